Background: an optimization exercise with open tools, aiming at small area. Do not read the settings as production practice.
RTL that was checked went through simulation tests only; none was proved equivalent to the original.
Runs are listed by start time; runs that overlapped did not see each other's results, and the first one shown may already differ from the original design.
Some runs may be left out. An edit can pass the tests and still lose a function that they never use.
Only the layout flow was run in runs 5 to 8, 15 and 22; the RTL was not checked for function there.
No activity file was given, so power comes from the tool's default toggle rates.

==> run.sh <==
#!/bin/bash
# synth_recipe.tcl (not shown) runs the flow's synth.tcl, then flattens the netlist and writes it again
# the make line also repeats each setting of config.mk as NAME=value (left out here)
make -C /OpenROAD-flow-scripts/flow DESIGN_CONFIG=/design/flow/config.mk WORK_HOME=/design/flow/orfs CLKGATE_MAP_FILE= SYNTH_SCRIPT=/design/flow/synth_recipe.tcl finish
==> config.mk <==
export PLATFORM = sky130hd
export DESIGN_NAME = eee_imgproc
export DESIGN_NICKNAME = eee_imgproc
export VERILOG_FILES = /design/flow/design.v
export SDC_FILE = /design/flow/constraint.sdc
export NUM_CORES = 4
export LEC_CHECK = 0
export CAP_MARGIN = 20
export CORE_MARGIN = 2
export CORE_UTILIZATION = 40
export SLEW_MARGIN = 20
==> constraint.sdc <==
create_clock -name core_clock -period 5.0 [get_ports {clk}]
set_input_delay 1.0000 -clock core_clock [delete_from_list [all_inputs] [get_ports {clk}]]
set_output_delay 1.0000 -clock core_clock [all_outputs]
set_load 0.01 [all_outputs]
==> design.v <==
package video_pkg;
	typedef struct packed {
		logic [7:0] red;
		logic [7:0] green;
		logic [7:0] blue;
	} pixel_t;
	typedef struct packed {
		pixel_t pixel;
		logic   sop;
		logic   eop;
	} video_beat_t;
	typedef logic [10:0] coord_t;
	typedef struct packed {
		logic   found;
		coord_t left;
		coord_t right;
		coord_t top;
		coord_t bottom;
	} box_t;
endpackage
package host_pkg;
	typedef logic [2:0] reg_addr_t;
	typedef logic [31:0] msg_word_t;
	typedef logic [4:0] fill_t;
endpackage
`timescale 1ns/10ps
module stream_stage #(
	parameter int W = 8
) (
	input  logic     clk,
	input  logic     reset_n,
	input  logic     in_valid,
	output logic     in_ready,
	input  logic [W-1:0] in_data,
	output logic     out_valid,
	input  logic     out_ready,
	output logic [W-1:0] out_data
);
	assign in_ready = ~out_valid | out_ready;
	always_ff @(posedge clk) begin
		if (!reset_n) begin
			out_valid <= 1'b0;
		end else if (in_ready) begin
			out_valid <= in_valid;
		end
	end
	always_ff @(posedge clk) begin
		if (in_valid & in_ready) begin
			out_data <= in_data;
		end
	end
endmodule
`timescale 1ns/10ps
module frame_tracker (
	input  logic                   clk,
	input  logic                   reset_n,
	input  video_pkg::video_beat_t beat,
	input  logic                   advance,      
	output logic                   frame_done,
	output logic                   video,
	output video_pkg::coord_t      x,
	output video_pkg::coord_t      y,
	output video_pkg::box_t        box
);
	video_pkg::coord_t x_min;
	video_pkg::coord_t x_max;
	video_pkg::coord_t y_min;
	video_pkg::coord_t y_max;
	video_pkg::coord_t nxt_x_min;
	video_pkg::coord_t nxt_x_max;
	video_pkg::coord_t nxt_y_min;
	video_pkg::coord_t nxt_y_max;
	logic              hit;
	logic              nxt_hit;
	logic              bright;
	logic              pixel_hit;
	logic              last_x;
	logic              last_y;
	assign bright    = beat.pixel.red[7] & beat.pixel.green[7] & beat.pixel.blue[7];
	assign pixel_hit = advance & ~beat.sop & video & bright;
	assign last_x    = (x == video_pkg::coord_t'(640 - 1));
	assign last_y    = (y == video_pkg::coord_t'(480 - 1));
	assign frame_done = advance & ~beat.sop & beat.eop & video;
	assign nxt_x_min = (pixel_hit && x < x_min) ? x : x_min;
	assign nxt_x_max = (pixel_hit && x > x_max) ? x : x_max;
	assign nxt_y_min = (pixel_hit && y < y_min) ? y : y_min;
	assign nxt_y_max = (pixel_hit && y > y_max) ? y : y_max;
	assign nxt_hit   = hit | pixel_hit;
	always_ff @(posedge clk) begin
		if (!reset_n) begin
			x     <= '0;
			y     <= '0;
			video <= 1'b0;
			hit   <= 1'b0;
			box   <= '0;
		end else if (advance) begin
			if (beat.sop) begin
				video <= (beat.pixel.blue[3:0] == 4'h0);   
				x     <= '0;
				y     <= '0;
				hit   <= 1'b0;
			end else begin
				hit <= nxt_hit;
				if (last_x) begin
					x <= '0;
					if (!last_y) begin
						y <= y + 1'b1;   
					end
				end else begin
					x <= x + 1'b1;
				end
				if (beat.eop && video) begin
					box <= {nxt_hit, nxt_x_min, nxt_x_max, nxt_y_min, nxt_y_max};
				end
			end
		end
	end
	always_ff @(posedge clk) begin
		if (advance) begin
			if (beat.sop) begin
				x_min <= '1;
				y_min <= '1;
				x_max <= '0;
				y_max <= '0;
			end else begin
				x_min <= nxt_x_min;
				x_max <= nxt_x_max;
				y_min <= nxt_y_min;
				y_max <= nxt_y_max;
			end
		end
	end
endmodule
`timescale 1ns/10ps
module pixel_overlay (
	input  video_pkg::video_beat_t beat,
	input  logic                   mode,
	input  logic                   video,
	input  video_pkg::coord_t      x,
	input  video_pkg::coord_t      y,
	input  video_pkg::box_t        box,
	input  video_pkg::pixel_t      bb_col,
	output video_pkg::video_beat_t out_beat
);
	logic       bright;
	logic       on_edge;
	logic [7:0] grey;
	assign bright = beat.pixel.red[7] & beat.pixel.green[7] & beat.pixel.blue[7];
	assign grey = beat.pixel.green[7:1] + beat.pixel.red[7:2] + beat.pixel.blue[7:2];
	assign on_edge = box.found & ((x == box.left) | (x == box.right) |
		(y == box.top) | (y == box.bottom));
	always_comb begin
		out_beat = beat;   
		if (mode && video && !beat.sop) begin
			if (on_edge) begin
				out_beat.pixel = bb_col;
			end else if (bright) begin
				out_beat.pixel = 24'hffffff;
			end else begin
				out_beat.pixel = {grey, grey, grey};
			end
		end
	end
endmodule
`timescale 1ns/10ps
module msg_queue (
	input  logic                clk,
	input  logic                reset_n,
	input  logic                frame_done,
	input  video_pkg::box_t     box,
	input  logic                flush,
	input  logic                pop,
	output host_pkg::msg_word_t head,
	output host_pkg::fill_t     fill
);
	localparam int PTR_W = $clog2(16);
	localparam int CNT_W = $clog2(6);
	host_pkg::msg_word_t mem [16];
	host_pkg::msg_word_t wr_word;
	logic [PTR_W-1:0]    wr_ptr;
	logic [PTR_W-1:0]    rd_ptr;
	logic [CNT_W-1:0]    frame_cnt;
	logic [1:0]          wr_step;     
	logic                start;
	logic                wr_en;
	logic                rd_en;
	assign start = frame_done & ~flush & (frame_cnt == '0) & (wr_step == 2'd0) &
		(fill <= host_pkg::fill_t'(16 - 3));
	always_comb begin
		case (wr_step)
			2'd1:    wr_word = 32'h00004242;
			2'd2:    wr_word = {5'd0, box.left, 5'd0, box.top};
			default: wr_word = {5'd0, box.right, 5'd0, box.bottom};
		endcase
	end
	always_ff @(posedge clk) begin
		if (!reset_n) begin
			frame_cnt <= '0;
			wr_step   <= 2'd0;
		end else begin
			if (flush) begin
				wr_step <= 2'd0;   
			end else if (start) begin
				wr_step <= 2'd1;
			end else if (wr_step != 2'd0) begin
				wr_step <= wr_step + 1'b1;   
			end
			if (start) begin
				frame_cnt <= CNT_W'(6 - 1);
			end else if (frame_done && frame_cnt != '0) begin
				frame_cnt <= frame_cnt - 1'b1;
			end
		end
	end
	assign wr_en = (wr_step != 2'd0) & ~flush;
	assign rd_en = pop & (fill != '0) & ~flush;   
	assign head  = mem[rd_ptr];
	always_ff @(posedge clk) begin
		if (!reset_n) begin
			wr_ptr <= '0;
			rd_ptr <= '0;
			fill   <= '0;
		end else if (flush) begin
			wr_ptr <= '0;
			rd_ptr <= '0;
			fill   <= '0;
		end else begin
			if (wr_en) begin
				wr_ptr <= wr_ptr + 1'b1;
			end
			if (rd_en) begin
				rd_ptr <= rd_ptr + 1'b1;
			end
			if (wr_en && !rd_en) begin
				fill <= fill + 1'b1;
			end else if (rd_en && !wr_en) begin
				fill <= fill - 1'b1;
			end
		end
	end
	always_ff @(posedge clk) begin
		if (wr_en) begin
			mem[wr_ptr] <= wr_word;
		end
	end
endmodule
`timescale 1ns/10ps
module host_regs (
	input  logic                clk,
	input  logic                reset_n,
	input  logic                s_chipselect,
	input  logic                s_read,
	input  logic                s_write,
	input  host_pkg::reg_addr_t s_address,
	input  logic [31:0]         s_writedata,
	output logic [31:0]         s_readdata,
	input  host_pkg::msg_word_t head,
	input  host_pkg::fill_t     fill,
	output video_pkg::pixel_t   bb_col,
	output logic                flush,
	output logic                pop
);
	logic [7:0] status_byte;
	logic       read_d;       
	logic       wr_sel;
	logic       rd_sel;
	assign wr_sel = s_chipselect & s_write;
	assign rd_sel = s_chipselect & s_read;
	assign flush = wr_sel & (s_address == 3'd0) & s_writedata[4];
	assign pop = rd_sel & ~read_d & (s_address == 3'd1);
	always_ff @(posedge clk) begin
		if (!reset_n) begin
			status_byte <= 8'h00;
			bb_col      <= 24'h00ff00;
		end else if (wr_sel) begin
			if (s_address == 3'd0) begin
				status_byte <= {s_writedata[7:5], 1'b0, s_writedata[3:0]};
			end
			if (s_address == 3'd3) begin
				bb_col <= s_writedata[23:0];
			end
		end
	end
	always_ff @(posedge clk) begin
		if (!reset_n) begin
			s_readdata <= '0;
			read_d     <= 1'b0;
		end else begin
			read_d <= rd_sel;
			if (rd_sel) begin
				case (s_address)
					3'd0: s_readdata <= {16'h0000, 3'b000, fill, status_byte};
					3'd1:    s_readdata <= head;
					3'd2:     s_readdata <= 32'h1234EEE2;
					3'd3:  s_readdata <= {8'h00, bb_col};
					default:     s_readdata <= '0;
				endcase
			end
		end
	end
endmodule
`timescale 1ns/10ps
module eee_imgproc (
	input  logic                clk,
	input  logic                reset_n,
	input  logic [23:0]         sink_data,
	input  logic                sink_valid,
	output logic                sink_ready,
	input  logic                sink_sop,
	input  logic                sink_eop,
	output logic [23:0]         source_data,
	output logic                source_valid,
	input  logic                source_ready,
	output logic                source_sop,
	output logic                source_eop,
	input  logic                mode,              
	input  logic                s_chipselect,
	input  logic                s_read,
	input  logic                s_write,
	input  host_pkg::reg_addr_t s_address,
	output logic [31:0]         s_readdata,
	input  logic [31:0]         s_writedata
);
	video_pkg::video_beat_t sink_beat;
	video_pkg::video_beat_t held_beat;
	video_pkg::video_beat_t ovl_beat;
	video_pkg::video_beat_t source_beat;
	logic                   held_valid;
	logic                   held_ready;
	logic                   advance;
	logic                   frame_done;
	logic                   video;
	video_pkg::coord_t      x;
	video_pkg::coord_t      y;
	video_pkg::box_t        box;
	video_pkg::pixel_t      bb_col;
	logic                   flush;
	logic                   pop;
	host_pkg::msg_word_t    head;
	host_pkg::fill_t        fill;
	assign sink_beat = {sink_data, sink_sop, sink_eop};
	assign {source_data, source_sop, source_eop} = source_beat;
	assign advance = held_valid & held_ready;   
	stream_stage #(.W(26)) in_stage (
		.clk       (clk),
		.reset_n   (reset_n),
		.in_valid  (sink_valid),
		.in_ready  (sink_ready),
		.in_data   (sink_beat),
		.out_valid (held_valid),
		.out_ready (held_ready),
		.out_data  (held_beat)
	);
	frame_tracker frame_tracker_inst (
		.clk        (clk),
		.reset_n    (reset_n),
		.beat       (held_beat),
		.advance    (advance),
		.frame_done (frame_done),
		.video      (video),
		.x          (x),
		.y          (y),
		.box        (box)
	);
	pixel_overlay pixel_overlay_inst (
		.beat     (held_beat),
		.mode     (mode),
		.video    (video),
		.x        (x),
		.y        (y),
		.box      (box),
		.bb_col   (bb_col),
		.out_beat (ovl_beat)
	);
	stream_stage #(.W(26)) out_stage (
		.clk       (clk),
		.reset_n   (reset_n),
		.in_valid  (held_valid),
		.in_ready  (held_ready),
		.in_data   (ovl_beat),
		.out_valid (source_valid),
		.out_ready (source_ready),
		.out_data  (source_beat)
	);
	msg_queue msg_queue_inst (
		.clk        (clk),
		.reset_n    (reset_n),
		.frame_done (frame_done),
		.box        (box),
		.flush      (flush),
		.pop        (pop),
		.head       (head),
		.fill       (fill)
	);
	host_regs host_regs_inst (
		.clk          (clk),
		.reset_n      (reset_n),
		.s_chipselect (s_chipselect),
		.s_read       (s_read),
		.s_write      (s_write),
		.s_address    (s_address),
		.s_writedata  (s_writedata),
		.s_readdata   (s_readdata),
		.head         (head),
		.fill         (fill),
		.bb_col       (bb_col),
		.flush        (flush),
		.pop          (pop)
	);
endmodule
==> results of run 1 <==
kinds of logic (layout without fill, tap and decap cells):
kind of cell,Yosys count,after routing
AOI/OAI and AO/OA,288,288
xor gates and xnor gates,72,72
adders and majority gates,72,72
buffers and inverters,194,375
DFF,617,617
muxes,182,182
other,1,5
and+or+nand+nor,396,396
worst register-to-register path, cell delays in order (launching register included):
cell and delay (ns):
dfxtp_1 0.64, ha_1 0.34, nor2b_1 0.13, o21a_1 0.16, o21a_1 0.17, o41ai_2 0.81, buf_4 0.32, mux2i_1 0.27
nor2_1 0.06
area by class of cell:
type | count | area share (%)
antenna | 1 | 0.00813
clock buffer | 73 | 5.04
clock inverter | 39 | 1.42
inverter | 76 | 0.927
multi-input combinational | 1014 | 28.2
sequential | 617 | 55.3
tap | 864 | 3.51
timing repair buffer | 187 | 5.65
cell usage in the layout (no fill, tap or decap), types with 13 or more instances in the layout:
master / instances
nand2b_1: 28
inv_1: 75
a21boi_0: 22
nand3_1: 49
xnor2_1: 51
edfxtp_1: 464
buf_4: 67
clkbuf_16: 60
clkinv_1: 17
mux4_2: 96
o221a_2: 24
nand2_1: 113
mux2i_1: 69
ha_1: 64
dfxtp_1: 150
nor3_1: 23
a21oi_1: 87
o21ai_0: 96
clkdlybuf4s50_1: 115
clkbuf_1: 13
mux4_1: 13
nor2_1: 81
xor2_1: 21
nor2b_1: 27
nand4_1: 22
sequential cells by signal, summed over array words and instances, names as in the netlist, 3 cells and up, named ones only:
| name | count |
|---|---|
| frame_tracker_inst.x_max | 11 |
| msg_queue_inst.fill | 5 |
| msg_queue_inst.rd_ptr | 4 |
| msg_queue_inst.wr_ptr | 4 |
| in_stage.out_data | 26 |
| frame_tracker_inst.y_max | 11 |
| host_regs_inst.bb_col | 24 |
| frame_tracker_inst.box | 45 |
| frame_tracker_inst.x | 11 |
| msg_queue_inst.mem | 368 |
| frame_tracker_inst.x_min | 11 |
| host_regs_inst.status_byte | 7 |
| frame_tracker_inst.y | 11 |
| frame_tracker_inst.y_min | 11 |
| out_stage.out_data | 26 |
| msg_queue_inst.frame_cnt | 3 |
| host_regs_inst.s_readdata | 28 |
how the worst max path moves through the flow:
stage / slack (ns) / from / cells after the start / endpoint
2_1_floorplan: 0.44 / source_ready / 7 / frame_tracker_inst.x[9]
3_3_place_gp: 0.73 / s_address[0] / 13 / msg_queue_inst.fill[4]
3_5_place_dp: 0.67 / s_address[1] / 13 / msg_queue_inst.fill[4]
4_1_cts: 1.37 / s_address[1] / 13 / msg_queue_inst.fill[4]
5_1_grt: 1.10 / s_address[1] / 13 / msg_queue_inst.fill[4]
6_report: 1.31 / s_address[1] / 13 / msg_queue_inst.fill[4]
report_power, final:
part	switching (mW)	internal (mW)	total, mW	leakage, nW
logic	0.460	0.355	0.815	4.01
clock network	1.96	2.58	4.54	0.947
registers	0.0777	5.62	5.70	5.18
total	2.50	8.56	11.1	10.1
layer usage:
layer,global-route usage (%),vias up,share of wire (%)
met2,31.0,429,47
met1,25.9,7818,43
li1,-,7142,-
met4,6.25,0,2.6
met5,0,-,0
met3,3.43,91,6.5
through the flow:
stage / hold WS [ns] / worst slack (ns) / std cells / area, µm²
after global placement: 0.436 / 0.728 / 2758 / 28800
after floorplan: 0.417 / 0.441 / 1825 / 26400
after detailed placement: 0.446 / 0.673 / 2758 / 28800
after CTS: 0.456 / 1.37 / 2870 / 30800
after global routing: 0.478 / 1.10 / 2870 / 30800
final: 0.453 / 1.31 / 2871 / 30800
==> results.sh, run 1 <==
export IMPL_cts_buffers=60
export IMPL_hpwl_mm=41.9
export IMPL_first_pass_iters=5
export IMPL_ys_seq_area_share_pct=64.3
export IMPL_place_port_buffers=116
export IMPL_ant_nets=0
export IMPL_synthTopCellsByArea="edfxtp_1 53%, dfxtp_1 12%, mux4_2 8.2%"
export IMPL_drcViolationCount=0
export IMPL_synth_compound_area_share_pct=6.99
export IMPL_cts_buffer_depth=3
export IMPL_fin_skew_ns=0.0248
export IMPL_cts_sink_count=617
export IMPL_min_to="host_regs_inst.s_readdata[0]"
export IMPL_fin_setup_tns_ns=0
export IMPL_drt_iter0_markers=1448
export IMPL_finalCriticalPeriod_ns=3.69
export IMPL_gp_congestion=0.851
export IMPL_clock_latency_ns=0.65
export IMPL_num_io_pins=129
export IMPL_critPathTopFamily="compound AO/OA/AOI/OAI gates"
export IMPL_cts_reportedPaths_clkPinSlew_ns=0.07
export IMPL_synth_comb_area_leader="multiplexers"
export IMPL_vias=15480
export IMPL_report_final_slew_viol_count=0
export IMPL_postSynth_topFlopCell="edfxtp_1"
export IMPL_slew_headroom_pct=27.9
export IMPL_die_area_mm2=0.0682
export IMPL_wl_per_cell_um=22.4
export IMPL_fin_nets=2097
export IMPL_critPathArrivalTime_ns=4.25
export IMPL_coreArea_mm2=0.0656
export IMPL_hold_start="host_regs_inst.s_readdata[0]"
export IMPL_slowest_stage="clkdlybuf4s50_1"
export IMPL_ctsResizeCount=0
export IMPL_worstReg2RegStart="frame_tracker_inst.y[1]"
export IMPL_cp_num_buf_inv=3
export IMPL_fillers=5670
export IMPL_std_cell_rows=94
export IMPL_grt_usage_pct=19.0
export IMPL_synth_edff_count=464
export IMPL_rsz0062_at_grt="no"
export IMPL_synthAdderAreaFrac_pct=3.63
export IMPL_critPathLaunchType="input port"
export IMPL_cts_htree_levels=2
export IMPL_critPathMaxStageDelay_ns=0.47
export IMPL_path_common_cell="a21oi_1"
export IMPL_path_cells="clkdlybuf4s50_1 > buf_4 > or2_1 > nor3_4 > a21oi_1 > ha_1 > inv_1 > fa_1 > a21o_1 > a21oi_1 > xnor2_1 > or3_1 > a21oi_1"
export IMPL_final_util_pct=46.9
export IMPL_required_ns=5.56
export IMPL_totalWireLength_mm=64.2
export IMPL_seq_area_mm2=0.0170
export IMPL_tritoncts="built"
export IMPL_synth_xor_area_share_pct=2.39
export IMPL_hp_class="flip-flop to flip-flop"
export IMPL_synthSimpleGateAreaFrac_pct=7.17
export IMPL_syn_area_per_cell_um2=14.5
export IMPL_min_period_over_period_pct=73.7
export IMPL_crit_type="input port to flip-flop"
export IMPL_grt_pass1_wl_mm=97.3
export IMPL_dieHeight_um=261
export IMPL_netlist_instances=1822
export IMPL_hold_viol=0
export IMPL_synthesis_area_mm2=0.0264
export IMPL_synth_top_cell_by_area="edfxtp_1"
export IMPL_yosysMostFrequentCell="edfxtp_1"
export IMPL_cap_violations=0
export IMPL_synthTopCellsByCount="464 x edfxtp_1, 153 x dfxtp_1, 113 x nand2_1, 96 x mux4_2, 96 x o21ai_0"
export IMPL_grt_max_degree=67
export IMPL_overflow=0
export IMPL_yosysUniqueCellTypes=62
export IMPL_ys_async_sr_fraction_pct=0
export IMPL_outcome="timing/DRC/antenna clean"
export IMPL_vias_per_cell=5.39
export IMPL_power_leakage_nw=10.1
export IMPL_grt_antenna_before_repair=1
export IMPL_muxShareOfSynthArea_pct=12.3
export IMPL_ys_seq_elements=617
export IMPL_yosys_warnings=5
export IMPL_reg2regPathDepth=8
export IMPL_clock_fmax_mhz=271
export IMPL_setup_violations=0
export IMPL_cts_hold_buf=0
export IMPL_r2r_end="frame_tracker_inst.y_max[7]"
export IMPL_ir_drop_mv=0.268
export IMPL_cts_root_buffer="clkbuf_16"
export IMPL_cts_setup_buffers=0
export IMPL_cp_max_fo=13
export IMPL_finalPower_mw=11.1
export IMPL_yosysTopAreaCellShare_pct=52.7
export IMPL_worst_slew_pin_transition_ns=1.08
export IMPL_start_util_pct=40.3
export IMPL_grt_pass1_vias=15751
export IMPL_min_path_cells=2
export IMPL_layout_drive_gt1_share_pct=15.4
export IMPL_die_w_um=261
export IMPL_powerDensity_mw_per_mm2=359
export IMPL_endpoint_kind="flip-flop"
export IMPL_syn2layout_area_growth_pct=16.4
export IMPL_multiInputGateArea_mm2=0.00866
export IMPL_rrSetupSlack_ns=1.83
==> run 2: changes to the inputs <==
==> design.v (replaced) <==
package video_pkg;
	typedef struct packed {
		logic [7:0] red;
		logic [7:0] green;
		logic [7:0] blue;
	} pixel_t;
	typedef struct packed {
		pixel_t pixel;
		logic   sop;
		logic   eop;
	} video_beat_t;
	typedef logic [10:0] coord_t;
	typedef struct packed {
		logic   found;
		coord_t left;
		coord_t right;
		coord_t top;
		coord_t bottom;
	} box_t;
endpackage
package host_pkg;
	typedef logic [2:0] reg_addr_t;
	typedef logic [31:0] msg_word_t;
	typedef logic [4:0] fill_t;
endpackage
`timescale 1ns/10ps
module eee_imgproc (
	input  logic                clk,
	input  logic                reset_n,
	input  logic [23:0]         sink_data,
	input  logic                sink_valid,
	output logic                sink_ready,
	input  logic                sink_sop,
	input  logic                sink_eop,
	output logic [23:0]         source_data,
	output logic                source_valid,
	input  logic                source_ready,
	output logic                source_sop,
	output logic                source_eop,
	input  logic                mode,              
	input  logic                s_chipselect,
	input  logic                s_read,
	input  logic                s_write,
	input  host_pkg::reg_addr_t s_address,
	output logic [31:0]         s_readdata,
	input  logic [31:0]         s_writedata
);
	logic        hv;           
	logic [23:0] hd;
	logic        hsop;
	logic        heop;
	logic        held_ready;
	logic        advance;
	assign held_ready = ~source_valid | source_ready;
	assign sink_ready = ~hv | held_ready;
	assign advance    = hv & held_ready;
	always_ff @(posedge clk) begin
		if (!reset_n) begin
			hv <= 1'b0;
		end else if (sink_ready) begin
			hv <= sink_valid;
		end
	end
	always_ff @(posedge clk) begin
		if (sink_valid & sink_ready) begin
			hd   <= sink_data;
			hsop <= sink_sop;
			heop <= sink_eop;
		end
	end
	logic       video;
	logic [9:0] x;
	logic [8:0] y;
	logic [9:0] xmin, xmax;    
	logic [8:0] ymin, ymax;    
	logic       hit;
	logic       bright;
	logic       pix;
	logic       pixel_hit;
	logic       frame_done;
	logic       x_lt, x_gt;
	logic [9:0] nxt_xmin, nxt_xmax;
	logic [8:0] nxt_ymin, nxt_ymax;
	logic       found;
	logic [9:0] bl, br;
	logic [8:0] bt, bb;
	assign bright     = hd[23] & hd[15] & hd[7];
	assign pix        = advance & ~hsop & video;
	assign pixel_hit  = pix & bright;
	assign frame_done = pix & heop;
	assign hit        = ~&ymin;
	assign x_lt = x < xmin;
	assign x_gt = x > xmax;
	assign nxt_xmin = (pixel_hit & x_lt) ? x : xmin;
	assign nxt_xmax = (pixel_hit & x_gt) ? x : xmax;
	assign nxt_ymin = (pixel_hit & ~hit) ? y : ymin;
	assign nxt_ymax = pixel_hit ? y : ymax;   
	always_ff @(posedge clk) begin
		if (!reset_n) begin
			video <= 1'b0;
		end else if (advance & hsop) begin
			video <= (hd[3:0] == 4'h0);
		end
	end
	always_ff @(posedge clk) begin
		if (advance) begin
			if (hsop) begin
				x <= '0;
				y <= '0;
			end else if (x == 10'd639) begin
				x <= '0;
				if (y != 9'd479) begin
					y <= y + 1'b1;
				end
			end else begin
				x <= x + 1'b1;
			end
		end
	end
	always_ff @(posedge clk) begin
		if (advance & hsop) begin
			xmin <= '1;
			xmax <= '0;
			ymin <= '1;
			ymax <= '0;
		end else if (pixel_hit) begin
			xmin <= nxt_xmin;
			xmax <= nxt_xmax;
			ymin <= nxt_ymin;
			ymax <= nxt_ymax;
		end
	end
	always_ff @(posedge clk) begin
		if (!reset_n) begin
			found <= 1'b0;
		end else if (frame_done) begin
			found <= hit | pixel_hit;
		end
	end
	always_ff @(posedge clk) begin
		if (frame_done) begin
			bl <= nxt_xmin;
			br <= nxt_xmax;
			bt <= nxt_ymin;
			bb <= nxt_ymax;
		end
	end
	logic        on_edge;
	logic [7:0]  grey;
	logic [23:0] ovl;
	logic [23:0] bb_col;
	assign grey    = hd[15:9] + hd[23:18] + hd[7:2];
	assign on_edge = found & ((x == bl) | (x == br) | (y == bt) | (y == bb));
	always_comb begin
		ovl = hd;
		if (mode & video & ~hsop) begin
			if (on_edge) begin
				ovl = bb_col;
			end else if (bright) begin
				ovl = 24'hffffff;
			end else begin
				ovl = {grey, grey, grey};
			end
		end
	end
	always_ff @(posedge clk) begin
		if (!reset_n) begin
			source_valid <= 1'b0;
		end else if (held_ready) begin
			source_valid <= hv;
		end
	end
	always_ff @(posedge clk) begin
		if (advance) begin
			source_data <= ovl;
			source_sop  <= hsop;
			source_eop  <= heop;
		end
	end
	logic       wr_sel, rd_sel;
	logic       flush;
	logic       pop;
	logic       read_d;
	logic [7:0] status_byte;
	assign wr_sel = s_chipselect & s_write;
	assign rd_sel = s_chipselect & s_read;
	assign flush  = wr_sel & (s_address == 3'd0) & s_writedata[4];
	assign pop    = rd_sel & ~read_d & (s_address == 3'd1);
	always_ff @(posedge clk) begin
		if (!reset_n) begin
			status_byte <= 8'h00;
			bb_col      <= 24'h00ff00;
		end else if (wr_sel) begin
			if (s_address == 3'd0) begin
				status_byte <= {s_writedata[7:5], 1'b0, s_writedata[3:0]};
			end
			if (s_address == 3'd3) begin
				bb_col <= s_writedata[23:0];
			end
		end
	end
	logic [2:0]  frame_cnt;
	logic [1:0]  wr_step;     
	logic        start;
	logic        wr_en;
	logic        rd_en;
	logic [4:0]  fill;
	logic [3:0]  wp, rp;      
	logic [1:0]  rph;         
	logic        pop_pend;    
	logic [18:0] ring [11];
	logic [18:0] wr_word;
	logic [18:0] rd_word;
	assign start = frame_done & ~flush & (frame_cnt == 3'd0) & (wr_step == 2'd0) &
		(fill <= 5'd13);
	assign wr_en = (wr_step != 2'd0) & ~flush;
	assign rd_en = pop & (fill != 5'd0) & ~flush;
	assign wr_word = wr_step[0] ? {br, bb} : {bl, bt};
	always_ff @(posedge clk) begin
		if (!reset_n) begin
			frame_cnt <= '0;
			wr_step   <= 2'd0;
		end else begin
			if (flush) begin
				wr_step <= 2'd0;
			end else if (start) begin
				wr_step <= 2'd1;
			end else if (wr_step != 2'd0) begin
				wr_step <= wr_step + 1'b1;
			end
			if (start) begin
				frame_cnt <= 3'(6 - 1);
			end else if (frame_done && frame_cnt != '0) begin
				frame_cnt <= frame_cnt - 1'b1;
			end
		end
	end
	always_ff @(posedge clk) begin
		if (!reset_n || flush) begin
			fill <= '0;
			wp   <= '0;
			rp   <= '0;
			rph  <= '0;
		end else begin
			if (wr_en && !rd_en) begin
				fill <= fill + 1'b1;
			end else if (rd_en && !wr_en) begin
				fill <= fill - 1'b1;
			end
			if (wr_en && wr_step != 2'd1) begin
				wp <= (wp == 4'd10) ? 4'd0 : wp + 1'b1;
			end
			if (pop_pend) begin
				rph <= (rph == 2'd2) ? 2'd0 : rph + 1'b1;
				if (rph != 2'd0) begin
					rp <= (rp == 4'd10) ? 4'd0 : rp + 1'b1;
				end
			end
		end
	end
	always_ff @(posedge clk) begin
		if (wr_en && wr_step != 2'd1) begin
			ring[wp] <= wr_word;
		end
	end
	logic [2:0] addr_q;
	logic [4:0] fill_q;
	always_ff @(posedge clk) begin
		read_d   <= rd_sel;
		pop_pend <= rd_en;
		addr_q   <= s_address;
		fill_q   <= fill;
	end
	assign rd_word = ring[rp];
	always_comb begin
		case (addr_q)
			3'd0: s_readdata = {16'h0000, 3'b000, fill_q, status_byte};
			3'd1: begin
				case (rph)
					2'd0:    s_readdata = 32'h00004242;
					2'd1:    s_readdata = {5'd0, &rd_word[18:9], rd_word[18:9],
						5'd0, {2{&rd_word[8:0]}}, rd_word[8:0]};
					default: s_readdata = {5'd0, 1'b0, rd_word[18:9],
						5'd0, 2'b00, rd_word[8:0]};
				endcase
			end
			3'd2:     s_readdata = 32'h1234EEE2;
			3'd3:  s_readdata = {8'h00, bb_col};
			default:     s_readdata = '0;
		endcase
	end
endmodule
==> results.sh, run 2 <==
export IMPL_outcome="timing/DRC/antenna clean"
export IMPL_postPlaceCellArea_mm2=0.0203
export IMPL_layout_common_cells="318 x edfxtp_1, 116 x clkdlybuf4s50_1, 105 x dfxtp_1, 96 x nand2_1, 59 x o21ai_0"
export IMPL_synthTopCellsByArea="edfxtp_1 52%, dfxtp_1 12%, mux4_2 3.4%"
export IMPL_hold_start="fill[4]"
export IMPL_ir_drop_mv=0.300
export IMPL_num_io_pins=129
export IMPL_finalPower_mw=7.99
export IMPL_power_leakage_nw=7.40
export IMPL_slew_headroom_pct=29.8
export IMPL_first_pass_iters=5
export IMPL_die_w_um=219
export IMPL_dieHeight_um=219
export IMPL_yosysTopAreaCellShare_pct=51.8
export IMPL_cts_htree_levels=2
export IMPL_postSynth_topFlopCell="edfxtp_1"
export IMPL_critPathArrivalTime_ns=3.74
export IMPL_grt_max_degree=43
export IMPL_ys_seq_elements=425
export IMPL_cts_reportedPaths_clkPinSlew_ns=0.06
export IMPL_critPathLaunchType="flip-flop"
export IMPL_yosysMostFrequentCell="edfxtp_1"
export IMPL_syn_area_per_cell_um2=13.6
export IMPL_hold_viol=0
export IMPL_design_area_mm2=0.0217
export IMPL_cap_violations=0
export IMPL_required_ns=4.00
export IMPL_vias_per_cell=5.35
export IMPL_fin_skew_ns=0.0183
export IMPL_synth_top_cell_by_area="edfxtp_1"
export IMPL_top_register="ring"
export IMPL_grt_pass1_vias=11196
export IMPL_rsz0062_at_grt="no"
export IMPL_synthTopCellsByCount="318 x edfxtp_1, 107 x dfxtp_1, 96 x nand2_1, 64 x nor2_1, 59 x o21ai_0"
export IMPL_yosys_warnings=1
export IMPL_overflow=0
export IMPL_place_port_buffers=116
export IMPL_fin_setup_tns_ns=0
export IMPL_setup_violations=0
export IMPL_endpoint_kind="output pin"
export IMPL_grt_pass1_wl_mm=67.4
export IMPL_vias=11250
export IMPL_place_inst=2022
export IMPL_totalWireLength_mm=44.6
export IMPL_report_final_slew_viol_count=0
export IMPL_yosysUniqueCellTypes=61
export IMPL_cts_sink_count=425
export IMPL_clock_latency_ns=0.56
export IMPL_ys_seq_area_share_pct=63.4
export IMPL_dp_slack_ns=0.565
export IMPL_synth_edff_count=318
export IMPL_largest_reg_flops=209
export IMPL_critPathMaxStageDelay_ns=0.60
export IMPL_path_common_cell="buf_4"
export IMPL_final_setup_worst_slack_ns=0.258
export IMPL_drcViolationCount=0
export IMPL_powerDensity_mw_per_mm2=369
export IMPL_cts_root_buffer="clkbuf_16"
export IMPL_min_period_over_period_pct=94.8
export IMPL_hp_class="flip-flop to flip-flop"
export IMPL_tritoncts="built"
export IMPL_hpwl_mm=29.3
export IMPL_layout_drive_gt1_share_pct=14.3
export IMPL_die_area_mm2=0.0478
export IMPL_finalCriticalPeriod_ns=4.74
export IMPL_clock_fmax_mhz=211
export IMPL_cts_buffers=44
export IMPL_grt_antenna_before_repair=1
export IMPL_cp_max_fo=17
export IMPL_cts_buffer_depth=3
export IMPL_synthesis_area_mm2=0.0184
export IMPL_fin_hold_ws_ns=0.401
export IMPL_syn2layout_area_growth_pct=17.6
export IMPL_final_util_pct=47.7
export IMPL_netlist_instances=1352
export IMPL_fin_nets=1581
export IMPL_grt_usage_pct=18.8
export IMPL_worstReg2RegStart="wr_step[0]"
export IMPL_layoutNonFillerInstCount=2104
export IMPL_slowest_stage="clkdlybuf4s50_1"
export IMPL_start_util_pct=40.5
export IMPL_coreArea_mm2=0.0455
export IMPL_wl_per_cell_um=21.2
export IMPL_drt_iter0_markers=971
export IMPL_std_cell_rows=78
export IMPL_ant_nets=0
export IMPL_crit_type="flip-flop to output pin"
export IMPL_path_cells="buf_4 > buf_4 > mux4_2 > mux2i_1 > o21ai_0 > nand4_1 > or4_1 > nor4_1 > clkdlybuf4s50_1"
export IMPL_worst_slew_pin_transition_ns=1.05
export IMPL_gp_congestion=0.800
export IMPL_final_common_cell="edfxtp_1"
export IMPL_ys_async_sr_fraction_pct=0
==> run 2: cell types whose count changed after synthesis, moves of 22 or more <==
cell,previous run,this run
a21oi_1,87,42
clkbuf_1,60,38
dfxtp_1,153,107
edfxtp_1,464,318
ha_1,64,35
inv_1,76,41
mux2_2,4,44
mux4_2,96,28
nor2_1,93,64
o211ai_1,0,32
o21ai_0,96,59
==> run 2: kinds of logic (layout without fill, tap and decap cells) <==
family	after synthesis	in the layout	synth area share, %
xor gates and xnor gates	64	64	3.04
and+or+nand+nor	333	333	8.96
DFF	425	425	63.4
buffers and inverters	126	274	3.16
adders and majority gates	43	43	3.24
other	1	5	0.0203
AOI/OAI and AO/OA	234	234	8.79
muxes	126	126	9.39
==> run 2: final timing paths <==
kind         depth (start not counted)  slack [ns]              to
max                                  9        0.26  s_readdata[26]
min                                  0        0.40       fill_q[4]
max reg2reg                         11        1.76         fill[4]
min reg2reg                          0        0.40       fill_q[4]
==> run 2: layer usage <==
layer / GRT usage, % / vias to the layer above / part of all wire, %
li1: - / 5283 / -
met1: 26.3 / 5657 / 46
met2: 30.4 / 249 / 48
met3: 2.99 / 61 / 4.0
met4: 5.09 / 0 / 2.2
met5: 0 / - / 0
==> run 2: critical path, delay by kind of cell, from the launching register on <==
family / cells / cell delay, ns
mux: 2 / 0.31
compound gates: 1 / 0.30
simple gates: 3 / 0.90
buf+inv: 3 / 1.11
flops: 1 / 0.56
==> run 2: layout make-up <==
| type | instances | area [µm²] |
|---|---|---|
| Fill cell | 3998 | 23800 |
| Timing Repair Buffer | 153 | 1460 |
| Clock buffer | 62 | 1240 |
| Tap cell | 600 | 751 |
| Multi-Input combinational cell | 804 | 6250 |
| Clock inverter | 18 | 133 |
| Sequential cell | 425 | 11700 |
| Antenna cell | 1 | 2.50 |
| Inverter | 41 | 154 |
==> run 2: power breakdown <==
part           leakage [nW]  internal [mW]  switching, mW
Clock                 0.671           1.83           1.32
Sequential             3.79           3.98          0.102
Combinational          2.94          0.329          0.431
==> run 2: repair_timing <==
action / in CTS / in global routing
gates resized for setup: 1 / 0
hold buffers: 0 / 0
setup buffers: 1 / 0
endpoints found under the setup margin: 1 / 0
==> run 3: changes to the inputs <==
--- a/config.mk
+++ b/config.mk
@@ -9,3 +9,4 @@
 export CORE_MARGIN = 2
 export CORE_UTILIZATION = 40
+export CTS_BUF_LIST = sky130_fd_sc_hd__clkbuf_4
 export SLEW_MARGIN = 20
==> results.sh, run 3 <==
export IMPL_critPathMaxStageDelay_ns=0.58
export IMPL_grt_antenna_before_repair=1
export IMPL_yosysUniqueCellTypes=61
export IMPL_layoutNonFillerInstCount=2229
export IMPL_min_period_over_period_pct=94.0
export IMPL_hpwl_mm=29.3
export IMPL_cts_root_buffer="clkbuf_4"
export IMPL_clock_latency_ns=0.81
export IMPL_drcViolationCount=0
export IMPL_fin_setup_tns_ns=0
export IMPL_cap_violations=0
export IMPL_ir_drop_mv=0.158
export IMPL_top_layer="met4"
export IMPL_ant_nets=0
export IMPL_layout_common_cells="318 x edfxtp_1, 161 x clkbuf_4, 115 x clkdlybuf4s50_1, 105 x dfxtp_1, 96 x nand2_1"
export IMPL_syn_area_per_cell_um2=13.6
export IMPL_worstReg2RegStart="wr_step[0]"
export IMPL_yosys_warnings=1
export IMPL_critPathLaunchType="flip-flop"
export IMPL_dp_slack_ns=0.565
export IMPL_gp_congestion=0.800
export IMPL_vias=11624
export IMPL_place_port_buffers=116
export IMPL_slew_headroom_pct=29.6
export IMPL_grt_usage_pct=19.2
export IMPL_synthTopCellsByArea="edfxtp_1 52%, dfxtp_1 12%, mux4_2 3.4%"
export IMPL_place_inst=2022
export IMPL_final_common_cell="edfxtp_1"
export IMPL_endpoint_kind="output pin"
export IMPL_first_pass_iters=5
export IMPL_cts_buffers=107
export IMPL_die_w_um=219
export IMPL_grt_pass1_wl_mm=68.6
export IMPL_cts_sink_count=425
export IMPL_num_io_pins=129
export IMPL_crit_end="s_readdata[10]"
export IMPL_start_util_pct=40.5
export IMPL_power_leakage_nw=7.61
export IMPL_tritoncts="built"
export IMPL_finalCriticalPeriod_ns=4.70
export IMPL_ys_async_sr_fraction_pct=0
export IMPL_r2r_end="fill[4]"
export IMPL_std_cell_rows=78
export IMPL_fin_nets=1648
export IMPL_slowest_stage="clkdlybuf4s50_1"
export IMPL_wl_per_cell_um=20.4
export IMPL_overflow=0
export IMPL_powerDensity_mw_per_mm2=356
export IMPL_ys_seq_elements=425
export IMPL_worst_slew_pin_transition_ns=1.06
export IMPL_synth_edff_count=318
export IMPL_path_cells="buf_4 > mux2i_1 > mux4_2 > mux2_2 > or3_1 > nor4_2 > o21bai_1 > clkdlybuf4s50_1"
export IMPL_hold_viol=0
export IMPL_clock_fmax_mhz=213
export IMPL_setup_violations=0
export IMPL_top_register="ring"
export IMPL_design_area_mm2=0.0218
export IMPL_dieHeight_um=219
export IMPL_yosysTopAreaCellShare_pct=51.8
export IMPL_cp_max_fo=6
export IMPL_totalWireLength_mm=45.4
export IMPL_die_area_mm2=0.0478
export IMPL_vias_per_cell=5.21
export IMPL_layout_drive_gt1_share_pct=20.8
export IMPL_final_setup_worst_slack_ns=0.302
export IMPL_required_ns=4.00
export IMPL_postPlaceCellArea_mm2=0.0203
export IMPL_synthTopCellsByCount="318 x edfxtp_1, 107 x dfxtp_1, 96 x nand2_1, 64 x nor2_1, 59 x o21ai_0"
export IMPL_reg2regPathDepth=11
export IMPL_largest_reg_flops=209
export IMPL_wl_met2_mm=21.7
export IMPL_critPathArrivalTime_ns=3.70
export IMPL_coreArea_mm2=0.0455
export IMPL_synth_top_cell_by_area="edfxtp_1"
export IMPL_routedLengthMet1_mm=20.4
export IMPL_synthesis_area_mm2=0.0184
export IMPL_netlist_instances=1352
export IMPL_rsz0062_at_grt="no"
export IMPL_crit_type="flip-flop to output pin"
export IMPL_yosysMostFrequentCell="edfxtp_1"
export IMPL_syn2layout_area_growth_pct=18.1
export IMPL_grt_max_degree=43
export IMPL_cts_reportedPaths_clkPinSlew_ns=0.07
export IMPL_ys_seq_area_share_pct=63.4
export IMPL_report_final_slew_viol_count=0
export IMPL_rrSetupSlack_ns=1.75
export IMPL_grt_pass1_vias=11731
export IMPL_cts_buffer_depth=3
export IMPL_drt_iter0_markers=961
export IMPL_outcome="timing/DRC/antenna clean"
export IMPL_fin_skew_ns=0.0339
export IMPL_wl_met3_mm=2.33
export IMPL_hp_class="flip-flop to flip-flop"
export IMPL_postSynth_topFlopCell="edfxtp_1"
export IMPL_cts_htree_levels=3
run 3: cell counts after synthesis:
No cell type changed its count.
run 3: per-stage QoR:
step                      hold WS, ns  power, mW  util [%]
after floorplan                 0.364       4.60         -
after global placement          0.403       4.90      44.6
after detailed placement        0.402       4.92      44.6
after CTS                       0.410       7.85      47.8
after global routing            0.411       8.11      47.9
final                           0.402       7.76      47.9
run 3: kinds of logic after synthesis:
| kind of cell | synth area share [%] |
|---|---|
| flops | 63.4 |
| simple gates | 8.96 |
| compound gates | 8.79 |
| mux | 9.39 |
| buf+inv | 3.16 |
| xor+xnor | 3.04 |
| fa+ha+maj | 3.24 |
| other cells | 0.0203 |
run 3: final cells by class:
| class | instances | area [µm²] |
|---|---|---|
| fill | 4067 | 23700 |
| sequential | 425 | 11700 |
| multi-input combinational | 804 | 6260 |
| timing repair buffer | 157 | 1520 |
| clock buffer | 161 | 1210 |
| tap | 600 | 751 |
| clock inverter | 40 | 188 |
| inverter | 41 | 154 |
| antenna | 1 | 2.50 |
run 3: where the power goes:
group	total [mW]	switching, mW	internal (mW)
Clock	2.91	1.42	1.49
Combinational	0.765	0.436	0.329
Sequential	4.08	0.101	3.98
Total	7.76	1.96	5.80
run 3: worst min-delay path by stage:
| stage | start | cells after the start | endpoint | slack, ns |
|---|---|---|---|---|
| global route | fill[4] | 0 | fill_q[4] | 0.41 |
| global placement | fill[4] | 0 | fill_q[4] | 0.40 |
| CTS | fill[4] | 0 | fill_q[4] | 0.41 |
| floorplan | fill[4] | 0 | fill_q[4] | 0.36 |
| detailed placement | fill[4] | 0 | fill_q[4] | 0.40 |
| finish | fill[4] | 0 | fill_q[4] | 0.40 |
run 3: worst max-delay path, delay by kind of cell, from the launching register on:
kind                   cells  cell delay [ns]
and+or+nand+nor            2             0.66
muxes                      3             0.87
DFF                        1             0.40
buffers and inverters      2             0.74
AOI/OAI and AO/OA          1             0.21
run 3: repair_timing:
action	CTS	global route
setup buffers	5	0
endpoints found under the setup margin	3	2
resized for setup	1	5
hold buffers	0	0
endpoints found under the hold margin	0	0
run 3: routing by layer:
metal,up-vias,track usage (%)
met5,-,0
li1,5513,-
met1,5742,25.8
met3,64,4.18
met4,0,6.01
met2,305,31.0
==> run 4: changes to the inputs <==
--- a/config.mk
+++ b/config.mk
@@ -6,7 +6,8 @@
 export NUM_CORES = 4
 export LEC_CHECK = 0
-export CAP_MARGIN = 20
+export CAP_MARGIN = 5
 export CORE_MARGIN = 2
 export CORE_UTILIZATION = 40
-export CTS_BUF_LIST = sky130_fd_sc_hd__clkbuf_4
-export SLEW_MARGIN = 20
+export CTS_BUF_LIST = sky130_fd_sc_hd__clkbuf_2
+export CTS_CLUSTER_SIZE = 30
+export SLEW_MARGIN = 5
==> results.sh, run 4 <==
export IMPL_grt_pass1_vias=11701
export IMPL_rrSetupSlack_ns=1.76
export IMPL_slew_headroom_pct=22.6
export IMPL_cts_htree_levels=3
export IMPL_cts_buffer_depth=3
export IMPL_wl_per_cell_um=20.3
export IMPL_yosysUniqueCellTypes=61
export IMPL_pwr_share_comb_pct=10.8
export IMPL_die_w_um=219
export IMPL_overflow=0
export IMPL_final_common_cell="edfxtp_1"
export IMPL_drcViolationCount=0
export IMPL_largest_reg_flops=209
export IMPL_dieHeight_um=219
export IMPL_fin_nets=1646
export IMPL_cap_violations=0
export IMPL_clkPwrFrac_pct=31.9
export IMPL_powerDensity_mw_per_mm2=333
export IMPL_clock_fmax_mhz=211
export IMPL_start_util_pct=40.5
export IMPL_cts_hold_buf=0
export IMPL_cts_root_buffer="clkbuf_2"
export IMPL_worstReg2RegStart="wr_step[0]"
export IMPL_min_path_cells=0
export IMPL_synth_top_cell_by_area="edfxtp_1"
export IMPL_tritoncts="built"
export IMPL_switching_share_pct=27.1
export IMPL_grt_antenna_before_repair=4
export IMPL_synthTopCellsByCount="318 x edfxtp_1, 107 x dfxtp_1, 96 x nand2_1, 64 x nor2_1, 59 x o21ai_0"
export IMPL_synthTopCellsByArea="edfxtp_1 52%, dfxtp_1 12%, mux4_2 3.4%"
export IMPL_synth_edff_count=318
export IMPL_first_pass_iters=5
export IMPL_yosys_warnings=1
export IMPL_p_seq_share_pct=57.4
export IMPL_ir_drop_mv=0.148
export IMPL_std_cell_rows=78
export IMPL_yosysMostFrequentCell="edfxtp_1"
export IMPL_top_register="ring"
export IMPL_drt_iter0_markers=919
export IMPL_finalCriticalPeriod_ns=4.74
export IMPL_postPlaceCellArea_mm2=0.0203
export IMPL_fin_skew_ns=0.0638
export IMPL_multiInputGateArea_mm2=0.00626
export IMPL_layout_common_cells="318 x edfxtp_1, 153 x clkbuf_2, 113 x clkdlybuf4s50_1, 105 x dfxtp_1, 96 x nand2_1"
export IMPL_fin_setup_tns_ns=0
export IMPL_cts_sink_count=425
export IMPL_ys_seq_elements=425
export IMPL_hold_viol=0
export IMPL_power_leakage_nw=7.53
export IMPL_grt_usage_pct=19.2
export IMPL_cts_buffers=104
export IMPL_reg2regPathDepth=11
export IMPL_cts_reportedPaths_clkPinSlew_ns=0.11
export IMPL_fillers=4107
export IMPL_hpwl_mm=29.3
export IMPL_worst_slew_pin_transition_ns=1.15
export IMPL_grt_max_degree=43
export IMPL_crit_type="flip-flop to output pin"
export IMPL_min_to="fill_q[2]"
export IMPL_grt_pass1_wl_mm=69.1
export IMPL_p_int_mw=5.18
export IMPL_setup_violations=0
export IMPL_gp_congestion=0.800
export IMPL_layout_drive_gt1_share_pct=20.1
export IMPL_r2r_end="fill[4]"
export IMPL_vias=11664
export IMPL_vias_per_cell=5.24
export IMPL_syn_area_per_cell_um2=13.6
export IMPL_endpoint_kind="output pin"
export IMPL_ys_seq_area_share_pct=63.4
export IMPL_num_io_pins=129
export IMPL_netlist_instances=1352
export IMPL_critPathArrivalTime_ns=3.74
export IMPL_cp_max_fo=10
export IMPL_yosysTopAreaCellShare_pct=51.8
export IMPL_ys_async_sr_fraction_pct=0
export IMPL_ant_nets=0
export IMPL_coreArea_mm2=0.0455
export IMPL_clock_latency_ns=1.03
export IMPL_die_area_mm2=0.0478
export IMPL_totalWireLength_mm=45.3
export IMPL_hp_class="flip-flop to flip-flop"
export IMPL_required_ns=4.00
export IMPL_fin_hold_ws_ns=0.399
export IMPL_postSynth_topFlopCell="edfxtp_1"
export IMPL_syn2layout_area_growth_pct=15.8
export IMPL_switchingPower_mw=1.93
export IMPL_design_area_mm2=0.0214
export IMPL_place_port_buffers=116
export IMPL_report_final_slew_viol_count=0
export IMPL_min_period_over_period_pct=94.8
export IMPL_synthesis_area_mm2=0.0184
export IMPL_rsz0062_at_grt="no"
export IMPL_hold_start="fill[2]"
export IMPL_outcome="timing/DRC/antenna clean"
export IMPL_seq_area_mm2=0.0117
export IMPL_critPathLaunchType="flip-flop"
==> run 4: kinds of logic (layout without fill, tap and decap cells) <==
logic type | count (synthesis) | after routing | synth area share (%)
buffers and inverters | 126 | 392 | 3.16
flip-flops | 425 | 425 | 63.4
other | 1 | 8 | 0.0203
AO/OA/AOI/OAI | 234 | 234 | 8.79
multiplexers | 126 | 126 | 9.39
AND/OR/NAND/NOR | 333 | 333 | 8.96
XOR/XNOR | 64 | 64 | 3.04
adder cells (fa/ha/maj) | 43 | 43 | 3.24
==> run 4: metrics by stage <==
step	setup slack (ns)	total power, mW	instances	utilization (%)
2_1_floorplan	0.669	4.60	1355	-
3_3_place_gp	0.591	4.90	2022	44.6
3_5_place_dp	0.592	4.92	2022	44.6
4_1_cts	0.0104	7.20	2220	46.9
5_1_grt	0.0241	7.46	2225	47.0
6_report	0.262	7.11	2225	47.0
==> run 4: metal layers <==
layer | up-vias | GRT usage, % | wire [µm]
li1 | 5493 | - | -
met1 | 5795 | 26.0 | 20300
met2 | 321 | 30.9 | 21900
met3 | 55 | 4.38 | 2420
met4 | 0 | 5.77 | 678
met5 | - | 0 | 0
==> run 4: area by class of cell <==
type / count / share of cell area [%]
Antenna cell: 4 / 0.0469
Timing Repair Buffer: 158 / 7.20
Multi-Input combinational cell: 804 / 29.3
Clock buffer: 153 / 3.59
Clock inverter: 40 / 0.873
Sequential cell: 425 / 54.8
Tap cell: 600 / 3.51
Inverter: 41 / 0.721
==> run 4: power groups by stage <==
| stage | clock network (mW) | registers, mW | logic, mW |
|---|---|---|---|
| floorplan | 0 | 4.10 | 0.492 |
| global placement | 0 | 4.16 | 0.746 |
| detailed placement | 0 | 4.16 | 0.757 |
| CTS | 2.35 | 4.08 | 0.767 |
| global route | 2.53 | 4.09 | 0.836 |
| finish | 2.27 | 4.08 | 0.766 |
==> run 4: how the worst max path moves through the flow <==
stage / start / end / slack [ns]
after floorplan: source_ready / bl[0] / 0.67
after global placement: flip-flop / s_readdata[26] / 0.59
after detailed placement: flip-flop / s_readdata[26] / 0.59
after CTS: flip-flop / s_readdata[9] / 0.01
after global routing: flip-flop / s_readdata[26] / 0.02
final: flip-flop / s_readdata[26] / 0.26
==> run 4: repair_timing <==
item / in CTS / in global routing
setup endpoints to repair: 12 / 1
resized for setup: 7 / 4
setup buffers: 5 / 1
pin swaps: 0 / 1
==> run 4: critical path, stage by stage (launching register included) <==
cell,delay (ns)
dfxtp_4,0.39
buf_12,0.15
mux4_1,0.33
mux2_2,0.14
o21ai_1,0.13
or3_1,0.47
or4_1,0.48
nor4_1,0.30
dlygate4sd2_1,0.31
==> run 5: changes to the inputs <==
--- a/design.v
+++ b/design.v
@@ -80,24 +80,21 @@
 	logic       frame_done;
 	logic       x_lt, x_gt;
-	logic [9:0] nxt_xmin, nxt_xmax;
-	logic [8:0] nxt_ymin, nxt_ymax;
+	logic       init;
+	logic       box_pend;      
 	logic       found;
 	logic [9:0] bl, br;
 	logic [8:0] bt, bb;
 	assign bright     = hd[23] & hd[15] & hd[7];
+	assign init       = advance & hsop;
 	assign pix        = advance & ~hsop & video;
 	assign pixel_hit  = pix & bright;
 	assign frame_done = pix & heop;
 	assign hit        = ~&ymin;
-	assign x_lt = x < xmin;
-	assign x_gt = x > xmax;
-	assign nxt_xmin = (pixel_hit & x_lt) ? x : xmin;
-	assign nxt_xmax = (pixel_hit & x_gt) ? x : xmax;
-	assign nxt_ymin = (pixel_hit & ~hit) ? y : ymin;
-	assign nxt_ymax = pixel_hit ? y : ymax;   
+	assign x_lt       = x < xmin;
+	assign x_gt       = x > xmax;
 	always_ff @(posedge clk) begin
 		if (!reset_n) begin
 			video <= 1'b0;
-		end else if (advance & hsop) begin
+		end else if (init) begin
 			video <= (hd[3:0] == 4'h0);
 		end
@@ -119,29 +116,26 @@
 	end
 	always_ff @(posedge clk) begin
-		if (advance & hsop) begin
-			xmin <= '1;
-			xmax <= '0;
-			ymin <= '1;
-			ymax <= '0;
-		end else if (pixel_hit) begin
-			xmin <= nxt_xmin;
-			xmax <= nxt_xmax;
-			ymin <= nxt_ymin;
-			ymax <= nxt_ymax;
-		end
-	end
-	always_ff @(posedge clk) begin
-		if (!reset_n) begin
-			found <= 1'b0;
-		end else if (frame_done) begin
-			found <= hit | pixel_hit;
-		end
-	end
-	always_ff @(posedge clk) begin
-		if (frame_done) begin
-			bl <= nxt_xmin;
-			br <= nxt_xmax;
-			bt <= nxt_ymin;
-			bb <= nxt_ymax;
+		if (init | (pixel_hit & x_lt)) xmin <= x | {10{init}};
+		if (init | (pixel_hit & x_gt)) xmax <= x & ~{10{init}};
+		if (init | (pixel_hit & ~hit)) ymin <= y | {9{init}};
+		if (init | pixel_hit)          ymax <= y & ~{9{init}};
+	end
+	always_ff @(posedge clk) begin
+		if (!reset_n) begin
+			box_pend <= 1'b0;
+			found    <= 1'b0;
+		end else begin
+			box_pend <= frame_done;
+			if (box_pend) begin
+				found <= hit;
+			end
+		end
+	end
+	always_ff @(posedge clk) begin
+		if (box_pend) begin
+			bl <= xmin;
+			br <= xmax;
+			bt <= ymin;
+			bb <= ymax;
 		end
 	end
@@ -216,5 +210,5 @@
 	assign wr_en = (wr_step != 2'd0) & ~flush;
 	assign rd_en = pop & (fill != 5'd0) & ~flush;
-	assign wr_word = wr_step[0] ? {br, bb} : {bl, bt};
+	assign wr_word = wr_step[0] ? ({br, bb} & {19{~box_pend}}) : {bl, bt};
 	always_ff @(posedge clk) begin
 		if (!reset_n) begin
==> flow/run.sh (new file) <==
#!/bin/bash
# Standard ORFS layout, with small port buffers and a clock tree without dummy loads.
set -euo pipefail
bash standard.sh synth > synth.log 2>&1
export BUFFER_PORTS_ARGS="-buffer_cell sky130_fd_sc_hd__buf_1"
export CTS_ARGS="-sink_clustering_enable -repair_clock_nets -dont_use_dummy_load -buf_list sky130_fd_sc_hd__clkbuf_8"
bash standard.sh finish > layout.log 2>&1
==> standard.sh (new file) <==
#!/bin/bash
# synth_recipe.tcl (not shown) runs the flow's synth.tcl, then flattens the netlist and writes it again
# the make line also repeats each setting of config.mk as NAME=value (left out here)
make -C /OpenROAD-flow-scripts/flow DESIGN_CONFIG=/design/flow/config.mk WORK_HOME=/design/flow/orfs CLKGATE_MAP_FILE= SYNTH_SCRIPT=/design/flow/synth_recipe.tcl "${@:-finish}"
--- a/config.mk
+++ b/config.mk
@@ -6,8 +6,6 @@
 export NUM_CORES = 4
 export LEC_CHECK = 0
-export CAP_MARGIN = 5
+export CAP_MARGIN = 20
 export CORE_MARGIN = 2
 export CORE_UTILIZATION = 40
-export CTS_BUF_LIST = sky130_fd_sc_hd__clkbuf_2
-export CTS_CLUSTER_SIZE = 30
-export SLEW_MARGIN = 5
+export SLEW_MARGIN = 20
removed: run.sh
==> results.sh, run 5 <==
export IMPL_ctsResizeCount=0
export IMPL_die_area_mm2=0.0472
export IMPL_worstReg2RegStart="hd[3]"
export IMPL_clkPwrFrac_pct=33.2
export IMPL_grt_antenna_before_repair=0
export IMPL_netlist_instances=1303
export IMPL_cts_sink_count=426
export IMPL_powerDensity_mw_per_mm2=359
export IMPL_cts_buffer_depth=3
export IMPL_yosysTopAreaCellShare_pct=58.8
export IMPL_rrSetupSlack_ns=2.03
export IMPL_setup_violations=0
export IMPL_reg2regPathDepth=10
export IMPL_drcViolationCount=0
export IMPL_power_leakage_nw=6.71
export IMPL_synthTopCellsByArea="edfxtp_1 59%, dfxtp_1 7.7%, mux4_2 3.3%"
export IMPL_worst_slew_pin_transition_ns=1.25
export IMPL_hold_start="fill[4]"
export IMPL_outcome="timing/DRC/antenna clean"
export IMPL_p_seq_share_pct=57.0
export IMPL_multiInputGateArea_mm2=0.00562
export IMPL_layout_common_cells="356 x edfxtp_1, 116 x buf_1, 110 x nand2_1, 104 x nor2_1, 68 x clkbuf_8"
export IMPL_crit_type="flip-flop to output pin"
export IMPL_cts_root_buffer="clkbuf_8"
export IMPL_synthTopCellsByCount="356 x edfxtp_1, 110 x nand2_1, 109 x nor2_1, 70 x dfxtp_1, 60 x mux2i_1"
export IMPL_final_common_cell="edfxtp_1"
export IMPL_min_to="fill_q[4]"
export IMPL_synth_edff_count=356
export IMPL_endpoint_kind="output pin"
export IMPL_dieHeight_um=217
export IMPL_required_ns=4.00
export IMPL_layout_drive_gt1_share_pct=10.9
export IMPL_synthAdderAreaFrac_pct=3.29
export IMPL_num_io_pins=129
export IMPL_fillers=4124
export IMPL_slew_headroom_pct=15.8
export IMPL_min_path_cells=0
export IMPL_design_area_mm2=0.0203
export IMPL_synthesis_area_mm2=0.0182
export IMPL_pwr_share_comb_pct=9.8
export IMPL_vias_per_cell=5.31
export IMPL_tritoncts="built"
export IMPL_syn_area_per_cell_um2=14.0
export IMPL_grt_max_degree=42
export IMPL_cap_violations=0
export IMPL_yosysUniqueCellTypes=67
export IMPL_cts_hold_buf=0
export IMPL_grt_usage_pct=17.8
export IMPL_fin_nets=1560
export IMPL_critPathLaunchType="flip-flop"
export IMPL_overflow=0
export IMPL_switching_share_pct=24.2
export IMPL_grt_pass1_vias=11056
export IMPL_drt_iter0_markers=835
export IMPL_yosys_warnings=1
export IMPL_postPlaceCellArea_mm2=0.0193
export IMPL_start_util_pct=40.4
export IMPL_switchingPower_mw=1.76
export IMPL_cp_max_fo=39
export IMPL_place_port_buffers=116
export IMPL_gp_congestion=0.844
export IMPL_min_period_over_period_pct=86.7
export IMPL_std_cell_rows=78
export IMPL_fin_skew_ns=0.0490
export IMPL_hpwl_mm=27.3
export IMPL_fin_hold_ws_ns=0.407
export IMPL_yosysMostFrequentCell="edfxtp_1"
export IMPL_postSynth_topFlopCell="edfxtp_1"
export IMPL_die_w_um=217
export IMPL_ys_seq_area_share_pct=66.5
export IMPL_p_int_mw=5.51
export IMPL_rsz0062_at_grt="no"
export IMPL_cts_setup_buffers=0
export IMPL_r2r_end="source_data[15]"
export IMPL_ant_nets=0
export IMPL_top_register="ring"
export IMPL_ir_drop_mv=0.207
export IMPL_finalCriticalPeriod_ns=4.33
export IMPL_report_final_slew_viol_count=0
export IMPL_vias=10867
export IMPL_largest_reg_flops=209
export IMPL_cts_buffers=68
export IMPL_grt_pass1_wl_mm=63.5
export IMPL_synth_xor_area_share_pct=3.08
export IMPL_clock_latency_ns=0.60
export IMPL_synth_comb_area_leader="simple AND/OR/NAND/NOR gates"
export IMPL_cts_reportedPaths_clkPinSlew_ns=0.06
export IMPL_first_pass_iters=6
export IMPL_wl_per_cell_um=20.4
export IMPL_coreArea_mm2=0.0451
export IMPL_muxShareOfSynthArea_pct=7.72
export IMPL_synthSimpleGateAreaFrac_pct=9.39
export IMPL_synth_top_cell_by_area="edfxtp_1"
export IMPL_synth_compound_area_share_pct=6.90
export IMPL_fin_setup_tns_ns=0
export IMPL_cts_htree_levels=3
export IMPL_hp_class="flip-flop to flip-flop"
export IMPL_syn2layout_area_growth_pct=11.4
export IMPL_seq_area_mm2=0.0121
export IMPL_finalPower_mw=7.27
export IMPL_ys_seq_elements=426
export IMPL_totalWireLength_mm=41.7
export IMPL_critPathArrivalTime_ns=3.33
export IMPL_hold_viol=0
export IMPL_ys_async_sr_fraction_pct=0
export IMPL_clock_fmax_mhz=231
==> run 5: changes by cell type after synthesis, moves of 18 or more <==
cell	change
dfxtp_1	-37
a21boi_0	-20
xnor2_1	-22
o221a_2	-21
o22ai_1	+21
edfxtp_1	+38
mux2_2	-43
nand3_1	-18
a22o_1	+18
o211ai_1	-30
nor2_1	+45
xor2_1	+22
o21ai_0	-19
==> run 5: cell families after synthesis <==
family	after synthesis
buf+inv	116
fa+ha+maj	43
flops	426
other cells	1
simple gates	363
compound gates	195
xor+xnor	64
mux	95
==> run 5: power by group through the flow <==
| stage | clock (mW) | sequential (mW) | combinational [mW] |
|---|---|---|---|
| after floorplan | 0 | 4.17 | 0.497 |
| after global placement | 0 | 4.21 | 0.684 |
| after detailed placement | 0 | 4.22 | 0.711 |
| after CTS | 2.47 | 4.14 | 0.714 |
| after global routing | 2.60 | 4.15 | 0.788 |
| final | 2.42 | 4.15 | 0.711 |
==> run 5: critical path, cell delays in order (launching register included) <==
cell and delay [ns]:
dfxtp_4 0.85, buf_12 0.31, mux4_2 0.54, mux2i_1 0.15
nor2_1 0.06, a21oi_1 0.29, nor2_1 0.11, nand4_1 0.17
nor4_2 0.07, buf_1 0.16
==> run 5: per-layer routing <==
metal  vias up  track usage [%]  share of wire (%)
met5         -                0                  0
met4         0             5.66                2.5
met3        81             3.59                5.1
met2       307             28.5                 48
met1      5422             24.4                 45
li1       5057                -                  -
==> run 5: worst max path at each step <==
| stage | startpoint | endpoint | slack [ns] | cells after the start |
|---|---|---|---|---|
| 2_1_floorplan | source_ready | ymin[0] | 0.17 | 4 |
| 3_3_place_gp | flip-flop | s_readdata[26] | 1.28 | 7 |
| 3_5_place_dp | flip-flop | s_readdata[26] | 1.26 | 9 |
| 4_1_cts | flip-flop | s_readdata[26] | 0.62 | 9 |
| 5_1_grt | flip-flop | s_readdata[26] | 0.42 | 7 |
| 6_report | flip-flop | s_readdata[26] | 0.67 | 9 |
==> run 5: cell type report <==
cell class	count	share of cell area [%]
tap	600	3.71
sequential	426	59.7
multi-input combinational	764	27.7
timing repair buffer	146	3.42
inverter	42	0.778
antenna	1	0.0124
clock buffer	68	4.62
==> run 5: metrics by stage <==
step                      util, %  cells  setup slack [ns]
after global placement       42.8   1977              1.28
after floorplan                 -   1306             0.169
after CTS                    44.9   2045             0.617
after detailed placement     42.8   1977              1.26
final                        44.9   2047             0.666
after global routing         44.9   2046             0.420
==> run 6: changes to the inputs <==
==> flow/run.sh (replaced) <==
#!/bin/bash
# Standard ORFS layout, with small port buffers and a clock tree without dummy loads.
set -euo pipefail
bash standard.sh synth > synth.log 2>&1
export BUFFER_PORTS_ARGS="-buffer_cell sky130_fd_sc_hd__buf_1"
export CTS_ARGS="-sink_clustering_enable -repair_clock_nets -dont_use_dummy_load -buf_list {sky130_fd_sc_hd__clkbuf_4 sky130_fd_sc_hd__clkbuf_8 sky130_fd_sc_hd__clkbuf_16}"
bash standard.sh finish > layout.log 2>&1
==> results.sh, run 6 <==
export IMPL_synthTopCellsByCount="356 x edfxtp_1, 110 x nand2_1, 109 x nor2_1, 70 x dfxtp_1, 60 x mux2i_1"
export IMPL_rsz0062_at_grt="no"
export IMPL_dieHeight_um=217
export IMPL_power_leakage_nw=6.76
export IMPL_cts_buffer_depth=3
export IMPL_switching_share_pct=23.0
export IMPL_std_cell_rows=78
export IMPL_ir_drop_mv=0.247
export IMPL_design_area_mm2=0.0204
export IMPL_gp_congestion=0.844
export IMPL_coreArea_mm2=0.0451
export IMPL_drcViolationCount=0
export IMPL_postSynth_topFlopCell="edfxtp_1"
export IMPL_postPlaceCellArea_mm2=0.0193
export IMPL_p_int_mw=5.82
export IMPL_synth_edff_count=356
export IMPL_start_util_pct=40.4
export IMPL_report_final_slew_viol_count=0
export IMPL_top_register="ring"
export IMPL_grt_pass1_vias=10960
export IMPL_hold_viol=0
export IMPL_vias_per_cell=5.28
export IMPL_crit_type="flip-flop to output pin"
export IMPL_final_util_pct=45.2
export IMPL_tritoncts="built"
export IMPL_grt_antenna_before_repair=0
export IMPL_worst_slew_pin_transition_ns=1.08
export IMPL_slew_headroom_pct=27.6
export IMPL_pwr_share_comb_pct=9.4
export IMPL_synthesis_area_mm2=0.0182
export IMPL_finalPower_mw=7.55
export IMPL_wl_per_cell_um=20.3
export IMPL_cts_buffers=43
export IMPL_critPathLaunchType="flip-flop"
export IMPL_clock_latency_ns=0.54
export IMPL_cts_reportedPaths_clkPinSlew_ns=0.06
export IMPL_vias=10670
export IMPL_min_period_over_period_pct=85.7
export IMPL_cp_max_fo=39
export IMPL_cts_hold_buf=0
export IMPL_fin_hold_ws_ns=0.404
export IMPL_dp_slack_ns=1.26
export IMPL_yosysMostFrequentCell="edfxtp_1"
export IMPL_yosysTopAreaCellShare_pct=58.8
export IMPL_grt_pass1_wl_mm=63.1
export IMPL_required_ns=4.00
export IMPL_cts_htree_levels=2
export IMPL_syn_area_per_cell_um2=14.0
export IMPL_fin_setup_tns_ns=0
export IMPL_drt_iter0_markers=804
export IMPL_grt_usage_pct=17.5
export IMPL_powerDensity_mw_per_mm2=370
export IMPL_switchingPower_mw=1.73
export IMPL_largest_reg_flops=209
export IMPL_totalWireLength_mm=41.1
export IMPL_hpwl_mm=27.3
export IMPL_syn2layout_area_growth_pct=12.1
export IMPL_ant_nets=0
export IMPL_fin_skew_ns=0.0191
export IMPL_cts_root_buffer="clkbuf_16"
export IMPL_layoutNonFillerInstCount=2022
export IMPL_place_port_buffers=116
export IMPL_cts_sink_count=426
export IMPL_die_area_mm2=0.0472
export IMPL_hp_class="flip-flop to flip-flop"
export IMPL_synth_top_cell_by_area="edfxtp_1"
export IMPL_clock_fmax_mhz=233
export IMPL_yosysUniqueCellTypes=67
export IMPL_layout_common_cells="356 x edfxtp_1, 116 x buf_1, 110 x nand2_1, 104 x nor2_1, 67 x dfxtp_1"
export IMPL_fin_nets=1535
export IMPL_grt_max_degree=42
export IMPL_final_setup_worst_slack_ns=0.713
export IMPL_ys_seq_area_share_pct=66.5
export IMPL_place_inst=1977
export IMPL_layout_drive_gt1_share_pct=9.29
export IMPL_die_w_um=217
export IMPL_num_io_pins=129
export IMPL_setup_violations=0
export IMPL_ys_async_sr_fraction_pct=0
export IMPL_outcome="timing/DRC/antenna clean"
export IMPL_cts_setup_buffers=0
export IMPL_ys_seq_elements=426
export IMPL_overflow=0
export IMPL_netlist_instances=1303
export IMPL_cap_violations=0
export IMPL_synthTopCellsByArea="edfxtp_1 59%, dfxtp_1 7.7%, mux4_2 3.3%"
export IMPL_ctsResizeCount=0
export IMPL_clkPwrFrac_pct=35.7
export IMPL_endpoint_kind="output pin"
export IMPL_final_common_cell="edfxtp_1"
export IMPL_first_pass_iters=5
export IMPL_finalCriticalPeriod_ns=4.29
export IMPL_critPathArrivalTime_ns=3.29
export IMPL_p_seq_share_pct=54.9
export IMPL_yosys_warnings=1
[run 6: path summary, 6_finish.rpt]
| path | startpoint | endpoint | slack (ns) | cells after the start |
|---|---|---|---|---|
| worst max-delay path | flip-flop | s_readdata[26] | 0.71 | 9 |
| worst min-delay path | fill[4] | fill_q[4] | 0.40 | 0 |
| worst max register to register | hd[3] | source_data[15] | 2.04 | 10 |
| worst min register to register | fill[4] | fill_q[4] | 0.40 | 0 |
[run 6: kinds of logic after synthesis]
family | after synthesis | share of synthesized area (%)
compound gates | 195 | 6.90
other cells | 1 | 0.0206
buf+inv | 116 | 3.14
flops | 426 | 66.5
mux | 95 | 7.72
simple gates | 363 | 9.39
fa+ha+maj | 43 | 3.29
xor+xnor | 64 | 3.08
[run 6: metal layers]
layer	track usage, %	up-vias	wire length, µm
met3	2.63	67	2170
li1	-	5025	-
met5	0	-	0
met4	4.84	0	875
met2	28.9	273	19800
met1	24.2	5305	18300
[run 6: power by group through the flow]
| stage | Clock, mW | Combinational (mW) | Sequential [mW] |
|---|---|---|---|
| floorplan | 0 | 0.497 | 4.17 |
| CTS | 2.76 | 0.714 | 4.14 |
| detailed placement | 0 | 0.711 | 4.22 |
| finish | 2.70 | 0.711 | 4.14 |
| global route | 2.87 | 0.788 | 4.15 |
| global placement | 0 | 0.684 | 4.21 |
[run 6: cell type report]
cell class	instances	area [µm²]
well taps	600	751
flip-flops and latches	426	12100
diodes	1	2.50
inverters	42	158
repair buffers	146	693
clock buffers	43	1080
fillers	4082	24700
multi-input cells	764	5620
[run 6: worst max-delay path, cell delays in order, from the launching register on]
cell,delay [ns]
dfxtp_4,0.86
buf_12,0.31
mux4_2,0.54
mux2i_1,0.15
nor2_1,0.06
a21oi_1,0.29
nor2_1,0.11
nand4_1,0.17
nor4_2,0.07
buf_1,0.16
==> run 7: changes to the inputs <==
--- a/design.v
+++ b/design.v
@@ -200,5 +200,6 @@
 	logic        rd_en;
 	logic [4:0]  fill;
-	logic [3:0]  wp, rp;      
+	logic [3:0]  wp;          
+	logic [10:0] rsel;        
 	logic [1:0]  rph;         
 	logic        pop_pend;    
@@ -234,5 +235,5 @@
 			fill <= '0;
 			wp   <= '0;
-			rp   <= '0;
+			rsel <= 11'd1;
 			rph  <= '0;
 		end else begin
@@ -248,5 +249,5 @@
 				rph <= (rph == 2'd2) ? 2'd0 : rph + 1'b1;
 				if (rph != 2'd0) begin
-					rp <= (rp == 4'd10) ? 4'd0 : rp + 1'b1;
+					rsel <= {rsel[9:0], rsel[10]};
 				end
 			end
@@ -266,5 +267,10 @@
 		fill_q   <= fill;
 	end
-	assign rd_word = ring[rp];
+	always_comb begin
+		rd_word = '0;
+		for (int i = 0; i < 11; i++) begin
+			rd_word = rd_word | (ring[i] & {19{rsel[i]}});
+		end
+	end
 	always_comb begin
 		case (addr_q)
==> flow/run.sh (replaced) <==
#!/bin/bash
# Standard ORFS layout, with small port buffers and a clock tree without dummy loads.
set -euo pipefail
bash standard.sh synth > synth.log 2>&1
export BUFFER_PORTS_ARGS="-buffer_cell sky130_fd_sc_hd__buf_1"
export CTS_ARGS="-sink_clustering_enable -repair_clock_nets -dont_use_dummy_load -buf_list sky130_fd_sc_hd__clkbuf_8 -sink_clustering_size 12 -sink_clustering_max_diameter 50 -sink_buffer_max_cap_derate 0.02"
bash standard.sh finish > layout.log 2>&1
==> results.sh, run 7 <==
export IMPL_hpwl_mm=28.9
export IMPL_cts_reportedPaths_clkPinSlew_ns=0.08
export IMPL_die_area_mm2=0.0461
export IMPL_power_leakage_nw=6.41
export IMPL_gp_congestion=0.844
export IMPL_ys_seq_area_share_pct=68.4
export IMPL_hold_viol=0
export IMPL_grt_pass1_vias=10648
export IMPL_yosysMostFrequentCell="edfxtp_1"
export IMPL_start_util_pct=40.3
export IMPL_std_cell_rows=77
export IMPL_outcome="timing/DRC/antenna clean"
export IMPL_cts_hold_buf=0
export IMPL_cts_buffer_depth=3
export IMPL_fin_setup_tns_ns=0
export IMPL_ir_drop_mv=0.186
export IMPL_antenna_cells=0
export IMPL_totalWireLength_mm=43.0
export IMPL_report_final_slew_viol_count=0
export IMPL_grt_usage_pct=18.5
export IMPL_required_ns=4.00
export IMPL_cts_root_buffer="clkbuf_8"
export IMPL_final_common_cell="edfxtp_1"
export IMPL_synth_top_cell_by_area="edfxtp_1"
export IMPL_coreArea_mm2=0.0440
export IMPL_netlist_instances=1263
export IMPL_cts_setup_buffers=0
export IMPL_grt_antenna_before_repair=0
export IMPL_num_io_pins=129
export IMPL_yosys_warnings=1
export IMPL_clock_latency_ns=0.60
export IMPL_drt_iter0_markers=951
export IMPL_hp_class="flip-flop to flip-flop"
export IMPL_clock_fmax_mhz=239
export IMPL_vias=10776
export IMPL_ys_seq_elements=429
export IMPL_fin_hold_ws_ns=0.382
export IMPL_critPathLaunchType="flip-flop"
export IMPL_crit_type="flip-flop to output pin"
export IMPL_syn2layout_area_growth_pct=9.35
export IMPL_first_pass_iters=5
export IMPL_min_period_over_period_pct=83.8
export IMPL_synth_edff_count=356
export IMPL_cap_violations=0
export IMPL_largest_reg_flops=209
export IMPL_finalPower_mw=6.72
export IMPL_slew_headroom_pct=30.4
export IMPL_worst_slew_pin_transition_ns=1.04
export IMPL_powerDensity_mw_per_mm2=346
export IMPL_top_register="ring"
export IMPL_synthTopCellsByArea="edfxtp_1 60%, dfxtp_1 8.2%, a22o_1 2.9%"
export IMPL_postSynth_topFlopCell="edfxtp_1"
export IMPL_synthesis_area_mm2=0.0178
export IMPL_yosysUniqueCellTypes=61
export IMPL_syn_area_per_cell_um2=14.1
export IMPL_final_util_pct=44.1
export IMPL_drcViolationCount=0
export IMPL_cts_buffers=43
export IMPL_dp_slack_ns=1.38
export IMPL_fin_nets=1492
export IMPL_setup_violations=0
export IMPL_grt_max_degree=42
export IMPL_vias_per_cell=5.47
export IMPL_endpoint_kind="output pin"
export IMPL_cts_sink_count=429
export IMPL_postPlaceCellArea_mm2=0.0188
export IMPL_yosysTopAreaCellShare_pct=60.2
export IMPL_ctsResizeCount=0
export IMPL_fin_skew_ns=0.0381
export IMPL_dieHeight_um=215
export IMPL_ant_nets=0
export IMPL_place_port_buffers=116
export IMPL_die_w_um=215
export IMPL_wl_per_cell_um=21.8
export IMPL_final_setup_worst_slack_ns=0.811
export IMPL_critPathArrivalTime_ns=3.19
export IMPL_grt_pass1_wl_mm=65.0
export IMPL_synthTopCellsByCount="356 x edfxtp_1, 97 x nand2_1, 73 x dfxtp_1, 73 x nor2_1, 58 x a22o_1"
export IMPL_cp_max_fo=15
export IMPL_overflow=0
export IMPL_cts_htree_levels=2
export IMPL_layoutNonFillerInstCount=1970
export IMPL_design_area_mm2=0.0194
export IMPL_layout_common_cells="356 x edfxtp_1, 116 x buf_1, 97 x nand2_1, 72 x dfxtp_1, 67 x nor2_1"
export IMPL_layout_drive_gt1_share_pct=8.35
export IMPL_rsz0062_at_grt="no"
export IMPL_tritoncts="built"
export IMPL_place_inst=1927
export IMPL_ys_async_sr_fraction_pct=0
export IMPL_finalCriticalPeriod_ns=4.19
[run 7: worst max-delay path, stage by stage (launching register included)]
cell	delay, ns
dfxtp_1	0.89
a22o_1	0.27
a221oi_1	0.05
and3_1	0.25
nor4_1	0.42
nand2_1	0.18
nor4_1	0.24
buf_1	0.29
[run 7: worst paths after layout]
path,from,endpoint,slack (ns),depth (start not counted)
worst max-delay path,rsel[0],s_readdata[26],0.81,7
worst min-delay path,fill[3],fill_q[3],0.38,0
worst max register to register,x[2],source_data[18],1.83,6
worst min register to register,fill[3],fill_q[3],0.38,0
[run 7: where the power goes]
part / total, mW / switching, mW / internal [mW]
Sequential: 4.16 / 0.0862 / 4.07
Combinational: 0.700 / 0.444 / 0.256
Clock: 1.87 / 1.10 / 0.767
Total: 6.72 / 1.63 / 5.10
[run 7: area by class of cell]
class                   count  area [µm²]
clock buffers              43         592
fillers                  4037       24600
inverters                  43         161
multi-input cells         715        5100
flip-flops and latches    429       12200
well taps                 592         741
repair buffers            148         676
[run 7: layer usage]
metal  track usage, %  up-vias  wire length, µm
met1             25.9     5416            19100
met4             6.13        0             1230
met5                0        -                0
met2             29.4      304            20100
li1                 -     4988                -
met3             3.23       68             2500
[run 7: cells by family after synthesis]
logic type      synth area share [%]
compound gates                  11.6
xor+xnor                        3.22
mux                            0.564
fa+ha+maj                       3.37
flops                           68.4
buf+inv                         3.30
other cells                   0.0211
simple gates                    9.48
==> run 8: changes to the inputs <==
==> flow/run.sh (replaced) <==
#!/bin/bash
# Standard ORFS layout, with small port buffers and a clock tree without dummy loads.
set -euo pipefail
bash standard.sh synth > synth.log 2>&1
export BUFFER_PORTS_ARGS="-buffer_cell sky130_fd_sc_hd__buf_1"
export CTS_ARGS="-sink_clustering_enable -repair_clock_nets -dont_use_dummy_load -buf_list sky130_fd_sc_hd__clkbuf_16 -sink_clustering_size 20 -sink_clustering_max_diameter 60 -sink_buffer_max_cap_derate 0.02"
bash standard.sh finish > layout.log 2>&1
==> results.sh, run 8 <==
export IMPL_powerDensity_mw_per_mm2=357
export IMPL_yosysMostFrequentCell="edfxtp_1"
export IMPL_place_inst=1927
export IMPL_grt_antenna_before_repair=0
export IMPL_report_final_slew_viol_count=0
export IMPL_synthTopCellsByArea="edfxtp_1 60%, dfxtp_1 8.2%, a22o_1 2.9%"
export IMPL_ys_seq_elements=429
export IMPL_rrSetupSlack_ns=1.86
export IMPL_cts_hold_buf=0
export IMPL_fin_nets=1478
export IMPL_outcome="timing/DRC/antenna clean"
export IMPL_rsz0062_at_grt="no"
export IMPL_dieHeight_um=215
export IMPL_slew_headroom_pct=30.8
export IMPL_die_w_um=215
export IMPL_synthTopCellsByCount="356 x edfxtp_1, 97 x nand2_1, 73 x dfxtp_1, 73 x nor2_1, 58 x a22o_1"
export IMPL_synthesis_area_mm2=0.0178
export IMPL_drcViolationCount=0
export IMPL_synthAdderAreaFrac_pct=3.37
export IMPL_cts_reportedPaths_clkPinSlew_ns=0.07
export IMPL_synthSimpleGateAreaFrac_pct=9.48
export IMPL_grt_pass1_wl_mm=64.6
export IMPL_final_setup_worst_slack_ns=0.886
export IMPL_totalWireLength_mm=42.8
export IMPL_endpoint_kind="output pin"
export IMPL_postPlaceCellArea_mm2=0.0188
export IMPL_syn_area_per_cell_um2=14.1
export IMPL_path_common_cell="nor4_1"
export IMPL_yosysTopAreaCellShare_pct=60.2
export IMPL_cap_violations=0
export IMPL_ant_nets=0
export IMPL_tritoncts="built"
export IMPL_hpwl_mm=28.9
export IMPL_ys_seq_area_share_pct=68.4
export IMPL_finalCriticalPeriod_ns=4.11
export IMPL_layout_common_cells="356 x edfxtp_1, 116 x buf_1, 97 x nand2_1, 72 x dfxtp_1, 67 x nor2_1"
export IMPL_cts_setup_buffers=0
export IMPL_synth_top_cell_by_area="edfxtp_1"
export IMPL_required_ns=4.00
export IMPL_clock_fmax_mhz=243
export IMPL_layoutNonFillerInstCount=1956
export IMPL_critPathLaunchType="flip-flop"
export IMPL_layout_drive_gt1_share_pct=7.40
export IMPL_power_leakage_nw=6.46
export IMPL_fin_hold_ws_ns=0.401
export IMPL_fin_skew_ns=0.0359
export IMPL_cts_buffers=29
export IMPL_vias=10786
export IMPL_dp_slack_ns=1.38
export IMPL_wl_per_cell_um=21.9
export IMPL_yosysUniqueCellTypes=61
export IMPL_clock_latency_ns=0.58
export IMPL_first_pass_iters=5
export IMPL_vias_per_cell=5.51
export IMPL_design_area_mm2=0.0196
export IMPL_postSynth_topFlopCell="edfxtp_1"
export IMPL_slowest_stage="dfxtp_1"
export IMPL_start_util_pct=40.3
export IMPL_gp_congestion=0.844
export IMPL_std_cell_rows=77
export IMPL_antenna_cells=0
export IMPL_die_area_mm2=0.0461
export IMPL_cts_root_buffer="clkbuf_16"
export IMPL_critPathArrivalTime_ns=3.11
export IMPL_coreArea_mm2=0.0440
export IMPL_final_common_cell="edfxtp_1"
export IMPL_hold_viol=0
export IMPL_setup_violations=0
export IMPL_synth_compound_area_share_pct=11.6
export IMPL_fin_setup_tns_ns=0
export IMPL_drt_iter0_markers=998
export IMPL_ctsResizeCount=0
export IMPL_overflow=0
export IMPL_ir_drop_mv=0.225
export IMPL_yosys_warnings=1
export IMPL_critPathMaxStageDelay_ns=0.89
export IMPL_finalPower_mw=6.98
export IMPL_top_register="ring"
export IMPL_path_cells="a22o_1 > a221oi_1 > and3_1 > nor4_1 > nand2_1 > nor4_1 > buf_1"
export IMPL_crit_type="flip-flop to output pin"
export IMPL_cp_max_fo=15
export IMPL_grt_max_degree=42
export IMPL_ys_async_sr_fraction_pct=0
export IMPL_synth_comb_area_leader="compound AO/OA/AOI/OAI gates"
export IMPL_final_util_pct=44.4
export IMPL_worst_slew_pin_transition_ns=1.04
export IMPL_num_io_pins=129
export IMPL_cts_buffer_depth=3
export IMPL_place_port_buffers=116
export IMPL_synth_edff_count=356
export IMPL_synth_xor_area_share_pct=3.22
export IMPL_muxShareOfSynthArea_pct=0.563
export IMPL_grt_usage_pct=18.3
export IMPL_grt_pass1_vias=10532
export IMPL_min_period_over_period_pct=82.3
export IMPL_hp_class="flip-flop to flip-flop"
export IMPL_syn2layout_area_growth_pct=10.1
export IMPL_largest_reg_flops=209
export IMPL_cts_sink_count=429
export IMPL_cts_htree_levels=1
export IMPL_netlist_instances=1263
run 8: cell count changes in the layout (fill, tap and decap cells not counted):
cell       previous run  this run
clkbuf_16             0        29
clkbuf_8             43         0
run 8: layout make-up:
cell class,instances,area [µm²]
Fill cell,4015,24500
Sequential cell,429,12200
Multi-Input combinational cell,715,5100
Tap cell,592,741
Clock buffer,29,726
Timing Repair Buffer,148,676
Inverter,43,161
run 8: layer usage:
layer	part of all wire, %	wire [µm]	GRT usage (%)
met1	45	19200	25.8
met2	47	20000	29.4
met3	5.9	2510	3.01
met4	2.7	1140	4.93
met5	0	0	0
run 8: where the power goes:
part | internal (mW) | switching [mW]
logic | 0.256 | 0.447
registers | 4.07 | 0.0867
clock network | 1.02 | 1.10
run 8: worst max-delay path, delay by kind of cell, from the launching register on:
| family | cells | cell delay (ns) |
|---|---|---|
| buffers and inverters | 1 | 0.28 |
| and+or+nand+nor | 4 | 1.06 |
| AOI/OAI and AO/OA | 2 | 0.32 |
| DFF | 1 | 0.89 |
run 8: worst paths after layout:
path	startpoint	end	cells past startpoint
min	fill[4]	fill_q[4]	0
min reg2reg	fill[4]	fill_q[4]	0
max reg2reg	x[6]	source_data[18]	6
max	rsel[0]	s_readdata[26]	7
run 8: logic make-up (layout without fill, tap and decap cells):
family          count (synthesis)  after routing
fa+ha+maj                      43             43
buf+inv                       122            220
xor+xnor                       61             61
flops                         429            429
mux                            10             10
simple gates                  332            332
other cells                     1              4
compound gates                265            265
==> run 9: changes to the inputs <==
--- a/design.v
+++ b/design.v
@@ -259,34 +259,32 @@
 		end
 	end
-	logic [2:0] addr_q;
+	logic       st_q, msg_q, id_q, col_q;    
 	logic [4:0] fill_q;
+	logic [31:0] msg_word;
 	always_ff @(posedge clk) begin
 		read_d   <= rd_sel;
 		pop_pend <= rd_en;
-		addr_q   <= s_address;
+		st_q     <= (s_address == 3'd0);
+		msg_q    <= (s_address == 3'd1);
+		id_q     <= (s_address == 3'd2);
+		col_q    <= (s_address == 3'd3);
 		fill_q   <= fill;
 	end
+	logic        msg_box;
+	logic        msg_tag;
+	logic        is_l;
+	assign msg_box = msg_q & (rph != 2'd0);
+	assign msg_tag = msg_q & (rph == 2'd0);
+	assign is_l    = rph[0];
 	always_comb begin
 		rd_word = '0;
 		for (int i = 0; i < 11; i++) begin
-			rd_word = rd_word | (ring[i] & {19{rsel[i]}});
-		end
-	end
-	always_comb begin
-		case (addr_q)
-			3'd0: s_readdata = {16'h0000, 3'b000, fill_q, status_byte};
-			3'd1: begin
-				case (rph)
-					2'd0:    s_readdata = 32'h00004242;
-					2'd1:    s_readdata = {5'd0, &rd_word[18:9], rd_word[18:9],
-						5'd0, {2{&rd_word[8:0]}}, rd_word[8:0]};
-					default: s_readdata = {5'd0, 1'b0, rd_word[18:9],
-						5'd0, 2'b00, rd_word[8:0]};
-				endcase
-			end
-			3'd2:     s_readdata = 32'h1234EEE2;
-			3'd3:  s_readdata = {8'h00, bb_col};
-			default:     s_readdata = '0;
-		endcase
-	end
+			rd_word = rd_word | (ring[i] & {19{rsel[i] & msg_box}});
+		end
+	end
+	assign msg_word = {5'd0, is_l & (&rd_word[18:9]), rd_word[18:9],
+		5'd0, {2{is_l & (&rd_word[8:0])}}, rd_word[8:0]} | (32'h00004242 & {32{msg_tag}});
+	assign s_readdata = ({16'h0000, 3'b000, fill_q, status_byte} & {32{st_q}}) |
+		msg_word | (32'h1234EEE2 & {32{id_q}}) |
+		({8'h00, bb_col} & {32{col_q}});
 endmodule
==> flow/run.sh (replaced) <==
#!/bin/bash
# Standard ORFS layout, with small port buffers and a clock tree without dummy loads.
set -euo pipefail
bash standard.sh synth > synth.log 2>&1
export BUFFER_PORTS_ARGS="-buffer_cell sky130_fd_sc_hd__buf_1"
export CTS_ARGS="-sink_clustering_enable -repair_clock_nets -dont_use_dummy_load -buf_list sky130_fd_sc_hd__clkbuf_8 -sink_clustering_size 12 -sink_clustering_max_diameter 50 -sink_buffer_max_cap_derate 0.02"
bash standard.sh finish > layout.log 2>&1
--- a/config.mk
+++ b/config.mk
@@ -9,3 +9,4 @@
 export CORE_MARGIN = 2
 export CORE_UTILIZATION = 40
+export GPL_TIMING_DRIVEN = 0
 export SLEW_MARGIN = 20
==> results.sh, run 9 <==
export IMPL_outcome="timing/DRC/antenna clean"
export IMPL_setup_violations=0
export IMPL_cts_root_buffer="clkbuf_8"
export IMPL_gp_congestion=0.871
export IMPL_vias=11206
export IMPL_rrSetupSlack_ns=1.76
export IMPL_final_common_cell="edfxtp_1"
export IMPL_final_util_pct=45.8
export IMPL_antenna_cells=0
export IMPL_cp_max_fo=10
export IMPL_synth_top_cell_by_area="edfxtp_1"
export IMPL_reg2regPathDepth=6
export IMPL_fin_skew_ns=0.0437
export IMPL_path_common_cell="buf_2"
export IMPL_yosysMostFrequentCell="edfxtp_1"
export IMPL_worst_slew_pin_transition_ns=0.978
export IMPL_num_io_pins=129
export IMPL_power_leakage_nw=7.11
export IMPL_grt_use_met3_pct=2.70
export IMPL_yosys_warnings=1
export IMPL_yosysTopAreaCellShare_pct=60.6
export IMPL_std_cell_rows=76
export IMPL_min_period_over_period_pct=90.7
export IMPL_critPathMaxStageDelay_ns=0.56
export IMPL_largest_reg_flops=209
export IMPL_syn_area_per_cell_um2=13.7
export IMPL_syn2layout_area_growth_pct=12.6
export IMPL_ys_seq_elements=430
export IMPL_fin_setup_tns_ns=0
export IMPL_synthTopCellsByArea="edfxtp_1 61%, dfxtp_1 8.4%, nand2_1 3.2%"
export IMPL_report_final_slew_viol_count=0
export IMPL_overflow=0
export IMPL_synthTopCellsByCount="356 x edfxtp_1, 151 x nand2_1, 90 x nor2_1, 74 x dfxtp_1, 52 x a21oi_1"
export IMPL_worstReg2RegStart="source_valid"
export IMPL_grt_pass1_vias=11196
export IMPL_rsz0062_at_grt="no"
export IMPL_place_port_buffers=116
export IMPL_cap_violations=0
export IMPL_hold_viol=0
export IMPL_layout_common_cells="356 x edfxtp_1, 151 x nand2_1, 117 x buf_1, 85 x nor2_1, 73 x dfxtp_1"
export IMPL_hold_start="fill[2]"
export IMPL_dp_slack_ns=1.01
export IMPL_ys_seq_area_share_pct=69.0
export IMPL_cts_hold_buf=0
export IMPL_slew_headroom_pct=34.5
export IMPL_ctsResizeCount=0
export IMPL_powerDensity_mw_per_mm2=338
export IMPL_netlist_instances=1292
export IMPL_die_area_mm2=0.0458
export IMPL_cts_setup_buffers=0
export IMPL_yosysUniqueCellTypes=58
export IMPL_cts_buffer_depth=3
export IMPL_fillers=3993
export IMPL_cts_reportedPaths_clkPinSlew_ns=0.09
export IMPL_hpwl_mm=32.7
export IMPL_synthesis_area_mm2=0.0177
export IMPL_die_w_um=214
export IMPL_wl_per_cell_um=21.9
export IMPL_ys_async_sr_fraction_pct=0
export IMPL_grt_antenna_before_repair=1
export IMPL_totalWireLength_mm=45.2
export IMPL_path_cells="buf_2 > o211a_1 > buf_2 > buf_2 > a22oi_1 > nand3_1 > a211oi_2 > nor4_1 > nand4b_1 > nand3_1 > buf_1"
export IMPL_fin_nets=1596
export IMPL_cts_sink_count=430
export IMPL_synth_edff_count=356
export IMPL_endpoint_kind="output pin"
export IMPL_postSynth_topFlopCell="edfxtp_1"
export IMPL_gr_usage_met1_pct=26.9
export IMPL_tritoncts="built"
export IMPL_seq_area_mm2=0.0122
export IMPL_ir_drop_mv=0.197
export IMPL_drcViolationCount=0
export IMPL_top_register="ring"
export IMPL_grt_usage_pct=19.6
export IMPL_vias_per_cell=5.42
export IMPL_layout_drive_gt1_share_pct=9.24
export IMPL_dieHeight_um=214
export IMPL_required_ns=4.00
export IMPL_min_path_cells=0
export IMPL_grt_pass1_wl_mm=68.0
export IMPL_top_usage_layer="met2"
export IMPL_clock_latency_ns=0.60
export IMPL_use_met2_pct=32.2
export IMPL_drt_iter0_markers=999
export IMPL_crit_type="flip-flop to output pin"
export IMPL_final_setup_worst_slack_ns=0.464
export IMPL_clock_fmax_mhz=220
export IMPL_multiInputGateArea_mm2=0.00496
export IMPL_slowest_stage="nor4_1"
export IMPL_cts_buffers=45
export IMPL_finalCriticalPeriod_ns=4.54
export IMPL_grt_max_degree=35
export IMPL_cts_htree_levels=2
export IMPL_ant_nets=0
export IMPL_start_util_pct=40.7
export IMPL_hp_class="flip-flop to flip-flop"
export IMPL_critPathArrivalTime_ns=3.54
export IMPL_critPathLaunchType="flip-flop"
export IMPL_first_pass_iters=8
export IMPL_coreArea_mm2=0.0434
export IMPL_setup_worst_path_start="msg_q"
run 9: changes by cell type in the layout (fill, tap and decap cells not counted), sizes merged, moves of 22 or more:
cell    before  now
a221oi      39   12
a222oi      19   45
a22o        58   30
buf        148  181
clkbuf      29   87
nand2       97  151
xor2        23   45
run 9: cells by family after synthesis:
kind of cell | synth area share [%]
AO/OA/AOI/OAI | 10.2
XOR/XNOR | 3.13
adder cells (fa/ha/maj) | 3.39
buffers and inverters | 3.52
flip-flops | 69.0
multiplexers | 0.631
other | 0.0212
AND/OR/NAND/NOR | 10.2
run 9: power breakdown:
group | internal (mW) | switching [mW]
Clock | 0.801 | 1.11
Sequential | 4.08 | 0.0654
Combinational | 0.229 | 0.439
Total | 5.11 | 1.62
run 9: worst max-delay path, delay by kind of cell (launching register included):
| family | cells | cell delay [ns] |
|---|---|---|
| flops | 1 | 0.35 |
| compound gates | 3 | 0.39 |
| simple gates | 4 | 1.09 |
| buf+inv | 4 | 1.09 |
run 9: per-stage QoR:
stage	hold WS, ns	std cells	power, mW	cell area, µm²
finish	0.395	2067	6.72	19900
global route	0.399	2067	6.97	19900
CTS	0.391	2067	6.77	19900
detailed placement	0.394	2022	4.89	19200
global placement	0.392	1996	4.85	18800
floorplan	0.369	1295	4.63	17700
run 9: final cells by class:
cell class | count | share of cell area, %
well taps | 585 | 3.68
repair buffers | 142 | 3.84
plain buffers | 81 | 2.29
clock buffers | 45 | 3.12
multi-input cells | 740 | 25.0
inverters | 44 | 0.831
flip-flops and latches | 430 | 61.3
run 9: path summary, 6_finish.rpt:
path,to
worst max-delay path,s_readdata[9]
worst min-delay path,fill_q[2]
worst max register to register,xmin[5]
worst min register to register,fill_q[2]
run 9: layer usage:
| metal | vias up | share of wire [%] |
|---|---|---|
| li1 | 5184 | - |
| met1 | 5584 | 43 |
| met2 | 353 | 48 |
| met3 | 83 | 6.4 |
| met4 | 2 | 2.8 |
| met5 | - | 0.035 |
==> run 10: changes to the inputs <==
==> flow/run.sh (replaced) <==
#!/bin/bash
# Standard ORFS layout, with small port buffers and a clock tree without dummy loads.
set -euo pipefail
bash standard.sh synth > synth.log 2>&1
export BUFFER_PORTS_ARGS="-buffer_cell sky130_fd_sc_hd__buf_1"
export CTS_ARGS="-sink_clustering_enable -repair_clock_nets -dont_use_dummy_load -buf_list sky130_fd_sc_hd__clkbuf_8 -sink_clustering_size 16 -sink_clustering_max_diameter 60 -sink_buffer_max_cap_derate 0.03"
bash standard.sh finish > layout.log 2>&1
--- a/config.mk
+++ b/config.mk
@@ -6,7 +6,6 @@
 export NUM_CORES = 4
 export LEC_CHECK = 0
-export CAP_MARGIN = 20
+export CAP_MARGIN = 5
 export CORE_MARGIN = 2
 export CORE_UTILIZATION = 40
-export GPL_TIMING_DRIVEN = 0
-export SLEW_MARGIN = 20
+export SLEW_MARGIN = 5
==> results.sh, run 10 <==
export IMPL_outcome="timing/DRC/antenna clean"
export IMPL_cts_buffer_depth=3
export IMPL_vias=10935
export IMPL_ys_async_sr_fraction_pct=0
export IMPL_fin_skew_ns=0.0678
export IMPL_grt_antenna_before_repair=0
export IMPL_report_final_slew_viol_count=0
export IMPL_hpwl_mm=28.8
export IMPL_synthTopCellsByArea="edfxtp_1 61%, dfxtp_1 8.4%, nand2_1 3.2%"
export IMPL_min_to="br[3]"
export IMPL_rrSetupSlack_ns=2.06
export IMPL_cts_sink_count=430
export IMPL_synth_xor_area_share_pct=3.13
export IMPL_ctsResizeCount=0
export IMPL_finalCriticalPeriod_ns=4.85
export IMPL_die_area_mm2=0.0458
export IMPL_rsz0062_at_grt="no"
export IMPL_final_common_cell="edfxtp_1"
export IMPL_fin_setup_tns_ns=0
export IMPL_syn2layout_area_growth_pct=8.63
export IMPL_cts_buffers=35
export IMPL_grt_max_degree=42
export IMPL_layout_drive_gt1_share_pct=6.64
export IMPL_critPathLaunchType="flip-flop"
export IMPL_clkPwrFrac_pct=26.2
export IMPL_ant_nets=0
export IMPL_path_cells="o211a_1 > a222oi_1 > nand2_1 > a211oi_1 > or4_1 > nor3_1 > buf_1"
export IMPL_ys_seq_elements=430
export IMPL_critPathMaxStageDelay_ns=0.82
export IMPL_yosysUniqueCellTypes=58
export IMPL_cap_violations=0
export IMPL_vias_per_cell=5.51
export IMPL_endpoint_kind="output pin"
export IMPL_first_pass_iters=6
export IMPL_start_util_pct=40.7
export IMPL_fin_nets=1514
export IMPL_setup_worst_path_start="rph[0]"
export IMPL_die_w_um=214
export IMPL_cp_max_fo=17
export IMPL_p_int_mw=4.92
export IMPL_min_period_over_period_pct=97.0
export IMPL_cts_root_buffer="clkbuf_8"
export IMPL_grt_pass1_vias=10990
export IMPL_totalWireLength_mm=43.8
export IMPL_drt_iter0_markers=1156
export IMPL_num_io_pins=129
export IMPL_place_port_buffers=116
export IMPL_cts_htree_levels=2
export IMPL_power_leakage_nw=6.77
export IMPL_syn_area_per_cell_um2=13.7
export IMPL_top_register="ring"
export IMPL_muxShareOfSynthArea_pct=0.631
export IMPL_pwr_share_comb_pct=9.4
export IMPL_synth_top_cell_by_area="edfxtp_1"
export IMPL_postPlaceCellArea_mm2=0.0187
export IMPL_largest_reg_flops=209
export IMPL_crit_type="flip-flop to output pin"
export IMPL_ir_drop_mv=0.162
export IMPL_place_inst=1950
export IMPL_reg2regPathDepth=11
export IMPL_r2r_end="fill[4]"
export IMPL_cts_setup_buffers=0
export IMPL_slowest_stage="dfxtp_1"
export IMPL_layoutNonFillerInstCount=1986
export IMPL_gp_congestion=0.878
export IMPL_wl_per_cell_um=22.1
export IMPL_grt_pass1_wl_mm=66.3
export IMPL_hold_start="xmax[3]"
export IMPL_synthesis_area_mm2=0.0177
export IMPL_hp_class="flip-flop to flip-flop"
export IMPL_synth_edff_count=356
export IMPL_switching_share_pct=24.0
export IMPL_clock_latency_ns=0.58
export IMPL_switchingPower_mw=1.55
export IMPL_powerDensity_mw_per_mm2=337
export IMPL_ys_seq_area_share_pct=69.0
export IMPL_dieHeight_um=214
export IMPL_p_seq_share_pct=64.4
export IMPL_hold_viol=0
export IMPL_std_cell_rows=76
export IMPL_setup_violations=0
export IMPL_overflow=0
export IMPL_min_path_cells=0
export IMPL_coreArea_mm2=0.0434
export IMPL_grt_usage_pct=18.9
export IMPL_yosysTopAreaCellShare_pct=60.6
export IMPL_synthSimpleGateAreaFrac_pct=10.2
export IMPL_cts_reportedPaths_clkPinSlew_ns=0.10
export IMPL_synth_compound_area_share_pct=10.2
export IMPL_layout_common_cells="356 x edfxtp_1, 151 x nand2_1, 116 x buf_1, 85 x nor2_1, 73 x dfxtp_1"
export IMPL_worstReg2RegStart="wr_step[0]"
export IMPL_synthTopCellsByCount="356 x edfxtp_1, 151 x nand2_1, 90 x nor2_1, 74 x dfxtp_1, 52 x a21oi_1"
export IMPL_critPathArrivalTime_ns=3.85
export IMPL_synthAdderAreaFrac_pct=3.39
export IMPL_worst_slew_pin_transition_ns=1.19
export IMPL_tritoncts="built"
export IMPL_synth_comb_area_leader="compound AO/OA/AOI/OAI gates"
export IMPL_clock_fmax_mhz=206
export IMPL_postSynth_topFlopCell="edfxtp_1"
export IMPL_yosys_warnings=1
export IMPL_drcViolationCount=0
export IMPL_slew_headroom_pct=20.6
export IMPL_design_area_mm2=0.0192
export IMPL_required_ns=4.00
export IMPL_netlist_instances=1292
export IMPL_yosysMostFrequentCell="edfxtp_1"
export IMPL_cts_hold_buf=0
run 10: cell type report:
cell class | count | area, µm²
antenna | 1 | 2.50
clock buffer | 35 | 482
fill | 3975 | 24200
inverter | 44 | 165
multi-input combinational | 740 | 4920
sequential | 430 | 12200
tap | 585 | 732
timing repair buffer | 151 | 698
run 10: worst max-delay path by stage:
stage / to / slack [ns] / cells after the start
after floorplan: ymin[0] / 0.15 / 4
after global placement: s_readdata[26] / 0.84 / 7
final: s_readdata[26] / 0.15 / 7
after global routing: s_readdata[9] / 0.08 / 9
after CTS: s_readdata[26] / 0.15 / 7
after detailed placement: s_readdata[26] / 0.80 / 7
run 10: power groups by stage:
stage | combinational (mW) | clock [mW] | sequential, mW
floorplan | 0.429 | 0 | 4.20
CTS | 0.609 | 1.74 | 4.16
global route | 0.681 | 1.85 | 4.18
detailed placement | 0.607 | 0 | 4.25
global placement | 0.587 | 0 | 4.24
finish | 0.610 | 1.70 | 4.16
run 10: worst max-delay path: cells and delay by family (launching register included):
family | cells | cell delay (ns)
flip-flops | 1 | 0.82
AND/OR/NAND/NOR | 3 | 1.18
buffers and inverters | 1 | 0.22
AO/OA/AOI/OAI | 3 | 1.06
run 10: kinds of logic (layout without fill, tap and decap cells):
| family | after synthesis | count (layout) |
|---|---|---|
| flops | 430 | 430 |
| other cells | 1 | 5 |
| mux | 11 | 11 |
| fa+ha+maj | 43 | 43 |
| xor+xnor | 63 | 63 |
| compound gates | 231 | 231 |
| simple gates | 388 | 388 |
| buf+inv | 125 | 230 |
run 10: per-layer routing:
metal  up-vias  GRT usage (%)  wire (µm)
li1       5012              -          -
met1      5469           26.0      18900
met3        80           2.33       2790
met5         -              0          0
met4         0           6.34       1260
met2       374           31.2      20900
run 10: stage by stage:
stage          util, %  total power [mW]  hold slack [ns]  setup WS (ns)
5_1_grt           44.2              6.71            0.402         0.0797
3_5_place_dp      43.1              4.85            0.397          0.798
2_1_floorplan        -              4.63            0.369          0.155
6_report          44.2              6.47            0.393          0.152
3_3_place_gp      43.1              4.83            0.401          0.836
4_1_cts           44.2              6.51            0.391          0.151
==> run 11: changes to the inputs <==
--- a/config.mk
+++ b/config.mk
@@ -8,4 +8,4 @@
 export CAP_MARGIN = 5
 export CORE_MARGIN = 2
-export CORE_UTILIZATION = 40
+export CORE_UTILIZATION = 65
 export SLEW_MARGIN = 5
==> results.sh, run 11 <==
export IMPL_worst_slew_pin_transition_ns=1.17
export IMPL_synthesis_area_mm2=0.0177
export IMPL_synthTopCellsByCount="356 x edfxtp_1, 151 x nand2_1, 90 x nor2_1, 74 x dfxtp_1, 52 x a21oi_1"
export IMPL_rsz0062_at_grt="no"
export IMPL_cts_reportedPaths_clkPinSlew_ns=0.09
export IMPL_routedLengthMet1_mm=17.5
export IMPL_layout_drive_gt1_share_pct=6.91
export IMPL_place_port_buffers=116
export IMPL_drcViolationCount=0
export IMPL_layoutNonFillerInstCount=1745
export IMPL_syn_area_per_cell_um2=13.7
export IMPL_vias_per_cell=6.34
export IMPL_syn2layout_area_growth_pct=7.02
export IMPL_yosys_warnings=1
export IMPL_place_inst=1711
export IMPL_die_w_um=169
export IMPL_hp_class="flip-flop to flip-flop"
export IMPL_ys_seq_area_share_pct=69.0
export IMPL_wl_met3_mm=3.38
export IMPL_tritoncts="built"
export IMPL_first_pass_iters=5
export IMPL_ctsResizeCount=0
export IMPL_synth_edff_count=356
export IMPL_critPathArrivalTime_ns=3.70
export IMPL_finalPower_mw=6.42
export IMPL_cts_setup_buffers=0
export IMPL_hold_viol=0
export IMPL_postSynth_topFlopCell="edfxtp_1"
export IMPL_vias=11071
export IMPL_outcome="timing/DRC/antenna clean"
export IMPL_synth_top_cell_by_area="edfxtp_1"
export IMPL_fin_nets=1518
export IMPL_clock_latency_ns=0.56
export IMPL_multiInputGateArea_mm2=0.00492
export IMPL_ys_seq_elements=430
export IMPL_yosysUniqueCellTypes=58
export IMPL_cp_max_fo=17
export IMPL_grt_max_degree=42
export IMPL_final_util_pct=70.5
export IMPL_die_area_mm2=0.0285
export IMPL_critPathLaunchType="flip-flop"
export IMPL_dieHeight_um=169
export IMPL_top_register="ring"
export IMPL_std_cell_rows=60
export IMPL_gp_congestion=0.855
export IMPL_largest_reg_flops=209
export IMPL_cts_htree_levels=2
export IMPL_coreArea_mm2=0.0268
export IMPL_finalCriticalPeriod_ns=4.70
export IMPL_grt_pass1_vias=10715
export IMPL_yosysMostFrequentCell="edfxtp_1"
export IMPL_powerDensity_mw_per_mm2=340
export IMPL_fin_setup_tns_ns=0
export IMPL_cts_hold_buf=0
export IMPL_grt_usage_pct=29.1
export IMPL_synthTopCellsByArea="edfxtp_1 61%, dfxtp_1 8.4%, nand2_1 3.2%"
export IMPL_seq_area_mm2=0.0122
export IMPL_ant_nets=0
export IMPL_endpoint_kind="output pin"
export IMPL_cts_buffers=34
export IMPL_totalWireLength_mm=40.9
export IMPL_start_util_pct=65.9
export IMPL_hpwl_mm=27.0
export IMPL_yosysTopAreaCellShare_pct=60.6
export IMPL_top_layer="met4"
export IMPL_crit_type="flip-flop to output pin"
export IMPL_fillers=1891
export IMPL_min_period_over_period_pct=94.1
export IMPL_drt_iter0_markers=1267
export IMPL_grt_pass1_wl_mm=62.1
export IMPL_ir_drop_mv=0.230
export IMPL_wl_met2_mm=19.0
export IMPL_antenna_cells=0
export IMPL_num_io_pins=129
export IMPL_cts_root_buffer="clkbuf_8"
export IMPL_power_leakage_nw=6.79
export IMPL_ys_async_sr_fraction_pct=0
export IMPL_required_ns=4.00
export IMPL_fin_skew_ns=0.0403
export IMPL_grt_antenna_before_repair=0
export IMPL_cap_violations=0
export IMPL_setup_violations=0
export IMPL_cts_sink_count=430
export IMPL_cts_buffer_depth=3
export IMPL_layout_common_cells="356 x edfxtp_1, 151 x nand2_1, 116 x buf_1, 85 x nor2_1, 73 x dfxtp_1"
export IMPL_report_final_slew_viol_count=0
export IMPL_slew_headroom_pct=21.2
export IMPL_clock_fmax_mhz=213
export IMPL_netlist_instances=1292
export IMPL_wl_per_cell_um=23.4
export IMPL_final_common_cell="edfxtp_1"
export IMPL_overflow=0
## run 11: changes by cell type in the layout (fill, tap and decap cells not counted), sizes merged
| cell | before | now |
|---|---|---|
| buf | 151 | 156 |
| clkbuf | 35 | 34 |
| diode | 1 | 0 |
## run 11: worst paths after layout
check | startpoint | to | slack (ns) | cells past startpoint
setup reg to reg | y[5] | source_data[22] | 1.91 | 6
hold / removal | fill[4] | fill_q[4] | 0.41 | 0
setup / recovery | rph[0] | s_readdata[26] | 0.30 | 7
hold reg to reg | fill[4] | fill_q[4] | 0.41 | 0
## run 11: kinds of logic (layout without fill, tap and decap cells)
logic type | count (synthesis) | count (layout) | synth area share (%)
flops | 430 | 430 | 69.0
simple gates | 388 | 388 | 10.2
compound gates | 231 | 231 | 10.2
buf+inv | 125 | 234 | 3.52
xor+xnor | 63 | 63 | 3.13
fa+ha+maj | 43 | 43 | 3.39
mux | 11 | 11 | 0.631
other cells | 1 | 4 | 0.0212
## run 11: final cells by class
type	instances	share of cell area, %
Inverter	44	0.874
Sequential cell	430	64.4
Timing Repair Buffer	156	3.89
Clock buffer	34	2.48
Multi-Input combinational cell	740	26.1
Tap cell	341	2.26
## run 11: worst max-delay path, stage by stage, from the launching register on
cell and delay [ns]:
dfxtp_1 0.68, o211a_1 0.71, a222oi_1 0.25, nand2_1 0.11
a211oi_1 0.08, or4_1 0.58, nor3_1 0.54, buf_1 0.21
## run 11: power breakdown
group	switching [mW]	total [mW]	internal, mW
logic	0.386	0.601	0.215
clock network	1.04	1.65	0.614
registers	0.0936	4.17	4.08
## run 11: stage by stage
step / hold WS, ns / setup WS, ns / cell area [µm²]
4_1_cts: 0.406 / 0.364 / 18900
2_1_floorplan: 0.369 / 0.155 / 17700
6_report: 0.413 / 0.295 / 18900
3_5_place_dp: 0.396 / 0.953 / 18400
5_1_grt: 0.419 / 0.120 / 18900
3_3_place_gp: 0.390 / 0.989 / 18400
## run 11: layer usage
metal | vias to the layer above | track usage (%)
met5 | - | 0
met4 | 0 | 8.06
met3 | 70 | 4.61
met2 | 468 | 45.8
met1 | 5509 | 42.9
li1 | 5024 | -
==> run 12: changes to the inputs <==
--- a/config.mk
+++ b/config.mk
@@ -6,6 +6,6 @@
 export NUM_CORES = 4
 export LEC_CHECK = 0
-export CAP_MARGIN = 5
+export CAP_MARGIN = 0
 export CORE_MARGIN = 2
-export CORE_UTILIZATION = 65
-export SLEW_MARGIN = 5
+export CORE_UTILIZATION = 40
+export SLEW_MARGIN = 0
==> results.sh, run 12 <==
export IMPL_outcome="timing/DRC/antenna clean"
export IMPL_setup_worst_path_start="rph[0]"
export IMPL_slew_headroom_pct=20.6
export IMPL_clock_latency_ns=0.58
export IMPL_postSynth_topFlopCell="edfxtp_1"
export IMPL_grt_usage_pct=18.9
export IMPL_ys_seq_area_share_pct=69.0
export IMPL_ctsResizeCount=0
export IMPL_fin_nets=1514
export IMPL_reg2regPathDepth=11
export IMPL_num_io_pins=129
export IMPL_hold_start="xmax[3]"
export IMPL_grt_max_degree=42
export IMPL_switchingPower_mw=1.55
export IMPL_p_int_mw=4.92
export IMPL_drcViolationCount=0
export IMPL_endpoint_kind="output pin"
export IMPL_cp_max_fo=17
export IMPL_ant_nets=0
export IMPL_cts_sink_count=430
export IMPL_critPathLaunchType="flip-flop"
export IMPL_fin_skew_ns=0.0678
export IMPL_yosys_warnings=1
export IMPL_vias=10935
export IMPL_start_util_pct=40.7
export IMPL_ys_seq_elements=430
export IMPL_hpwl_mm=28.8
export IMPL_worst_slew_pin_transition_ns=1.19
export IMPL_first_pass_iters=6
export IMPL_p_seq_share_pct=64.4
export IMPL_layout_common_cells="356 x edfxtp_1, 151 x nand2_1, 116 x buf_1, 85 x nor2_1, 73 x dfxtp_1"
export IMPL_synthTopCellsByCount="356 x edfxtp_1, 151 x nand2_1, 90 x nor2_1, 74 x dfxtp_1, 52 x a21oi_1"
export IMPL_critPathArrivalTime_ns=3.85
export IMPL_cts_buffer_depth=3
export IMPL_final_common_cell="edfxtp_1"
export IMPL_synth_top_cell_by_area="edfxtp_1"
export IMPL_overflow=0
export IMPL_crit_end="s_readdata[26]"
export IMPL_synthTopCellsByArea="edfxtp_1 61%, dfxtp_1 8.4%, nand2_1 3.2%"
export IMPL_yosysMostFrequentCell="edfxtp_1"
export IMPL_die_w_um=214
export IMPL_netlist_instances=1292
export IMPL_pwr_share_comb_pct=9.4
export IMPL_min_period_over_period_pct=97.0
export IMPL_cts_htree_levels=2
export IMPL_synth_edff_count=356
export IMPL_cts_buffers=35
export IMPL_fin_setup_tns_ns=0
export IMPL_required_ns=4.00
export IMPL_cap_violations=0
export IMPL_vias_per_cell=5.51
export IMPL_r2r_end="fill[4]"
export IMPL_switching_share_pct=24.0
export IMPL_yosysUniqueCellTypes=58
export IMPL_std_cell_rows=76
export IMPL_cts_hold_buf=0
export IMPL_hp_class="flip-flop to flip-flop"
export IMPL_powerDensity_mw_per_mm2=337
export IMPL_die_area_mm2=0.0458
export IMPL_ir_drop_mv=0.162
export IMPL_cts_setup_buffers=0
export IMPL_tritoncts="built"
export IMPL_top_register="ring"
export IMPL_power_leakage_nw=6.77
export IMPL_clock_fmax_mhz=206
export IMPL_largest_reg_flops=209
export IMPL_cts_reportedPaths_clkPinSlew_ns=0.10
export IMPL_hold_viol=0
export IMPL_layoutNonFillerInstCount=1986
export IMPL_crit_type="flip-flop to output pin"
export IMPL_worstReg2RegStart="wr_step[0]"
export IMPL_synthesis_area_mm2=0.0177
export IMPL_syn_area_per_cell_um2=13.7
export IMPL_totalWireLength_mm=43.8
export IMPL_setup_violations=0
export IMPL_place_port_buffers=116
export IMPL_grt_antenna_before_repair=0
export IMPL_finalCriticalPeriod_ns=4.85
export IMPL_syn2layout_area_growth_pct=8.63
export IMPL_grt_pass1_wl_mm=66.3
export IMPL_grt_pass1_vias=10990
export IMPL_place_inst=1950
export IMPL_wl_per_cell_um=22.1
export IMPL_gp_congestion=0.878
export IMPL_rrSetupSlack_ns=2.06
export IMPL_clkPwrFrac_pct=26.2
export IMPL_layout_drive_gt1_share_pct=6.64
export IMPL_cts_root_buffer="clkbuf_8"
export IMPL_ys_async_sr_fraction_pct=0
export IMPL_dieHeight_um=214
export IMPL_report_final_slew_viol_count=0
export IMPL_rsz0062_at_grt="no"
export IMPL_coreArea_mm2=0.0434
export IMPL_drt_iter0_markers=1156
export IMPL_yosysTopAreaCellShare_pct=60.6
-- run 12: cell counts after synthesis --
No cell type changed its count.
-- run 12: worst min path at each step --
stage,endpoint,cells after the start,slack (ns)
2_1_floorplan,fill_q[4],0,0.37
3_3_place_gp,fill_q[4],0,0.40
3_5_place_dp,fill_q[4],0,0.40
4_1_cts,br[3],0,0.39
5_1_grt,br[3],0,0.40
6_report,br[3],0,0.39
-- run 12: cell families (layout without fill, tap and decap cells) --
kind of cell,Yosys count,after routing,share of synthesized area (%)
compound gates,231,231,10.2
xor+xnor,63,63,3.13
fa+ha+maj,43,43,3.39
buf+inv,125,230,3.52
flops,430,430,69.0
mux,11,11,0.631
other cells,1,5,0.0212
simple gates,388,388,10.2
-- run 12: cell type report --
type / count / area, µm²
fillers: 3975 / 24200
flip-flops and latches: 430 / 12200
multi-input cells: 740 / 4920
well taps: 585 / 732
repair buffers: 151 / 698
clock buffers: 35 / 482
inverters: 44 / 165
diodes: 1 / 2.50
-- run 12: stage by stage --
step | power (mW) | setup slack [ns] | instance area (µm²) | hold slack (ns) | util, %
floorplan | 4.63 | 0.155 | 17700 | 0.369 | -
global route | 6.71 | 0.0797 | 19200 | 0.402 | 44.2
global placement | 4.83 | 0.836 | 18700 | 0.401 | 43.1
detailed placement | 4.85 | 0.798 | 18700 | 0.397 | 43.1
finish | 6.47 | 0.152 | 19200 | 0.393 | 44.2
CTS | 6.51 | 0.151 | 19200 | 0.391 | 44.2
-- run 12: power groups by stage --
stage	clock network [mW]	registers, mW	logic [mW]
after floorplan	0	4.20	0.429
after global placement	0	4.24	0.587
after detailed placement	0	4.25	0.607
after CTS	1.74	4.16	0.609
after global routing	1.85	4.18	0.681
final	1.70	4.16	0.610
-- run 12: metal layers --
| layer | part of all wire (%) | GRT usage, % | wire length (µm) | up-vias |
|---|---|---|---|---|
| met2 | 48 | 31.2 | 20900 | 374 |
| li1 | - | - | - | 5012 |
| met3 | 6.4 | 2.33 | 2790 | 80 |
| met1 | 43 | 26.0 | 18900 | 5469 |
| met5 | 0 | 0 | 0 | - |
| met4 | 2.9 | 6.34 | 1260 | 0 |
-- run 12: critical path, cell delays in order (launching register included) --
cell	delay [ns]
dfxtp_1	0.82
o211a_1	0.69
a222oi_1	0.24
nand2_1	0.12
a211oi_1	0.13
or4_1	0.64
nor3_1	0.42
buf_1	0.22
==> run 13: changes to the inputs <==
==> flow/run.sh (replaced) <==
#!/bin/bash
# Standard ORFS layout, with small port buffers and a clock tree without dummy loads.
set -euo pipefail
bash standard.sh synth > synth.log 2>&1
export BUFFER_PORTS_ARGS="-buffer_cell sky130_fd_sc_hd__buf_1"
export GPL_KEEP_OVERFLOW=0
export CTS_ARGS="-sink_clustering_enable -repair_clock_nets -dont_use_dummy_load -buf_list sky130_fd_sc_hd__clkbuf_4 -sink_clustering_size 9 -sink_clustering_max_diameter 45 -sink_buffer_max_cap_derate 0.05"
bash standard.sh finish > layout.log 2>&1
--- a/config.mk
+++ b/config.mk
@@ -6,6 +6,6 @@
 export NUM_CORES = 4
 export LEC_CHECK = 0
-export CAP_MARGIN = 0
+export CAP_MARGIN = 5
 export CORE_MARGIN = 2
 export CORE_UTILIZATION = 40
-export SLEW_MARGIN = 0
+export SLEW_MARGIN = 5
==> results.sh, run 13 <==
export IMPL_ys_seq_elements=430
export IMPL_cts_buffers=55
export IMPL_cts_root_buffer="clkbuf_4"
export IMPL_min_to="fill_q[4]"
export IMPL_reg2regPathDepth=4
export IMPL_vias=10904
export IMPL_first_pass_iters=7
export IMPL_cp_max_fo=19
export IMPL_cts_setup_buffers=0
export IMPL_fin_setup_tns_ns=0
export IMPL_hpwl_mm=28.9
export IMPL_vias_per_cell=5.48
export IMPL_outcome="timing/DRC/antenna clean"
export IMPL_yosys_warnings=1
export IMPL_num_io_pins=129
export IMPL_min_path_cells=0
export IMPL_fin_nets=1516
export IMPL_tritoncts="built"
export IMPL_postPlaceCellArea_mm2=0.0186
export IMPL_syn_area_per_cell_um2=13.7
export IMPL_hp_class="flip-flop to flip-flop"
export IMPL_cap_violations=0
export IMPL_start_util_pct=40.7
export IMPL_critPathArrivalTime_ns=3.68
export IMPL_clock_fmax_mhz=214
export IMPL_worstReg2RegStart="hsop"
export IMPL_finalPower_mw=6.38
export IMPL_ys_seq_area_share_pct=69.0
export IMPL_dieHeight_um=214
export IMPL_grt_pass1_wl_mm=65.6
export IMPL_endpoint_kind="output pin"
export IMPL_fin_skew_ns=0.111
export IMPL_drcViolationCount=0
export IMPL_synthTopCellsByArea="edfxtp_1 61%, dfxtp_1 8.4%, nand2_1 3.2%"
export IMPL_synthesis_area_mm2=0.0177
export IMPL_syn2layout_area_growth_pct=8.47
export IMPL_grt_antenna_before_repair=1
export IMPL_cts_hold_buf=0
export IMPL_crit_type="flip-flop to output pin"
export IMPL_rrSetupSlack_ns=1.35
export IMPL_netlist_instances=1292
export IMPL_ant_nets=0
export IMPL_totalWireLength_mm=43.8
export IMPL_cts_buffer_depth=3
export IMPL_setup_violations=0
export IMPL_cts_sink_count=430
export IMPL_die_w_um=214
export IMPL_hold_start="fill[4]"
export IMPL_place_port_buffers=116
export IMPL_synth_top_cell_by_area="edfxtp_1"
export IMPL_synth_edff_count=356
export IMPL_layout_drive_gt1_share_pct=7.92
export IMPL_grt_pass1_vias=10811
export IMPL_coreArea_mm2=0.0434
export IMPL_critPathLaunchType="flip-flop"
export IMPL_slew_headroom_pct=17.5
export IMPL_final_common_cell="edfxtp_1"
export IMPL_fillers=4009
export IMPL_grt_usage_pct=18.8
export IMPL_finalCriticalPeriod_ns=4.68
export IMPL_power_leakage_nw=6.73
export IMPL_rsz0062_at_grt="no"
export IMPL_largest_reg_flops=209
export IMPL_report_final_slew_viol_count=0
export IMPL_layout_common_cells="356 x edfxtp_1, 150 x nand2_1, 116 x buf_1, 85 x nor2_1, 72 x dfxtp_1"
export IMPL_cts_reportedPaths_clkPinSlew_ns=0.10
export IMPL_overflow=0
export IMPL_r2r_end="source_data[14]"
export IMPL_top_register="ring"
export IMPL_std_cell_rows=76
export IMPL_yosysTopAreaCellShare_pct=60.6
export IMPL_yosysMostFrequentCell="edfxtp_1"
export IMPL_worst_slew_pin_transition_ns=1.23
export IMPL_min_period_over_period_pct=93.6
export IMPL_multiInputGateArea_mm2=0.00504
export IMPL_gp_congestion=0.813
export IMPL_ys_async_sr_fraction_pct=0
export IMPL_postSynth_topFlopCell="edfxtp_1"
export IMPL_design_area_mm2=0.0191
export IMPL_required_ns=4.00
export IMPL_powerDensity_mw_per_mm2=333
export IMPL_cts_htree_levels=2
export IMPL_clock_latency_ns=0.78
export IMPL_seq_area_mm2=0.0122
export IMPL_drt_iter0_markers=1104
export IMPL_die_area_mm2=0.0458
export IMPL_ir_drop_mv=0.189
export IMPL_yosysUniqueCellTypes=58
export IMPL_final_util_pct=44.2
export IMPL_hold_viol=0
export IMPL_synthTopCellsByCount="356 x edfxtp_1, 151 x nand2_1, 90 x nor2_1, 74 x dfxtp_1, 52 x a21oi_1"
export IMPL_grt_max_degree=44
export IMPL_wl_per_cell_um=22.0
-- run 13: layout make-up --
type	count	area share [%]
Clock buffer	55	2.16
Multi-Input combinational cell	740	26.3
Timing Repair Buffer	133	3.21
Antenna cell	1	0.0131
Tap cell	585	3.82
Sequential cell	430	63.6
Inverter	44	0.863
-- run 13: how the worst max path moves through the flow --
stage          slack [ns]              to  cells after the start         start
3_3_place_gp        -2.37         xmin[1]                      5  source_ready
6_report             0.32  s_readdata[26]                      7        rph[1]
3_5_place_dp         0.55  s_readdata[26]                      7        rph[0]
2_1_floorplan        0.15         ymin[0]                      4  source_ready
4_1_cts              0.11  s_readdata[26]                      7        rph[1]
5_1_grt              0.15   s_readdata[9]                      8        rph[1]
-- run 13: what timing repair did --
action / in CTS / in global routing
hold endpoints to repair: 0 / 0
endpoints found under the setup margin: 3 / 3
cloned: 0 / 0
gates resized for setup: 19 / 4
-- run 13: cells by family after synthesis --
logic type	share of synthesized area (%)
compound gates	10.2
xor+xnor	3.13
fa+ha+maj	3.39
buf+inv	3.52
flops	69.0
mux	0.631
other cells	0.0212
simple gates	10.2
-- run 13: stage by stage --
stage                     worst slack, ns  hold WS, ns  std cells
final                               0.321        0.387       1988
after global routing                0.150        0.375       1988
after CTS                           0.108        0.370       1987
after detailed placement            0.545        0.396       1932
after global placement              -2.37        0.396       1915
after floorplan                     0.155        0.369       1295
-- run 13: worst max-delay path, cell delays in order, from the launching register on --
cell and delay [ns]:
dfxtp_1 0.82, o211a_4 0.50, a222oi_1 0.18, nand2_1 0.11, a211oi_1 0.12, or4_1 0.62, nor3_1 0.41, buf_1 0.21
-- run 13: layer usage --
metal  wire length [µm]  share of wire [%]  vias to the layer above  track usage (%)
met5                  0                  0                        -                0
met3               2550                5.8                       69             2.75
met4               1130                2.6                        0             5.72
met1              19000                 43                     5449             25.7
li1                   -                  -                     5044                -
met2              21100                 48                      342             31.1
-- run 13: power by group --
group / internal, mW / switching [mW] / total (mW) / leakage (nW)
Sequential: 4.08 / 0.0904 / 4.17 / 3.85
Combinational: 0.215 / 0.403 / 0.617 / 2.63
Clock: 0.503 / 1.09 / 1.59 / 0.253
Total: 4.79 / 1.58 / 6.38 / 6.73
==> run 14: changes to the inputs <==
--- a/flow/run.sh
+++ b/flow/run.sh
@@ -4,5 +4,4 @@
 bash standard.sh synth > synth.log 2>&1
 export BUFFER_PORTS_ARGS="-buffer_cell sky130_fd_sc_hd__buf_1"
-export GPL_KEEP_OVERFLOW=0
 export CTS_ARGS="-sink_clustering_enable -repair_clock_nets -dont_use_dummy_load -buf_list sky130_fd_sc_hd__clkbuf_4 -sink_clustering_size 9 -sink_clustering_max_diameter 45 -sink_buffer_max_cap_derate 0.05"
 bash standard.sh finish > layout.log 2>&1
==> results.sh, run 14 <==
export IMPL_layout_common_cells="356 x edfxtp_1, 151 x nand2_1, 116 x buf_1, 85 x nor2_1, 72 x dfxtp_1"
export IMPL_synthTopCellsByCount="356 x edfxtp_1, 151 x nand2_1, 90 x nor2_1, 74 x dfxtp_1, 52 x a21oi_1"
export IMPL_std_cell_rows=76
export IMPL_slew_headroom_pct=17.9
export IMPL_rsz0062_at_grt="no"
export IMPL_min_period_over_period_pct=94.1
export IMPL_first_pass_iters=6
export IMPL_ant_nets=0
export IMPL_largest_reg_flops=209
export IMPL_cts_sink_count=430
export IMPL_fin_setup_tns_ns=0
export IMPL_synth_top_cell_by_area="edfxtp_1"
export IMPL_yosysUniqueCellTypes=58
export IMPL_grt_antenna_before_repair=2
export IMPL_grt_pass1_vias=11134
export IMPL_drt_iter0_markers=1130
export IMPL_final_setup_worst_slack_ns=0.296
export IMPL_critPathArrivalTime_ns=3.70
export IMPL_outcome="timing/DRC/antenna clean"
export IMPL_report_final_slew_viol_count=0
export IMPL_crit_type="flip-flop to output pin"
export IMPL_ys_async_sr_fraction_pct=0
export IMPL_cts_reportedPaths_clkPinSlew_ns=0.10
export IMPL_fin_skew_ns=0.0773
export IMPL_hpwl_mm=28.8
export IMPL_clock_latency_ns=0.78
export IMPL_start_util_pct=40.7
export IMPL_finalPower_mw=6.36
export IMPL_required_ns=4.00
export IMPL_place_port_buffers=116
export IMPL_grt_pass1_wl_mm=66.7
export IMPL_cp_num_buf_inv=2
export IMPL_critPathTopFamily="simple AND/OR/NAND/NOR gates"
export IMPL_power_leakage_nw=6.75
export IMPL_postSynth_topFlopCell="edfxtp_1"
export IMPL_gp_congestion=0.878
export IMPL_totalWireLength_mm=44.2
export IMPL_critPathLaunchType="flip-flop"
export IMPL_cts_htree_levels=2
export IMPL_hold_viol=0
export IMPL_hp_class="flip-flop to flip-flop"
export IMPL_setup_violations=0
export IMPL_synthTopCellsByArea="edfxtp_1 61%, dfxtp_1 8.4%, nand2_1 3.2%"
export IMPL_drcViolationCount=0
export IMPL_die_w_um=214
export IMPL_coreArea_mm2=0.0434
export IMPL_clock_fmax_mhz=213
export IMPL_grt_max_degree=42
export IMPL_slowest_stage="dfxtp_1"
export IMPL_cp_max_fo=14
export IMPL_wl_per_cell_um=22.0
export IMPL_finalCriticalPeriod_ns=4.70
export IMPL_yosysTopAreaCellShare_pct=60.6
export IMPL_vias=10990
export IMPL_dieHeight_um=214
export IMPL_worst_slew_pin_transition_ns=1.23
export IMPL_synthesis_area_mm2=0.0177
export IMPL_cts_buffer_depth=3
export IMPL_num_io_pins=129
export IMPL_overflow=0
export IMPL_cap_violations=0
export IMPL_die_area_mm2=0.0458
export IMPL_dp_slack_ns=0.798
export IMPL_grt_usage_pct=19.1
export IMPL_syn_area_per_cell_um2=13.7
export IMPL_path_cells="o211a_1 > buf_4 > a222oi_1 > nand2_1 > a211oi_1 > or4_1 > nor3_1 > buf_1"
export IMPL_vias_per_cell=5.48
export IMPL_cts_hold_buf=0
export IMPL_endpoint_kind="output pin"
export IMPL_synth_edff_count=356
export IMPL_yosysMostFrequentCell="edfxtp_1"
export IMPL_syn2layout_area_growth_pct=8.20
export IMPL_netlist_instances=1292
export IMPL_ir_drop_mv=0.194
export IMPL_top_register="ring"
export IMPL_powerDensity_mw_per_mm2=333
export IMPL_ys_seq_area_share_pct=69.0
export IMPL_fin_nets=1533
export IMPL_tritoncts="built"
export IMPL_yosys_warnings=1
export IMPL_cts_root_buffer="clkbuf_4"
export IMPL_critPathMaxStageDelay_ns=0.66
export IMPL_cts_buffers=54
export IMPL_final_common_cell="edfxtp_1"
export IMPL_ys_seq_elements=430
export IMPL_layout_drive_gt1_share_pct=8.03
run 14: worst register-to-register path: stages, from the launching register on:
cell and delay, ns:
dfxtp_1 0.34, inv_1 0.49, ha_1 0.43, a21oi_1 0.08, ha_1 0.24, inv_1 0.13
ha_1 0.29, a21o_1 0.20, a21oi_1 0.16, xnor2_1 0.10, or3_1 0.31, a21oi_1 0.13
run 14: per-layer routing:
layer | up-vias | track usage, % | wire, µm
li1 | 5074 | - | -
met1 | 5396 | 25.7 | 18600
met2 | 422 | 30.8 | 20500
met3 | 98 | 3.46 | 3450
met4 | 0 | 7.45 | 1610
met5 | - | 0 | 0
run 14: timing repair:
| action | CTS | global route |
|---|---|---|
| setup buffers | 0 | 0 |
| endpoints found under the setup margin | 2 | 0 |
| resized for setup | 2 | 0 |
run 14: layout make-up:
| class | count | area [µm²] |
|---|---|---|
| fillers | 3997 | 24300 |
| flip-flops and latches | 430 | 12200 |
| multi-input cells | 740 | 4920 |
| well taps | 585 | 732 |
| repair buffers | 151 | 698 |
| clock buffers | 54 | 405 |
| inverters | 44 | 165 |
| diodes | 1 | 2.50 |
run 14: kinds of logic (layout without fill, tap and decap cells):
logic type,Yosys count,in the layout,share of synthesized area [%]
and+or+nand+nor,388,388,10.2
adders and majority gates,43,43,3.39
buffers and inverters,125,249,3.52
AOI/OAI and AO/OA,231,231,10.2
muxes,11,11,0.631
DFF,430,430,69.0
xor gates and xnor gates,63,63,3.13
other,1,5,0.0212
run 14: worst paths after layout:
| kind | depth (start not counted) | to | slack (ns) | start |
|---|---|---|---|---|
| hold reg to reg | 0 | fill_q[4] | 0.41 | fill[4] |
| hold / removal | 0 | fill_q[4] | 0.41 | fill[4] |
| setup / recovery | 8 | s_readdata[26] | 0.30 | rph[1] |
| setup reg to reg | 11 | fill[4] | 2.03 | wr_step[0] |
run 14: where the power goes:
part	total, mW	switching [mW]	internal (mW)
Sequential	4.16	0.0884	4.08
Clock	1.59	1.09	0.494
Combinational	0.613	0.403	0.210
Total	6.36	1.58	4.78
run 14: stage by stage:
stage | utilization [%] | hold WS [ns] | area (µm²) | instances
floorplan | - | 0.369 | 17700 | 1295
global placement | 43.1 | 0.401 | 18700 | 1950
detailed placement | 43.1 | 0.397 | 18700 | 1950
CTS | 44.0 | 0.319 | 19100 | 2004
global route | 44.0 | 0.347 | 19100 | 2005
finish | 44.0 | 0.406 | 19100 | 2005
==> run 15: changes to the inputs <==
--- a/design.v
+++ b/design.v
@@ -105,7 +105,7 @@
 				x <= '0;
 				y <= '0;
-			end else if (x == 10'd639) begin
+			end else if (x[9] & (&x[6:0])) begin   
 				x <= '0;
-				if (y != 9'd479) begin
+				if (!((&y[8:6]) & (&y[4:0]))) begin   
 					y <= y + 1'b1;
 				end
@@ -194,5 +194,6 @@
 		end
 	end
-	logic [2:0]  frame_cnt;
+	logic [2:0]  frame_cnt;   
+	logic        cnt_zero;
 	logic [1:0]  wr_step;     
 	logic        start;
@@ -207,5 +208,6 @@
 	logic [18:0] wr_word;
 	logic [18:0] rd_word;
-	assign start = frame_done & ~flush & (frame_cnt == 3'd0) & (wr_step == 2'd0) &
+	assign cnt_zero = ~frame_cnt[2] & ~frame_cnt[0];
+	assign start = frame_done & ~flush & cnt_zero & (wr_step == 2'd0) &
 		(fill <= 5'd13);
 	assign wr_en = (wr_step != 2'd0) & ~flush;
@@ -225,7 +227,7 @@
 			end
 			if (start) begin
-				frame_cnt <= 3'(6 - 1);
-			end else if (frame_done && frame_cnt != '0) begin
-				frame_cnt <= frame_cnt - 1'b1;
+				frame_cnt <= 3'b001;   
+			end else if (frame_done && !cnt_zero) begin
+				frame_cnt <= {frame_cnt[1:0], ~frame_cnt[2]};
 			end
 		end
@@ -260,5 +262,6 @@
 	end
 	logic       st_q, msg_q, id_q, col_q;    
-	logic [4:0] fill_q;
+	logic       wr_q;         
+	logic [4:0] fill_rd;      
 	logic [31:0] msg_word;
 	always_ff @(posedge clk) begin
@@ -269,5 +272,5 @@
 		id_q     <= (s_address == 3'd2);
 		col_q    <= (s_address == 3'd3);
-		fill_q   <= fill;
+		wr_q     <= wr_en;
 	end
 	logic        msg_box;
@@ -285,5 +288,6 @@
 	assign msg_word = {5'd0, is_l & (&rd_word[18:9]), rd_word[18:9],
 		5'd0, {2{is_l & (&rd_word[8:0])}}, rd_word[8:0]} | (32'h00004242 & {32{msg_tag}});
-	assign s_readdata = ({16'h0000, 3'b000, fill_q, status_byte} & {32{st_q}}) |
+	assign fill_rd = fill - {4'd0, wr_q};
+	assign s_readdata = ({16'h0000, 3'b000, fill_rd, status_byte} & {32{st_q}}) |
 		msg_word | (32'h1234EEE2 & {32{id_q}}) |
 		({8'h00, bb_col} & {32{col_q}});
==> results.sh, run 15 <==
export IMPL_outcome="timing/DRC/antenna clean"
export IMPL_yosysTopAreaCellShare_pct=60.0
export IMPL_fin_skew_ns=0.0755
export IMPL_grt_antenna_before_repair=2
export IMPL_switchingPower_mw=1.61
export IMPL_critPathLaunchType="flip-flop"
export IMPL_drcViolationCount=0
export IMPL_fin_nets=1524
export IMPL_hold_viol=0
export IMPL_gp_congestion=0.856
export IMPL_clock_fmax_mhz=204
export IMPL_synth_edff_count=356
export IMPL_critPathTopFamily="simple AND/OR/NAND/NOR gates"
export IMPL_final_setup_worst_slack_ns=0.103
export IMPL_grt_max_degree=42
export IMPL_cts_buffers=56
export IMPL_die_w_um=215
export IMPL_synthTopCellsByCount="356 x edfxtp_1, 136 x nand2_1, 70 x dfxtp_1, 48 x nor2_1, 45 x inv_1"
export IMPL_ys_seq_elements=426
export IMPL_layoutNonFillerInstCount=2003
export IMPL_coreArea_mm2=0.0441
export IMPL_syn2layout_area_growth_pct=8.30
export IMPL_ir_drop_mv=0.181
export IMPL_slowest_stage="dfxtp_1"
export IMPL_grt_use_met3_pct=3.10
export IMPL_setup_violations=0
export IMPL_cts_htree_levels=2
export IMPL_postSynth_topFlopCell="edfxtp_1"
export IMPL_clkPwrFrac_pct=25.0
export IMPL_ys_seq_area_share_pct=67.8
export IMPL_start_util_pct=40.4
export IMPL_yosys_warnings=1
export IMPL_wl_per_cell_um=21.9
export IMPL_rsz0062_at_grt="no"
export IMPL_ys_async_sr_fraction_pct=0
export IMPL_worst_slew_pin_transition_ns=1.24
export IMPL_place_port_buffers=116
export IMPL_crit_type="flip-flop to output pin"
export IMPL_ctsResizeCount=0
export IMPL_cts_buffer_depth=3
export IMPL_largest_reg_flops=209
export IMPL_p_seq_share_pct=64.5
export IMPL_required_ns=4.00
export IMPL_design_area_mm2=0.0193
export IMPL_cts_reportedPaths_clkPinSlew_ns=0.10
export IMPL_cap_violations=0
export IMPL_critPathArrivalTime_ns=3.90
export IMPL_postPlaceCellArea_mm2=0.0189
export IMPL_vias_per_cell=5.50
export IMPL_yosysMostFrequentCell="edfxtp_1"
export IMPL_use_met2_pct=29.4
export IMPL_dp_slack_ns=0.819
export IMPL_drt_iter0_markers=1057
export IMPL_cts_setup_buffers=0
export IMPL_overflow=0
export IMPL_syn_area_per_cell_um2=13.9
export IMPL_grt_pass1_wl_mm=66.2
export IMPL_path_cells="o211a_1 > buf_4 > a22o_1 > a221oi_1 > and3_1 > nor4_1 > and4_1 > buf_1"
export IMPL_hpwl_mm=29.2
export IMPL_grt_usage_pct=18.8
export IMPL_fin_setup_tns_ns=0
export IMPL_dieHeight_um=215
export IMPL_synth_top_cell_by_area="edfxtp_1"
export IMPL_num_io_pins=129
export IMPL_top_register="ring"
export IMPL_layout_common_cells="356 x edfxtp_1, 136 x nand2_1, 116 x buf_1, 69 x dfxtp_1, 56 x clkbuf_4"
export IMPL_critPathMaxStageDelay_ns=0.78
export IMPL_tritoncts="built"
export IMPL_top_usage_layer="met2"
export IMPL_finalCriticalPeriod_ns=4.90
export IMPL_p_int_mw=4.79
export IMPL_cp_max_fo=14
export IMPL_vias=11012
export IMPL_die_area_mm2=0.0463
export IMPL_cts_sink_count=426
export IMPL_hp_class="input port to flip-flop"
export IMPL_min_period_over_period_pct=97.9
export IMPL_cts_root_buffer="clkbuf_4"
export IMPL_synthesis_area_mm2=0.0178
export IMPL_totalWireLength_mm=43.8
export IMPL_std_cell_rows=77
export IMPL_report_final_slew_viol_count=0
export IMPL_netlist_instances=1282
export IMPL_ant_nets=0
export IMPL_fin_hold_ws_ns=0.416
export IMPL_clock_latency_ns=0.78
export IMPL_first_pass_iters=6
export IMPL_final_common_cell="edfxtp_1"
export IMPL_yosysUniqueCellTypes=60
export IMPL_place_inst=1945
export IMPL_layout_drive_gt1_share_pct=7.95
export IMPL_pwr_share_comb_pct=10.5
export IMPL_slew_headroom_pct=16.9
export IMPL_switching_share_pct=25.1
export IMPL_cp_num_buf_inv=2
export IMPL_gr_usage_met1_pct=27.0
export IMPL_cts_hold_buf=0
export IMPL_synthTopCellsByArea="edfxtp_1 60%, dfxtp_1 7.9%, nand2_1 2.9%"
export IMPL_endpoint_kind="output pin"
export IMPL_power_leakage_nw=6.61
export IMPL_grt_pass1_vias=10819
export IMPL_powerDensity_mw_per_mm2=331
## run 15: cell count changes in the layout (fill, tap and decap cells not counted), moves of 8 or more
cell	change
a21boi_0	+24
a21oi_1	-15
nand2_1	-15
nand2b_1	+19
nand3_1	-8
nor2_1	-42
nor2b_1	+10
o221a_1	+24
o22ai_1	-21
xnor2_1	+12
xor2_1	-13
## run 15: kinds of logic (layout without fill, tap and decap cells)
logic type	count (synthesis)	after routing	share of synthesized area [%]
AO/OA/AOI/OAI	246	246	11.3
flip-flops	426	426	67.8
AND/OR/NAND/NOR	368	368	10.4
adder cells (fa/ha/maj)	44	44	3.43
XOR/XNOR	62	62	3.05
other	1	6	0.0210
multiplexers	11	11	0.625
buffers and inverters	124	248	3.34
## run 15: path summary, 6_finish.rpt
check	start	to	slack [ns]	cells after the start
worst min register to register	ymax[2]	bb[2]	0.42	0
worst max register to register	x[6]	source_data[21]	1.70	7
worst min-delay path	sink_data[8]	hd[8]	0.42	1
worst max-delay path	rph[0]	s_readdata[26]	0.10	8
## run 15: area by class of cell
cell class | count | area, µm²
Fill cell | 4121 | 24800
Sequential cell | 426 | 12100
Multi-Input combinational cell | 735 | 5200
Tap cell | 592 | 741
Timing Repair Buffer | 147 | 668
Clock buffer | 56 | 420
Inverter | 45 | 169
Antenna cell | 2 | 5.00
## run 15: per-layer routing
layer / up-vias / part of all wire [%]
met3: 78 / 7.0
met1: 5469 / 45
met5: - / 0
met4: 0 / 2.7
li1: 5084 / -
met2: 381 / 46
## run 15: stage by stage
step	total power, mW	utilization [%]
after floorplan	4.65	-
after global placement	4.85	42.8
after detailed placement	4.87	42.8
after CTS	6.45	43.7
after global routing	6.69	43.7
final	6.40	43.7
## run 15: power groups by stage
stage	clock network, mW	logic [mW]	registers, mW
2_1_floorplan	0	0.483	4.16
3_3_place_gp	0	0.650	4.20
3_5_place_dp	0	0.670	4.20
4_1_cts	1.65	0.673	4.12
5_1_grt	1.79	0.758	4.14
6_report	1.60	0.673	4.12
==> run 16: changes to the inputs <==
--- a/design.v
+++ b/design.v
@@ -105,7 +105,7 @@
 				x <= '0;
 				y <= '0;
-			end else if (x[9] & (&x[6:0])) begin   
+			end else if (x == 10'd639) begin
 				x <= '0;
-				if (!((&y[8:6]) & (&y[4:0]))) begin   
+				if (y != 9'd479) begin
 					y <= y + 1'b1;
 				end
@@ -194,6 +194,5 @@
 		end
 	end
-	logic [2:0]  frame_cnt;   
-	logic        cnt_zero;
+	logic [2:0]  frame_cnt;
 	logic [1:0]  wr_step;     
 	logic        start;
@@ -208,6 +207,5 @@
 	logic [18:0] wr_word;
 	logic [18:0] rd_word;
-	assign cnt_zero = ~frame_cnt[2] & ~frame_cnt[0];
-	assign start = frame_done & ~flush & cnt_zero & (wr_step == 2'd0) &
+	assign start = frame_done & ~flush & (frame_cnt == 3'd0) & (wr_step == 2'd0) &
 		(fill <= 5'd13);
 	assign wr_en = (wr_step != 2'd0) & ~flush;
@@ -227,7 +225,7 @@
 			end
 			if (start) begin
-				frame_cnt <= 3'b001;   
-			end else if (frame_done && !cnt_zero) begin
-				frame_cnt <= {frame_cnt[1:0], ~frame_cnt[2]};
+				frame_cnt <= 3'(6 - 1);
+			end else if (frame_done && frame_cnt != '0) begin
+				frame_cnt <= frame_cnt - 1'b1;
 			end
 		end
@@ -262,6 +260,5 @@
 	end
 	logic       st_q, msg_q, id_q, col_q;    
-	logic       wr_q;         
-	logic [4:0] fill_rd;      
+	logic [4:0] fill_q;
 	logic [31:0] msg_word;
 	always_ff @(posedge clk) begin
@@ -272,5 +269,5 @@
 		id_q     <= (s_address == 3'd2);
 		col_q    <= (s_address == 3'd3);
-		wr_q     <= wr_en;
+		fill_q   <= fill;
 	end
 	logic        msg_box;
@@ -288,6 +285,5 @@
 	assign msg_word = {5'd0, is_l & (&rd_word[18:9]), rd_word[18:9],
 		5'd0, {2{is_l & (&rd_word[8:0])}}, rd_word[8:0]} | (32'h00004242 & {32{msg_tag}});
-	assign fill_rd = fill - {4'd0, wr_q};
-	assign s_readdata = ({16'h0000, 3'b000, fill_rd, status_byte} & {32{st_q}}) |
+	assign s_readdata = ({16'h0000, 3'b000, fill_q, status_byte} & {32{st_q}}) |
 		msg_word | (32'h1234EEE2 & {32{id_q}}) |
 		({8'h00, bb_col} & {32{col_q}});
==> flow/run.sh (replaced) <==
#!/bin/bash
# Standard ORFS layout, with small port buffers and a clock tree without dummy loads.
set -euo pipefail
bash standard.sh synth > synth.log 2>&1
export BUFFER_PORTS_ARGS="-buffer_cell sky130_fd_sc_hd__buf_1"
export CTS_ARGS="-sink_clustering_enable -repair_clock_nets -dont_use_dummy_load -buf_list sky130_fd_sc_hd__clkbuf_4 -sink_clustering_size 12 -sink_clustering_max_diameter 40 -sink_buffer_max_cap_derate 0.05"
bash standard.sh finish > layout.log 2>&1
--- a/config.mk
+++ b/config.mk
@@ -8,4 +8,4 @@
 export CAP_MARGIN = 5
 export CORE_MARGIN = 2
-export CORE_UTILIZATION = 40
+export CORE_UTILIZATION = 65
 export SLEW_MARGIN = 5
==> results.sh, run 16 <==
export IMPL_dieHeight_um=169
export IMPL_wl_per_cell_um=23.3
export IMPL_hpwl_mm=27.0
export IMPL_final_util_pct=70.1
export IMPL_cts_buffer_depth=3
export IMPL_die_w_um=169
export IMPL_first_pass_iters=6
export IMPL_cts_buffers=50
export IMPL_switchingPower_mw=1.52
export IMPL_finalPower_mw=6.27
export IMPL_grt_pass1_vias=10800
export IMPL_tritoncts="built"
export IMPL_cts_setup_buffers=0
export IMPL_r2r_end="source_data[22]"
export IMPL_yosys_warnings=1
export IMPL_place_inst=1711
export IMPL_endpoint_kind="output pin"
export IMPL_totalWireLength_mm=41.1
export IMPL_clock_latency_ns=0.71
export IMPL_yosysUniqueCellTypes=58
export IMPL_drt_iter0_markers=1329
export IMPL_fin_skew_ns=0.0807
export IMPL_slew_headroom_pct=20.1
export IMPL_grt_pass1_wl_mm=62.2
export IMPL_critPathLaunchType="flip-flop"
export IMPL_critPathArrivalTime_ns=3.81
export IMPL_yosysMostFrequentCell="edfxtp_1"
export IMPL_cap_violations=0
export IMPL_cts_root_buffer="clkbuf_4"
export IMPL_cts_hold_buf=0
export IMPL_min_path_cells=0
export IMPL_cts_reportedPaths_clkPinSlew_ns=0.07
export IMPL_synthTopCellsByArea="edfxtp_1 61%, dfxtp_1 8.4%, nand2_1 3.2%"
export IMPL_dp_slack_ns=0.953
export IMPL_start_util_pct=65.9
export IMPL_p_seq_share_pct=66.5
export IMPL_postSynth_topFlopCell="edfxtp_1"
export IMPL_layoutNonFillerInstCount=1762
export IMPL_yosysTopAreaCellShare_pct=60.6
export IMPL_syn2layout_area_growth_pct=6.51
export IMPL_ys_async_sr_fraction_pct=0
export IMPL_p_int_mw=4.75
export IMPL_netlist_instances=1292
export IMPL_worst_slew_pin_transition_ns=1.19
export IMPL_path_cells="o211a_1 > a222oi_1 > nand2_1 > a211oi_1 > or4_1 > nor3_1 > buf_1"
export IMPL_pwr_share_comb_pct=9.6
export IMPL_cts_htree_levels=2
export IMPL_ant_nets=0
export IMPL_coreArea_mm2=0.0268
export IMPL_cp_max_fo=17
export IMPL_min_period_over_period_pct=96.2
export IMPL_report_final_slew_viol_count=0
export IMPL_synthTopCellsByCount="356 x edfxtp_1, 151 x nand2_1, 90 x nor2_1, 74 x dfxtp_1, 52 x a21oi_1"
export IMPL_cts_sink_count=430
export IMPL_outcome="timing/DRC/antenna clean"
export IMPL_grt_antenna_before_repair=1
export IMPL_final_common_cell="edfxtp_1"
export IMPL_synth_edff_count=356
export IMPL_min_to="fill_q[4]"
export IMPL_ctsResizeCount=0
export IMPL_hold_viol=0
export IMPL_grt_max_degree=42
export IMPL_layout_common_cells="356 x edfxtp_1, 151 x nand2_1, 116 x buf_1, 85 x nor2_1, 73 x dfxtp_1"
export IMPL_grt_usage_pct=29.1
export IMPL_ir_drop_mv=0.204
export IMPL_clkPwrFrac_pct=23.9
export IMPL_powerDensity_mw_per_mm2=334
export IMPL_std_cell_rows=60
export IMPL_required_ns=4.00
export IMPL_hold_start="fill[4]"
export IMPL_die_area_mm2=0.0285
export IMPL_overflow=0
export IMPL_fin_nets=1534
export IMPL_crit_type="flip-flop to output pin"
export IMPL_power_leakage_nw=6.78
export IMPL_clock_fmax_mhz=208
export IMPL_critPathMaxStageDelay_ns=0.69
export IMPL_drcViolationCount=0
export IMPL_vias_per_cell=6.33
export IMPL_slowest_stage="o211a_1"
export IMPL_vias=11158
export IMPL_synthesis_area_mm2=0.0177
export IMPL_final_setup_worst_slack_ns=0.190
export IMPL_gp_congestion=0.855
export IMPL_reg2regPathDepth=6
export IMPL_finalCriticalPeriod_ns=4.81
export IMPL_largest_reg_flops=209
export IMPL_ys_seq_elements=430
export IMPL_hp_class="flip-flop to flip-flop"
export IMPL_switching_share_pct=24.3
export IMPL_syn_area_per_cell_um2=13.7
export IMPL_rsz0062_at_grt="no"
export IMPL_layout_drive_gt1_share_pct=7.96
export IMPL_worstReg2RegStart="y[8]"
export IMPL_rrSetupSlack_ns=1.89
export IMPL_ys_seq_area_share_pct=69.0
export IMPL_place_port_buffers=116
export IMPL_top_register="ring"
export IMPL_num_io_pins=129
export IMPL_fin_setup_tns_ns=0
export IMPL_setup_violations=0
export IMPL_synth_top_cell_by_area="edfxtp_1"
export IMPL_setup_worst_path_start="rph[0]"
run 16: cell types whose count changed after synthesis, sizes merged, moves of 11 or more:
cell    delta
nor2      +38
a21boi    -29
o221a     -21
o22ai     +21
nand2b    -19
a21oi     +15
nand2     +15
xor2      +13
xnor2     -12
clkbuf    +11
run 16: critical path: cells and delay by family (launching register included):
family                 cells  cell delay, ns
and+or+nand+nor            3            1.24
buffers and inverters      1            0.21
DFF                        1            0.66
AOI/OAI and AO/OA          3            1.02
run 16: layer usage:
metal,vias to the layer above,routed length (µm),GRT usage (%)
met5,-,0,0
met4,0,990,8.70
met3,74,3180,4.63
met2,485,19100,45.6
met1,5522,17800,42.8
li1,5077,-,-
run 16: power groups by stage:
stage / Sequential (mW) / Clock (mW) / Combinational (mW)
2_1_floorplan: 4.20 / 0 / 0.429
3_3_place_gp: 4.24 / 0 / 0.576
3_5_place_dp: 4.25 / 0 / 0.594
4_1_cts: 4.17 / 1.53 / 0.598
5_1_grt: 4.18 / 1.63 / 0.666
6_report: 4.17 / 1.50 / 0.603
run 16: stage by stage:
step                instance area (µm²)  hold WS [ns]
global route                      18800         0.409
detailed placement                18400         0.396
global placement                  18400         0.390
CTS                               18800         0.397
finish                            18800         0.401
floorplan                         17700         0.369
run 16: how the worst max path moves through the flow:
| stage | end | depth (start not counted) | slack, ns |
|---|---|---|---|
| 3_3_place_gp | s_readdata[26] | 7 | 0.99 |
| 3_5_place_dp | s_readdata[26] | 7 | 0.95 |
| 4_1_cts | s_readdata[26] | 7 | 0.23 |
| 6_report | s_readdata[26] | 7 | 0.19 |
| 2_1_floorplan | ymin[0] | 4 | 0.15 |
| 5_1_grt | s_readdata[26] | 7 | 0.07 |
run 16: logic make-up (layout without fill, tap and decap cells):
kind of cell    Yosys count  count (layout)  synth area share, %
simple gates            388             388                 10.2
flops                   430             430                 69.0
fa+ha+maj                43              43                 3.39
other cells               1               5               0.0212
mux                      11              11                0.631
compound gates          231             231                 10.2
xor+xnor                 63              63                 3.13
buf+inv                 125             250                 3.52
run 16: cell type report:
class | count | area, µm²
Antenna cell | 1 | 2.50
Clock buffer | 50 | 375
Fill cell | 1920 | 8000
Inverter | 44 | 165
Multi-Input combinational cell | 740 | 4920
Sequential cell | 430 | 12200
Tap cell | 341 | 427
Timing Repair Buffer | 156 | 736
==> run 17: changes to the inputs <==
--- a/design.v
+++ b/design.v
@@ -81,5 +81,4 @@
 	logic       x_lt, x_gt;
 	logic       init;
-	logic       box_pend;      
 	logic       found;
 	logic [9:0] bl, br;
@@ -121,21 +120,23 @@
 		if (init | pixel_hit)          ymax <= y & ~{9{init}};
 	end
-	always_ff @(posedge clk) begin
-		if (!reset_n) begin
-			box_pend <= 1'b0;
-			found    <= 1'b0;
-		end else begin
-			box_pend <= frame_done;
-			if (box_pend) begin
-				found <= hit;
-			end
-		end
-	end
-	always_ff @(posedge clk) begin
-		if (box_pend) begin
-			bl <= xmin;
-			br <= xmax;
-			bt <= ymin;
-			bb <= ymax;
+	logic [9:0] nxt_xmin, nxt_xmax;
+	logic [8:0] nxt_ymin, nxt_ymax;
+	assign nxt_xmin = (pixel_hit & x_lt) ? x : xmin;
+	assign nxt_xmax = (pixel_hit & x_gt) ? x : xmax;
+	assign nxt_ymin = (pixel_hit & ~hit) ? y : ymin;
+	assign nxt_ymax = pixel_hit ? y : ymax;
+	always_ff @(posedge clk) begin
+		if (!reset_n) begin
+			found <= 1'b0;
+		end else if (frame_done) begin
+			found <= hit | pixel_hit;
+		end
+	end
+	always_ff @(posedge clk) begin
+		if (frame_done) begin
+			bl <= nxt_xmin;
+			br <= nxt_xmax;
+			bt <= nxt_ymin;
+			bb <= nxt_ymax;
 		end
 	end
@@ -211,5 +212,5 @@
 	assign wr_en = (wr_step != 2'd0) & ~flush;
 	assign rd_en = pop & (fill != 5'd0) & ~flush;
-	assign wr_word = wr_step[0] ? ({br, bb} & {19{~box_pend}}) : {bl, bt};
+	assign wr_word = wr_step[0] ? {br, bb} : {bl, bt};
 	always_ff @(posedge clk) begin
 		if (!reset_n) begin
==> flow/run.sh (replaced) <==
#!/bin/bash
# Standard ORFS layout, with small port buffers and a clock tree without dummy loads.
set -euo pipefail
bash standard.sh synth > synth.log 2>&1
export BUFFER_PORTS_ARGS="-buffer_cell sky130_fd_sc_hd__buf_1"
export CTS_ARGS="-sink_clustering_enable -repair_clock_nets -dont_use_dummy_load -buf_list sky130_fd_sc_hd__clkbuf_4 -sink_clustering_size 9 -sink_clustering_max_diameter 45 -sink_buffer_max_cap_derate 0.05"
bash standard.sh finish > layout.log 2>&1
--- a/config.mk
+++ b/config.mk
@@ -8,4 +8,4 @@
 export CAP_MARGIN = 5
 export CORE_MARGIN = 2
-export CORE_UTILIZATION = 65
+export CORE_UTILIZATION = 40
 export SLEW_MARGIN = 5
==> results.sh, run 17 <==
export IMPL_synthesis_area_mm2=0.0182
export IMPL_yosysTopAreaCellShare_pct=58.7
export IMPL_drt_iter0_markers=1119
export IMPL_reg2regPathDepth=6
export IMPL_cts_setup_buffers=0
export IMPL_hold_start="fill[4]"
export IMPL_vias=11229
export IMPL_finalPower_mw=6.31
export IMPL_syn_area_per_cell_um2=13.7
export IMPL_hp_class="flip-flop to flip-flop"
export IMPL_grt_antenna_before_repair=2
export IMPL_fin_setup_tns_ns=0
export IMPL_cts_buffers=55
export IMPL_final_common_cell="edfxtp_1"
export IMPL_synthTopCellsByArea="edfxtp_1 59%, dfxtp_1 8.0%, mux2_2 3.3%"
export IMPL_power_leakage_nw=6.87
export IMPL_ys_async_sr_fraction_pct=0
export IMPL_fin_skew_ns=0.0600
export IMPL_num_io_pins=129
export IMPL_die_area_mm2=0.0472
export IMPL_die_w_um=217
export IMPL_first_pass_iters=6
export IMPL_cts_buffer_depth=3
export IMPL_finalCriticalPeriod_ns=4.79
export IMPL_syn2layout_area_growth_pct=8.12
export IMPL_largest_reg_flops=209
export IMPL_powerDensity_mw_per_mm2=320
export IMPL_required_ns=4.00
export IMPL_std_cell_rows=78
export IMPL_top_register="ring"
export IMPL_min_path_cells=0
export IMPL_synthSimpleGateAreaFrac_pct=9.84
export IMPL_critPathLaunchType="flip-flop"
export IMPL_layout_common_cells="356 x edfxtp_1, 132 x nand2_1, 116 x buf_1, 73 x dfxtp_1, 64 x nor2_1"
export IMPL_cts_root_buffer="clkbuf_4"
export IMPL_synth_top_cell_by_area="edfxtp_1"
export IMPL_synthAdderAreaFrac_pct=3.28
export IMPL_ys_seq_area_share_pct=66.7
export IMPL_hpwl_mm=28.9
export IMPL_cts_hold_buf=0
export IMPL_cts_reportedPaths_clkPinSlew_ns=0.10
export IMPL_crit_type="flip-flop to output pin"
export IMPL_grt_max_degree=43
export IMPL_postPlaceCellArea_mm2=0.0193
export IMPL_worstReg2RegStart="wr_step[0]"
export IMPL_synth_compound_area_share_pct=9.84
export IMPL_final_setup_worst_slack_ns=0.205
export IMPL_rsz0062_at_grt="no"
export IMPL_muxShareOfSynthArea_pct=3.83
export IMPL_min_period_over_period_pct=95.9
export IMPL_yosys_warnings=1
export IMPL_gp_congestion=0.832
export IMPL_hold_viol=0
export IMPL_outcome="timing/DRC/antenna clean"
export IMPL_grt_pass1_wl_mm=67.6
export IMPL_r2r_end="ring[2][12]"
export IMPL_worst_slew_pin_transition_ns=1.20
export IMPL_cts_htree_levels=2
export IMPL_rrSetupSlack_ns=1.45
export IMPL_cp_max_fo=16
export IMPL_ys_seq_elements=429
export IMPL_postSynth_topFlopCell="edfxtp_1"
export IMPL_totalWireLength_mm=44.5
export IMPL_dp_slack_ns=1.06
export IMPL_start_util_pct=40.3
export IMPL_synth_comb_area_leader="compound AO/OA/AOI/OAI gates"
export IMPL_ir_drop_mv=0.160
export IMPL_ant_nets=0
export IMPL_critPathArrivalTime_ns=3.79
export IMPL_setup_violations=0
export IMPL_coreArea_mm2=0.0452
export IMPL_fillers=4148
export IMPL_cts_sink_count=429
export IMPL_layout_drive_gt1_share_pct=12.1
export IMPL_ctsResizeCount=0
export IMPL_synthTopCellsByCount="356 x edfxtp_1, 132 x nand2_1, 73 x dfxtp_1, 69 x nor2_1, 53 x mux2_2"
export IMPL_endpoint_kind="output pin"
export IMPL_yosysMostFrequentCell="edfxtp_1"
export IMPL_place_port_buffers=116
export IMPL_min_to="fill_q[4]"
export IMPL_synth_xor_area_share_pct=2.93
export IMPL_wl_per_cell_um=21.7
export IMPL_tritoncts="built"
export IMPL_dieHeight_um=217
export IMPL_grt_pass1_vias=11239
export IMPL_overflow=0
export IMPL_synth_edff_count=356
export IMPL_drcViolationCount=0
export IMPL_clock_latency_ns=0.75
export IMPL_report_final_slew_viol_count=0
export IMPL_clock_fmax_mhz=209
export IMPL_yosysUniqueCellTypes=63
export IMPL_design_area_mm2=0.0197
export IMPL_vias_per_cell=5.47
export IMPL_cap_violations=0
export IMPL_fin_nets=1567
export IMPL_slew_headroom_pct=20.0
export IMPL_netlist_instances=1331
export IMPL_grt_usage_pct=18.9
[run 17: cell count changes after synthesis, moves of 14 or more]
cell / previous run / this run
a21boi_0: 0 / 18
a222oi_1: 45 / 31
a22o_1: 30 / 16
mux2_2: 1 / 53
nand2_1: 151 / 132
nor2_1: 90 / 69
[run 17: metal layers]
metal / track usage [%] / wire length (µm)
met2: 30.4 / 21100
met3: 3.38 / 2910
met4: 5.43 / 1010
met5: 0 / 0
met1: 26.2 / 19500
[run 17: cell families (layout without fill, tap and decap cells)]
group / after synthesis / in the layout
fa+ha+maj: 43 / 43
other cells: 1 / 5
xor+xnor: 61 / 61
compound gates: 233 / 233
simple gates: 369 / 369
mux: 63 / 63
flops: 429 / 429
buf+inv: 132 / 251
[run 17: how the worst max path moves through the flow]
stage / startpoint / depth (start not counted) / slack (ns) / to
after floorplan: s_address[0] / 6 / 0.77 / ring[2][0]
after global placement: rph[0] / 8 / 1.07 / s_readdata[26]
after detailed placement: rph[0] / 7 / 1.06 / s_readdata[26]
after CTS: rph[0] / 7 / 0.21 / s_readdata[26]
after global routing: rph[0] / 7 / 0.05 / s_readdata[26]
final: rph[0] / 7 / 0.21 / s_readdata[26]
[run 17: where the power goes]
part	total, mW	switching (mW)	internal, mW
Combinational	0.563	0.336	0.227
Sequential	4.14	0.114	4.03
Clock	1.60	1.10	0.503
[run 17: stage by stage]
stage / hold WS, ns / util [%] / cells
floorplan: 0.369 / - / 1334
global placement: 0.393 / 42.6 / 1998
detailed placement: 0.397 / 42.6 / 1998
CTS: 0.350 / 43.6 / 2053
global route: 0.356 / 43.6 / 2054
finish: 0.405 / 43.6 / 2054
[run 17: layout make-up]
cell class / instances / area (µm²) / area share [%]
Timing Repair Buffer: 153 / 726 / 3.69
Multi-Input combinational cell: 773 / 5480 / 27.8
Tap cell: 600 / 751 / 3.81
Sequential cell: 429 / 12200 / 61.7
Antenna cell: 1 / 2.50 / 0.0127
Clock buffer: 55 / 413 / 2.10
Inverter: 43 / 161 / 0.820
[run 17: worst max-delay path, cell delays in order, from the launching register on]
cell and delay, ns:
dfxtp_1 0.67, o211a_1 0.65, a22o_1 0.24, a221oi_1 0.06, and3_1 0.31, or4_4 0.54, nor3_2 0.35, buf_1 0.20
==> run 18: changes to the inputs <==
--- a/design.v
+++ b/design.v
@@ -81,4 +81,5 @@
 	logic       x_lt, x_gt;
 	logic       init;
+	logic       box_pend;      
 	logic       found;
 	logic [9:0] bl, br;
@@ -120,23 +121,21 @@
 		if (init | pixel_hit)          ymax <= y & ~{9{init}};
 	end
-	logic [9:0] nxt_xmin, nxt_xmax;
-	logic [8:0] nxt_ymin, nxt_ymax;
-	assign nxt_xmin = (pixel_hit & x_lt) ? x : xmin;
-	assign nxt_xmax = (pixel_hit & x_gt) ? x : xmax;
-	assign nxt_ymin = (pixel_hit & ~hit) ? y : ymin;
-	assign nxt_ymax = pixel_hit ? y : ymax;
-	always_ff @(posedge clk) begin
-		if (!reset_n) begin
-			found <= 1'b0;
-		end else if (frame_done) begin
-			found <= hit | pixel_hit;
-		end
-	end
-	always_ff @(posedge clk) begin
-		if (frame_done) begin
-			bl <= nxt_xmin;
-			br <= nxt_xmax;
-			bt <= nxt_ymin;
-			bb <= nxt_ymax;
+	always_ff @(posedge clk) begin
+		if (!reset_n) begin
+			box_pend <= 1'b0;
+			found    <= 1'b0;
+		end else begin
+			box_pend <= frame_done;
+			if (box_pend) begin
+				found <= hit;
+			end
+		end
+	end
+	always_ff @(posedge clk) begin
+		if (box_pend) begin
+			bl <= xmin;
+			br <= xmax;
+			bt <= ymin;
+			bb <= ymax;
 		end
 	end
@@ -212,5 +211,5 @@
 	assign wr_en = (wr_step != 2'd0) & ~flush;
 	assign rd_en = pop & (fill != 5'd0) & ~flush;
-	assign wr_word = wr_step[0] ? {br, bb} : {bl, bt};
+	assign wr_word = wr_step[0] ? ({br, bb} & {19{~box_pend}}) : {bl, bt};
 	always_ff @(posedge clk) begin
 		if (!reset_n) begin
==> flow/run.sh (replaced) <==
#!/bin/bash
# Standard ORFS layout, with small port buffers and a clock tree without dummy loads.
set -euo pipefail
bash standard.sh synth > synth.log 2>&1
export BUFFER_PORTS_ARGS="-buffer_cell sky130_fd_sc_hd__buf_1"
export CTS_ARGS="-sink_clustering_enable -repair_clock_nets -dont_use_dummy_load -buf_list sky130_fd_sc_hd__clkbuf_4 -sink_clustering_size 10 -sink_clustering_max_diameter 45 -sink_buffer_max_cap_derate 0.05"
bash standard.sh finish > layout.log 2>&1
==> results.sh, run 18 <==
export IMPL_overflow=0
export IMPL_power_leakage_nw=6.73
export IMPL_endpoint_kind="output pin"
export IMPL_setup_worst_path_start="rph[1]"
export IMPL_cts_reportedPaths_clkPinSlew_ns=0.10
export IMPL_coreArea_mm2=0.0434
export IMPL_yosysUniqueCellTypes=58
export IMPL_grt_pass1_wl_mm=66.5
export IMPL_ctsResizeCount=1
export IMPL_finalCriticalPeriod_ns=4.68
export IMPL_final_common_cell="edfxtp_1"
export IMPL_gp_congestion=0.878
export IMPL_final_setup_worst_slack_ns=0.320
export IMPL_path_cells="o211a_1 > buf_4 > a222oi_1 > nand2_1 > a211oi_1 > or4_1 > nor3_1 > buf_1"
export IMPL_clock_latency_ns=0.77
export IMPL_powerDensity_mw_per_mm2=331
export IMPL_cts_sink_count=430
export IMPL_ys_seq_elements=430
export IMPL_ant_nets=0
export IMPL_cts_buffer_depth=3
export IMPL_num_io_pins=129
export IMPL_setup_violations=0
export IMPL_dieHeight_um=214
export IMPL_postSynth_topFlopCell="edfxtp_1"
export IMPL_report_final_slew_viol_count=0
export IMPL_crit_end="s_readdata[26]"
export IMPL_largest_reg_flops=209
export IMPL_yosysMostFrequentCell="edfxtp_1"
export IMPL_yosys_warnings=1
export IMPL_synth_top_cell_by_area="edfxtp_1"
export IMPL_syn2layout_area_growth_pct=8.05
export IMPL_cts_setup_buffers=0
export IMPL_hpwl_mm=28.8
export IMPL_drt_iter0_markers=1207
export IMPL_critPathLaunchType="flip-flop"
export IMPL_fin_skew_ns=0.0785
export IMPL_clock_fmax_mhz=214
export IMPL_synthTopCellsByCount="356 x edfxtp_1, 151 x nand2_1, 90 x nor2_1, 74 x dfxtp_1, 52 x a21oi_1"
export IMPL_start_util_pct=40.7
export IMPL_syn_area_per_cell_um2=13.7
export IMPL_min_period_over_period_pct=93.6
export IMPL_wl_per_cell_um=22.0
export IMPL_fillers=4013
export IMPL_top_register="ring"
export IMPL_top_usage_layer="met2"
export IMPL_fin_nets=1529
export IMPL_cts_buffers=50
export IMPL_critPathMaxStageDelay_ns=0.66
export IMPL_gr_usage_met1_pct=25.7
export IMPL_worstReg2RegStart="wr_step[0]"
export IMPL_synthesis_area_mm2=0.0177
export IMPL_layout_common_cells="356 x edfxtp_1, 151 x nand2_1, 116 x buf_1, 85 x nor2_1, 72 x dfxtp_1"
export IMPL_die_area_mm2=0.0458
export IMPL_synth_edff_count=356
export IMPL_die_w_um=214
export IMPL_r2r_end="fill[4]"
export IMPL_cts_hold_buf=0
export IMPL_reg2regPathDepth=11
export IMPL_rsz0062_at_grt="no"
export IMPL_use_met2_pct=30.8
export IMPL_place_port_buffers=116
export IMPL_rrSetupSlack_ns=2.02
export IMPL_layout_drive_gt1_share_pct=7.77
export IMPL_std_cell_rows=76
export IMPL_crit_type="flip-flop to output pin"
export IMPL_ys_seq_area_share_pct=69.0
export IMPL_cts_htree_levels=2
export IMPL_cts_root_buffer="clkbuf_4"
export IMPL_outcome="timing/DRC/antenna clean"
export IMPL_grt_max_degree=42
export IMPL_grt_usage_pct=19.0
export IMPL_grt_use_met3_pct=3.35
export IMPL_totalWireLength_mm=44.0
export IMPL_vias=11057
export IMPL_grt_pass1_vias=11096
export IMPL_slowest_stage="dfxtp_1"
export IMPL_required_ns=4.00
export IMPL_drcViolationCount=0
export IMPL_ys_async_sr_fraction_pct=0
export IMPL_critPathArrivalTime_ns=3.68
export IMPL_grt_antenna_before_repair=2
export IMPL_first_pass_iters=7
export IMPL_synthTopCellsByArea="edfxtp_1 61%, dfxtp_1 8.4%, nand2_1 3.2%"
export IMPL_cp_max_fo=14
export IMPL_worst_slew_pin_transition_ns=1.23
export IMPL_vias_per_cell=5.52
export IMPL_tritoncts="built"
export IMPL_final_util_pct=44.0
export IMPL_ir_drop_mv=0.178
export IMPL_slew_headroom_pct=18.0
export IMPL_netlist_instances=1292
export IMPL_yosysTopAreaCellShare_pct=60.6
export IMPL_hold_viol=0
export IMPL_fin_setup_tns_ns=0
export IMPL_hp_class="input port to flip-flop"
export IMPL_cap_violations=0
export IMPL_dp_slack_ns=0.798
export IMPL_finalPower_mw=6.30
[run 18: cell count changes after synthesis, moves of 14 or more]
cell / before / now
a21boi_0: 18 / 0
a222oi_1: 31 / 45
mux2_2: 53 / 1
nand2_1: 132 / 151
nor2_1: 69 / 90
a22o_1: 16 / 30
[run 18: final cells by class]
type                    instances  area, µm²  share of cell area [%]
multi-input cells             740       4920                    25.8
well taps                     585        732                    3.84
diodes                          2       5.00                  0.0262
repair buffers                151        698                    3.66
clock buffers                  50        375                    1.97
inverters                      44        165                   0.866
flip-flops and latches        430      12200                    63.8
[run 18: how the worst min path moves through the flow]
stage          slack, ns  depth (start not counted)     startpoint   endpoint
2_1_floorplan       0.37                          0        fill[4]  fill_q[4]
3_3_place_gp        0.40                          0        fill[4]  fill_q[4]
3_5_place_dp        0.40                          0        fill[4]  fill_q[4]
4_1_cts             0.36                          1   sink_data[3]      hd[3]
5_1_grt             0.37                          1   sink_data[3]      hd[3]
6_report            0.40                          1  sink_data[21]     hd[21]
[run 18: report_power, final]
part | total, mW | switching [mW] | internal [mW]
logic | 0.613 | 0.403 | 0.210
clock network | 1.53 | 1.07 | 0.459
registers | 4.16 | 0.0876 | 4.08
[run 18: kinds of logic after synthesis]
logic type	after synthesis	share of synthesized area, %
mux	11	0.631
fa+ha+maj	43	3.39
flops	430	69.0
other cells	1	0.0212
simple gates	388	10.2
buf+inv	125	3.52
compound gates	231	10.2
xor+xnor	63	3.13
[run 18: per-stage QoR]
stage                     cells  instance area [µm²]  hold WS [ns]
after floorplan            1295                17700         0.369
after global placement     1950                18700         0.401
after detailed placement   1950                18700         0.397
after CTS                  2000                19100         0.356
after global routing       2001                19100         0.373
final                      2002                19100         0.400
[run 18: worst max-delay path: cells and delay by family, from the launching register on]
kind / cells / cell delay, ns
and+or+nand+nor: 3 / 1.17
AOI/OAI and AO/OA: 3 / 0.66
buffers and inverters: 2 / 0.47
DFF: 1 / 0.66
[run 18: routing by layer]
metal  wire, µm  vias up
met3       3300       92
met4       1510        0
li1           -     5063
met2      20800      432
met1      18400     5470
met5          0        -
==> run 19: changes to the inputs <==
--- a/design.v
+++ b/design.v
@@ -200,6 +200,7 @@
 	logic        rd_en;
 	logic [4:0]  fill;
-	logic [3:0]  wp;          
-	logic [10:0] rsel;        
+	logic [10:0] hsel;        
+	logic        wr_box;      
+	logic        pop_box;     
 	logic [1:0]  rph;         
 	logic        pop_pend;    
@@ -211,4 +212,6 @@
 	assign wr_en = (wr_step != 2'd0) & ~flush;
 	assign rd_en = pop & (fill != 5'd0) & ~flush;
+	assign wr_box  = wr_en & (wr_step != 2'd1);
+	assign pop_box = pop_pend & (rph != 2'd0);
 	assign wr_word = wr_step[0] ? ({br, bb} & {19{~box_pend}}) : {bl, bt};
 	always_ff @(posedge clk) begin
@@ -234,6 +237,5 @@
 		if (!reset_n || flush) begin
 			fill <= '0;
-			wp   <= '0;
-			rsel <= 11'd1;
+			hsel <= '0;
 			rph  <= '0;
 		end else begin
@@ -243,18 +245,20 @@
 				fill <= fill - 1'b1;
 			end
-			if (wr_en && wr_step != 2'd1) begin
-				wp <= (wp == 4'd10) ? 4'd0 : wp + 1'b1;
+			if (wr_box && !pop_box) begin
+				hsel <= {hsel[9:0], ~|hsel};
+			end else if (pop_box && !wr_box) begin
+				hsel <= {1'b0, hsel[10:1]};
 			end
 			if (pop_pend) begin
 				rph <= (rph == 2'd2) ? 2'd0 : rph + 1'b1;
-				if (rph != 2'd0) begin
-					rsel <= {rsel[9:0], rsel[10]};
-				end
-			end
-		end
-	end
-	always_ff @(posedge clk) begin
-		if (wr_en && wr_step != 2'd1) begin
-			ring[wp] <= wr_word;
+			end
+		end
+	end
+	always_ff @(posedge clk) begin
+		if (wr_box) begin
+			ring[0] <= wr_word;
+			for (int i = 1; i < 11; i++) begin
+				ring[i] <= ring[i-1];
+			end
 		end
 	end
@@ -280,5 +284,5 @@
 		rd_word = '0;
 		for (int i = 0; i < 11; i++) begin
-			rd_word = rd_word | (ring[i] & {19{rsel[i] & msg_box}});
+			rd_word = rd_word | (ring[i] & {19{hsel[i] & msg_box}});
 		end
 	end
==> results.sh, run 19 <==
export IMPL_rsz0062_at_grt="no"
export IMPL_worst_slew_pin_transition_ns=1.19
export IMPL_grt_max_degree=167
export IMPL_power_leakage_nw=6.61
export IMPL_hold_viol=0
export IMPL_tritoncts="built"
export IMPL_hpwl_mm=28.8
export IMPL_drcViolationCount=0
export IMPL_ys_seq_elements=426
export IMPL_netlist_instances=1272
export IMPL_powerDensity_mw_per_mm2=363
export IMPL_yosys_warnings=2
export IMPL_syn2layout_area_growth_pct=7.61
export IMPL_vias_per_cell=5.48
export IMPL_fin_nets=1503
export IMPL_vias=10817
export IMPL_path_cells="o211a_1 > a222oi_1 > nand2_1 > a211oi_1 > nor4_1 > and4_1 > buf_1"
export IMPL_final_setup_worst_slack_ns=0.161
export IMPL_worstReg2RegStart="wr_step[0]"
export IMPL_start_util_pct=40.7
export IMPL_wl_per_cell_um=21.2
export IMPL_rrSetupSlack_ns=2.02
export IMPL_min_period_over_period_pct=96.8
export IMPL_drt_iter0_markers=1159
export IMPL_coreArea_mm2=0.0433
export IMPL_dieHeight_um=214
export IMPL_critPathTopFamily="compound AO/OA/AOI/OAI gates"
export IMPL_postSynth_topFlopCell="edfxtp_1"
export IMPL_final_util_pct=43.8
export IMPL_cts_htree_levels=2
export IMPL_synthesis_area_mm2=0.0176
export IMPL_clock_latency_ns=0.77
export IMPL_required_ns=4.00
export IMPL_report_final_slew_viol_count=0
export IMPL_fin_skew_ns=0.127
export IMPL_place_port_buffers=116
export IMPL_hp_class="flip-flop to flip-flop"
export IMPL_reg2regPathDepth=11
export IMPL_setup_violations=0
export IMPL_endpoint_kind="output pin"
export IMPL_ys_seq_area_share_pct=68.7
export IMPL_yosysUniqueCellTypes=60
export IMPL_top_register="ring"
export IMPL_overflow=0
export IMPL_critPathMaxStageDelay_ns=0.71
export IMPL_largest_reg_flops=209
export IMPL_r2r_end="fill[4]"
export IMPL_gp_congestion=0.854
export IMPL_num_io_pins=129
export IMPL_min_to="fill_q[3]"
export IMPL_ant_nets=0
export IMPL_synthTopCellsByCount="356 x edfxtp_1, 111 x nand2_1, 96 x nor2_1, 70 x dfxtp_1, 59 x a21oi_1"
export IMPL_cts_root_buffer="clkbuf_4"
export IMPL_totalWireLength_mm=41.9
export IMPL_critPathArrivalTime_ns=3.84
export IMPL_cap_violations=0
export IMPL_cts_reportedPaths_clkPinSlew_ns=0.10
export IMPL_std_cell_rows=76
export IMPL_syn_area_per_cell_um2=13.8
export IMPL_cp_max_fo=18
export IMPL_yosysTopAreaCellShare_pct=60.7
export IMPL_layout_common_cells="356 x edfxtp_1, 116 x buf_1, 111 x nand2_1, 96 x nor2_1, 69 x dfxtp_1"
export IMPL_finalPower_mw=6.88
export IMPL_cts_sink_count=426
export IMPL_synth_top_cell_by_area="edfxtp_1"
export IMPL_grt_pass1_wl_mm=62.6
export IMPL_final_common_cell="edfxtp_1"
export IMPL_ctsResizeCount=0
export IMPL_clock_fmax_mhz=207
export IMPL_min_path_cells=0
export IMPL_cts_setup_buffers=0
export IMPL_cts_buffers=52
export IMPL_cts_hold_buf=0
export IMPL_critPathLaunchType="flip-flop"
export IMPL_hold_start="fill[3]"
export IMPL_slowest_stage="a211oi_1"
export IMPL_ir_drop_mv=0.257
export IMPL_outcome="timing/DRC/antenna clean"
export IMPL_yosysMostFrequentCell="edfxtp_1"
export IMPL_grt_antenna_before_repair=1
export IMPL_slew_headroom_pct=20.4
export IMPL_crit_type="flip-flop to output pin"
export IMPL_grt_pass1_vias=10717
export IMPL_dp_slack_ns=1.04
export IMPL_synthTopCellsByArea="edfxtp_1 61%, dfxtp_1 8.0%, ha_1 2.6%"
export IMPL_synth_edff_count=356
export IMPL_die_area_mm2=0.0457
export IMPL_cts_buffer_depth=3
export IMPL_cp_num_buf_inv=1
export IMPL_ys_async_sr_fraction_pct=0
export IMPL_die_w_um=214
export IMPL_first_pass_iters=5
export IMPL_grt_usage_pct=18.1
export IMPL_finalCriticalPeriod_ns=4.84
export IMPL_layout_drive_gt1_share_pct=7.06
[run 19: kinds of logic (layout without fill, tap and decap cells)]
family | Yosys count | count (layout) | synth area share, %
xor+xnor | 60 | 60 | 2.99
flops | 426 | 426 | 68.7
buf+inv | 125 | 238 | 3.69
mux | 20 | 20 | 1.14
compound gates | 250 | 250 | 10.7
fa+ha+maj | 44 | 44 | 3.47
simple gates | 346 | 346 | 9.28
other cells | 1 | 5 | 0.0213
[run 19: through the flow]
step           TNS [ns]  instances  area [µm²]  hold slack, ns
5_1_grt               0       1974       18900           0.340
3_3_place_gp          0       1921       18500           0.392
6_report              0       1974       18900           0.324
4_1_cts               0       1973       18900           0.323
2_1_floorplan    -20.69       1275       17700           0.364
3_5_place_dp          0       1921       18500           0.398
[run 19: where the power goes]
group,internal [mW],total (mW),leakage [nW],switching [mW]
clock,0.476,1.55,0.239,1.08
combinational,0.238,0.717,2.55,0.479
sequential,4.37,4.60,3.82,0.230
[run 19: final cells by class]
cell class | instances | area, µm²
inverter | 45 | 169
antenna | 1 | 2.50
sequential | 426 | 12100
tap | 585 | 732
timing repair buffer | 141 | 636
fill | 3986 | 24300
clock buffer | 52 | 390
multi-input combinational | 724 | 4920
[run 19: worst max-delay path by stage]
stage,start,endpoint,cells past startpoint
detailed placement,s_address[0],fill[4],11
finish,rph[0],s_readdata[26],7
global placement,rph[0],s_readdata[26],8
global route,rph[0],s_readdata[26],6
CTS,rph[0],s_readdata[26],7
floorplan,s_write,hsel[1],10
[run 19: layer usage]
metal	vias up	share of wire, %	track usage [%]	wire length [µm]
met2	317	46	28.0	19300
met4	0	2.9	6.42	1220
li1	5004	-	-	-
met5	-	0	0	0
met3	80	5.5	2.94	2310
met1	5416	46	25.8	19100
==> run 20: changes to the inputs <==
==> flow/run.sh (replaced) <==
#!/bin/bash
# Standard ORFS layout, with small port buffers and a clock tree without dummy loads.
set -euo pipefail
bash standard.sh synth > synth.log 2>&1
export BUFFER_PORTS_ARGS="-buffer_cell sky130_fd_sc_hd__buf_1"
export CTS_ARGS="-sink_clustering_enable -repair_clock_nets -dont_use_dummy_load -buf_list sky130_fd_sc_hd__clkbuf_4 -sink_clustering_size 9 -sink_clustering_max_diameter 45 -sink_buffer_max_cap_derate 0.05"
bash standard.sh finish > layout.log 2>&1
==> results.sh, run 20 <==
export IMPL_finalCriticalPeriod_ns=4.72
export IMPL_hold_viol=0
export IMPL_largest_reg_flops=209
export IMPL_final_common_cell="edfxtp_1"
export IMPL_cts_htree_levels=2
export IMPL_min_to="fill_q[4]"
export IMPL_cts_hold_buf=0
export IMPL_grt_antenna_before_repair=1
export IMPL_wl_per_cell_um=21.2
export IMPL_totalWireLength_mm=41.9
export IMPL_ant_nets=0
export IMPL_place_port_buffers=116
export IMPL_p_int_mw=5.11
export IMPL_endpoint_kind="output pin"
export IMPL_grt_usage_pct=18.1
export IMPL_report_final_slew_viol_count=0
export IMPL_outcome="timing/DRC/antenna clean"
export IMPL_top_register="ring"
export IMPL_ys_seq_elements=426
export IMPL_design_area_mm2=0.0190
export IMPL_cts_setup_buffers=0
export IMPL_switchingPower_mw=1.79
export IMPL_power_leakage_nw=6.62
export IMPL_first_pass_iters=5
export IMPL_hp_class="flip-flop to flip-flop"
export IMPL_die_area_mm2=0.0457
export IMPL_hold_start="fill[4]"
export IMPL_hpwl_mm=28.8
export IMPL_postPlaceCellArea_mm2=0.0185
export IMPL_synth_compound_area_share_pct=10.7
export IMPL_clkPwrFrac_pct=22.9
export IMPL_cap_violations=0
export IMPL_tritoncts="built"
export IMPL_synthTopCellsByArea="edfxtp_1 61%, dfxtp_1 8.0%, ha_1 2.6%"
export IMPL_fillers=3961
export IMPL_cts_buffers=54
export IMPL_drcViolationCount=0
export IMPL_p_seq_share_pct=66.8
export IMPL_critPathArrivalTime_ns=3.72
export IMPL_std_cell_rows=76
export IMPL_worst_slew_pin_transition_ns=1.20
export IMPL_grt_pass1_wl_mm=62.7
export IMPL_layoutNonFillerInstCount=1976
export IMPL_place_inst=1921
export IMPL_crit_type="flip-flop to output pin"
export IMPL_muxShareOfSynthArea_pct=1.14
export IMPL_min_path_cells=0
export IMPL_yosysTopAreaCellShare_pct=60.7
export IMPL_synth_top_cell_by_area="edfxtp_1"
export IMPL_cts_reportedPaths_clkPinSlew_ns=0.11
export IMPL_yosysUniqueCellTypes=60
export IMPL_synthSimpleGateAreaFrac_pct=9.28
export IMPL_cts_root_buffer="clkbuf_4"
export IMPL_setup_violations=0
export IMPL_seq_area_mm2=0.0121
export IMPL_fin_skew_ns=0.0692
export IMPL_ctsResizeCount=0
export IMPL_rsz0062_at_grt="no"
export IMPL_fin_hold_ws_ns=0.400
export IMPL_layout_common_cells="356 x edfxtp_1, 116 x buf_1, 111 x nand2_1, 96 x nor2_1, 69 x dfxtp_1"
export IMPL_dp_slack_ns=1.04
export IMPL_clock_latency_ns=0.73
export IMPL_pwr_share_comb_pct=10.4
export IMPL_coreArea_mm2=0.0433
export IMPL_synth_xor_area_share_pct=2.99
export IMPL_layout_drive_gt1_share_pct=7.19
export IMPL_synth_comb_area_leader="compound AO/OA/AOI/OAI gates"
export IMPL_multiInputGateArea_mm2=0.00492
export IMPL_ys_seq_area_share_pct=68.7
export IMPL_drt_iter0_markers=1076
export IMPL_required_ns=4.00
export IMPL_synthTopCellsByCount="356 x edfxtp_1, 111 x nand2_1, 96 x nor2_1, 70 x dfxtp_1, 59 x a21oi_1"
export IMPL_worstReg2RegStart="wr_step[0]"
export IMPL_yosysMostFrequentCell="edfxtp_1"
export IMPL_reg2regPathDepth=11
export IMPL_switching_share_pct=25.9
export IMPL_final_util_pct=43.8
export IMPL_num_io_pins=129
export IMPL_cts_sink_count=426
export IMPL_overflow=0
export IMPL_synthAdderAreaFrac_pct=3.47
export IMPL_vias=10870
export IMPL_grt_pass1_vias=10826
export IMPL_die_w_um=214
export IMPL_start_util_pct=40.7
export IMPL_powerDensity_mw_per_mm2=364
export IMPL_gp_congestion=0.854
export IMPL_final_setup_worst_slack_ns=0.278
export IMPL_cts_buffer_depth=3
export IMPL_syn2layout_area_growth_pct=7.69
export IMPL_synth_edff_count=356
export IMPL_fin_nets=1505
export IMPL_postSynth_topFlopCell="edfxtp_1"
export IMPL_cp_max_fo=18
export IMPL_vias_per_cell=5.50
export IMPL_r2r_end="fill[4]"
export IMPL_syn_area_per_cell_um2=13.8
export IMPL_min_period_over_period_pct=94.4
export IMPL_yosys_warnings=2
export IMPL_clock_fmax_mhz=212
export IMPL_critPathLaunchType="flip-flop"
export IMPL_ys_async_sr_fraction_pct=0
export IMPL_finalPower_mw=6.90
export IMPL_rrSetupSlack_ns=2.05
export IMPL_dieHeight_um=214
export IMPL_slew_headroom_pct=19.9
export IMPL_synthesis_area_mm2=0.0176
export IMPL_ir_drop_mv=0.226
export IMPL_grt_max_degree=167
export IMPL_fin_setup_tns_ns=0
export IMPL_netlist_instances=1272
-- run 20: cell counts after synthesis --
Identical to the previous run, type by type.
-- run 20: how the worst max path moves through the flow --
stage / end / from / depth (start not counted)
after floorplan: hsel[1] / s_write / 10
after global placement: s_readdata[26] / rph[0] / 8
after detailed placement: fill[4] / s_address[0] / 11
after CTS: s_readdata[26] / rph[0] / 7
after global routing: s_readdata[26] / rph[0] / 6
final: s_readdata[26] / rph[0] / 7
-- run 20: cell type report --
type / instances / area share (%)
Sequential cell: 426 / 63.8
Tap cell: 585 / 3.86
Antenna cell: 1 / 0.0132
Timing Repair Buffer: 141 / 3.35
Clock buffer: 54 / 2.14
Inverter: 45 / 0.891
Multi-Input combinational cell: 724 / 25.9
-- run 20: routing by layer --
metal  global-route usage [%]  wire length (µm)  up-vias
met3                     3.02              2670       89
met4                     6.49              1370        0
li1                         -                 -     5012
met5                        0                 0        -
met2                     27.9             18900      381
met1                     25.7             18900     5388
-- run 20: worst max-delay path: stages (launching register included) --
cell      delay (ns)
dfxtp_1         0.52
o211a_1         0.64
a222oi_1        0.50
nand2_1         0.10
a211oi_1        0.66
nor4_1          0.18
and4_1          0.25
buf_1           0.13
-- run 20: logic make-up after synthesis --
| family | count (synthesis) |
|---|---|
| other | 1 |
| AOI/OAI and AO/OA | 250 |
| buffers and inverters | 125 |
| adders and majority gates | 44 |
| and+or+nand+nor | 346 |
| xor gates and xnor gates | 60 |
| muxes | 20 |
| DFF | 426 |
-- run 20: power groups by stage --
stage          sequential (mW)  clock (mW)  combinational (mW)
2_1_floorplan             4.61           0               0.550
3_3_place_gp              4.66           0               0.702
3_5_place_dp              4.68           0               0.720
4_1_cts                   4.60        1.65               0.722
5_1_grt                   4.64        1.77               0.796
6_report                  4.61        1.58               0.716
==> run 21: changes to the inputs <==
--- a/design.v
+++ b/design.v
@@ -81,5 +81,4 @@
 	logic       x_lt, x_gt;
 	logic       init;
-	logic       box_pend;      
 	logic       found;
 	logic [9:0] bl, br;
@@ -121,21 +120,23 @@
 		if (init | pixel_hit)          ymax <= y & ~{9{init}};
 	end
-	always_ff @(posedge clk) begin
-		if (!reset_n) begin
-			box_pend <= 1'b0;
-			found    <= 1'b0;
-		end else begin
-			box_pend <= frame_done;
-			if (box_pend) begin
-				found <= hit;
-			end
-		end
-	end
-	always_ff @(posedge clk) begin
-		if (box_pend) begin
-			bl <= xmin;
-			br <= xmax;
-			bt <= ymin;
-			bb <= ymax;
+	logic [9:0] nxt_xmin, nxt_xmax;
+	logic [8:0] nxt_ymin, nxt_ymax;
+	assign nxt_xmin = (pixel_hit & x_lt) ? x : xmin;
+	assign nxt_xmax = (pixel_hit & x_gt) ? x : xmax;
+	assign nxt_ymin = (pixel_hit & ~hit) ? y : ymin;
+	assign nxt_ymax = pixel_hit ? y : ymax;
+	always_ff @(posedge clk) begin
+		if (!reset_n) begin
+			found <= 1'b0;
+		end else if (frame_done) begin
+			found <= hit | pixel_hit;
+		end
+	end
+	always_ff @(posedge clk) begin
+		if (frame_done) begin
+			bl <= nxt_xmin;
+			br <= nxt_xmax;
+			bt <= nxt_ymin;
+			bb <= nxt_ymax;
 		end
 	end
@@ -214,5 +215,5 @@
 	assign wr_box  = wr_en & (wr_step != 2'd1);
 	assign pop_box = pop_pend & (rph != 2'd0);
-	assign wr_word = wr_step[0] ? ({br, bb} & {19{~box_pend}}) : {bl, bt};
+	assign wr_word = wr_step[0] ? {br, bb} : {bl, bt};
 	always_ff @(posedge clk) begin
 		if (!reset_n) begin
==> results.sh, run 21 <==
export IMPL_tritoncts="built"
export IMPL_netlist_instances=1310
export IMPL_report_final_slew_viol_count=0
export IMPL_cts_root_buffer="clkbuf_4"
export IMPL_die_area_mm2=0.0469
export IMPL_num_io_pins=129
export IMPL_yosysTopAreaCellShare_pct=59.1
export IMPL_drcViolationCount=0
export IMPL_top_register="ring"
export IMPL_endpoint_kind="output pin"
export IMPL_min_period_over_period_pct=94.9
export IMPL_hp_class="input port to flip-flop"
export IMPL_yosys_warnings=2
export IMPL_synthTopCellsByArea="edfxtp_1 59%, dfxtp_1 7.6%, mux2_2 2.9%"
export IMPL_ant_nets=0
export IMPL_cp_max_fo=14
export IMPL_setup_violations=0
export IMPL_ir_drop_mv=0.254
export IMPL_vias_per_cell=5.48
export IMPL_hpwl_mm=26.7
export IMPL_critPathLaunchType="flip-flop"
export IMPL_wl_per_cell_um=20.5
export IMPL_crit_type="flip-flop to output pin"
export IMPL_vias=11030
export IMPL_cts_sink_count=425
export IMPL_layout_drive_gt1_share_pct=10.9
export IMPL_worst_slew_pin_transition_ns=1.20
export IMPL_synth_edff_count=356
export IMPL_fin_hold_ws_ns=0.337
export IMPL_layout_common_cells="356 x edfxtp_1, 123 x nand2_1, 116 x buf_1, 82 x nor2_1, 69 x dfxtp_1"
export IMPL_gp_congestion=0.859
export IMPL_cap_violations=0
export IMPL_synth_top_cell_by_area="edfxtp_1"
export IMPL_synthAdderAreaFrac_pct=3.38
export IMPL_required_ns=4.00
export IMPL_final_util_pct=43.8
export IMPL_postSynth_topFlopCell="edfxtp_1"
export IMPL_cts_htree_levels=2
export IMPL_cts_reportedPaths_clkPinSlew_ns=0.10
export IMPL_rsz0062_at_grt="no"
export IMPL_min_path_cells=1
export IMPL_first_pass_iters=9
export IMPL_outcome="timing/DRC/antenna clean"
export IMPL_grt_pass1_vias=10518
export IMPL_worstReg2RegStart="wr_step[0]"
export IMPL_die_w_um=217
export IMPL_clock_latency_ns=0.82
export IMPL_reg2regPathDepth=11
export IMPL_ys_async_sr_fraction_pct=0
export IMPL_std_cell_rows=77
export IMPL_place_port_buffers=116
export IMPL_cts_hold_buf=0
export IMPL_grt_usage_pct=17.4
export IMPL_drt_iter0_markers=1247
export IMPL_place_inst=1955
export IMPL_hold_start="sink_data[6]"
export IMPL_synthesis_area_mm2=0.0181
export IMPL_grt_antenna_before_repair=2
export IMPL_cts_buffer_depth=3
export IMPL_synthSimpleGateAreaFrac_pct=9.67
export IMPL_grt_max_degree=210
export IMPL_muxShareOfSynthArea_pct=4.66
export IMPL_overflow=0
export IMPL_coreArea_mm2=0.0444
export IMPL_power_leakage_nw=6.64
export IMPL_fin_nets=1534
export IMPL_clock_fmax_mhz=211
export IMPL_largest_reg_flops=209
export IMPL_min_to="hd[6]"
export IMPL_dieHeight_um=217
export IMPL_start_util_pct=40.7
export IMPL_finalPower_mw=6.91
export IMPL_hold_viol=0
export IMPL_fin_skew_ns=0.0845
export IMPL_synth_compound_area_share_pct=9.17
export IMPL_yosysMostFrequentCell="edfxtp_1"
export IMPL_rrSetupSlack_ns=1.65
export IMPL_finalCriticalPeriod_ns=4.75
export IMPL_grt_pass1_wl_mm=62.4
export IMPL_syn_area_per_cell_um2=13.8
export IMPL_r2r_end="fill[4]"
export IMPL_synthTopCellsByCount="356 x edfxtp_1, 123 x nand2_1, 82 x nor2_1, 69 x dfxtp_1"
export IMPL_ys_seq_elements=425
export IMPL_syn2layout_area_growth_pct=7.62
export IMPL_slew_headroom_pct=19.9
export IMPL_synth_xor_area_share_pct=3.05
export IMPL_final_common_cell="edfxtp_1"
export IMPL_totalWireLength_mm=41.3
export IMPL_powerDensity_mw_per_mm2=355
export IMPL_yosysUniqueCellTypes=57
export IMPL_ys_seq_area_share_pct=66.7
export IMPL_critPathArrivalTime_ns=3.75
export IMPL_cts_buffers=56
export IMPL_synth_comb_area_leader="simple AND/OR/NAND/NOR gates"
export IMPL_layoutNonFillerInstCount=2014
-- run 21: cell types whose count changed in the layout (fill, tap and decap cells not counted), moves of 14 or more --
cell / before / now
mux2_2: 1 / 46
a21boi_0: 0 / 28
nor2_1: 96 / 82
a21oi_1: 57 / 31
a22oi_1: 32 / 12
a222oi_1: 29 / 44
a22o_1: 34 / 11
-- run 21: cell type report --
cell class,count,area (µm²)
inverter,42,158
tap,592,741
antenna,3,7.51
sequential,425,12100
multi-input combinational,762,5480
timing repair buffer,134,583
clock buffer,56,420
fill,4062,25000
-- run 21: logic make-up after synthesis --
group,after synthesis
other,1
and+or+nand+nor,364
muxes,74
AOI/OAI and AO/OA,213
buffers and inverters,126
adders and majority gates,44
DFF,425
xor gates and xnor gates,63
-- run 21: stage by stage --
step / area, µm² / setup WS [ns] / setup TNS (ns)
floorplan: 18200 / -0.820 / -19.84
global placement: 19000 / 0.903 / 0
detailed placement: 19000 / 0.868 / 0
CTS: 19400 / 0.00528 / 0
global route: 19500 / 0.00470 / 0
finish: 19500 / 0.253 / 0
-- run 21: worst max-delay path: stages, from the launching register on --
cell and delay [ns]:
dfxtp_1 0.70, nor2_4 0.12, nor2_2 0.56, buf_4 0.29, a221oi_1 0.10, and3_1 0.27, nor4_1 0.37, nand4b_1 0.22
nand3_1 0.15, buf_1 0.16
-- run 21: worst max-delay path by stage --
stage	startpoint	to	slack, ns	depth (start not counted)
4_1_cts	rph[0]	s_readdata[9]	0.005	8
3_3_place_gp	rph[0]	s_readdata[9]	0.90	8
2_1_floorplan	s_write	hsel[1]	-0.82	10
5_1_grt	rph[0]	s_readdata[9]	0.005	8
3_5_place_dp	rph[0]	s_readdata[9]	0.87	8
6_report	rph[0]	s_readdata[9]	0.25	9
-- run 21: metal layers --
metal	wire length [µm]	GRT usage (%)
met5	0	0
met4	917	5.41
met3	2960	3.94
met2	18400	26.0
met1	19100	25.2
-- run 21: timing repair --
item	CTS	global route
setup endpoints to repair	2	3
hold endpoints to repair	0	0
gates resized for setup	1	9
setup buffers	0	0
-- run 21: power breakdown --
part | switching [mW] | internal (mW) | leakage, nW
Sequential | 0.258 | 4.37 | 3.81
Clock | 1.10 | 0.510 | 0.258
Combinational | 0.426 | 0.248 | 2.57
==> run 22: changes to the inputs <==
--- a/design.v
+++ b/design.v
@@ -81,4 +81,5 @@
 	logic       x_lt, x_gt;
 	logic       init;
+	logic       box_pend;      
 	logic       found;
 	logic [9:0] bl, br;
@@ -120,23 +121,21 @@
 		if (init | pixel_hit)          ymax <= y & ~{9{init}};
 	end
-	logic [9:0] nxt_xmin, nxt_xmax;
-	logic [8:0] nxt_ymin, nxt_ymax;
-	assign nxt_xmin = (pixel_hit & x_lt) ? x : xmin;
-	assign nxt_xmax = (pixel_hit & x_gt) ? x : xmax;
-	assign nxt_ymin = (pixel_hit & ~hit) ? y : ymin;
-	assign nxt_ymax = pixel_hit ? y : ymax;
-	always_ff @(posedge clk) begin
-		if (!reset_n) begin
-			found <= 1'b0;
-		end else if (frame_done) begin
-			found <= hit | pixel_hit;
-		end
-	end
-	always_ff @(posedge clk) begin
-		if (frame_done) begin
-			bl <= nxt_xmin;
-			br <= nxt_xmax;
-			bt <= nxt_ymin;
-			bb <= nxt_ymax;
+	always_ff @(posedge clk) begin
+		if (!reset_n) begin
+			box_pend <= 1'b0;
+			found    <= 1'b0;
+		end else begin
+			box_pend <= frame_done;
+			if (box_pend) begin
+				found <= hit;
+			end
+		end
+	end
+	always_ff @(posedge clk) begin
+		if (box_pend) begin
+			bl <= xmin;
+			br <= xmax;
+			bt <= ymin;
+			bb <= ymax;
 		end
 	end
@@ -201,4 +200,5 @@
 	logic        rd_en;
 	logic [4:0]  fill;
+	logic [10:0] hcnt;        
 	logic [10:0] hsel;        
 	logic        wr_box;      
@@ -215,5 +215,5 @@
 	assign wr_box  = wr_en & (wr_step != 2'd1);
 	assign pop_box = pop_pend & (rph != 2'd0);
-	assign wr_word = wr_step[0] ? {br, bb} : {bl, bt};
+	assign wr_word = wr_step[0] ? ({br, bb} & {19{~box_pend}}) : {bl, bt};
 	always_ff @(posedge clk) begin
 		if (!reset_n) begin
@@ -238,5 +238,5 @@
 		if (!reset_n || flush) begin
 			fill <= '0;
-			hsel <= '0;
+			hcnt <= '0;
 			rph  <= '0;
 		end else begin
@@ -247,7 +247,7 @@
 			end
 			if (wr_box && !pop_box) begin
-				hsel <= {hsel[9:0], ~|hsel};
+				hcnt <= {hcnt[9:0], 1'b1};
 			end else if (pop_box && !wr_box) begin
-				hsel <= {1'b0, hsel[10:1]};
+				hcnt <= {1'b0, hcnt[10:1]};
 			end
 			if (pop_pend) begin
@@ -282,4 +282,5 @@
 	assign msg_tag = msg_q & (rph == 2'd0);
 	assign is_l    = rph[0];
+	assign hsel = hcnt & ~{1'b0, hcnt[10:1]};
 	always_comb begin
 		rd_word = '0;
==> results.sh, run 22 <==
export IMPL_outcome="timing/DRC/antenna clean"
export IMPL_yosysMostFrequentCell="edfxtp_1"
export IMPL_cts_reportedPaths_clkPinSlew_ns=0.10
export IMPL_slowest_stage="and2_1"
export IMPL_start_util_pct=40.6
export IMPL_totalWireLength_mm=41.5
export IMPL_drcViolationCount=0
export IMPL_layout_drive_gt1_share_pct=7.17
export IMPL_final_setup_worst_slack_ns=0.315
export IMPL_min_period_over_period_pct=93.7
export IMPL_num_io_pins=129
export IMPL_cp_num_buf_inv=2
export IMPL_postPlaceCellArea_mm2=0.0187
export IMPL_synthTopCellsByArea="edfxtp_1 61%, dfxtp_1 8.0%, ha_1 2.6%"
export IMPL_layoutNonFillerInstCount=1995
export IMPL_slew_headroom_pct=16.5
export IMPL_synthesis_area_mm2=0.0176
export IMPL_largest_reg_flops=209
export IMPL_fin_nets=1523
export IMPL_report_final_slew_viol_count=0
export IMPL_grt_pass1_vias=10844
export IMPL_multiInputGateArea_mm2=0.00504
export IMPL_cts_htree_levels=2
export IMPL_required_ns=4.00
export IMPL_yosysTopAreaCellShare_pct=60.8
export IMPL_syn2layout_area_growth_pct=8.57
export IMPL_postSynth_topFlopCell="edfxtp_1"
export IMPL_dp_slack_ns=0.840
export IMPL_hp_class="input port to flip-flop"
export IMPL_p_int_mw=5.11
export IMPL_die_w_um=214
export IMPL_rsz0062_at_grt="no"
export IMPL_cts_root_buffer="clkbuf_4"
export IMPL_drt_iter0_markers=1095
export IMPL_place_port_buffers=116
export IMPL_first_pass_iters=8
export IMPL_layout_common_cells="356 x edfxtp_1, 116 x buf_1, 105 x nor2_1, 102 x nand2_1, 69 x dfxtp_1"
export IMPL_syn_area_per_cell_um2=13.6
export IMPL_worst_slew_pin_transition_ns=1.25
export IMPL_ant_nets=0
export IMPL_yosysUniqueCellTypes=63
export IMPL_synth_top_cell_by_area="edfxtp_1"
export IMPL_vias_per_cell=5.43
export IMPL_die_area_mm2=0.0456
export IMPL_seq_area_mm2=0.0121
export IMPL_crit_type="flip-flop to output pin"
export IMPL_p_seq_share_pct=66.9
export IMPL_switching_share_pct=26.0
export IMPL_critPathMaxStageDelay_ns=0.64
export IMPL_final_util_pct=44.1
export IMPL_ir_drop_mv=0.344
export IMPL_grt_max_degree=206
export IMPL_grt_pass1_wl_mm=62.5
export IMPL_critPathTopFamily="simple AND/OR/NAND/NOR gates"
export IMPL_path_cells="o21a_4 > and2_1 > buf_12 > a22oi_1 > nand3_1 > nor2_1 > or4_1 > nor3_2 > buf_1"
export IMPL_coreArea_mm2=0.0433
export IMPL_switchingPower_mw=1.79
export IMPL_cts_buffers=54
export IMPL_pwr_share_comb_pct=10.1
export IMPL_clock_latency_ns=0.78
export IMPL_vias=10835
export IMPL_grt_antenna_before_repair=2
export IMPL_synth_edff_count=356
export IMPL_design_area_mm2=0.0191
export IMPL_clock_fmax_mhz=213
export IMPL_gp_congestion=0.853
export IMPL_overflow=0
export IMPL_cap_violations=0
export IMPL_ys_seq_area_share_pct=68.8
export IMPL_cp_max_fo=37
export IMPL_critPathLaunchType="flip-flop"
export IMPL_powerDensity_mw_per_mm2=362
export IMPL_fin_skew_ns=0.0929
export IMPL_ys_seq_elements=426
export IMPL_clkPwrFrac_pct=23.0
export IMPL_dieHeight_um=214
export IMPL_critPathArrivalTime_ns=3.69
export IMPL_final_common_cell="edfxtp_1"
export IMPL_yosys_warnings=2
export IMPL_cts_sink_count=426
export IMPL_tritoncts="built"
export IMPL_cts_hold_buf=0
export IMPL_cts_buffer_depth=3
export IMPL_netlist_instances=1289
export IMPL_endpoint_kind="output pin"
export IMPL_place_inst=1939
export IMPL_finalCriticalPeriod_ns=4.69
export IMPL_grt_usage_pct=18.0
export IMPL_std_cell_rows=76
export IMPL_hpwl_mm=28.1
export IMPL_synthTopCellsByCount="356 x edfxtp_1, 105 x nor2_1, 102 x nand2_1, 70 x dfxtp_1"
export IMPL_fillers=3952
export IMPL_top_register="ring"
export IMPL_hold_viol=0
export IMPL_power_leakage_nw=6.55
export IMPL_setup_violations=0
export IMPL_ys_async_sr_fraction_pct=0
export IMPL_wl_per_cell_um=20.8
## run 22: cell count changes after synthesis, moves of 14 or more
cell,before,now
mux2_2,46,1
a22o_1,11,25
a22oi_1,12,43
and3_1,16,36
nor2_1,82,105
a222oi_1,44,18
a21boi_0,28,0
a21oi_1,33,53
nand2_1,123,102
## run 22: final cells by class
type                       instances  share of cell area, %
antenna                            2                 0.0262
tap                              585                   3.84
inverter                          45                  0.885
multi-input combinational        744                   26.4
sequential                       426                   63.4
clock buffer                      54                   2.12
timing repair buffer             139                   3.32
## run 22: per-stage QoR
stage | hold WS, ns | power, mW | TNS (ns)
3_5_place_dp | 0.399 | 5.39 | 0
4_1_cts | 0.333 | 6.96 | 0
5_1_grt | 0.349 | 7.23 | 0
2_1_floorplan | 0.364 | 5.15 | -25.77
3_3_place_gp | 0.404 | 5.36 | 0
6_report | 0.378 | 6.90 | 0
## run 22: what timing repair did
action                     4_1_cts  5_1_grt
setup buffers                    0        0
setup endpoints to repair        0        3
gates resized for setup          0        1
hold endpoints to repair         0        0
## run 22: worst reg2reg max path: stages, from the launching register on
cell,delay [ns]
edfxtp_1,0.46
fa_1,0.52
ha_1,0.22
inv_1,0.08
fa_1,0.21
inv_1,0.05
a21o_1,0.16
a21oi_1,0.31
o21bai_1,0.14
a211oi_1,0.40
nor2_1,0.12
## run 22: power groups by stage
stage	Clock, mW	Sequential [mW]	Combinational, mW
4_1_cts	1.65	4.61	0.707
6_report	1.58	4.61	0.700
3_5_place_dp	0	4.68	0.705
3_3_place_gp	0	4.67	0.683
5_1_grt	1.79	4.65	0.788
2_1_floorplan	0	4.60	0.544
## run 22: worst paths after layout
kind | from | end | slack (ns) | cells past startpoint
worst max register to register | hd[3] | source_data[23] | 2.01 | 10
worst min register to register | fill[0] | fill_q[0] | 0.40 | 0
worst max-delay path | rph[0] | s_readdata[26] | 0.31 | 9
worst min-delay path | sink_data[21] | hd[21] | 0.38 | 1
## run 22: cells by family (layout without fill, tap and decap cells)
group                    Yosys count  count (layout)  synth area share (%)
AO/OA/AOI/OAI                    231             231                  9.85
buffers and inverters            122             238                  2.86
other                              1               6                0.0213
AND/OR/NAND/NOR                  382             382                  10.7
adder cells (fa/ha/maj)           44              44                  3.47
XOR/XNOR                          63              63                  3.14
flip-flops                       426             426                  68.8
multiplexers                      20              20                  1.15
## run 22: per-layer routing
metal / share of wire [%] / up-vias / GRT usage, % / wire length [µm]
li1: - / 5039 / - / -
met2: 46 / 362 / 28.2 / 19300
met3: 6.4 / 76 / 3.28 / 2630
met5: 0 / - / 0 / 0
met1: 45 / 5358 / 25.8 / 18700
met4: 2.2 / 0 / 5.10 / 896

port drivers added, routing unchanged:
The flow's constraints put no driver on any port. The routed layouts listed below were extracted and timed again, unchanged, in two steps.
Step 1: set_driving_cell puts a clkbuf_16 on clk and a buf_2 on each other input, an assumption about the parent block.
Step 2 also shifts input and output timing later by t, the mid clock arrival at the registers, as if the neighbouring blocks saw the same clock.
Slacks: ideal / step 1 / step 2; pairs: ideal / step 1.
run	shift t [ns]	setup WS [ns]	worst hold slack (ns)
run 1	0.696	1.313 / 1.353 / 0.657	0.453 / 0.453 / 0.453
run 2	0.607	0.258 / 0.202 / 0.809	0.401 / 0.401 / 0.401
run 3	0.845	0.302 / 0.252 / 0.930	0.402 / 0.402 / 0.402
run 4	1.047	0.262 / 0.210 / 0.959	0.399 / 0.399 / 0.399
run 5	0.628	0.666 / 0.616 / 1.244	0.407 / 0.407 / 0.407
run 6	0.582	0.713 / 0.662 / 1.244	0.404 / 0.404 / 0.404
run 7	0.631	0.811 / 0.757 / 1.339	0.382 / 0.382 / 0.382
run 8	0.611	0.886 / 0.834 / 1.354	0.401 / 0.401 / 0.401
run 9	0.626	0.464 / 0.415 / 1.041	0.395 / 0.395 / 0.395
run 10	0.603	0.152 / 0.102 / 0.705	0.393 / 0.393 / 0.393
run 11	0.589	0.295 / 0.247 / 0.837	0.413 / 0.413 / 0.413
run 12	0.603	0.152 / 0.102 / 0.705	0.393 / 0.393 / 0.393
run 13	0.774	0.321 / 0.271 / 0.924	0.387 / 0.387 / 0.387
run 14	0.787	0.296 / 0.245 / 1.033	0.406 / 0.392 / 0.406
run 15	0.790	0.103 / 0.052 / 0.842	0.416 / 0.401 / 0.419
run 16	0.722	0.190 / 0.143 / 0.864	0.401 / 0.401 / 0.401
run 17	0.769	0.205 / 0.158 / 0.927	0.405 / 0.397 / 0.405
run 18	0.777	0.320 / 0.270 / 1.047	0.400 / 0.377 / 0.408
run 19	0.755	0.161 / 0.116 / 0.871	0.324 / 0.324 / 0.324
run 20	0.745	0.278 / 0.234 / 0.979	0.400 / 0.400 / 0.400
run 21	0.827	0.253 / 0.207 / 1.034	0.337 / 0.317 / 0.424
run 22	0.789	0.315 / 0.265 / 1.050	0.378 / 0.355 / 0.401
After both steps every run listed still meets setup and hold. For run 1, which loses most, drivers alone change the setup slack by +0.040 ns; drivers and shift together by -0.656 ns.
